This design comes from an exercise in tuning for small area, a short achievable clock period and few clock cycles per item on the open sky130 flow, not from production work. Where RTL was checked, it was by simulation tests only, not by an equivalence proof against the original. Runs are listed by start time; runs that overlapped did not see each other's results, and the first one shown may already differ from the original design. The series may have gaps, and a smaller design here may also do less where the tests do not look. The RTL of runs 3, 6, 8, 15 and 16 was laid out without a check of its function.

[flow/constraint.sdc]
create_clock -name core_clock -period 11.0 [get_ports {CLK}]
set_input_delay 2.2000 -clock core_clock [delete_from_list [all_inputs] [get_ports {CLK}]]
set_output_delay 2.2000 -clock core_clock [all_outputs]
set_load 0.01 [all_outputs]
[flow/design.v]
package muldiv_controller_pkg;
   localparam int XLEN_DEF = 32;
   localparam logic [2:0] F3_MUL    = 3'b000;
   localparam logic [2:0] F3_MULH   = 3'b001;
   localparam logic [2:0] F3_MULHSU = 3'b010;
   localparam logic [2:0] F3_MULHU  = 3'b011;
   localparam logic [2:0] F3_DIV    = 3'b100;
   localparam logic [2:0] F3_DIVU   = 3'b101;
   localparam logic [2:0] F3_REM    = 3'b110;
   localparam logic [2:0] F3_REMU   = 3'b111;
   typedef enum logic [2:0] {
      ST_IDLE,
      ST_MUL,
      ST_DIV,
      ST_FIX,
      ST_DONE
   } state_t;
   function automatic logic is_div(input logic [2:0] f3);
      is_div = (f3 == F3_DIV) || (f3 == F3_DIVU) || (f3 == F3_REM) || (f3 == F3_REMU);
   endfunction
   function automatic logic is_div_signed(input logic [2:0] f3);
      is_div_signed = (f3 == F3_DIV) || (f3 == F3_REM);
   endfunction
   function automatic logic is_rem(input logic [2:0] f3);
      is_rem = (f3 == F3_REM) || (f3 == F3_REMU);
   endfunction
endpackage
module muldiv_multiplier
#(
   parameter int XLEN = muldiv_controller_pkg::XLEN_DEF
) (
   input  logic [2:0]      i_funct3,
   input  logic [XLEN-1:0] i_a,
   input  logic [XLEN-1:0] i_b,
   output logic [XLEN-1:0] o_result
);
   logic              w_a_signed;
   logic              w_b_signed;
   logic              w_high;
   logic [XLEN:0]     w_a_ext;
   logic [XLEN:0]     w_b_ext;
   logic [2*XLEN-1:0] w_a_wide;
   logic [2*XLEN-1:0] w_b_wide;
   logic [2*XLEN-1:0] w_prod;
   assign w_a_signed = (i_funct3 == muldiv_controller_pkg::F3_MULH) || (i_funct3 == muldiv_controller_pkg::F3_MULHSU);
   assign w_b_signed = (i_funct3 == muldiv_controller_pkg::F3_MULH);
   assign w_high     = (i_funct3 == muldiv_controller_pkg::F3_MULH) || (i_funct3 == muldiv_controller_pkg::F3_MULHSU) || (i_funct3 == muldiv_controller_pkg::F3_MULHU);
   assign w_a_ext = {w_a_signed & i_a[XLEN-1], i_a};
   assign w_b_ext = {w_b_signed & i_b[XLEN-1], i_b};
   assign w_a_wide = {{(XLEN-1){w_a_ext[XLEN]}}, w_a_ext};
   assign w_b_wide = {{(XLEN-1){w_b_ext[XLEN]}}, w_b_ext};
   assign w_prod   = w_a_wide * w_b_wide;
   assign o_result = w_high ? w_prod[2*XLEN-1:XLEN] : w_prod[XLEN-1:0];
endmodule
module muldiv_controller
#(
   parameter int XLEN = muldiv_controller_pkg::XLEN_DEF
) (
   input  logic            CLK,
   input  logic            RESET,
   input  logic            START,
   input  logic [2:0]      FUNCT3,
   input  logic [XLEN-1:0] OPERAND_A,
   input  logic [XLEN-1:0] OPERAND_B,
   input  logic            FLUSH,
   output logic            BUSY,
   output logic            DONE,
   output logic [XLEN-1:0] RESULT
);
   localparam int            CW       = $clog2(XLEN);
   localparam logic [CW-1:0] CNT_LAST = CW'(XLEN - 1);
   muldiv_controller_pkg::state_t          r_state;
   muldiv_controller_pkg::state_t          w_next;
   logic [2:0]      r_funct3;
   logic [XLEN-1:0] r_op_a;
   logic [XLEN-1:0] r_op_b;
   logic [XLEN-1:0] r_quot;
   logic [XLEN-1:0] r_rem;
   logic [XLEN-1:0] r_divisor;
   logic [XLEN-1:0] r_result;
   logic [CW-1:0]   r_cnt;
   logic            r_neg_q;
   logic            r_neg_r;
   logic            w_accept;
   logic            w_div_op;
   logic            w_signed;
   logic            w_a_neg;
   logic            w_b_neg;
   logic [XLEN-1:0] w_a_mag;
   logic [XLEN-1:0] w_b_mag;
   logic            w_div_zero;
   logic            w_overflow;
   logic            w_early;
   logic [XLEN-1:0] w_early_res;
   logic [XLEN-1:0] w_mul_res;
   logic [XLEN:0]   w_rem_shift;
   logic            w_ge;
   logic [XLEN-1:0] w_diff;
   logic [XLEN-1:0] w_fix_res;
   assign w_accept = ((r_state == muldiv_controller_pkg::ST_IDLE) || (r_state == muldiv_controller_pkg::ST_DONE)) && START && !FLUSH;
   assign w_div_op = muldiv_controller_pkg::is_div(FUNCT3);
   assign w_signed = muldiv_controller_pkg::is_div_signed(FUNCT3);
   assign w_a_neg  = w_signed & OPERAND_A[XLEN-1];
   assign w_b_neg  = w_signed & OPERAND_B[XLEN-1];
   assign w_a_mag  = w_a_neg ? -OPERAND_A : OPERAND_A;
   assign w_b_mag  = w_b_neg ? -OPERAND_B : OPERAND_B;
   assign w_div_zero  = (OPERAND_B == '0);
   assign w_overflow  = w_signed && (OPERAND_A == {1'b1, {(XLEN-1){1'b0}}}) && (OPERAND_B == '1);
   assign w_early     = w_div_op && (w_div_zero || w_overflow);
   assign w_early_res = w_div_zero ? (muldiv_controller_pkg::is_rem(FUNCT3) ? OPERAND_A : '1)
                                   : (muldiv_controller_pkg::is_rem(FUNCT3) ? '0 : OPERAND_A);
   muldiv_multiplier #(.XLEN(XLEN)) u_mul (
      .i_funct3 (r_funct3),
      .i_a      (r_op_a),
      .i_b      (r_op_b),
      .o_result (w_mul_res)
   );
   assign w_rem_shift = {r_rem, r_quot[XLEN-1]};
   assign w_ge        = (w_rem_shift >= {1'b0, r_divisor});
   assign w_diff      = w_rem_shift[XLEN-1:0] - r_divisor;
   assign w_fix_res = muldiv_controller_pkg::is_rem(r_funct3) ? (r_neg_r ? -r_rem : r_rem)
                                       : (r_neg_q ? -r_quot : r_quot);
   always_ff @(posedge CLK) begin
      if (RESET) r_state <= muldiv_controller_pkg::ST_IDLE;
      else       r_state <= w_next;
   end
   always_comb begin
      w_next = r_state;
      unique case (r_state)
         muldiv_controller_pkg::ST_IDLE, muldiv_controller_pkg::ST_DONE: begin
            w_next = muldiv_controller_pkg::ST_IDLE;
            if (START) begin
               if (!w_div_op)   w_next = muldiv_controller_pkg::ST_MUL;
               else if (w_early) w_next = muldiv_controller_pkg::ST_DONE;
               else             w_next = muldiv_controller_pkg::ST_DIV;
            end
         end
         muldiv_controller_pkg::ST_MUL:  w_next = muldiv_controller_pkg::ST_DONE;
         muldiv_controller_pkg::ST_DIV:  if (r_cnt == '0) w_next = muldiv_controller_pkg::ST_FIX;
         muldiv_controller_pkg::ST_FIX:  w_next = muldiv_controller_pkg::ST_DONE;
         default: w_next = muldiv_controller_pkg::ST_IDLE;
      endcase
      if (FLUSH) w_next = muldiv_controller_pkg::ST_IDLE;
   end
   always_ff @(posedge CLK) begin
      if (RESET) begin
         r_funct3  <= '0;
         r_op_a    <= '0;
         r_op_b    <= '0;
         r_quot    <= '0;
         r_rem     <= '0;
         r_divisor <= '0;
         r_result  <= '0;
         r_cnt     <= '0;
         r_neg_q   <= 1'b0;
         r_neg_r   <= 1'b0;
      end else if (w_accept) begin
         r_funct3  <= FUNCT3;
         r_op_a    <= OPERAND_A;
         r_op_b    <= OPERAND_B;
         r_quot    <= w_a_mag;
         r_rem     <= '0;
         r_divisor <= w_b_mag;
         r_cnt     <= CNT_LAST;
         r_neg_q   <= w_a_neg ^ w_b_neg;
         r_neg_r   <= w_a_neg;
         if (w_early) r_result <= w_early_res;
      end else if (!FLUSH) begin
         unique case (r_state)
            muldiv_controller_pkg::ST_MUL: r_result <= w_mul_res;
            muldiv_controller_pkg::ST_DIV: begin
               r_rem  <= w_ge ? w_diff : w_rem_shift[XLEN-1:0];
               r_quot <= {r_quot[XLEN-2:0], w_ge};
               r_cnt  <= r_cnt - CW'(1);
            end
            muldiv_controller_pkg::ST_FIX: r_result <= w_fix_res;
            default: ;
         endcase
      end
   end
   assign BUSY   = (r_state == muldiv_controller_pkg::ST_MUL) || (r_state == muldiv_controller_pkg::ST_DIV) || (r_state == muldiv_controller_pkg::ST_FIX);
   assign DONE   = (r_state == muldiv_controller_pkg::ST_DONE);
   assign RESULT = r_result;
endmodule
[flow/config.mk]
export PLATFORM = sky130hd
export DESIGN_NAME = muldiv_controller
export DESIGN_NICKNAME = muldiv_controller
export VERILOG_FILES = /design/flow/design.v
export SDC_FILE = /design/flow/constraint.sdc
export NUM_CORES = 4
export LEC_CHECK = 0
export CAP_MARGIN = 20
export CORE_MARGIN = 2
export CORE_UTILIZATION = 40
export SLEW_MARGIN = 20
[flow/run.sh]
#!/bin/bash
# synth_recipe.tcl (not shown) runs the flow's synth.tcl, then flattens the netlist and writes it again
# the make line also repeats each setting of config.mk as NAME=value (left out here)
make -C /OpenROAD-flow-scripts/flow DESIGN_CONFIG=/design/flow/config.mk WORK_HOME=/design/flow/orfs CLKGATE_MAP_FILE= SYNTH_SCRIPT=/design/flow/synth_recipe.tcl finish
==> results of run 1 <==
## cells by family (layout without fill, tap and decap cells)
| group | after synthesis | after routing | synth area share |
|---|---|---|---|
| xor+xnor | 198 | 198 | 0.03369 |
| simple gates | 1883 | 1883 | 0.1660 |
| compound gates | 807 | 807 | 0.1001 |
| mux | 27 | 27 | 0.005299 |
| buf+inv | 1592 | 1483 | 0.1165 |
| flops | 204 | 204 | 0.07935 |
| other cells | 0 | 3 | 0 |
| fa+ha+maj | 1377 | 1377 | 0.4990 |
## cell usage after synthesis (all sizes together) (19+ instances only)
cell / count / share of area
nand3: 39 / 0.0038
xor2: 86 / 0.015
a211oi: 65 / 0.0095
ha: 251 / 0.061
dfxtp: 204 / 0.079
o21ai: 159 / 0.016
nand4: 26 / 0.0032
nor2b: 23 / 0.0028
nor4: 20 / 0.0027
a21oi: 283 / 0.028
nand2: 1051 / 0.077
mux2i: 25 / 0.0049
a31oi: 24 / 0.0029
o41ai: 19 / 0.0032
inv: 1230 / 0.090
xnor2: 112 / 0.019
and2: 322 / 0.039
nor3: 54 / 0.0053
fa: 1126 / 0.44
o21a: 19 / 0.0028
a21o: 54 / 0.0079
nor2: 238 / 0.017
clkbuf: 347 / 0.025
a311oi: 19 / 0.0032
o31ai: 33 / 0.0048
or2: 23 / 0.0028
## final timing paths
kind                                                from                        end  slack [ns]  depth (start not counted)
worst max-delay path            r_funct3[1]$_SDFFE_PP0P_  r_result[21]$_SDFFE_PP0P_        1.48                         29
worst min-delay path              r_op_b[7]$_SDFFE_PP0P_     r_op_b[7]$_SDFFE_PP0P_        0.46                          2
worst max register to register  r_funct3[1]$_SDFFE_PP0P_  r_result[21]$_SDFFE_PP0P_        1.48                         29
worst min register to register    r_op_b[7]$_SDFFE_PP0P_     r_op_b[7]$_SDFFE_PP0P_        0.46                          2
## layout by cell type (no fill, tap or decap), drive strengths merged, types with 7 or more instances in the layout
| cell | instances |
|---|---|
| a2111oi | 11 |
| a211oi | 65 |
| a21o | 54 |
| a21oi | 283 |
| a221oi | 17 |
| a22oi | 7 |
| a311oi | 19 |
| a31oi | 24 |
| and2 | 322 |
| and3 | 16 |
| buf | 110 |
| clkbuf | 32 |
| clkdlybuf4s50 | 103 |
| dfxtp | 204 |
| fa | 1126 |
| ha | 251 |
| inv | 1231 |
| mux2i | 25 |
| nand2 | 1051 |
| nand2b | 18 |
| nand3 | 39 |
| nand4 | 26 |
| nor2 | 238 |
| nor2b | 23 |
| nor3 | 54 |
| nor4 | 20 |
| o211ai | 13 |
| o21a | 19 |
| o21ai | 159 |
| o21bai | 16 |
| o221a | 13 |
| o22ai | 7 |
| o31ai | 33 |
| o41ai | 19 |
| or2 | 23 |
| or3 | 17 |
| or4 | 15 |
| xnor2 | 112 |
| xor2 | 86 |
## final cells by class
type	instances	area share
inverters	1230	0.08416
repair buffers	213	0.03426
well taps	1662	0.03791
diodes	3	0.0001369
multi-input cells	4292	0.7550
clock buffers	32	0.01225
clock inverters	8	0.001711
flip-flops and latches	204	0.07454
## critical path, delay by kind of cell (launching register included)
family / cells / cell delay [ns]
DFF: 1 / 0.51
adders and majority gates: 9 / 4.21
buffers and inverters: 9 / 1.97
xor gates and xnor gates: 2 / 0.34
and+or+nand+nor: 6 / 1.63
AOI/OAI and AO/OA: 3 / 0.72
## routing by layer
layer  wire (um)  up-vias
li1            -    18300
met1       69200    21540
met2       76160     1586
met3       13220      301
met4        7649        0
met5           0        -
## sequential cells by signal, summed over array words and instances (netlist names)
| name | count |
|---|---|
| r_result | 32 |
| r_state | 3 |
| r_neg_q | 1 |
| r_funct3 | 3 |
| r_quot | 32 |
| r_divisor | 31 |
| r_cnt | 5 |
| r_op_b | 32 |
| r_neg_r | 1 |
| r_op_a | 32 |
| r_rem | 32 |
## through the flow
stage	setup WS, ns	util	area (um^2)	std cells	hold slack (ns)
2_1_floorplan	2.426	-	51470	6088	0.4402
3_3_place_gp	1.700	0.4235	54070	7600	0.4434
3_5_place_dp	1.505	0.4235	54070	7600	0.4467
4_1_cts	1.491	0.4295	54840	7640	0.4546
5_1_grt	0.8499	0.4296	54850	7641	0.4686
6_report	1.482	0.4296	54860	7644	0.4567
==> results.yml, run 1 <==
clocking:
  tritoncts.num_buffers: 24
  post_cts_resized: 0
  htreeDepth: 1
  cts_tree: "built"
  cts_hold_buf: 0
  cts.sinks: 204
  clkLatencyLatePin_ns: 0.56
  clk_pin_slew_worst_paths_ns: 0.06
  cts_setup_buffers: 0
  cts_buffer_depth: 3
  clock_tree.root_cell: "clkbuf_16"
critical_path:
  end_kind: "register"
  crit_required_ns: 11.45
  crit_type: "reg -> reg"
  slowest_delay_ns: 0.69
  critical-path-slowest-cell: "nor3_1"
  cp.arrival_ns: 9.96
  critPathLaunchType: "register"
  critical_path.max_fanout: 31
global_routing:
  track_usage: 0.2572
  gr-usage-met2: 0.4125
  grt_busiest_layer: "met2"
  use_met3: 0.04006
  antenna_found_initial: 2
  use_met1: 0.3506
  grt_max_degree: 78
  gr-total-overflow: 0
  grt_pass1_vias: 43050
  grt_pass1_wl_um: 259500
timing:
  finalSetupTns_ns: 0
  grt_setup_unrepaired: "no"
  fin_crit_sh: 0.8652
  worst_slew_pin_slew_ns: 1.256
  max_freq_ghz: 0.1051
  drv_slew: 0
  fin_crit_ns: 9.518
  max_slew_margin: 0.1593
  hold_viol_final: 0
  setup_viol: 0
  finClkSkew_ns: 0.01140
floorplan:
  coreArea_um2: 127700
  io_pins: 105
  fp.dieArea_um2: 131600
  initial_core_util: 0.4031
  fp.dieW_um: 362.7
  placementRows: 131
  die_h_um: 362.7
cells_and_area:
  drive_gt1_frac: 0.03529
  multi_input_area_um2: 41420
  register_area_um2: 4089
  nNetsFinal: 7413
  nFillCells: 12690
  area_growth_pct: 6.581
yosys:
  yosys_register_bits: 204
  syn-num-nets: 7536
  synth.yosys.warnings: 1
  ys_seq_area_frac: 0.07935
  async_reset_ff_frac: 0
  synthDistinctLibCells: 83
  synth_ff_type: "dfxtp_1"
  syn_avg_cell_area_um2: 8.454
  syn_area_um2: 51470
  synth_edf_count: 0
  synthCells: 6088
placed_design:
  io_buffer_count: 104
  gp_congestion: 0.9648
  dp_hpwl_um: 132400
routing:
  drtIter0Drc: 3419
  dr.pass1.iters: 6
  ant_nets: 0
  wl_per_cell_um: 21.75
  vias_per_cell: 5.459
  drc_errors: 0
  vias: 41730
  drt-total-wl_um: 166200
flow_run:
  max_cap_viol_count: 0
status:
  status: "complete, no violations"
min_path:
  min_path_type: "reg -> reg"
Testbench counts, summed over its fixed seeds: cycles 83,073, ops 4,800.
Power of run 1 is not shown: the default activity estimate is doubtful for this run.
==> run 2, diff against run 1 <==
==> flow/design.v (replaced) <==
package muldiv_controller_pkg;
   localparam int XLEN_DEF = 32;
   localparam logic [2:0] F3_MUL    = 3'b000;
   localparam logic [2:0] F3_MULH   = 3'b001;
   localparam logic [2:0] F3_MULHSU = 3'b010;
   localparam logic [2:0] F3_MULHU  = 3'b011;
   localparam logic [2:0] F3_DIV    = 3'b100;
   localparam logic [2:0] F3_DIVU   = 3'b101;
   localparam logic [2:0] F3_REM    = 3'b110;
   localparam logic [2:0] F3_REMU   = 3'b111;
   function automatic logic is_div(input logic [2:0] f3);
      is_div = f3[2];
   endfunction
   function automatic logic is_div_signed(input logic [2:0] f3);
      is_div_signed = f3[2] & ~f3[0];
   endfunction
   function automatic logic is_rem(input logic [2:0] f3);
      is_rem = f3[2] & f3[1];
   endfunction
endpackage
module muldiv_multiplier (
   input  logic [34:0] i_op1,
   input  logic [32:0] i_m,       
   input  logic        i_one,
   input  logic        i_two,
   input  logic        i_neg,
   input  logic        i_cin,
   output logic [34:0] o_sum
);
   logic [34:0] w_pp;
   always_comb begin
      w_pp = '0;
      if (i_one) w_pp = {{2{i_m[32]}}, i_m};
      if (i_two) w_pp = {i_m[32], i_m, 1'b0};
   end
   assign o_sum = i_op1 + (w_pp ^ {35{i_neg}}) + {34'b0, i_cin};
endmodule
module muldiv_controller
#(
   parameter int XLEN = muldiv_controller_pkg::XLEN_DEF
) (
   input  logic            CLK,
   input  logic            RESET,
   input  logic            START,
   input  logic [2:0]      FUNCT3,
   input  logic [XLEN-1:0] OPERAND_A,
   input  logic [XLEN-1:0] OPERAND_B,
   input  logic            FLUSH,
   output logic            BUSY,
   output logic            DONE,
   output logic [XLEN-1:0] RESULT
);
   logic        r_busy;
   logic        r_done;
   logic        r_first;     
   logic        r_fix;       
   logic        r_fixflag;   
   logic [2:0]  r_f3;
   logic        r_hi;        
   logic [5:0]  r_n;         
   logic [31:0] r_x;         
   logic [31:0] r_l;         
   logic [33:0] r_h;         
   logic        r_e;         
   logic        w_mul, w_dsgn, w_rem, w_mcs, w_sb;
   logic [32:0] w_m;
   logic        w_div0, w_nega;
   logic [34:0] w_op1;
   logic        w_one, w_two, w_neg, w_cin;
   logic [34:0] w_sum;
   logic        w_ge;
   assign w_mul  = ~r_f3[2];
   assign w_dsgn = muldiv_controller_pkg::is_div_signed(r_f3);
   assign w_rem  = muldiv_controller_pkg::is_rem(r_f3);
   assign w_mcs  = w_mul ? (r_f3[1:0] == 2'b01) : w_dsgn;
   assign w_m    = {w_mcs & r_x[31], r_x};
   assign w_sb   = w_dsgn & r_x[31];
   assign w_div0 = r_first & ~w_mul & (r_x == 32'b0);
   assign w_nega = r_first & w_dsgn & r_l[31];
   logic w_ms16, w_ms8, w_ms4;
   assign w_ms16 = (r_l[15:0] == {16{r_e}}) && (r_n >= 6'd16);
   assign w_ms8  = (r_l[7:0]  == {8{r_e}})  && (r_n >= 6'd8);
   assign w_ms4  = (r_l[3:0]  == {4{r_e}})  && (r_n >= 6'd4);
   logic [31:0] w_bm;
   logic [32:0] w_s;         
   logic [31:0] w_f;         
   logic [47:0] w_r16;
   logic [39:0] w_r8;
   logic [35:0] w_r4;
   logic        w_ds16, w_ds8, w_ds4;
   assign w_bm = r_x ^ {32{w_sb}};
   always_comb begin
      logic [31:0] p;
      p = w_bm;
      for (int d = 1; d < 32; d = d * 2)
         for (int i = 0; i < 32; i++)
            if (i + d < 32) p[i] = p[i] | p[i + d];
      w_s = {1'b0, p};
   end
   assign w_f   = ~w_s[32:1];
   assign w_r16 = {r_h[31:0], r_l[31:16]};
   assign w_r8  = {r_h[31:0], r_l[31:24]};
   assign w_r4  = {r_h[31:0], r_l[31:28]};
   assign w_ds16 = ~|(w_r16[31:0] & w_f) && ~|w_r16[47:32] && (r_n >= 6'd16);
   assign w_ds8  = ~|(w_r8[31:0]  & w_f) && ~|w_r8[39:32]  && (r_n >= 6'd8);
   assign w_ds4  = ~|(w_r4[31:0]  & w_f) && ~|w_r4[35:32]  && (r_n >= 6'd4);
   logic w_s16, w_s8, w_s4;
   assign w_s16 = w_mul ? w_ms16 : w_ds16;
   assign w_s8  = w_mul ? w_ms8  : w_ds8;
   assign w_s4  = w_mul ? w_ms4  : w_ds4;
   always_comb begin
      w_op1 = {r_h[33], r_h};
      w_one = 1'b0;
      w_two = 1'b0;
      w_neg = 1'b0;
      w_cin = 1'b0;
      if (r_fix) begin
         if (w_mul) begin
            w_one = 1'b1;                     
         end else begin
            w_op1 = ~{3'b000, (w_rem ? r_h[31:0] : r_l)};
            w_cin = 1'b1;
         end
      end else if (w_nega) begin
         w_op1 = ~{3'b000, r_l};
         w_cin = 1'b1;
      end else if (w_mul) begin
         w_one = r_l[0] ^ r_e;
         w_two = (r_l[1] & ~r_l[0] & ~r_e) | (~r_l[1] & r_l[0] & r_e);
         w_neg = r_l[1];
         w_cin = r_l[1];
      end else begin
         w_op1 = {2'b00, r_h[31:0], r_l[31]};
         w_one = 1'b1;
         w_neg = ~w_sb;
         w_cin = ~w_sb;
      end
   end
   muldiv_multiplier u_mul (
      .i_op1 (w_op1),
      .i_m   (w_m),
      .i_one (w_one),
      .i_two (w_two),
      .i_neg (w_neg),
      .i_cin (w_cin),
      .o_sum (w_sum)
   );
   assign w_ge = ~w_sum[34];
   logic [5:0] w_take;        
   logic       w_iter;
   assign w_iter = r_busy & ~r_fix & ~w_div0 & ~w_nega;
   always_comb begin
      if (w_s16)      w_take = 6'd16;
      else if (w_s8)  w_take = 6'd8;
      else if (w_s4)  w_take = 6'd4;
      else if (w_mul) w_take = 6'd2;
      else            w_take = 6'd1;
   end
   logic w_last;
   assign w_last = (r_n == w_take);
   always_ff @(posedge CLK) begin
      if (RESET || FLUSH) begin
         r_busy <= 1'b0;
         r_done <= 1'b0;
      end else if (!r_busy) begin
         r_busy <= START;
         r_done <= 1'b0;
      end else if (w_div0 || r_fix) begin
         r_busy <= 1'b0;
         r_done <= 1'b1;
      end else if (w_iter && w_last && !r_fixflag) begin
         r_busy <= 1'b0;
         r_done <= 1'b1;
      end
   end
   always_ff @(posedge CLK) begin
      if (!r_busy) begin
         r_first <= 1'b1;
         r_fix   <= 1'b0;
      end else begin
         r_first <= 1'b0;
         if (w_iter && w_last) r_fix <= 1'b1;
      end
      if (r_first)
         r_fixflag <= w_mul ? ((r_f3[1:0] == 2'b11) & r_l[31])
                            : (w_dsgn & (r_l[31] ^ (r_x[31] & ~w_rem)));
   end
   always_ff @(posedge CLK) begin
      if (!r_busy) begin
         r_f3 <= FUNCT3;
         r_hi <= FUNCT3[2] ? FUNCT3[1] : (FUNCT3[1:0] != 2'b00);
         r_x  <= OPERAND_B;
         r_l  <= OPERAND_A;
         r_h  <= '0;
         r_e  <= 1'b0;
         r_n  <= 6'd32;
      end else if (w_div0) begin
         r_h <= {2'b00, r_l};
         r_l <= '1;
      end else if (r_fix) begin
         if (w_mul)      r_h <= w_sum[33:0];
         else if (w_rem) r_h <= {2'b00, w_sum[31:0]};
         else            r_l <= w_sum[31:0];
      end else if (w_nega) begin
         r_l <= w_sum[31:0];
      end else begin
         r_n <= r_n - w_take;
         if (w_mul) begin
            if (w_s16) begin
               r_h <= {{16{r_h[33]}}, r_h[33:16]};
               r_l <= {r_h[15:0], r_l[31:16]};
            end else if (w_s8) begin
               r_h <= {{8{r_h[33]}}, r_h[33:8]};
               r_l <= {r_h[7:0], r_l[31:8]};
            end else if (w_s4) begin
               r_h <= {{4{r_h[33]}}, r_h[33:4]};
               r_l <= {r_h[3:0], r_l[31:4]};
            end else begin
               r_h <= {w_sum[34], w_sum[34:2]};
               r_l <= {w_sum[1:0], r_l[31:2]};
               r_e <= r_l[1];
            end
         end else begin
            if (w_s16) begin
               r_h <= {2'b00, w_r16[31:0]};
               r_l <= {r_l[15:0], 16'b0};
            end else if (w_s8) begin
               r_h <= {2'b00, w_r8[31:0]};
               r_l <= {r_l[23:0], 8'b0};
            end else if (w_s4) begin
               r_h <= {2'b00, w_r4[31:0]};
               r_l <= {r_l[27:0], 4'b0};
            end else begin
               r_h <= w_ge ? {2'b00, w_sum[31:0]} : {2'b00, r_h[30:0], r_l[31]};
               r_l <= {r_l[30:0], w_ge};
            end
         end
      end
   end
   assign BUSY   = r_busy;
   assign DONE   = r_done;
   assign RESULT = r_hi ? r_h[31:0] : r_l;
endmodule
==> results.yml, run 2 <==
clocking:
  clk_pin_slew_worst_paths_ns: 0.06
  post_cts_resized: 0
  cts.sinks: 114
  tritoncts.num_buffers: 17
  cts_setup_buffers: 0
  cts_buffer_depth: 2
  clkLatencyLatePin_ns: 0.48
  cts_tree: "built"
  clock_tree.root_cell: "clkbuf_16"
  htreeDepth: 4
  cts_hold_buf: 0
critical_path:
  path_delay_family: "simple AND/OR/NAND/NOR gates"
  path_buf_inv: 3
  end_kind: "register"
  crit_type: "reg -> reg"
  slowest_delay_ns: 0.88
  path_cells: "inv_1 > buf_4 > nor2_1 > nand3_1 > nand2_1 > nor2_4 > xor2_1 > fa_1 > inv_1 > fa_1 > a211oi_1 > o21ai_0 > or4b_1 > a21oi_1 > o22ai_1 > nor3_1 > nor3_1 > xnor2_1 > nand3_1 > a31oi_1 > o21a_1"
  critical-path-slowest-cell: "xnor2_1"
  cp.arrival_ns: 7.99
  critPathLaunchType: "register"
  crit_required_ns: 11.41
  critical_path.max_fanout: 16
cells_and_area:
  reg_top3: "r_h x34, r_l x32, r_x x32"
  top_register: "r_h"
  largest_register_ffs: 34
  nNetsFinal: 2115
  final_cell_mix: "218 x nand2_1, 212 x a21oi_1, 147 x nor2_1, 145 x o21ai_0, 104 x clkdlybuf4s50_1"
  area_growth_pct: 13.48
  final_common_cell: "nand2_1"
  drive_gt1_frac: 0.09226
  fin_area_um2: 16480
floorplan:
  coreArea_um2: 35660
  placementRows: 69
  die_h_um: 194.6
  io_pins: 105
  initial_core_util: 0.4073
  fp.dieArea_um2: 37850
  fp.dieW_um: 194.6
timing:
  max_freq_ghz: 0.1320
  drv_slew: 0
  finClkSkew_ns: 0.02253
  max_slew_margin: 0.1644
  setup_viol: 0
  finalSetupTns_ns: 0
  hold_viol_final: 0
  worst_slew_pin_slew_ns: 1.249
  fin_crit_sh: 0.6888
  grt_setup_unrepaired: "no"
  layout_setup_ws_ns: 3.423
  fin_crit_ns: 7.577
yosys:
  synth.yosys.warnings: 2
  synth.most_common_cell: "nand2_1"
  synthDistinctLibCells: 88
  ys_top_cells_by_area: "edfxtp_1 14%, a21oi_1 7.4%, dfxtp_1 6.2%"
  synthCells: 2016
  syn_area_um2: 14520
  synth_largest_area_cell: "edfxtp_1"
  synth_edf_count: 69
  syn-num-nets: 2128
  yosys-top-cells-count: "218 x nand2_1, 214 x a21oi_1, 149 x nor2_1"
  syn_avg_cell_area_um2: 7.204
  yosys_register_bits: 114
  async_reset_ff_frac: 0
  synth_ff_type: "edfxtp_1"
  ys_seq_area_frac: 0.2047
  synth_top_cell_area_share: 0.1427
routing:
  drtIter0Drc: 3574
  wl_per_cell_um: 36.25
  vias: 19270
  drt-total-wl_um: 90150
  ant_nets: 0
  dr.pass1.iters: 10
  drc_errors: 0
  vias_per_cell: 7.748
placed_design:
  io_buffer_count: 104
  placed_cell_area_um2: 15830
  gp_congestion: 1.099
  place_worst_setup_slack_ns: 4.197
  dp_hpwl_um: 60060
min_path:
  min_path_type: "reg -> reg"
global_routing:
  grt_max_degree: 78
  track_usage: 0.4649
  grt_pass1_wl_um: 127300
  antenna_found_initial: 11
  gr-total-overflow: 0
  grt_pass1_vias: 17600
flow_run:
  max_cap_viol_count: 0
status:
  status: "complete, no violations"
run 2: cell types whose count changed in the layout (fill, tap and decap cells not counted), moves of 88 or more:
cell / change
and2_1: -316
fa_1: -1122
nor2_1: -88
ha_1: -213
dfxtp_1: -157
inv_1: -1188
nand2_1: -831
run 2: metal layers:
| layer | GRT usage | up-vias | wire length [um] |
|---|---|---|---|
| met3 | 0.2556 | 628 | 15750 |
| met2 | 0.6391 | 1977 | 34740 |
| li1 | - | 7692 | - |
| met4 | 0.3191 | 14 | 8251 |
| met5 | 0.02171 | - | 159 |
| met1 | 0.5459 | 8958 | 31240 |
run 2: worst reg2reg max path, delay by kind of cell, from the launching register on:
family / cells / cell delay [ns]
simple gates: 8 / 2.74
buf+inv: 3 / 0.74
flops: 1 / 0.39
compound gates: 6 / 1.95
fa+ha+maj: 2 / 0.65
xor+xnor: 2 / 1.06
run 2: final cells by class:
class	count	area (um^2)
fill	3657	19170
multi-input combinational	1649	10560
sequential	114	2975
timing repair buffer	178	1597
tap	461	576.8
clock buffer	23	457.9
inverter	43	161.4
clock inverter	9	132.6
antenna	10	25.02
run 2: final timing paths:
path,start,end,slack [ns],cells after the start
max,r_f3[2]$_DFFE_PN_,r_h[30]$_SDFFE_PN0P_,3.42,21
min,r_done$_SDFFE_PP0N_,r_done$_SDFFE_PP0N_,0.47,2
max reg2reg,r_f3[2]$_DFFE_PN_,r_h[30]$_SDFFE_PN0P_,3.42,21
min reg2reg,r_done$_SDFFE_PP0N_,r_done$_SDFFE_PP0N_,0.47,2
run 2: cell families (layout without fill, tap and decap cells):
group	Yosys count	in the layout	synth area share
fa+ha+maj	41	41	0.03687
mux	72	72	0.05332
xor+xnor	70	70	0.04221
compound gates	810	810	0.3710
other cells	0	10	0
buf+inv	253	253	0.07650
simple gates	656	656	0.2155
flops	114	114	0.2047
run 2: stage by stage:
| step | hold slack (ns) | instances | util |
|---|---|---|---|
| floorplan | 0.4544 | 2016 | - |
| global placement | 0.4502 | 2445 | 0.4440 |
| detailed placement | 0.4604 | 2445 | 0.4440 |
| CTS | 0.4698 | 2477 | 0.4606 |
| global route | 0.4965 | 2478 | 0.4616 |
| finish | 0.4654 | 2487 | 0.4623 |
Testbench counts for the RTL of run 2, summed over its fixed seeds: cycles 53,610, ops 4,800.
Power of run 2 is not shown: the default activity estimate is doubtful for this run.
==> run 3, diff against run 2 <==
==> flow/design.v (replaced) <==
package muldiv_controller_pkg;
   localparam int XLEN_DEF = 32;
   localparam logic [2:0] F3_MUL    = 3'b000;
   localparam logic [2:0] F3_MULH   = 3'b001;
   localparam logic [2:0] F3_MULHSU = 3'b010;
   localparam logic [2:0] F3_MULHU  = 3'b011;
   localparam logic [2:0] F3_DIV    = 3'b100;
   localparam logic [2:0] F3_DIVU   = 3'b101;
   localparam logic [2:0] F3_REM    = 3'b110;
   localparam logic [2:0] F3_REMU   = 3'b111;
   function automatic logic is_div(input logic [2:0] f3);
      is_div = f3[2];
   endfunction
   function automatic logic is_div_signed(input logic [2:0] f3);
      is_div_signed = f3[2] & ~f3[0];
   endfunction
   function automatic logic is_rem(input logic [2:0] f3);
      is_rem = f3[2] & f3[1];
   endfunction
endpackage
module muldiv_multiplier (
   input  logic [34:0] i_op1,
   input  logic [32:0] i_m,       
   input  logic        i_one,
   input  logic        i_two,
   input  logic        i_neg,
   input  logic        i_cin,
   output logic [34:0] o_sum
);
   logic [34:0] w_pp;
   always_comb begin
      w_pp = '0;
      if (i_one) w_pp = {{2{i_m[32]}}, i_m};
      if (i_two) w_pp = {i_m[32], i_m, 1'b0};
   end
   assign o_sum = i_op1 + (w_pp ^ {35{i_neg}}) + {34'b0, i_cin};
endmodule
module muldiv_controller
#(
   parameter int XLEN = muldiv_controller_pkg::XLEN_DEF
) (
   input  logic            CLK,
   input  logic            RESET,
   input  logic            START,
   input  logic [2:0]      FUNCT3,
   input  logic [XLEN-1:0] OPERAND_A,
   input  logic [XLEN-1:0] OPERAND_B,
   input  logic            FLUSH,
   output logic            BUSY,
   output logic            DONE,
   output logic [XLEN-1:0] RESULT
);
   logic        r_busy;
   logic        r_done;
   logic        r_mul;       
   logic        r_div;       
   logic        r_nega;      
   logic        r_fixn;      
   logic        r_mfix;      
   logic        r_div0;      
   logic        r_rem;       
   logic        r_hi;        
   logic        r_mcs;       
   logic        r_sb;        
   logic        r_fixflag;   
   logic [5:0]  r_n;         
   logic [31:0] r_x;         
   logic [31:0] r_l;         
   logic [33:0] r_h;         
   logic        r_e;         
   logic w_in_div, w_in_sdiv, w_in_rem, w_in_b0;
   assign w_in_div  = muldiv_controller_pkg::is_div(FUNCT3);
   assign w_in_sdiv = muldiv_controller_pkg::is_div_signed(FUNCT3);
   assign w_in_rem  = muldiv_controller_pkg::is_rem(FUNCT3);
   assign w_in_b0   = (OPERAND_B == 32'b0);
   logic w_ms16, w_ms8, w_ms4;
   assign w_ms16 = (r_l[15:0] == {16{r_e}}) && (r_n >= 6'd16);
   assign w_ms8  = (r_l[7:0]  == {8{r_e}})  && (r_n >= 6'd8);
   assign w_ms4  = (r_l[3:0]  == {4{r_e}})  && (r_n >= 6'd4);
   logic [31:0] w_bm;
   logic [32:0] w_s;         
   logic [31:0] w_f;         
   logic [47:0] w_r16;
   logic [39:0] w_r8;
   logic [35:0] w_r4;
   logic        w_ds16, w_ds8, w_ds4;
   assign w_bm = r_x ^ {32{r_sb}};
   always_comb begin
      logic [31:0] p;
      p = w_bm;
      for (int d = 1; d < 32; d = d * 2)
         for (int i = 0; i < 32; i++)
            if (i + d < 32) p[i] = p[i] | p[i + d];
      w_s = {1'b0, p};
   end
   assign w_f   = ~w_s[32:1];
   assign w_r16 = {r_h[31:0], r_l[31:16]};
   assign w_r8  = {r_h[31:0], r_l[31:24]};
   assign w_r4  = {r_h[31:0], r_l[31:28]};
   assign w_ds16 = ~|(w_r16[31:0] & w_f) && ~|w_r16[47:32] && (r_n >= 6'd16);
   assign w_ds8  = ~|(w_r8[31:0]  & w_f) && ~|w_r8[39:32]  && (r_n >= 6'd8);
   assign w_ds4  = ~|(w_r4[31:0]  & w_f) && ~|w_r4[35:32]  && (r_n >= 6'd4);
   logic w_s16, w_s8, w_s4, w_skip;
   assign w_s16  = r_mul ? w_ms16 : w_ds16;
   assign w_s8   = r_mul ? w_ms8  : w_ds8;
   assign w_s4   = r_mul ? w_ms4  : w_ds4;
   assign w_skip = w_s16 | w_s8 | w_s4;
   logic [32:0] w_m;
   logic [34:0] w_op1;
   logic        w_one, w_two, w_neg, w_cin;
   logic [34:0] w_sum;
   logic        w_ge;
   assign w_m = {r_mcs & r_x[31], r_x};
   always_comb begin
      if (r_mul | r_mfix)  w_op1 = {r_h[33], r_h};
      else if (r_div)      w_op1 = {2'b00, r_h[31:0], r_l[31]};
      else                 w_op1 = ~{3'b000, ((r_fixn & r_rem) ? r_h[31:0] : r_l)};
   end
   assign w_one = r_mul ? (r_l[0] ^ r_e) : (r_div | r_mfix);
   assign w_two = r_mul & ((r_l[1] & ~r_l[0] & ~r_e) | (~r_l[1] & r_l[0] & r_e));
   assign w_neg = r_mul ? r_l[1] : (r_div & ~r_sb);
   assign w_cin = r_mul ? r_l[1] : ((r_div & ~r_sb) | r_nega | r_fixn);
   muldiv_multiplier u_mul (
      .i_op1 (w_op1),
      .i_m   (w_m),
      .i_one (w_one),
      .i_two (w_two),
      .i_neg (w_neg),
      .i_cin (w_cin),
      .o_sum (w_sum)
   );
   assign w_ge = ~w_sum[34];
   logic [5:0] w_take;        
   logic       w_iter, w_last, w_end;
   assign w_iter = r_mul | r_div;
   always_comb begin
      if (w_s16)      w_take = 6'd16;
      else if (w_s8)  w_take = 6'd8;
      else if (w_s4)  w_take = 6'd4;
      else if (r_mul) w_take = 6'd2;
      else            w_take = 6'd1;
   end
   assign w_last = w_iter & (r_n == w_take);
   assign w_end  = r_div0 | r_mfix | r_fixn | (w_last & ~r_fixflag);
   always_ff @(posedge CLK) begin
      if (RESET || FLUSH) begin
         r_busy <= 1'b0;
         r_done <= 1'b0;
      end else if (!r_busy) begin
         r_busy <= START;
         r_done <= 1'b0;
      end else if (w_end) begin
         r_busy <= 1'b0;
         r_done <= 1'b1;
      end
   end
   always_ff @(posedge CLK) begin
      if (!r_busy) begin
         r_mul  <= ~w_in_div;
         r_div  <= w_in_div & ~w_in_b0 & ~(w_in_sdiv & OPERAND_A[31]);
         r_nega <= w_in_div & ~w_in_b0 & w_in_sdiv & OPERAND_A[31];
         r_div0 <= w_in_div & w_in_b0;
         r_fixn <= 1'b0;
         r_mfix <= 1'b0;
         r_rem  <= w_in_rem;
         r_hi   <= w_in_div ? (w_in_rem & ~w_in_b0) : (FUNCT3[1:0] != 2'b00);
         r_mcs  <= w_in_div ? w_in_sdiv : (FUNCT3[1:0] == 2'b01);
         r_sb   <= w_in_sdiv & OPERAND_B[31];
         r_fixflag <= w_in_div ? (w_in_sdiv & (OPERAND_A[31] ^ (OPERAND_B[31] & ~w_in_rem)))
                               : ((FUNCT3[1:0] == 2'b11) & OPERAND_A[31]);
      end else begin
         if (r_nega) begin
            r_nega <= 1'b0;
            r_div  <= 1'b1;
         end
         if (w_last) begin
            r_mul  <= 1'b0;
            r_div  <= 1'b0;
            r_mfix <= r_mul;
            r_fixn <= r_div;
         end
      end
   end
   always_ff @(posedge CLK) begin
      if (!r_busy) begin
         r_x <= OPERAND_B;
         r_l <= OPERAND_A;
         r_h <= '0;
         r_e <= 1'b0;
         r_n <= 6'd32;
      end else begin
         if (w_iter) r_n <= r_n - w_take;
         if (r_mul & ~w_skip) r_e <= r_l[1];
         if (r_mul) begin
            if (w_s16)      r_h <= {{16{r_h[33]}}, r_h[33:16]};
            else if (w_s8)  r_h <= {{8{r_h[33]}}, r_h[33:8]};
            else if (w_s4)  r_h <= {{4{r_h[33]}}, r_h[33:4]};
            else            r_h <= {w_sum[34], w_sum[34:2]};
         end else if (r_div) begin
            if (w_s16)      r_h <= {2'b00, w_r16[31:0]};
            else if (w_s8)  r_h <= {2'b00, w_r8[31:0]};
            else if (w_s4)  r_h <= {2'b00, w_r4[31:0]};
            else if (w_ge)  r_h <= w_sum[33:0];
            else            r_h <= {2'b00, r_h[30:0], r_l[31]};
         end else if (r_mfix | (r_fixn & r_rem)) begin
            r_h <= w_sum[33:0];
         end
         if (r_mul) begin
            if (w_s16)      r_l <= {r_h[15:0], r_l[31:16]};
            else if (w_s8)  r_l <= {r_h[7:0], r_l[31:8]};
            else if (w_s4)  r_l <= {r_h[3:0], r_l[31:4]};
            else            r_l <= {w_sum[1:0], r_l[31:2]};
         end else if (r_div) begin
            if (w_s16)      r_l <= {r_l[15:0], 16'b0};
            else if (w_s8)  r_l <= {r_l[23:0], 8'b0};
            else if (w_s4)  r_l <= {r_l[27:0], 4'b0};
            else            r_l <= {r_l[30:0], w_ge};
         end else if (r_nega | (r_fixn & ~r_rem)) begin
            r_l <= w_sum[31:0];
         end else if (r_div0 & ~r_rem) begin
            r_l <= '1;
         end
      end
   end
   assign BUSY   = r_busy;
   assign DONE   = r_done;
   assign RESULT = r_hi ? r_h[31:0] : r_l;
endmodule
--- a/flow/config.mk
+++ b/flow/config.mk
@@ -5,7 +5,9 @@
 export SDC_FILE = /design/flow/constraint.sdc
 export NUM_CORES = 4
 export LEC_CHECK = 0
+export ABC_CLOCK_PERIOD_IN_PS = 3500
 export CAP_MARGIN = 20
 export CORE_MARGIN = 2
 export CORE_UTILIZATION = 40
+export SETUP_SLACK_MARGIN = 5
 export SLEW_MARGIN = 20
==> results.yml, run 3 <==
timing:
  drv_slew: 0
  finalSetupTns_ns: 0
  fin_crit_sh: 0.5318
  worst_slew_pin_slew_ns: 1.340
  grt_setup_unrepaired: "yes"
  setup_viol: 0
  hold_viol_final: 0
  fin_crit_ns: 5.850
  max_slew_margin: 0.1053
  whs_ns: 0.5073
  max_freq_ghz: 0.1709
  finClkSkew_ns: 0.01444
yosys:
  synthDistinctLibCells: 101
  synth.most_common_cell: "nand2_1"
  yosys-top-cells-count: "270 x nand2_1, 214 x a21oi_1, 167 x o21ai_0"
  synth.yosys.warnings: 2
  synth_ff_type: "edfxtp_1"
  syn-num-nets: 2163
  synth_largest_area_cell: "edfxtp_1"
  syn_area_um2: 14900
  yosys_register_bits: 118
  synth_edf_count: 72
  synthCells: 2051
  ys_seq_area_frac: 0.2070
  syn_avg_cell_area_um2: 7.263
  synth_top_cell_area_share: 0.1451
  ys_top_cells_by_area: "edfxtp_1 15%, a21oi_1 7.2%, nand2_1 6.8%"
  async_reset_ff_frac: 0
critical_path:
  critical_path.max_fanout: 40
  crit_type: "reg -> reg"
  r2r-end: "r_busy$_SDFF_PP0_"
  cp.arrival_ns: 6.21
  cp-startpoint: "r_h[17]$_SDFFE_PN0N_"
  crit_required_ns: 11.36
  critical-path-slowest-cell: "nor4b_1"
  critPathLaunchType: "register"
  slowest_delay_ns: 0.91
  endpoint: "r_busy$_SDFF_PP0_"
  end_kind: "register"
  regToRegSetupSlack_ns: 5.15
  path_cells: "buf_4 > or4_1 > nor3_1 > nand2_1 > nor4_1 > o2111ai_1 > nor4b_1 > a21o_1 > buf_4 > inv_1 > ha_1 > nand4_1 > or4b_2 > o21ai_0 > o21ai_0 > nor3b_1"
  rr_worst_depth: 16
  r2r-start: "r_h[17]$_SDFFE_PN0N_"
global_routing:
  grt_max_degree: 72
  grt_pass1_vias: 17400
  grt_pass1_wl_um: 116300
  gr-total-overflow: 0
  track_usage: 0.4062
  antenna_found_initial: 4
cells_and_area:
  finalNonFillerCells: 2519
  area_growth_pct: 13.39
  multi_input_area_um2: 10840
  nNetsFinal: 2150
  top_register: "r_h"
  nFillCells: 3717
  reg_top3: "r_h x34, r_l x32, r_x x32"
  register_area_um2: 3084
  final_util: 0.4614
  drive_gt1_frac: 0.1097
  n_antenna_cell: 0
  final_common_cell: "nand2_1"
  largest_register_ffs: 34
  final_cell_mix: "269 x nand2_1, 211 x a21oi_1, 167 x o21ai_0, 126 x nor2_1, 104 x clkdlybuf4s50_1"
clocking:
  cts.sinks: 118
  tritoncts.num_buffers: 17
  clock_tree.root_cell: "clkbuf_16"
  cts_buffer_depth: 2
  clk_pin_slew_worst_paths_ns: 0.07
  cts_hold_buf: 0
  htreeDepth: 4
  cts_tree: "built"
  clkLatencyLatePin_ns: 0.47
status:
  status: "complete, no violations"
floorplan:
  placementRows: 70
  fp.dieArea_um2: 38800
  die_h_um: 197.0
  fp.dieW_um: 197.0
  io_pins: 105
  initial_core_util: 0.4069
  coreArea_um2: 36610
placed_design:
  dp_hpwl_um: 54730
  io_buffer_count: 104
  dp_cells: 2483
  gp_congestion: 1.049
routing:
  drc_errors: 0
  wl_per_cell_um: 32.04
  dr.pass1.iters: 9
  vias: 18720
  drtIter0Drc: 3263
  ant_nets: 0
  drt-total-wl_um: 80710
  vias_per_cell: 7.433
flow_run:
  max_cap_viol_count: 0
min_path:
  min_path_type: "reg -> reg"
## run 3: cells by family after synthesis
| group | synth area share |
|---|---|
| AO/OA/AOI/OAI | 0.3606 |
| buffers and inverters | 0.07484 |
| flip-flops | 0.2070 |
| adder cells (fa/ha/maj) | 0.03595 |
| multiplexers | 0.05745 |
| AND/OR/NAND/NOR | 0.2237 |
| XOR/XNOR | 0.04057 |
## run 3: critical path, delay by kind of cell, from the launching register on
family | cells | cell delay, ns
DFF | 1 | 0.30
buffers and inverters | 3 | 0.86
and+or+nand+nor | 8 | 3.44
AOI/OAI and AO/OA | 4 | 0.74
adders and majority gates | 1 | 0.37
## run 3: cell type report
| class | instances | share of cell area |
|---|---|---|
| well taps | 468 | 0.03467 |
| repair buffers | 181 | 0.09785 |
| multi-input cells | 1683 | 0.6419 |
| inverters | 37 | 0.008444 |
| clock inverters | 13 | 0.007704 |
| flip-flops and latches | 118 | 0.1826 |
| clock buffers | 19 | 0.02681 |
## run 3: how the worst min path moves through the flow
| stage | startpoint | to | cells after the start |
|---|---|---|---|
| floorplan | r_n[3]$_SDFFE_PN0P_ | r_n[3]$_SDFFE_PN0P_ | 2 |
| global placement | r_n[4]$_SDFFE_PN0P_ | r_n[4]$_SDFFE_PN0P_ | 2 |
| detailed placement | r_n[3]$_SDFFE_PN0P_ | r_n[3]$_SDFFE_PN0P_ | 2 |
| CTS | r_n[3]$_SDFFE_PN0P_ | r_n[3]$_SDFFE_PN0P_ | 2 |
| global route | r_done$_SDFFE_PP0P_ | r_done$_SDFFE_PP0P_ | 2 |
| finish | r_done$_SDFFE_PP0P_ | r_done$_SDFFE_PP0P_ | 2 |
## run 3: metrics by stage
stage | area (um^2) | setup slack [ns]
final | 16890 | 5.150
after floorplan | 14900 | 5.745
after CTS | 16780 | 5.008
after global placement | 16190 | 4.781
after detailed placement | 16190 | 4.756
after global routing | 16890 | 4.977
## run 3: repair_timing
action | CTS | global route
gates resized for setup | 3 | 19
cloned | 0 | 0
setup endpoints to repair | 17 | 34
pin swaps | 0 | 0
setup buffers | 0 | 4
## run 3: metal layers
layer / global-route usage / part of all wire / vias up
li1: - / - / 7747
met1: 0.5018 / 0.35 / 8697
met2: 0.5673 / 0.40 / 1750
met3: 0.1735 / 0.16 / 528
met4: 0.2790 / 0.085 / 2
met5: 0 / 0.00016 / -
Power of run 3 is not shown: the default activity estimate is doubtful for this run.
==> run 4, diff against run 3 <==
==> flow/design.v (replaced) <==
package muldiv_controller_pkg;
   localparam int XLEN_DEF = 32;
   localparam logic [2:0] F3_MUL    = 3'b000;
   localparam logic [2:0] F3_MULH   = 3'b001;
   localparam logic [2:0] F3_MULHSU = 3'b010;
   localparam logic [2:0] F3_MULHU  = 3'b011;
   localparam logic [2:0] F3_DIV    = 3'b100;
   localparam logic [2:0] F3_DIVU   = 3'b101;
   localparam logic [2:0] F3_REM    = 3'b110;
   localparam logic [2:0] F3_REMU   = 3'b111;
   function automatic logic is_div(input logic [2:0] f3);
      is_div = f3[2];
   endfunction
   function automatic logic is_div_signed(input logic [2:0] f3);
      is_div_signed = f3[2] & ~f3[0];
   endfunction
   function automatic logic is_rem(input logic [2:0] f3);
      is_rem = f3[2] & f3[1];
   endfunction
endpackage
module muldiv_multiplier (
   input  logic [36:0] i_op1,
   input  logic [32:0] i_m,       
   input  logic        i_one0,
   input  logic        i_two0,
   input  logic        i_neg0,
   input  logic        i_cin0,
   input  logic        i_one1,
   input  logic        i_two1,
   input  logic        i_neg1,
   input  logic        i_cin1,
   output logic [36:0] o_sum
);
   logic [36:0] w_pp0, w_pp1, w_s, w_c;
   always_comb begin
      w_pp0 = '0;
      if (i_one0) w_pp0 = {{4{i_m[32]}}, i_m};
      if (i_two0) w_pp0 = {{3{i_m[32]}}, i_m, 1'b0};
      w_pp0 = w_pp0 ^ {37{i_neg0}};
      w_pp1 = '0;
      if (i_one1) w_pp1 = {{2{i_m[32]}}, i_m, 2'b00};
      if (i_two1) w_pp1 = {i_m[32], i_m, 3'b000};
      w_pp1 = w_pp1 ^ {37{i_neg1}};
   end
   assign w_s   = i_op1 ^ w_pp0 ^ w_pp1;
   assign w_c   = {(i_op1[35:0] & w_pp0[35:0]) | (i_op1[35:0] & w_pp1[35:0]) | (w_pp0[35:0] & w_pp1[35:0]), i_cin1};
   assign o_sum = w_s + w_c + {36'b0, i_cin0};
endmodule
module muldiv_controller
#(
   parameter int XLEN = muldiv_controller_pkg::XLEN_DEF
) (
   input  logic            CLK,
   input  logic            RESET,
   input  logic            START,
   input  logic [2:0]      FUNCT3,
   input  logic [XLEN-1:0] OPERAND_A,
   input  logic [XLEN-1:0] OPERAND_B,
   input  logic            FLUSH,
   output logic            BUSY,
   output logic            DONE,
   output logic [XLEN-1:0] RESULT
);
   logic        r_busy;
   logic        r_done;
   logic        r_mul;       
   logic        r_div;       
   logic        r_nega;      
   logic        r_fix;       
   logic        r_div0;      
   logic        r_rem;       
   logic        r_hi;        
   logic        r_mcs;       
   logic        r_sb;        
   logic        r_negres;    
   logic [5:0]  r_n;         
   logic        c_oph, c_opd, c_opnl, c_opnh;
   logic        c_one0, c_two0, c_neg0, c_cin0, c_one1, c_two1, c_neg1, c_cin1;
   logic [31:0] r_x;         
   logic [31:0] r_l;         
   logic [33:0] r_h;         
   logic        r_e;         
   logic w_in_div, w_in_sdiv, w_in_rem, w_in_b0, w_in_nega, w_in_sb;
   assign w_in_div  = muldiv_controller_pkg::is_div(FUNCT3);
   assign w_in_sdiv = muldiv_controller_pkg::is_div_signed(FUNCT3);
   assign w_in_rem  = muldiv_controller_pkg::is_rem(FUNCT3);
   assign w_in_b0   = (OPERAND_B == 32'b0);
   assign w_in_nega = w_in_sdiv & OPERAND_A[31];
   assign w_in_sb   = w_in_sdiv & OPERAND_B[31];
   logic w_ms12;
   assign w_ms12 = (r_l[11:0] == {12{r_e}}) && (r_n >= 6'd12);
   logic [31:0] w_bm;
   logic [32:0] w_s;         
   logic [31:0] w_f;         
   logic [47:0] w_r16;
   logic [36:0] w_r5;
   logic        w_ds16, w_ds5;
   assign w_bm = r_x ^ {32{r_sb}};
   always_comb begin
      logic [31:0] p;
      p = w_bm;
      for (int d = 1; d < 32; d = d * 2)
         for (int i = 0; i < 32; i++)
            if (i + d < 32) p[i] = p[i] | p[i + d];
      w_s = {1'b0, p};
   end
   assign w_f   = ~w_s[32:1];
   assign w_r16 = {r_h[31:0], r_l[31:16]};
   assign w_r5  = {r_h[31:0], r_l[31:27]};
   assign w_ds16 = ~r_h[33] && ~|(w_r16[31:0] & w_f) && ~|w_r16[47:32] && (r_n >= 6'd16);
   assign w_ds5  = ~r_h[33] && ~|(w_r5[31:0]  & w_f) && ~|w_r5[36:32]  && (r_n >= 6'd5);
   logic w_s16, w_s12, w_s5, w_skip;
   assign w_s12  = r_mul & w_ms12;
   assign w_s16  = r_div & w_ds16;
   assign w_s5   = r_div & w_ds5;
   assign w_skip = w_s16 | w_s12 | w_s5;
   logic [32:0] w_m;
   logic [36:0] w_op1;
   logic [36:0] w_sum;
   logic        w_ge;
   assign w_m   = {r_mcs & r_x[31], r_x};
   assign w_op1 = ({37{c_oph}}  & {{3{r_h[33]}}, r_h})
                | ({37{c_opd}}  & {{2{r_h[33]}}, r_h, r_l[31]})
                | ({37{c_opnl}} & ~{5'b00000, r_l})
                | ({37{c_opnh}} & ~{{3{r_h[33]}}, r_h});
   muldiv_multiplier u_mul (
      .i_op1  (w_op1),
      .i_m    (w_m),
      .i_one0 (c_one0),
      .i_two0 (c_two0),
      .i_neg0 (c_neg0),
      .i_cin0 (c_cin0),
      .i_one1 (c_one1),
      .i_two1 (c_two1),
      .i_neg1 (c_neg1),
      .i_cin1 (c_cin1),
      .o_sum  (w_sum)
   );
   assign w_ge = ~w_sum[36];
   logic [5:0] w_nn;          
   logic       w_last, w_fixnext, w_end;
   always_comb begin
      if (w_s16)      w_nn = r_n - 6'd16;
      else if (w_s12) w_nn = r_n - 6'd12;
      else if (w_s5)  w_nn = r_n - 6'd5;
      else if (r_mul) w_nn = r_n - 6'd4;
      else            w_nn = r_n - 6'd1;
   end
   assign w_last = (w_s16 & (r_n == 6'd16)) | (w_s12 & (r_n == 6'd12)) | (w_s5 & (r_n == 6'd5))
                 | (~w_skip & ((r_mul & (r_n == 6'd4)) | (r_div & (r_n == 6'd1))));
   logic f_corr, f_mfix, f_neg;
   assign f_mfix = r_mul;
   assign f_corr = r_div & r_rem & ~w_skip & ~w_ge;
   assign f_neg  = r_div & r_negres;
   assign w_fixnext = r_negres | f_corr;
   assign w_end  = r_div0 | r_fix | (w_last & ~w_fixnext);
   logic n_mul, n_div, n_nega, n_fix, n_sub;
   always_comb begin
      if (!r_busy) begin
         n_mul  = ~w_in_div;
         n_div  = w_in_div & ~w_in_nega;
         n_nega = w_in_nega;
         n_fix  = 1'b0;
         n_sub  = 1'b1;
      end else begin
         n_mul  = r_mul & ~w_last;
         n_div  = (r_div & ~w_last) | r_nega;
         n_nega = 1'b0;
         n_fix  = w_last & w_fixnext;
         n_sub  = r_nega | w_skip | w_ge;
      end
   end
   logic [3:0] n_lb;
   logic       n_e;
   always_comb begin
      if (!r_busy) begin
         n_lb = OPERAND_A[3:0];
         n_e  = 1'b0;
      end else if (w_s12) begin
         n_lb = r_l[15:12];
         n_e  = r_e;
      end else begin
         n_lb = r_l[7:4];
         n_e  = r_l[3];
      end
   end
   always_ff @(posedge CLK) begin
      if (RESET || FLUSH) begin
         r_busy <= 1'b0;
         r_done <= 1'b0;
      end else if (!r_busy) begin
         r_busy <= START;
         r_done <= 1'b0;
      end else if (w_end) begin
         r_busy <= 1'b0;
         r_done <= 1'b1;
      end
   end
   always_ff @(posedge CLK) begin
      r_mul  <= n_mul;
      r_div  <= n_div;
      r_nega <= n_nega;
      r_fix  <= n_fix;
      r_div0 <= ~r_busy & w_in_div & w_in_b0;
      if (n_fix) begin
         c_oph  <= f_mfix | (f_corr & ~f_neg);
         c_opd  <= 1'b0;
         c_opnl <= f_neg & ~r_rem;
         c_opnh <= f_neg & r_rem;
         c_one0 <= f_mfix | f_corr;
         c_two0 <= 1'b0;
         c_neg0 <= f_corr & (f_neg ^ r_sb);
         c_cin0 <= (f_corr & r_sb) | f_neg;
         c_one1 <= 1'b0;
         c_two1 <= 1'b0;
         c_neg1 <= 1'b0;
         c_cin1 <= f_corr & f_neg & ~r_sb;
      end else begin
         c_oph  <= n_mul;
         c_opd  <= n_div;
         c_opnl <= n_nega;
         c_opnh <= 1'b0;
         c_one0 <= n_mul ? (n_lb[0] ^ n_e) : n_div;
         c_two0 <= n_mul & ((n_lb[1] & ~n_lb[0] & ~n_e) | (~n_lb[1] & n_lb[0] & n_e));
         c_neg0 <= n_mul ? n_lb[1] : (n_div & (n_sub ^ (r_busy ? r_sb : w_in_sb)));
         c_cin0 <= n_mul ? n_lb[1] : ((n_div & (n_sub ^ (r_busy ? r_sb : w_in_sb))) | n_nega);
         c_one1 <= n_mul & (n_lb[2] ^ n_lb[1]);
         c_two1 <= n_mul & ((n_lb[3] & ~n_lb[2] & ~n_lb[1]) | (~n_lb[3] & n_lb[2] & n_lb[1]));
         c_neg1 <= n_mul & n_lb[3];
         c_cin1 <= n_mul & n_lb[3];
      end
      if (!r_busy) begin
         r_rem    <= w_in_rem;
         r_hi     <= w_in_div ? (w_in_rem & ~w_in_b0) : (FUNCT3[1:0] != 2'b00);
         r_mcs    <= w_in_div ? w_in_sdiv : (FUNCT3[1:0] == 2'b01);
         r_sb     <= w_in_sb;
         r_negres <= w_in_div ? (w_in_sdiv & (OPERAND_A[31] ^ (OPERAND_B[31] & ~w_in_rem)))
                              : ((FUNCT3[1:0] == 2'b11) & OPERAND_A[31]);
      end
   end
   always_ff @(posedge CLK) begin
      if (!r_busy) begin
         r_x <= OPERAND_B;
         r_l <= OPERAND_A;
         r_h <= '0;
         r_e <= 1'b0;
         r_n <= 6'd32;
      end else if (r_div0) begin
         if (!r_rem) r_l <= '1;
      end else begin
         if (r_mul | r_div) r_n <= w_nn;
         if (r_mul) r_e <= n_e;
         if (r_mul) begin
            if (w_s12)      r_h <= {{12{r_h[33]}}, r_h[33:12]};
            else            r_h <= {w_sum[36], w_sum[36:4]};
         end else if (r_div) begin
            if (w_s16)      r_h <= {2'b00, w_r16[31:0]};
            else if (w_s5)  r_h <= {2'b00, w_r5[31:0]};
            else            r_h <= w_sum[33:0];
         end else if (r_fix & r_hi) begin
            r_h <= w_sum[33:0];
         end
         if (r_mul) begin
            if (w_s12)      r_l <= {r_h[11:0], r_l[31:12]};
            else            r_l <= {w_sum[3:0], r_l[31:4]};
         end else if (r_div) begin
            if (w_s16)      r_l <= {r_l[15:0], 16'b0};
            else if (w_s5)  r_l <= {r_l[26:0], 5'b0};
            else            r_l <= {r_l[30:0], w_ge};
         end else if (r_nega | (r_fix & ~r_hi)) begin
            r_l <= w_sum[31:0];
         end
      end
   end
   assign BUSY   = r_busy;
   assign DONE   = r_done;
   assign RESULT = r_hi ? r_h[31:0] : r_l;
endmodule
==> flow/flow/run.sh (new file) <==
#!/bin/bash
set -euo pipefail
MARGIN=$(cat flow/margin.txt)
bash standard.sh finish SETUP_SLACK_MARGIN=$MARGIN > flow_make.log 2>&1
==> flow/flow/margin.txt (new file) <==
7
==> flow/standard.sh (new file) <==
#!/bin/bash
# synth_recipe.tcl (not shown) runs the flow's synth.tcl, then flattens the netlist and writes it again
# the make line also repeats each setting of config.mk as NAME=value (left out here)
make -C /OpenROAD-flow-scripts/flow DESIGN_CONFIG=/design/flow/config.mk WORK_HOME=/design/flow/orfs CLKGATE_MAP_FILE= SYNTH_SCRIPT=/design/flow/synth_recipe.tcl "${@:-finish}"
==> flow/config.mk (replaced) <==
export PLATFORM = sky130hd
export DESIGN_NAME = muldiv_controller
export DESIGN_NICKNAME = muldiv_controller
export VERILOG_FILES = /design/flow/design.v
export SDC_FILE = /design/flow/constraint.sdc
export NUM_CORES = 4
export LEC_CHECK = 0
export CAP_MARGIN = 20
export CORE_MARGIN = 2
export CORE_UTILIZATION = 30
export SLEW_MARGIN = 20
removed: flow/run.sh
==> results.yml, run 4 <==
cells_and_area:
  fin_area_um2: 19070
  drive_gt1_frac: 0.2431
  nFillCells: 4729
  n_antenna_cell: 0
  largest_register_ffs: 34
  reg_top3: "r_h x34, r_l x32, r_x x32"
  final_common_cell: "nand2_1"
  multi_input_area_um2: 11530
  nNetsFinal: 2117
  register_area_um2: 3318
  final_cell_mix: "214 x nand2_1, 145 x a21oi_1, 106 x buf_4, 105 x nor2_1, 81 x o21ai_0"
  top_register: "r_h"
  area_growth_pct: 32.71
yosys:
  yosys_register_bits: 129
  synthCells: 1859
  synth_largest_area_cell: "edfxtp_1"
  ys_seq_area_frac: 0.2271
  syn_avg_cell_area_um2: 7.729
  synth.yosys.warnings: 2
  synth.most_common_cell: "nand2_1"
  synthDistinctLibCells: 89
  async_reset_ff_frac: 0
  ys_top_cells_by_area: "edfxtp_1 14%, dfxtp_1 8.5%, nand2_1 5.8%"
  syn-num-nets: 2010
  syn_area_um2: 14370
  yosys-top-cells-count: "221 x nand2_1, 162 x a21oi_1, 127 x o21ai_0"
  synth_top_cell_area_share: 0.1421
  synth_edf_count: 68
  synth_ff_type: "edfxtp_1"
routing:
  vias: 16680
  drc_errors: 0
  vias_per_cell: 6.431
  wl_per_cell_um: 28.59
  drt-total-wl_um: 74170
  ant_nets: 0
  dr.pass1.iters: 6
  drtIter0Drc: 2279
placed_design:
  placed_cell_area_um2: 15840
  dp_hpwl_um: 51270
  gp_congestion: 1.043
  io_buffer_count: 104
critical_path:
  crit_required_ns: 11.15
  end_kind: "register"
  path_cells: "nor2b_4 > buf_12 > nand2_4 > xnor2_2 > fa_1 > fa_2 > fa_2 > a211oi_2 > o211ai_1 > a221oi_4 > buf_6 > a221oi_4 > buf_4 > buf_6 > o21a_4 > buf_4 > nor2_4 > xor2_4 > nor2_2 > a2111oi_2 > a311oi_1"
  crit_type: "reg -> reg"
  critPathLaunchType: "register"
  critical_path.max_fanout: 5
  slowest_delay_ns: 0.49
  critical-path-slowest-cell: "fa_1"
  cp.arrival_ns: 5.16
global_routing:
  track_usage: 0.2929
  antenna_found_initial: 0
  gr-total-overflow: 0
  grt_pass1_vias: 15820
  grt_pass1_wl_um: 107700
  grt_max_degree: 79
timing:
  hold_viol_final: 0
  max_freq_ghz: 0.1994
  drv_slew: 0
  finalSetupTns_ns: 0
  fin_crit_sh: 0.4559
  worst_slew_pin_slew_ns: 1.052
  setup_viol: 0
  grt_setup_unrepaired: "yes"
  max_slew_margin: 0.2935
  fin_crit_ns: 5.015
  finClkSkew_ns: 0.01580
floorplan:
  fp.dieW_um: 222.8
  die_h_um: 222.8
  coreArea_um2: 47550
  io_pins: 105
  fp.dieArea_um2: 49660
  initial_core_util: 0.3022
  placementRows: 80
clocking:
  tritoncts.num_buffers: 17
  htreeDepth: 4
  cts.sinks: 129
  cts_hold_buf: 0
  clk_pin_slew_worst_paths_ns: 0.07
  cts_buffer_depth: 2
  clock_tree.root_cell: "clkbuf_16"
  cts_tree: "built"
  clkLatencyLatePin_ns: 0.47
min_path:
  min_path_type: "reg -> reg"
status:
  status: "complete, no violations"
flow_run:
  max_cap_viol_count: 0
run 4: final cells by class:
class | count | area share
sequential | 129 | 0.1740
clock inverter | 13 | 0.007087
multi-input combinational | 1483 | 0.6047
clock buffer | 19 | 0.02494
tap | 615 | 0.04036
timing repair buffer | 252 | 0.1306
inverter | 83 | 0.01831
run 4: worst max-delay path: cells and delay by family (launching register included):
kind / cells / cell delay [ns]
compound gates: 7 / 1.44
fa+ha+maj: 3 / 1.24
buf+inv: 5 / 0.72
simple gates: 4 / 0.50
flops: 1 / 0.42
xor+xnor: 2 / 0.37
run 4: timing repair:
action,4_1_cts,5_1_grt
resized for setup,337,89
cloned,6,1
setup endpoints to repair,121,103
setup buffers,88,22
pin swaps,83,51
run 4: path summary, 6_finish.rpt:
path / start / endpoint / slack, ns / cells after the start
worst max register to register: c_one0$_DFF_P_ / r_l[22]$_DFFE_PP_ / 5.98 / 21
worst min register to register: r_e$_SDFFE_PN0P_ / r_e$_SDFFE_PN0P_ / 0.52 / 2
worst min-delay path: r_e$_SDFFE_PN0P_ / r_e$_SDFFE_PN0P_ / 0.52 / 2
worst max-delay path: c_one0$_DFF_P_ / r_l[22]$_DFFE_PP_ / 5.98 / 21
run 4: cells by family after synthesis:
kind of cell             Yosys count  synth area share
AO/OA/AOI/OAI                    675            0.3233
AND/OR/NAND/NOR                  580            0.1928
buffers and inverters            247           0.06871
flip-flops                       129            0.2271
XOR/XNOR                         105           0.06401
adder cells (fa/ha/maj)           80           0.08952
multiplexers                      43           0.03457
run 4: through the flow:
step | util | hold slack, ns | worst slack (ns) | std cells
2_1_floorplan | - | 0.4712 | 6.685 | 1859
3_3_place_gp | 0.3331 | 0.4982 | 5.257 | 2445
3_5_place_dp | 0.3331 | 0.5027 | 5.217 | 2445
4_1_cts | 0.3888 | 0.5156 | 6.012 | 2571
5_1_grt | 0.4010 | 0.5585 | 5.906 | 2594
6_report | 0.4010 | 0.5162 | 5.985 | 2594
run 4: routing by layer:
layer / vias up / global-route usage / wire [um]
met3: 313 / 0.07154 / 8448
met4: 0 / 0.1972 / 5779
met5: - / 0 / 0
met2: 1203 / 0.4458 / 32190
li1: 7124 / - / -
met1: 8043 / 0.3669 / 27750
Testbench counts for the RTL of run 4, summed over its fixed seeds: cycles 41,404, ops 4,800.
Power of run 4 is not shown: the default activity estimate is doubtful for this run.
==> run 5, diff against run 4 <==
==> flow/run.sh (new file) <==
#!/bin/bash
# synth_recipe.tcl (not shown) runs the flow's synth.tcl, then flattens the netlist and writes it again
# the make line also repeats each setting of config.mk as NAME=value (left out here)
make -C /OpenROAD-flow-scripts/flow DESIGN_CONFIG=/design/flow/config.mk WORK_HOME=/design/flow/orfs CLKGATE_MAP_FILE= SYNTH_SCRIPT=/design/flow/synth_recipe.tcl finish
--- a/flow/config.mk
+++ b/flow/config.mk
@@ -8,4 +8,5 @@
 export CAP_MARGIN = 20
 export CORE_MARGIN = 2
 export CORE_UTILIZATION = 30
+export SETUP_SLACK_MARGIN = 5
 export SLEW_MARGIN = 20
removed: flow/flow/run.sh
removed: flow/flow/margin.txt
removed: flow/standard.sh
==> results.yml, run 5 <==
status:
  status: "complete, no violations"
critical_path:
  path_buf_inv: 0
  crit_required_ns: 11.22
  path_delay_family: "compound AO/OA/AOI/OAI gates"
  critPathLaunchType: "register"
  slowest_delay_ns: 1.05
  crit_type: "reg -> reg"
  end_kind: "register"
  cp.arrival_ns: 6.07
  critical_path.max_fanout: 34
  path_cells: "mux2_2 > a221o_1 > fa_1 > fa_1 > fa_1 > a211oi_1 > o211ai_1 > a221o_1 > a21o_1 > a221o_1 > a21oi_1 > xor2_1 > o221ai_1 > o21ai_0 > a21oi_1"
  critical-path-slowest-cell: "dfxtp_1"
floorplan:
  initial_core_util: 0.3022
  die_h_um: 222.8
  fp.dieArea_um2: 49660
  io_pins: 105
  fp.dieW_um: 222.8
  placementRows: 80
  coreArea_um2: 47550
clocking:
  tritoncts.num_buffers: 17
  cts_hold_buf: 0
  cts_buffer_depth: 2
  clk_pin_slew_worst_paths_ns: 0.07
  clock_tree.root_cell: "clkbuf_16"
  cts.sinks: 129
  cts_tree: "built"
  htreeDepth: 4
  clkLatencyLatePin_ns: 0.47
yosys:
  ys_seq_area_frac: 0.2271
  synthDistinctLibCells: 89
  ys_top_cells_by_area: "edfxtp_1 14%, dfxtp_1 8.5%, nand2_1 5.8%"
  syn_avg_cell_area_um2: 7.729
  yosys-top-cells-count: "221 x nand2_1, 162 x a21oi_1, 127 x o21ai_0"
  synth_largest_area_cell: "edfxtp_1"
  syn-num-nets: 2010
  synthCells: 1859
  syn_area_um2: 14370
  synth_ff_type: "edfxtp_1"
  yosys_register_bits: 129
  synth_edf_count: 68
  synth.most_common_cell: "nand2_1"
  synth.yosys.warnings: 2
  synth_top_cell_area_share: 0.1421
  async_reset_ff_frac: 0
min_path:
  min_path_type: "reg -> reg"
timing:
  finalSetupTns_ns: 0
  max_slew_margin: 0.1631
  drv_slew: 0
  max_freq_ghz: 0.1707
  grt_setup_unrepaired: "yes"
  fin_crit_ns: 5.859
  hold_viol_final: 0
  finClkSkew_ns: 0.01655
  fin_crit_sh: 0.5326
  worst_slew_pin_slew_ns: 1.242
  setup_viol: 0
flow_run:
  max_cap_viol_count: 0
routing:
  drt-total-wl_um: 69750
  drtIter0Drc: 1859
  wl_per_cell_um: 28.16
  dr.pass1.iters: 5
  vias: 15750
  vias_per_cell: 6.357
  ant_nets: 0
  drc_errors: 0
cells_and_area:
  n_antenna_cell: 0
  reg_top3: "r_h x34, r_l x32, r_x x32"
  drive_gt1_frac: 0.07734
  multi_input_area_um2: 10150
  nFillCells: 4971
  top_register: "r_h"
  nNetsFinal: 2000
  final_common_cell: "nand2_1"
  largest_register_ffs: 34
  area_growth_pct: 13.93
  register_area_um2: 3268
  final_cell_mix: "221 x nand2_1, 162 x a21oi_1, 127 x o21ai_0, 111 x nor2_1, 104 x clkdlybuf4s50_1"
placed_design:
  io_buffer_count: 104
  gp_congestion: 0.9986
  dp_hpwl_um: 52200
global_routing:
  grt_pass1_wl_um: 101800
  grt_max_degree: 85
  gr-total-overflow: 0
  track_usage: 0.2779
  antenna_found_initial: 1
  grt_pass1_vias: 14970
-- run 5: final timing paths --
path	start	slack (ns)	to	cells past startpoint
worst max-delay path	c_oph$_DFF_P_	5.14	r_l[18]$_DFFE_PP_	15
worst min-delay path	r_e$_SDFFE_PN0P_	0.50	r_e$_SDFFE_PN0P_	2
worst max register to register	c_oph$_DFF_P_	5.14	r_l[18]$_DFFE_PP_	15
worst min register to register	r_e$_SDFFE_PN0P_	0.50	r_e$_SDFFE_PN0P_	2
-- run 5: area by class of cell --
| type | instances | share of cell area |
|---|---|---|
| inverter | 83 | 0.01903 |
| tap | 615 | 0.04701 |
| sequential | 129 | 0.1996 |
| clock buffer | 25 | 0.03034 |
| clock inverter | 7 | 0.005962 |
| timing repair buffer | 135 | 0.07781 |
| multi-input combinational | 1483 | 0.6202 |
-- run 5: timing repair --
action / CTS / global route
resized for setup: 0 / 2
endpoints found under the setup margin: 0 / 17
setup buffers: 0 / 0
-- run 5: logic make-up after synthesis --
group | after synthesis | share of synthesized area
DFF | 129 | 0.2271
buffers and inverters | 247 | 0.06871
AOI/OAI and AO/OA | 675 | 0.3233
adders and majority gates | 80 | 0.08952
muxes | 43 | 0.03457
xor gates and xnor gates | 105 | 0.06401
and+or+nand+nor | 580 | 0.1928
-- run 5: worst min-delay path, stage by stage, from the launching register on --
cell	delay, ns
dfxtp_1	0.34
nand2_1	0.06
a21oi_1	0.06
-- run 5: metrics by stage --
step	setup slack [ns]	util	hold WS [ns]	area [um^2]	cells
after CTS	5.028	0.3439	0.5000	16350	2477
final	5.141	0.3443	0.5019	16370	2477
after floorplan	6.028	-	0.4712	14370	1859
after global placement	5.180	0.3314	0.4899	15760	2445
after global routing	4.965	0.3443	0.5455	16370	2477
after detailed placement	5.047	0.3314	0.4898	15760	2445
-- run 5: layer usage --
layer / part of all wire / global-route usage / vias up
met3: 0.092 / 0.05581 / 239
met1: 0.39 / 0.3471 / 7621
met5: 0.00014 / 0 / -
met4: 0.068 / 0.1684 / 2
met2: 0.45 / 0.4418 / 992
li1: - / - / 6892
Power of run 5 is not shown: the default activity estimate is doubtful for this run.
==> run 6, diff against run 5 <==
--- a/flow/design.v
+++ b/flow/design.v
@@ -44,7 +44,27 @@
    end
    assign w_s   = i_op1 ^ w_pp0 ^ w_pp1;
    assign w_c   = {(i_op1[35:0] & w_pp0[35:0]) | (i_op1[35:0] & w_pp1[35:0]) | (w_pp0[35:0] & w_pp1[35:0]), i_cin1};
-   assign o_sum = w_s + w_c + {36'b0, i_cin0};
+   logic [36:0] w_g, w_p;
+   always_comb begin
+      logic [36:0] g, p, gn, pn;
+      g = w_s & w_c;
+      p = w_s ^ w_c;
+      g[0] = g[0] | (p[0] & i_cin0);
+      for (int d = 1; d < 37; d = d * 2) begin
+         gn = g;
+         pn = p;
+         for (int i = 0; i < 37; i++)
+            if (i >= d) begin
+               gn[i] = g[i] | (p[i] & g[i - d]);
+               pn[i] = p[i] & p[i - d];
+            end
+         g = gn;
+         p = pn;
+      end
+      w_g = g;
+   end
+   assign w_p   = w_s ^ w_c;
+   assign o_sum = w_p ^ {w_g[35:0], i_cin0};
 endmodule
 module muldiv_controller
 #(
==> flow/flow/run.sh (new file) <==
#!/bin/bash
set -euo pipefail
MARGIN=$(cat flow/margin.txt)
bash standard.sh finish SETUP_SLACK_MARGIN=$MARGIN > flow_make.log 2>&1
==> flow/flow/margin.txt (new file) <==
7
==> flow/standard.sh (new file) <==
#!/bin/bash
# synth_recipe.tcl (not shown) runs the flow's synth.tcl, then flattens the netlist and writes it again
# the make line also repeats each setting of config.mk as NAME=value (left out here)
make -C /OpenROAD-flow-scripts/flow DESIGN_CONFIG=/design/flow/config.mk WORK_HOME=/design/flow/orfs CLKGATE_MAP_FILE= SYNTH_SCRIPT=/design/flow/synth_recipe.tcl "${@:-finish}"
--- a/flow/config.mk
+++ b/flow/config.mk
@@ -8,5 +8,5 @@
 export CAP_MARGIN = 20
 export CORE_MARGIN = 2
 export CORE_UTILIZATION = 30
-export SETUP_SLACK_MARGIN = 5
 export SLEW_MARGIN = 20
+export TNS_END_PERCENT = 0
removed: flow/run.sh
==> results.yml, run 6 <==
yosys:
  synth.yosys.warnings: 2
  synth_edf_count: 68
  syn-num-nets: 2029
  yosys-top-cells-count: "228 x nand2_1, 158 x a21oi_1, 156 x o21ai_0"
  async_reset_ff_frac: 0
  syn_avg_cell_area_um2: 7.541
  synth.most_common_cell: "nand2_1"
  ys_top_cells_by_area: "edfxtp_1 14%, dfxtp_1 8.6%, nand2_1 6.0%"
  yosys_register_bits: 129
  syn_area_um2: 14160
  synth_ff_type: "edfxtp_1"
  synthCells: 1878
  synthDistinctLibCells: 82
  synth_largest_area_cell: "edfxtp_1"
  synth_top_cell_area_share: 0.1442
  ys_seq_area_frac: 0.2304
global_routing:
  grt_max_degree: 75
  gr-total-overflow: 0
  track_usage: 0.2662
  grt_pass1_vias: 14930
  antenna_found_initial: 1
  grt_pass1_wl_um: 98500
floorplan:
  coreArea_um2: 46560
  placementRows: 79
  fp.dieArea_um2: 48960
  io_pins: 105
  fp.dieW_um: 221.3
  initial_core_util: 0.3042
  die_h_um: 221.3
placed_design:
  dp_hpwl_um: 48640
  io_buffer_count: 104
  gp_congestion: 0.9923
critical_path:
  crit_required_ns: 8.80
  end_kind: "primary output"
  regToRegSetupSlack_ns: 6.18
  cp.arrival_ns: 2.66
  crit_type: "reg -> out"
  critPathLaunchType: "register"
  critical_path.max_fanout: 5
cells_and_area:
  area_growth_pct: 21.05
  nNetsFinal: 2041
  reg_top3: "r_h x34, r_l x32, r_x x32"
  final_common_cell: "nand2_1"
  final_cell_mix: "226 x nand2_1, 155 x a21oi_1, 150 x o21ai_0, 139 x nor2_1, 121 x inv_1"
  top_register: "r_h"
  drive_gt1_frac: 0.1303
  largest_register_ffs: 34
  n_antenna_cell: 0
routing:
  vias_per_cell: 6.202
  wl_per_cell_um: 26.89
  drtIter0Drc: 2079
  ant_nets: 0
  drc_errors: 0
  vias: 15570
  dr.pass1.iters: 8
  drt-total-wl_um: 67480
clocking:
  cts_buffer_depth: 2
  htreeDepth: 4
  clock_tree.root_cell: "clkbuf_16"
  clk_pin_slew_worst_paths_ns: 0.07
  cts.sinks: 129
  clkLatencyLatePin_ns: 0.46
  tritoncts.num_buffers: 17
  cts_tree: "built"
status:
  status: "complete, no violations"
min_path:
  min_path_type: "reg -> reg"
timing:
  grt_setup_unrepaired: "yes"
  max_freq_ghz: 0.2059
  max_slew_margin: 0.3996
  finClkSkew_ns: 0.01982
  drv_slew: 0
  fin_crit_ns: 4.856
  finalSetupTns_ns: 0
  worst_slew_pin_slew_ns: 0.9007
  setup_viol: 0
  hold_viol_final: 0
  fin_crit_sh: 0.4414
flow_run:
  max_cap_viol_count: 0
run 6: critical path, stage by stage, from the launching register on:
cell	delay, ns
edfxtp_1	0.64
inv_1	0.30
o21ai_0	0.59
clkdlybuf4s50_1	0.67
run 6: routing by layer:
| metal | vias to the layer above | track usage | part of all wire |
|---|---|---|---|
| met2 | 1015 | 0.4140 | 0.44 |
| met5 | - | 0 | 0.00010 |
| met1 | 7439 | 0.3326 | 0.39 |
| met4 | 2 | 0.1691 | 0.073 |
| li1 | 6871 | - | - |
| met3 | 241 | 0.05989 | 0.10 |
run 6: final timing paths:
kind / end / startpoint / cells after the start
max: RESULT[18] / r_l[18]$_DFFE_PP_ / 3
min: r_n[4]$_SDFFE_PN0P_ / r_n[4]$_SDFFE_PN0P_ / 2
max reg2reg: c_one0$_DFF_P_ / c_two0$_SDFF_PP0_ / 20
min reg2reg: r_n[4]$_SDFFE_PN0P_ / r_n[4]$_SDFFE_PN0P_ / 2
run 6: timing repair:
| item | CTS | global route |
|---|---|---|
| pin swaps | 21 | 24 |
| setup buffers | 24 | 6 |
| endpoints found under the setup margin | 121 | 121 |
| hold buffers | 0 | 0 |
| resized for setup | 105 | 33 |
| gates cloned | 3 | 2 |
run 6: kinds of logic (layout without fill, tap and decap cells):
kind of cell	count (synthesis)	after routing	share of synthesized area
compound gates	641	641	0.3022
simple gates	566	566	0.1831
buf+inv	294	319	0.08163
flops	129	129	0.2304
xor+xnor	112	112	0.06926
fa+ha+maj	80	80	0.09082
mux	56	56	0.04258
run 6: metrics by stage:
| stage | setup slack, ns | instance area, um^2 | instances | hold slack [ns] | util |
|---|---|---|---|---|---|
| finish | 6.144 | 17140 | 2510 | 0.4923 | 0.3682 |
| global route | 6.064 | 17140 | 2510 | 0.5273 | 0.3682 |
| CTS | 6.237 | 16870 | 2502 | 0.4937 | 0.3623 |
| detailed placement | 5.433 | 15570 | 2443 | 0.4837 | 0.3344 |
| global placement | 5.327 | 15570 | 2443 | 0.4579 | 0.3344 |
| floorplan | 6.637 | 14230 | 1878 | 0.4553 | - |
run 6: layout make-up:
type | count | area (um^2)
fillers | 4767 | 29410
multi-input cells | 1455 | 10400
flip-flops and latches | 129 | 3318
repair buffers | 163 | 1645
well taps | 607 | 759.5
clock buffers | 21 | 481.7
inverters | 124 | 465.4
clock inverters | 11 | 75.07
Power of run 6 is not shown: the default activity estimate is doubtful for this run.
==> run 7, diff against run 6 <==
--- a/flow/design.v
+++ b/flow/design.v
@@ -54,9 +54,9 @@
          gn = g;
          pn = p;
          for (int i = 0; i < 37; i++)
-            if (i >= d) begin
-               gn[i] = g[i] | (p[i] & g[i - d]);
-               pn[i] = p[i] & p[i - d];
+            if ((i / d) % 2 == 1) begin
+               gn[i] = g[i] | (p[i] & g[(i / d) * d - 1]);
+               pn[i] = p[i] & p[(i / d) * d - 1];
             end
          g = gn;
          p = pn;
@@ -100,6 +100,9 @@
    logic [31:0] r_l;         
    logic [33:0] r_h;         
    logic        r_e;         
+   localparam int MS  = 12;    
+   localparam int DSA = 16;    
+   localparam int DSB = 5;
    logic w_in_div, w_in_sdiv, w_in_rem, w_in_b0, w_in_nega, w_in_sb;
    assign w_in_div  = muldiv_controller_pkg::is_div(FUNCT3);
    assign w_in_sdiv = muldiv_controller_pkg::is_div_signed(FUNCT3);
@@ -108,12 +111,12 @@
    assign w_in_nega = w_in_sdiv & OPERAND_A[31];
    assign w_in_sb   = w_in_sdiv & OPERAND_B[31];
    logic w_ms12;
-   assign w_ms12 = (r_l[11:0] == {12{r_e}}) && (r_n >= 6'd12);
+   assign w_ms12 = (r_l[MS-1:0] == {MS{r_e}}) && (r_n >= 6'(MS));
    logic [31:0] w_bm;
    logic [32:0] w_s;         
    logic [31:0] w_f;         
-   logic [47:0] w_r16;
-   logic [36:0] w_r5;
+   logic [31+DSA:0] w_r16;
+   logic [31+DSB:0] w_r5;
    logic        w_ds16, w_ds5;
    assign w_bm = r_x ^ {32{r_sb}};
    always_comb begin
@@ -125,10 +128,10 @@
       w_s = {1'b0, p};
    end
    assign w_f   = ~w_s[32:1];
-   assign w_r16 = {r_h[31:0], r_l[31:16]};
-   assign w_r5  = {r_h[31:0], r_l[31:27]};
-   assign w_ds16 = ~r_h[33] && ~|(w_r16[31:0] & w_f) && ~|w_r16[47:32] && (r_n >= 6'd16);
-   assign w_ds5  = ~r_h[33] && ~|(w_r5[31:0]  & w_f) && ~|w_r5[36:32]  && (r_n >= 6'd5);
+   assign w_r16 = {r_h[31:0], r_l[31:32-DSA]};
+   assign w_r5  = {r_h[31:0], r_l[31:32-DSB]};
+   assign w_ds16 = ~r_h[33] && ~|(w_r16[31:0] & w_f) && ~|w_r16[31+DSA:32] && (r_n >= 6'(DSA));
+   assign w_ds5  = ~r_h[33] && ~|(w_r5[31:0]  & w_f) && ~|w_r5[31+DSB:32]  && (r_n >= 6'(DSB));
    logic w_s16, w_s12, w_s5, w_skip;
    assign w_s12  = r_mul & w_ms12;
    assign w_s16  = r_div & w_ds16;
@@ -160,13 +163,13 @@
    logic [5:0] w_nn;          
    logic       w_last, w_fixnext, w_end;
    always_comb begin
-      if (w_s16)      w_nn = r_n - 6'd16;
-      else if (w_s12) w_nn = r_n - 6'd12;
-      else if (w_s5)  w_nn = r_n - 6'd5;
+      if (w_s16)      w_nn = r_n - 6'(DSA);
+      else if (w_s12) w_nn = r_n - 6'(MS);
+      else if (w_s5)  w_nn = r_n - 6'(DSB);
       else if (r_mul) w_nn = r_n - 6'd4;
       else            w_nn = r_n - 6'd1;
    end
-   assign w_last = (w_s16 & (r_n == 6'd16)) | (w_s12 & (r_n == 6'd12)) | (w_s5 & (r_n == 6'd5))
+   assign w_last = (w_s16 & (r_n == 6'(DSA))) | (w_s12 & (r_n == 6'(MS))) | (w_s5 & (r_n == 6'(DSB)))
                  | (~w_skip & ((r_mul & (r_n == 6'd4)) | (r_div & (r_n == 6'd1))));
    logic f_corr, f_mfix, f_neg;
    assign f_mfix = r_mul;
@@ -197,7 +200,7 @@
          n_lb = OPERAND_A[3:0];
          n_e  = 1'b0;
       end else if (w_s12) begin
-         n_lb = r_l[15:12];
+         n_lb = r_l[MS+3:MS];
          n_e  = r_e;
       end else begin
          n_lb = r_l[7:4];
@@ -271,7 +274,7 @@
          if (r_mul | r_div) r_n <= w_nn;
          if (r_mul) r_e <= n_e;
          if (r_mul) begin
-            if (w_s12)      r_h <= {{12{r_h[33]}}, r_h[33:12]};
+            if (w_s12)      r_h <= {{MS{r_h[33]}}, r_h[33:MS]};
             else            r_h <= {w_sum[36], w_sum[36:4]};
          end else if (r_div) begin
             if (w_s16)      r_h <= {2'b00, w_r16[31:0]};
@@ -281,11 +284,11 @@
             r_h <= w_sum[33:0];
          end
          if (r_mul) begin
-            if (w_s12)      r_l <= {r_h[11:0], r_l[31:12]};
+            if (w_s12)      r_l <= {r_h[MS-1:0], r_l[31:MS]};
             else            r_l <= {w_sum[3:0], r_l[31:4]};
          end else if (r_div) begin
-            if (w_s16)      r_l <= {r_l[15:0], 16'b0};
-            else if (w_s5)  r_l <= {r_l[26:0], 5'b0};
+            if (w_s16)      r_l <= {r_l[31-DSA:0], DSA'(0)};
+            else if (w_s5)  r_l <= {r_l[31-DSB:0], DSB'(0)};
             else            r_l <= {r_l[30:0], w_ge};
          end else if (r_nega | (r_fix & ~r_hi)) begin
             r_l <= w_sum[31:0];
==> flow/flow/margin.txt (replaced) <==
8
==> results.yml, run 7 <==
timing:
  fin_crit_ns: 4.669
  drv_slew: 0
  max_slew_margin: 0.1920
  finalSetupTns_ns: 0
  worst_slew_pin_slew_ns: 1.208
  fin_crit_sh: 0.4245
  max_freq_ghz: 0.2142
  grt_setup_unrepaired: "yes"
  setup_viol: 0
  finClkSkew_ns: 0.01991
  hold_viol_final: 0
status:
  status: "complete, no violations"
clocking:
  cts_buffer_depth: 2
  cts_hold_buf: 0
  htreeDepth: 4
  cts.sinks: 129
  clkLatencyLatePin_ns: 0.47
  clock_tree.root_cell: "clkbuf_16"
  tritoncts.num_buffers: 17
  clk_pin_slew_worst_paths_ns: 0.07
  cts_tree: "built"
yosys:
  yosys_register_bits: 129
  yosys-top-cells-count: "238 x nand2_1, 128 x a21oi_1, 121 x o21ai_0"
  synthCells: 1758
  syn_avg_cell_area_um2: 7.948
  synth_largest_area_cell: "edfxtp_1"
  synthDistinctLibCells: 98
  ys_top_cells_by_area: "edfxtp_1 15%, dfxtp_1 8.7%, nand2_1 6.4%"
  synth_top_cell_area_share: 0.1461
  synth_edf_count: 68
  syn-num-nets: 1913
  synth.yosys.warnings: 2
  ys_seq_area_frac: 0.2335
  synth.most_common_cell: "nand2_1"
  synth_ff_type: "edfxtp_1"
  syn_area_um2: 13970
  async_reset_ff_frac: 0
global_routing:
  grt_pass1_wl_um: 97610
  antenna_found_initial: 4
  grt_max_degree: 70
  grt_pass1_vias: 14250
  gr-total-overflow: 0
  track_usage: 0.2761
floorplan:
  fp.dieArea_um2: 48320
  coreArea_um2: 46260
  placementRows: 79
  fp.dieW_um: 219.8
  io_pins: 105
  initial_core_util: 0.3021
  die_h_um: 219.8
routing:
  drtIter0Drc: 2304
  drc_errors: 0
  drt-total-wl_um: 67070
  vias: 15190
  dr.pass1.iters: 8
  vias_per_cell: 6.288
  wl_per_cell_um: 27.76
  ant_nets: 0
critical_path:
  crit_type: "reg -> out"
  r2r-end: "r_l[19]$_DFFE_PP_"
  critical-path-slowest-cell: "clkdlybuf4s50_1"
  regToRegSetupSlack_ns: 6.41
  end_kind: "primary output"
  crit_required_ns: 8.80
  slowest_delay_ns: 0.65
  cp.arrival_ns: 2.47
  r2r-start: "r_h[1]$_SDFFE_PN0P_"
  path_cells: "inv_1 > o21ai_0 > clkdlybuf4s50_1"
  rr_worst_depth: 16
  critPathLaunchType: "register"
  critical_path.max_fanout: 6
placed_design:
  dp_cells: 2334
  dp_hpwl_um: 47940
  io_buffer_count: 104
  gp_congestion: 0.9832
cells_and_area:
  largest_register_ffs: 34
  final_cell_mix: "235 x nand2_1, 118 x a21oi_1, 112 x o21ai_0, 104 x clkdlybuf4s50_1"
  final_common_cell: "nand2_1"
  nNetsFinal: 1948
  nFillCells: 4819
  area_growth_pct: 20.74
  finalNonFillerCells: 2416
  top_register: "r_h"
  reg_top3: "r_h x34, r_l x32, r_x x32"
  drive_gt1_frac: 0.1573
flow_run:
  max_cap_viol_count: 0
min_path:
  min_path_type: "reg -> reg"
  worstHoldEndpoint: "r_n[4]$_SDFFE_PN0P_"
  holdCritStartpoint: "r_n[4]$_SDFFE_PN0P_"
  hold_path_depth: 2
## run 7: kinds of logic after synthesis
family | Yosys count | synth area share
AOI/OAI and AO/OA | 604 | 0.3010
muxes | 63 | 0.04844
adders and majority gates | 84 | 0.09832
buffers and inverters | 261 | 0.08112
and+or+nand+nor | 513 | 0.1724
xor gates and xnor gates | 104 | 0.06519
DFF | 129 | 0.2335
## run 7: worst max path at each step
stage / from / end / slack [ns]
after floorplan: r_h[0]$_SDFFE_PN0P_ / r_h[19]$_SDFFE_PN0P_ / 6.93
after global placement: c_two1$_SDFF_PP0_ / r_l[28]$_DFFE_PP_ / 5.28
after detailed placement: c_two1$_SDFF_PP0_ / r_l[28]$_DFFE_PP_ / 5.30
after CTS: c_two0$_SDFF_PP0_ / r_h[17]$_SDFFE_PN0P_ / 6.47
after global routing: c_two0$_SDFF_PP0_ / r_l[31]$_DFFE_PP_ / 6.20
final: r_l[18]$_DFFE_PP_ / RESULT[18] / 6.33
## run 7: final cells by class
| cell class | count | area [um^2] | area share |
|---|---|---|---|
| Multi-Input combinational cell | 1369 | 10160 | 0.6020 |
| Sequential cell | 129 | 3304 | 0.1959 |
| Timing Repair Buffer | 179 | 1723 | 0.1021 |
| Tap cell | 607 | 759.5 | 0.04502 |
| Clock buffer | 18 | 450.4 | 0.02670 |
| Inverter | 97 | 367.9 | 0.02180 |
| Clock inverter | 14 | 101.3 | 0.006007 |
| Antenna cell | 3 | 7.507 | 0.0004450 |
## run 7: what timing repair did
item / CTS / global route
cloned: 3 / 0
endpoints found under the setup margin: 128 / 128
setup buffers: 32 / 12
pin swaps: 23 / 31
gates resized for setup: 85 / 33
## run 7: metal layers
layer	GRT usage	share of wire
met2	0.4110	0.42
met1	0.3657	0.39
met5	0	0
met3	0.06763	0.12
met4	0.1503	0.063
## run 7: through the flow
step | utilization | setup slack, ns | hold WS, ns | instance area, um^2
floorplan | - | 6.934 | 0.4521 | 14050
global placement | 0.3310 | 5.278 | 0.4651 | 15310
detailed placement | 0.3310 | 5.303 | 0.4769 | 15310
CTS | 0.3586 | 6.467 | 0.4878 | 16590
global route | 0.3645 | 6.197 | 0.5204 | 16860
finish | 0.3647 | 6.331 | 0.4810 | 16870
## run 7: critical path: cells and delay by family, from the launching register on
family	cells	cell delay [ns]
buffers and inverters	2	0.83
flip-flops	1	0.64
AO/OA/AOI/OAI	1	0.53
Testbench counts for the RTL of run 7, summed over its fixed seeds: cycles 41,404, ops 4,800.
Power of run 7 is not shown: the default activity estimate is doubtful for this run.
==> run 8, diff against run 7 <==
--- a/flow/design.v
+++ b/flow/design.v
@@ -268,8 +268,6 @@
          r_h <= '0;
          r_e <= 1'b0;
          r_n <= 6'd32;
-      end else if (r_div0) begin
-         if (!r_rem) r_l <= '1;
       end else begin
          if (r_mul | r_div) r_n <= w_nn;
          if (r_mul) r_e <= n_e;
@@ -280,17 +278,21 @@
             if (w_s16)      r_h <= {2'b00, w_r16[31:0]};
             else if (w_s5)  r_h <= {2'b00, w_r5[31:0]};
             else            r_h <= w_sum[33:0];
-         end else if (r_fix & r_hi) begin
+         end else if (r_nega) begin
+            r_h <= '0;
+         end else begin
             r_h <= w_sum[33:0];
          end
-         if (r_mul) begin
+         if (r_div0) begin
+            r_l <= r_l | {32{~r_rem}};
+         end else if (r_mul) begin
             if (w_s12)      r_l <= {r_h[MS-1:0], r_l[31:MS]};
             else            r_l <= {w_sum[3:0], r_l[31:4]};
          end else if (r_div) begin
             if (w_s16)      r_l <= {r_l[31-DSA:0], DSA'(0)};
             else if (w_s5)  r_l <= {r_l[31-DSB:0], DSB'(0)};
             else            r_l <= {r_l[30:0], w_ge};
-         end else if (r_nega | (r_fix & ~r_hi)) begin
+         end else begin
             r_l <= w_sum[31:0];
          end
       end
==> flow/flow/run.sh (replaced) <==
#!/bin/bash
# Standard ORFS layout (standard.sh), with two changes to how it is made:
#  - timing repair aims for MARGIN ns of setup slack at the design's clock period
#    (the SDC is unchanged), repairing only the worst path (TNS_END_PERCENT in config.mk);
#  - the port buffers that buffer_ports puts on every input and output are buf_1 cells.
# make's full output goes to flow_make.log in this folder.
set -euo pipefail
MARGIN=$(cat flow/margin.txt)
export BUFFER_PORTS_ARGS="-buffer_cell sky130_fd_sc_hd__buf_1"
bash standard.sh finish SETUP_SLACK_MARGIN=$MARGIN > flow_make.log 2>&1
==> results.yml, run 8 <==
floorplan:
  coreArea_um2: 44320
  placementRows: 77
  fp.dieW_um: 215.9
  initial_core_util: 0.3040
  io_pins: 105
  die_h_um: 215.9
  fp.dieArea_um2: 46630
yosys:
  synth_edf_count: 36
  syn-num-nets: 1940
  ys_seq_area_frac: 0.2184
  synthDistinctLibCells: 84
  synth_largest_area_cell: "dfxtp_1"
  yosys.area_share.adder: 0.1020
  synth-simple-area-share: 0.1808
  muxShareOfSynthArea: 0.04810
  synthCells: 1785
  synth_top_cell_area_share: 0.1382
  synth_compound_area_frac: 0.3051
  synth.most_common_cell: "nand2_1"
  synth.yosys.warnings: 2
  syn_avg_cell_area_um2: 7.549
  ys_top_cells_by_area: "dfxtp_1 14%, edfxtp_1 8.0%, fa_1 6.4%"
  syn_area_um2: 13470
  async_reset_ff_frac: 0
  synth_comb_area_leader: "compound AO/OA/AOI/OAI gates"
  synth_xor_xnor_area_share: 0.06890
  yosys_register_bits: 129
  yosys-top-cells-count: "218 x nand2_1, 147 x o21ai_0, 138 x a21oi_1"
  synth_ff_type: "dfxtp_1"
cells_and_area:
  largest_register_ffs: 34
  nNetsFinal: 1962
  final_cell_mix: "215 x nand2_1, 144 x o21ai_0, 132 x a21oi_1, 117 x nor2_1, 104 x buf_1"
  area_growth_pct: 16.29
  final_util: 0.3536
  top_register: "r_h"
  final_common_cell: "nand2_1"
  reg_top3: "r_h x34, r_l x32, r_x x32"
  register_area_um2: 2978
  nFillCells: 4759
  multi_input_area_um2: 9898
  drive_gt1_frac: 0.1226
global_routing:
  grt_pass1_vias: 13840
  use_met1: 0.3253
  gr-total-overflow: 0
  grt_busiest_layer: "met2"
  antenna_found_initial: 1
  grt_pass1_wl_um: 90250
  use_met3: 0.05370
  track_usage: 0.2594
  gr-usage-met2: 0.4099
  grt_max_degree: 76
routing:
  wl_per_cell_um: 25.58
  ant_nets: 0
  drtIter0Drc: 1902
  vias: 14760
  drt-total-wl_um: 61720
  vias_per_cell: 6.116
  dr.pass1.iters: 7
  drc_errors: 0
clocking:
  clock_tree.root_cell: "clkbuf_16"
  htreeDepth: 4
  clkLatencyLatePin_ns: 0.47
  tritoncts.num_buffers: 17
  cts_tree: "built"
  cts.sinks: 129
  clk_pin_slew_worst_paths_ns: 0.06
  cts_buffer_depth: 2
timing:
  setup_viol: 0
  fin_crit_sh: 0.4449
  grt_setup_unrepaired: "yes"
  worst_slew_pin_slew_ns: 1.208
  max_slew_margin: 0.1916
  drv_slew: 0
  whs_ns: 0.4912
  finClkSkew_ns: 0.01932
  fin_crit_ns: 4.894
  max_freq_ghz: 0.2043
  finalSetupTns_ns: 0
  hold_viol_final: 0
status:
  status: "complete, no violations"
critical_path:
  slowest_delay_ns: 0.59
  r2r-end: "c_cin0$_DFF_P_"
  end_kind: "register"
  rr_worst_depth: 16
  critPathLaunchType: "register"
  crit_type: "reg -> reg"
  critical_path.max_fanout: 5
  critical-path-slowest-cell: "dfxtp_1"
  r2r-start: "r_l[21]$_DFF_P_"
  crit_required_ns: 11.33
  cp_common_cell: "a221o_1"
  path_cells: "clkinvlp_4 > a221o_1 > fa_1 > ha_1 > and4_1 > and4_4 > a221o_1 > a21oi_2 > a21oi_4 > o21ba_4 > xnor2_4 > buf_12 > or3_4 > nand2b_4 > a2111oi_4 > or4_1"
  cp.arrival_ns: 5.23
  cp-startpoint: "r_l[21]$_DFF_P_"
  regToRegSetupSlack_ns: 6.11
min_path:
  worstHoldEndpoint: "r_busy$_SDFF_PP0_"
  hold_path_depth: 2
  min_path_type: "reg -> reg"
  holdCritStartpoint: "r_busy$_SDFF_PP0_"
placed_design:
  dp_hpwl_um: 44650
  gp_congestion: 0.9917
  io_buffer_count: 104
flow_run:
  max_cap_viol_count: 0
-- run 8: cell types whose count changed in the layout (fill, tap and decap cells not counted), sizes merged, moves of 23 or more --
cell / previous run / this run
dfxtp: 61 / 93
o22ai: 16 / 53
clkdlybuf4s50: 104 / 0
nor2: 94 / 117
buf: 72 / 157
edfxtp: 68 / 36
-- run 8: layer usage --
metal  vias up  routed length [um]
met2       966               27710
met4         0                3953
li1       6562                   -
met1      7029               23890
met5         -                   0
met3       202                6177
-- run 8: critical path: cells and delay by family, from the launching register on --
kind / cells / cell delay [ns]
AOI/OAI and AO/OA: 6 / 1.35
and+or+nand+nor: 5 / 1.40
adders and majority gates: 2 / 0.83
DFF: 1 / 0.59
buffers and inverters: 2 / 0.47
xor gates and xnor gates: 1 / 0.13
-- run 8: through the flow --
stage	cells	area, um^2	setup slack, ns
after global routing	2411	15660	6.061
after CTS	2392	15210	6.078
after global placement	2346	14190	5.717
final	2413	15670	6.106
after floorplan	1785	13540	6.599
after detailed placement	2346	14190	5.618
-- run 8: logic make-up after synthesis --
group	Yosys count
compound gates	619
buf+inv	264
flops	129
simple gates	524
xor+xnor	106
fa+ha+maj	84
mux	59
-- run 8: area by class of cell --
cell class | count | share of cell area
diodes | 2 | 0.0003194
clock buffers | 20 | 0.02987
clock inverters | 11 | 0.01102
inverters | 106 | 0.02571
multi-input cells | 1392 | 0.6317
flip-flops and latches | 129 | 0.1901
well taps | 592 | 0.04727
repair buffers | 161 | 0.06404
-- run 8: what timing repair did --
item | 4_1_cts | 5_1_grt
setup buffers | 10 | 19
pin swaps | 10 | 26
setup endpoints to repair | 124 | 125
gates cloned | 5 | 0
gates resized for setup | 41 | 58
hold buffers | 0 | 0
-- run 8: how the worst max path moves through the flow --
stage | to | slack, ns | depth (start not counted)
after CTS | c_cin0$_DFF_P_ | 6.08 | 18
final | c_cin0$_DFF_P_ | 6.11 | 16
after detailed placement | r_h[26]$_SDFF_PN0_ | 5.62 | 17
after global routing | c_cin0$_DFF_P_ | 6.06 | 22
after floorplan | c_cin0$_DFF_P_ | 6.60 | 18
after global placement | r_h[26]$_SDFF_PN0_ | 5.72 | 17
Power of run 8 is not shown: the default activity estimate is doubtful for this run.
==> run 9, diff against run 8 <==
--- a/flow/design.v
+++ b/flow/design.v
@@ -268,6 +268,8 @@
          r_h <= '0;
          r_e <= 1'b0;
          r_n <= 6'd32;
+      end else if (r_div0) begin
+         if (!r_rem) r_l <= '1;
       end else begin
          if (r_mul | r_div) r_n <= w_nn;
          if (r_mul) r_e <= n_e;
@@ -278,21 +280,17 @@
             if (w_s16)      r_h <= {2'b00, w_r16[31:0]};
             else if (w_s5)  r_h <= {2'b00, w_r5[31:0]};
             else            r_h <= w_sum[33:0];
-         end else if (r_nega) begin
-            r_h <= '0;
-         end else begin
+         end else if (r_fix & r_hi) begin
             r_h <= w_sum[33:0];
          end
-         if (r_div0) begin
-            r_l <= r_l | {32{~r_rem}};
-         end else if (r_mul) begin
+         if (r_mul) begin
             if (w_s12)      r_l <= {r_h[MS-1:0], r_l[31:MS]};
             else            r_l <= {w_sum[3:0], r_l[31:4]};
          end else if (r_div) begin
             if (w_s16)      r_l <= {r_l[31-DSA:0], DSA'(0)};
             else if (w_s5)  r_l <= {r_l[31-DSB:0], DSB'(0)};
             else            r_l <= {r_l[30:0], w_ge};
-         end else begin
+         end else if (r_nega | (r_fix & ~r_hi)) begin
             r_l <= w_sum[31:0];
          end
       end
==> results.yml, run 9 <==
status:
  status: "complete, no violations"
timing:
  worst_slew_pin_slew_ns: 1.135
  grt_setup_unrepaired: "yes"
  max_freq_ghz: 0.2198
  hold_viol_final: 0
  max_slew_margin: 0.2407
  setup_viol: 0
  finClkSkew_ns: 0.01722
  fin_crit_ns: 4.550
  fin_crit_sh: 0.4137
  whs_ns: 0.4812
  drv_slew: 0
  finalSetupTns_ns: 0
global_routing:
  grt_pass1_vias: 14330
  grt_pass1_wl_um: 98250
  track_usage: 0.2792
  grt_max_degree: 73
  gr-total-overflow: 0
  antenna_found_initial: 9
clocking:
  clkLatencyLatePin_ns: 0.48
  cts_tree: "built"
  clock_tree.root_cell: "clkbuf_16"
  cts_hold_buf: 0
  clk_pin_slew_worst_paths_ns: 0.07
  cts_buffer_depth: 2
  htreeDepth: 4
  tritoncts.num_buffers: 17
  cts.sinks: 129
routing:
  drtIter0Drc: 2219
  wl_per_cell_um: 27.90
  ant_nets: 0
  vias_per_cell: 6.304
  dr.pass1.iters: 8
  drt-total-wl_um: 67370
  vias: 15230
  drc_errors: 0
yosys:
  yosys_register_bits: 129
  synth_largest_area_cell: "edfxtp_1"
  yosys-top-cells-count: "238 x nand2_1, 128 x a21oi_1, 121 x o21ai_0"
  syn-num-nets: 1913
  synthCells: 1758
  synth_top_cell_area_share: 0.1461
  synth.yosys.warnings: 2
  async_reset_ff_frac: 0
  syn_avg_cell_area_um2: 7.948
  ys_top_cells_by_area: "edfxtp_1 15%, dfxtp_1 8.7%, nand2_1 6.4%"
  ys_seq_area_frac: 0.2335
  synth.most_common_cell: "nand2_1"
  syn_area_um2: 13970
  synth_edf_count: 68
  synth_ff_type: "edfxtp_1"
  synthDistinctLibCells: 98
placed_design:
  io_buffer_count: 104
  dp_hpwl_um: 47070
  gp_congestion: 1.023
floorplan:
  fp.dieW_um: 219.8
  die_h_um: 219.8
  io_pins: 105
  placementRows: 79
  fp.dieArea_um2: 48320
  initial_core_util: 0.3021
  coreArea_um2: 46260
min_path:
  worstHoldEndpoint: "r_n[4]$_SDFFE_PN0P_"
  min_path_type: "reg -> reg"
  hold_path_depth: 2
  holdCritStartpoint: "r_n[4]$_SDFFE_PN0P_"
critical_path:
  cp.arrival_ns: 4.86
  critical_path.max_fanout: 9
  crit_type: "reg -> reg"
  r2r-end: "r_l[28]$_DFFE_PP_"
  regToRegSetupSlack_ns: 6.45
  end_kind: "register"
  critPathLaunchType: "register"
  rr_worst_depth: 14
  crit_required_ns: 11.31
  r2r-start: "r_h[13]$_SDFFE_PN0P_"
cells_and_area:
  top_register: "r_h"
  largest_register_ffs: 34
  drive_gt1_frac: 0.1530
  area_growth_pct: 16.48
  reg_top3: "r_h x34, r_l x32, r_x x32"
  nFillCells: 4893
  nNetsFinal: 1946
  final_cell_mix: "237 x nand2_1, 119 x a21oi_1, 116 x o21ai_0, 104 x buf_1, 93 x inv_1"
  final_common_cell: "nand2_1"
flow_run:
  max_cap_viol_count: 0
-- run 9: cell types whose count changed after synthesis, sizes merged, moves of 16 or more --
cell,change
nand2,+22
nor2,-23
edfxtp,+32
nor3,-16
o22ai,-37
dfxtp,-32
-- run 9: timing repair --
action,in CTS,in global routing
endpoints found under the setup margin,125,125
setup buffers,28,8
gates resized for setup,74,41
gates cloned,4,0
pin swaps,20,36
-- run 9: per-layer routing --
metal,share of wire,vias to the layer above,GRT usage
met5,0.00049,-,0
met4,0.068,6,0.1642
met3,0.13,273,0.08765
met2,0.41,1182,0.4014
met1,0.39,7220,0.3648
li1,-,6544,-
-- run 9: cells by family after synthesis --
group                      count (synthesis)  synth area share
adders and majority gates                 84           0.09832
buffers and inverters                    261           0.08112
xor gates and xnor gates                 104           0.06519
AOI/OAI and AO/OA                        604            0.3010
DFF                                      129            0.2335
and+or+nand+nor                          513            0.1724
muxes                                     63           0.04844
-- run 9: worst max-delay path by stage --
stage / startpoint / endpoint / slack [ns] / cells past startpoint
global placement: c_two1$_SDFF_PP0_ / r_l[28]$_DFFE_PP_ / 5.41 / 16
floorplan: r_h[0]$_SDFFE_PN0P_ / r_h[19]$_SDFFE_PN0P_ / 6.93 / 16
finish: r_h[13]$_SDFFE_PN0P_ / r_l[28]$_DFFE_PP_ / 6.45 / 14
global route: c_two0$_SDFF_PP0_ / r_h[19]$_SDFFE_PN0P_ / 6.34 / 19
detailed placement: c_two1$_SDFF_PP0_ / r_l[28]$_DFFE_PP_ / 5.38 / 15
CTS: r_h[0]$_SDFFE_PN0P_ / r_h[17]$_SDFFE_PN0P_ / 6.53 / 16
-- run 9: worst max-delay path: stages, from the launching register on --
cell	delay, ns
dfxtp_1	0.83
mux2_2	0.41
a221o_1	0.30
fa_1	0.44
ha_1	0.34
a21oi_1	0.18
o21ai_0	0.16
a32oi_2	0.26
nand3_4	0.18
a21oi_4	0.23
o21bai_4	0.11
buf_12	0.14
o311ai_4	0.41
o21ai_1	0.14
a221oi_2	0.24
-- run 9: cell type report --
class | instances | area, um^2 | area share
repair buffers | 177 | 1106 | 0.06796
inverters | 97 | 364.1 | 0.02237
clock buffers | 21 | 471.7 | 0.02898
diodes | 4 | 10.01 | 0.0006150
well taps | 607 | 759.5 | 0.04666
multi-input cells | 1369 | 10160 | 0.6243
clock inverters | 11 | 103.9 | 0.006381
flip-flops and latches | 129 | 3299 | 0.2027
-- run 9: per-stage QoR --
| step | instance area, um^2 | std cells | worst slack (ns) | utilization |
|---|---|---|---|---|
| 2_1_floorplan | 14050 | 1758 | 6.934 | - |
| 3_3_place_gp | 14700 | 2339 | 5.411 | 0.3177 |
| 3_5_place_dp | 14700 | 2339 | 5.383 | 0.3177 |
| 4_1_cts | 15980 | 2403 | 6.533 | 0.3455 |
| 5_1_grt | 16270 | 2412 | 6.339 | 0.3517 |
| 6_report | 16280 | 2415 | 6.450 | 0.3518 |
Testbench counts for the RTL of run 9, summed over its fixed seeds: cycles 41,404, ops 4,800.
Power of run 9 is not shown: the default activity estimate is doubtful for this run.
==> run 10, diff against run 9 <==
--- a/flow/config.mk
+++ b/flow/config.mk
@@ -7,6 +7,6 @@
 export LEC_CHECK = 0
 export CAP_MARGIN = 20
 export CORE_MARGIN = 2
-export CORE_UTILIZATION = 30
+export CORE_UTILIZATION = 50
 export SLEW_MARGIN = 20
 export TNS_END_PERCENT = 0
==> results.yml, run 10 <==
yosys:
  syn_area_um2: 13970
  synth_ff_type: "edfxtp_1"
  yosys_register_bits: 129
  async_reset_ff_frac: 0
  synth.yosys.warnings: 2
  synth_edf_count: 68
  ys_top_cells_by_area: "edfxtp_1 15%, dfxtp_1 8.7%, nand2_1 6.4%"
  synthDistinctLibCells: 98
  synth_largest_area_cell: "edfxtp_1"
  yosys-top-cells-count: "238 x nand2_1, 128 x a21oi_1, 121 x o21ai_0"
  syn_avg_cell_area_um2: 7.948
  synthCells: 1758
  synth_top_cell_area_share: 0.1461
  synth.most_common_cell: "nand2_1"
  syn-num-nets: 1913
  ys_seq_area_frac: 0.2335
floorplan:
  coreArea_um2: 27630
  fp.dieW_um: 171.2
  fp.dieArea_um2: 29300
  initial_core_util: 0.5058
  placementRows: 61
  die_h_um: 171.2
  io_pins: 105
critical_path:
  critical_path.max_fanout: 5
  crit_required_ns: 11.32
  slowest_delay_ns: 0.64
  cp_common_cell: "a21o_1"
  critical-path-slowest-cell: "edfxtp_1"
  path_cells: "inv_1 > a221o_1 > fa_1 > ha_1 > nand4_1 > nor4_2 > nand3_1 > nand3_4 > a21o_1 > a21o_1 > a31oi_1 > a211o_1 > nand4b_1 > o311ai_2"
  cp.arrival_ns: 4.95
  crit_type: "reg -> reg"
  critPathLaunchType: "register"
  end_kind: "register"
timing:
  hold_viol_final: 0
  fin_crit_ns: 4.626
  max_freq_ghz: 0.2162
  setup_viol: 0
  grt_setup_unrepaired: "yes"
  finalSetupTns_ns: 0
  drv_slew: 0
  worst_slew_pin_slew_ns: 1.204
  finClkSkew_ns: 0.02846
  max_slew_margin: 0.1947
  fin_crit_sh: 0.4206
cells_and_area:
  final_common_cell: "nand2_1"
  final_cell_mix: "237 x nand2_1, 120 x a21oi_1, 117 x o21ai_0, 104 x buf_1"
  reg_top3: "r_h x34, r_l x32, r_x x32"
  top_register: "r_h"
  final_util: 0.5696
  fin_area_um2: 15740
  finalNonFillerCells: 2179
  area_growth_pct: 12.63
  drive_gt1_frac: 0.1417
  nNetsFinal: 1941
  largest_register_ffs: 34
clocking:
  tritoncts.num_buffers: 17
  cts_buffer_depth: 2
  clkLatencyLatePin_ns: 0.48
  clk_pin_slew_worst_paths_ns: 0.08
  cts_hold_buf: 0
  cts_tree: "built"
  cts.sinks: 129
  clock_tree.root_cell: "clkbuf_16"
  htreeDepth: 4
global_routing:
  antenna_found_initial: 2
  grt_pass1_vias: 13960
  gr-usage-met2: 0.6147
  grt_max_degree: 76
  track_usage: 0.4242
  gr-total-overflow: 0
  grt_pass1_wl_um: 90520
  grt_busiest_layer: "met2"
  use_met1: 0.5313
  use_met3: 0.1399
routing:
  wl_per_cell_um: 28.49
  drc_errors: 0
  drtIter0Drc: 2184
  drt-total-wl_um: 62070
  vias_per_cell: 6.936
  dr.pass1.iters: 6
  vias: 15110
  ant_nets: 0
placed_design:
  dp_hpwl_um: 43670
  dp_cells: 2109
  placed_cell_area_um2: 14400
  io_buffer_count: 104
  gp_congestion: 1.011
min_path:
  min_path_type: "reg -> reg"
status:
  status: "complete, no violations"
flow_run:
  max_cap_viol_count: 0
-- run 10: cell counts after synthesis --
No cell type changed its count.
-- run 10: worst paths after layout --
check / endpoint / cells past startpoint / startpoint / slack, ns
worst max-delay path: c_neg0$_DFF_P_ / 14 / r_l[23]$_DFFE_PP_ / 6.37
worst min-delay path: r_n[4]$_SDFFE_PN0P_ / 2 / r_n[4]$_SDFFE_PN0P_ / 0.48
worst max register to register: c_neg0$_DFF_P_ / 14 / r_l[23]$_DFFE_PP_ / 6.37
worst min register to register: r_n[4]$_SDFFE_PN0P_ / 2 / r_n[4]$_SDFFE_PN0P_ / 0.48
-- run 10: routing by layer --
| metal | part of all wire | up-vias |
|---|---|---|
| met5 | 0.00037 | - |
| met4 | 0.084 | 4 |
| met3 | 0.13 | 318 |
| met2 | 0.41 | 1122 |
| met1 | 0.37 | 7131 |
| li1 | - | 6539 |
-- run 10: repair_timing --
item | 4_1_cts | 5_1_grt
gates cloned | 5 | 0
pin swaps | 20 | 20
gates resized for setup | 65 | 19
endpoints found under the hold margin | 0 | 0
setup endpoints to repair | 125 | 125
setup buffers | 23 | 8
-- run 10: layout make-up --
class                           instances  area (um^2)
Antenna cell                            2        5.005
Clock buffer                           19        436.7
Clock inverter                         13        86.33
Fill cell                            2602        11890
Inverter                               97        364.1
Multi-Input combinational cell       1369        10000
Sequential cell                       129         3299
Tap cell                              378        473.0
Timing Repair Buffer                  172         1071
-- run 10: worst max-delay path, delay by kind of cell (launching register included) --
family	cells	cell delay, ns
AO/OA/AOI/OAI	6	1.49
buffers and inverters	1	0.31
adder cells (fa/ha/maj)	2	0.87
AND/OR/NAND/NOR	5	1.15
flip-flops	1	0.64
-- run 10: logic make-up after synthesis --
family | Yosys count | share of synthesized area
and+or+nand+nor | 513 | 0.1724
xor gates and xnor gates | 104 | 0.06519
AOI/OAI and AO/OA | 604 | 0.3010
buffers and inverters | 261 | 0.08112
adders and majority gates | 84 | 0.09832
DFF | 129 | 0.2335
muxes | 63 | 0.04844
-- run 10: per-stage QoR --
step	worst slack, ns	hold slack [ns]
after detailed placement	5.659	0.4791
after CTS	6.539	0.4869
after global placement	5.682	0.4645
after floorplan	6.934	0.4521
after global routing	6.311	0.4969
final	6.374	0.4809
Power of run 10 is not shown: the default activity estimate is doubtful for this run.
==> run 11, diff against run 10 <==
--- a/flow/config.mk
+++ b/flow/config.mk
@@ -5,8 +5,9 @@
 export SDC_FILE = /design/flow/constraint.sdc
 export NUM_CORES = 4
 export LEC_CHECK = 0
+export ABC_AREA = 1
 export CAP_MARGIN = 20
 export CORE_MARGIN = 2
-export CORE_UTILIZATION = 50
+export CORE_UTILIZATION = 30
 export SLEW_MARGIN = 20
 export TNS_END_PERCENT = 0
==> results.yml, run 11 <==
status:
  status: "complete, no violations"
critical_path:
  endpoint: "RESULT[23]"
  rr_worst_depth: 17
  crit_required_ns: 8.80
  critical_path.max_fanout: 5
  cp.arrival_ns: 1.86
  r2r-start: "r_h[0]$_SDFFE_PN0P_"
  cp-startpoint: "r_l[23]$_DFFE_PP_"
  regToRegSetupSlack_ns: 6.95
  r2r-end: "r_l[13]$_DFFE_PP_"
  critPathLaunchType: "register"
  crit_type: "reg -> out"
  end_kind: "primary output"
routing:
  drt-total-wl_um: 72780
  drc_errors: 0
  ant_nets: 0
  dr.pass1.iters: 6
  vias: 16550
  vias_per_cell: 5.854
  wl_per_cell_um: 25.74
  drtIter0Drc: 2299
yosys:
  synth_ff_type: "edfxtp_1"
  synthDistinctLibCells: 56
  syn_avg_cell_area_um2: 6.648
  ys_top_cells_by_area: "edfxtp_1 15%, nand2_1 14%, dfxtp_1 8.7%"
  syn-num-nets: 2264
  yosys_register_bits: 129
  syn_area_um2: 14020
  synth_edf_count: 68
  synth_largest_area_cell: "edfxtp_1"
  synth.yosys.warnings: 2
  async_reset_ff_frac: 0
  synth.most_common_cell: "nand2_1"
  synth_top_cell_area_share: 0.1456
  yosys-top-cells-count: "507 x nand2_1, 228 x inv_1, 190 x nor2_1"
  synthCells: 2109
  ys_seq_area_frac: 0.2327
global_routing:
  gr-total-overflow: 0
  track_usage: 0.2977
  grt_max_degree: 79
  grt_pass1_wl_um: 104400
  grt_pass1_vias: 15350
  antenna_found_initial: 2
floorplan:
  initial_core_util: 0.3024
  placementRows: 79
  fp.dieW_um: 220.2
  io_pins: 105
  die_h_um: 220.2
  fp.dieArea_um2: 48480
  coreArea_um2: 46360
cells_and_area:
  largest_register_ffs: 34
  final_cell_mix: "489 x nand2_1, 218 x inv_1, 183 x nor2_1, 162 x o21ai_0, 104 x buf_1"
  n_antenna_cell: 0
  top_register: "r_h"
  nNetsFinal: 2363
  area_growth_pct: 24.09
  drive_gt1_frac: 0.1621
  finalNonFillerCells: 2828
  reg_top3: "r_h x34, r_l x32, r_x x32"
  final_common_cell: "nand2_1"
timing:
  fin_crit_sh: 0.3689
  drv_slew: 0
  worst_slew_pin_slew_ns: 0.9094
  finalSetupTns_ns: 0
  max_freq_ghz: 0.2465
  grt_setup_unrepaired: "yes"
  hold_viol_final: 0
  finClkSkew_ns: 0.01862
  setup_viol: 0
  fin_crit_ns: 4.057
  max_slew_margin: 0.3873
clocking:
  tritoncts.num_buffers: 17
  cts_tree: "built"
  cts_buffer_depth: 2
  cts.sinks: 129
  clock_tree.root_cell: "clkbuf_16"
  clkLatencyLatePin_ns: 0.48
  clk_pin_slew_worst_paths_ns: 0.07
  htreeDepth: 4
placed_design:
  gp_congestion: 0.9935
  io_buffer_count: 104
  dp_cells: 2716
  dp_hpwl_um: 51860
flow_run:
  max_cap_viol_count: 0
min_path:
  min_path_type: "reg -> reg"
## run 11: cell count changes after synthesis, moves of 53 or more
| cell | previous run | this run |
|---|---|---|
| o22ai_1 | 14 | 82 |
| nand3_1 | 34 | 102 |
| inv_1 | 94 | 228 |
| xnor2_1 | 75 | 13 |
| nor2_1 | 93 | 190 |
| a22oi_1 | 63 | 2 |
| nand2_1 | 238 | 507 |
| xor2_1 | 29 | 87 |
| o21ai_0 | 121 | 174 |
## run 11: worst max-delay path, cell delays in order (launching register included)
cell	delay, ns
edfxtp_1	0.61
inv_1	0.33
o21ai_0	0.24
buf_1	0.20
## run 11: timing repair
| action | 4_1_cts | 5_1_grt |
|---|---|---|
| pin swaps | 35 | 57 |
| gates cloned | 7 | 1 |
| hold buffers | 0 | 0 |
| setup buffers | 54 | 18 |
| resized for setup | 143 | 99 |
| setup endpoints to repair | 125 | 157 |
## run 11: stage by stage
stage / hold WS [ns] / utilization / setup WS [ns] / cell area, um^2
after floorplan: 0.4949 / - / 7.296 / 14090
after global placement: 0.4688 / 0.3197 / 5.980 / 14820
after detailed placement: 0.4517 / 0.3197 / 5.924 / 14820
after CTS: 0.4666 / 0.3594 / 7.020 / 16660
after global routing: 0.5026 / 0.3753 / 6.817 / 17400
final: 0.4552 / 0.3753 / 6.943 / 17400
## run 11: worst min path at each step
stage,startpoint,end,slack [ns],depth (start not counted)
after global routing,r_done$_SDFFE_PP0N_,r_done$_SDFFE_PP0N_,0.50,2
after CTS,r_done$_SDFFE_PP0N_,r_done$_SDFFE_PP0N_,0.47,2
after global placement,r_done$_SDFFE_PP0N_,r_done$_SDFFE_PP0N_,0.47,2
after detailed placement,r_done$_SDFFE_PP0N_,r_done$_SDFFE_PP0N_,0.45,2
final,r_done$_SDFFE_PP0N_,r_done$_SDFFE_PP0N_,0.46,2
after floorplan,r_done$_SDFFE_PP0N_,r_done$_SDFFE_PP0N_,0.49,2
## run 11: cell type report
type                            count  area, um^2
Inverter                          243       948.4
Sequential cell                   129        3303
Timing Repair inverter              3       23.77
Clock buffer                       19       432.9
Fill cell                        4945       28960
Clock inverter                     13       209.0
Multi-Input combinational cell   1612       10360
Tap cell                          607       759.5
Timing Repair Buffer              202        1360
## run 11: kinds of logic (layout without fill, tap and decap cells)
logic type / after synthesis / in the layout / share of synthesized area
AO/OA/AOI/OAI: 534 / 534 / 0.2309
XOR/XNOR: 100 / 100 / 0.06247
adder cells (fa/ha/maj): 84 / 84 / 0.09798
buffers and inverters: 369 / 480 / 0.1070
flip-flops: 129 / 129 / 0.2327
AND/OR/NAND/NOR: 893 / 894 / 0.2689
## run 11: routing by layer
layer  wire (um)  share of wire  track usage
met5           0              0            0
met2       30930           0.42       0.4440
met1       28740           0.39       0.4037
met3        9174           0.13      0.07546
met4        3946          0.054       0.1338
Power of run 11 is not shown: the default activity estimate is doubtful for this run.
==> run 12, diff against run 11 <==
--- a/flow/config.mk
+++ b/flow/config.mk
@@ -8,6 +8,6 @@
 export ABC_AREA = 1
 export CAP_MARGIN = 20
 export CORE_MARGIN = 2
-export CORE_UTILIZATION = 30
+export CORE_UTILIZATION = 50
 export SLEW_MARGIN = 20
 export TNS_END_PERCENT = 0
==> results.yml, run 12 <==
status:
  status: "complete, no violations"
critical_path:
  crit_type: "reg -> reg"
  r2r-start: "c_two1$_SDFF_PP0_"
  endpoint: "r_l[28]$_DFFE_PP_"
  crit_required_ns: 11.21
  cp.depth: 19
  rr_worst_depth: 19
  critical-path-slowest-cell: "fa_1"
  regToRegSetupSlack_ns: 6.95
  cp-startpoint: "c_two1$_SDFF_PP0_"
  cp.arrival_ns: 4.27
  critPathLaunchType: "register"
  r2r-end: "r_l[28]$_DFFE_PP_"
  end_kind: "register"
  path_buf_inv: 4
  critical_path.max_fanout: 7
  slowest_delay_ns: 0.55
  path_delay_family: "compound AO/OA/AOI/OAI gates"
  path_cells: "nor2_4 > buf_4 > clkinvlp_4 > buf_4 > o22ai_1 > xor2_1 > fa_1 > inv_1 > ha_1 > a21oi_1 > o21ai_2 > a21oi_2 > nand2_8 > a21oi_4 > o21bai_4 > xnor2_2 > o221ai_1 > nand2_1 > a21oi_1"
placed_design:
  place_worst_setup_slack_ns: 6.155
  dp_hpwl_um: 47270
  gp_congestion: 0.9957
  io_buffer_count: 104
routing:
  drtIter0Drc: 2509
  drt-total-wl_um: 68190
  vias_per_cell: 6.434
  drc_errors: 0
  dr.pass1.iters: 10
  vias: 16680
  wl_per_cell_um: 26.31
  ant_nets: 0
yosys:
  syn_area_um2: 14020
  yosys-top-cells-count: "507 x nand2_1, 228 x inv_1, 190 x nor2_1"
  synth_edf_count: 68
  async_reset_ff_frac: 0
  syn-num-nets: 2264
  synthDistinctLibCells: 56
  synth.most_common_cell: "nand2_1"
  yosys_register_bits: 129
  synth_largest_area_cell: "edfxtp_1"
  ys_seq_area_frac: 0.2327
  syn_avg_cell_area_um2: 6.648
  synth_top_cell_area_share: 0.1456
  synthCells: 2109
  synth_ff_type: "edfxtp_1"
  synth.yosys.warnings: 2
  ys_top_cells_by_area: "edfxtp_1 15%, nand2_1 14%, dfxtp_1 8.7%"
cells_and_area:
  multi_input_area_um2: 10260
  reg_top3: "r_h x34, r_l x32, r_x x32"
  final_cell_mix: "484 x nand2_1, 212 x inv_1, 182 x nor2_1, 169 x o21ai_0, 104 x buf_1"
  top_register: "r_h"
  register_area_um2: 3309
  final_common_cell: "nand2_1"
  nFillCells: 2603
  drive_gt1_frac: 0.1513
  largest_register_ffs: 34
  area_growth_pct: 20.63
  nNetsFinal: 2349
clocking:
  cts_hold_buf: 0
  cts_buffer_depth: 2
  cts_tree: "built"
  clkLatencyLatePin_ns: 0.47
  clk_pin_slew_worst_paths_ns: 0.07
  htreeDepth: 4
  cts.sinks: 129
  tritoncts.num_buffers: 17
  clock_tree.root_cell: "clkbuf_16"
global_routing:
  gr-total-overflow: 0
  antenna_found_initial: 6
  grt_pass1_vias: 15380
  grt_pass1_wl_um: 97900
  grt_max_degree: 91
  track_usage: 0.4610
timing:
  grt_setup_unrepaired: "yes"
  setup_viol: 0
  fin_crit_ns: 4.054
  drv_slew: 0
  fin_crit_sh: 0.3686
  layout_setup_ws_ns: 6.946
  finClkSkew_ns: 0.01712
  worst_slew_pin_slew_ns: 0.9365
  max_slew_margin: 0.3757
  finalSetupTns_ns: 0
  hold_viol_final: 0
  max_freq_ghz: 0.2466
min_path:
  min_path_type: "reg -> reg"
flow_run:
  max_cap_viol_count: 0
floorplan:
  coreArea_um2: 27710
  initial_core_util: 0.5061
  placementRows: 61
  fp.dieArea_um2: 29400
  die_h_um: 171.5
  io_pins: 105
  fp.dieW_um: 171.5
## run 12: per-stage QoR
stage,cell area (um^2),std cells,utilization,hold slack [ns]
finish,16910,2592,0.6105,0.4492
CTS,16290,2575,0.5880,0.4665
global route,16900,2586,0.6099,0.4874
detailed placement,14530,2486,0.5243,0.4502
floorplan,14090,2109,-,0.4949
global placement,14530,2486,0.5243,0.4516
## run 12: how the worst min path moves through the flow
stage / start / end / slack, ns / cells past startpoint
2_1_floorplan: r_done$_SDFFE_PP0N_ / r_done$_SDFFE_PP0N_ / 0.49 / 2
3_3_place_gp: r_done$_SDFFE_PP0N_ / r_done$_SDFFE_PP0N_ / 0.45 / 2
3_5_place_dp: r_done$_SDFFE_PP0N_ / r_done$_SDFFE_PP0N_ / 0.45 / 2
4_1_cts: r_done$_SDFFE_PP0N_ / r_done$_SDFFE_PP0N_ / 0.47 / 2
5_1_grt: r_done$_SDFFE_PP0N_ / r_done$_SDFFE_PP0N_ / 0.49 / 2
6_report: r_done$_SDFFE_PP0N_ / r_done$_SDFFE_PP0N_ / 0.45 / 2
## run 12: tightest hold or removal path: stages (launching register included)
cell and delay [ns]:
dfxtp_1 0.32, o21ai_1 0.06, inv_1 0.04
## run 12: kinds of logic after synthesis
group           after synthesis  synth area share
buf+inv                     369            0.1070
fa+ha+maj                    84           0.09798
compound gates              534            0.2309
xor+xnor                    100           0.06247
simple gates                893            0.2689
flops                       129            0.2327
## run 12: layout make-up
type	count	share of cell area
repair inverters	4	0.001849
clock buffers	29	0.03322
flip-flops and latches	129	0.1957
clock inverters	3	0.0009617
multi-input cells	1612	0.6066
repair buffers	187	0.07634
well taps	378	0.02796
inverters	243	0.05637
diodes	7	0.001036
## run 12: metal layers
metal  vias to the layer above  global-route usage  routed length [um]
met5                         -             0.01391                  26
met4                         4              0.2789                5385
met3                       383              0.1848                9931
met2                      1336              0.6702               27760
met1                      7649              0.5699               25090
li1                       7305                   -                   -
## run 12: what timing repair did
action / in CTS / in global routing
resized for setup: 140 / 91
setup buffers: 47 / 10
pin swaps: 35 / 55
setup endpoints to repair: 157 / 157
cloned: 10 / 0
Power of run 12 is not shown: the default activity estimate is doubtful for this run.
==> run 13, diff against run 12 <==
--- a/flow/config.mk
+++ b/flow/config.mk
@@ -9,5 +9,6 @@
 export CAP_MARGIN = 20
 export CORE_MARGIN = 2
 export CORE_UTILIZATION = 50
+export CTS_BUF_LIST = sky130_fd_sc_hd__clkbuf_4 sky130_fd_sc_hd__clkbuf_8
 export SLEW_MARGIN = 20
 export TNS_END_PERCENT = 0
==> results.yml, run 13 <==
clocking:
  htreeDepth: 4
  cts_buffer_depth: 2
  clk_pin_slew_worst_paths_ns: 0.08
  clock_tree.root_cell: "clkbuf_8"
  tritoncts.num_buffers: 17
  clkLatencyLatePin_ns: 0.53
  cts_hold_buf: 0
  cts_tree: "built"
  cts.sinks: 129
timing:
  finClkSkew_ns: 0.02696
  max_slew_margin: 0.3696
  fin_crit_ns: 4.142
  drv_slew: 0
  fin_crit_sh: 0.3765
  grt_setup_unrepaired: "yes"
  worst_slew_pin_slew_ns: 0.9456
  layout_setup_ws_ns: 6.858
  hold_viol_final: 0
  max_freq_ghz: 0.2415
  finalSetupTns_ns: 0
  setup_viol: 0
routing:
  vias: 16760
  wl_per_cell_um: 26.26
  drc_errors: 0
  ant_nets: 0
  drt-total-wl_um: 68370
  vias_per_cell: 6.434
  drtIter0Drc: 2580
  dr.pass1.iters: 9
placed_design:
  gp_congestion: 0.9957
  place_worst_setup_slack_ns: 6.155
  dp_hpwl_um: 47270
  placed_cell_area_um2: 14530
  dp_cells: 2486
  io_buffer_count: 104
global_routing:
  antenna_found_initial: 3
  grt_busiest_layer: "met2"
  gr-total-overflow: 0
  use_met3: 0.1763
  use_met1: 0.5727
  grt_pass1_vias: 15400
  grt_max_degree: 91
  track_usage: 0.4612
  grt_pass1_wl_um: 97950
  gr-usage-met2: 0.6735
cells_and_area:
  final_common_cell: "nand2_1"
  nNetsFinal: 2364
  drive_gt1_frac: 0.1674
  nFillCells: 2575
  largest_register_ffs: 34
  final_cell_mix: "480 x nand2_1, 208 x inv_1, 182 x nor2_1, 169 x o21ai_0, 104 x buf_1"
  finalNonFillerCells: 2604
  reg_top3: "r_h x34, r_l x32, r_x x32"
  area_growth_pct: 21.32
  fin_area_um2: 17010
  top_register: "r_h"
yosys:
  synth_comb_area_leader: "simple AND/OR/NAND/NOR gates"
  ys_seq_area_frac: 0.2327
  muxShareOfSynthArea: 0
  yosys.area_share.adder: 0.09798
  synth.most_common_cell: "nand2_1"
  synthDistinctLibCells: 56
  ys_top_cells_by_area: "edfxtp_1 15%, nand2_1 14%, dfxtp_1 8.7%"
  synth.yosys.warnings: 2
  yosys_register_bits: 129
  syn_area_um2: 14020
  synth_top_cell_area_share: 0.1456
  syn_avg_cell_area_um2: 6.648
  synthCells: 2109
  yosys-top-cells-count: "507 x nand2_1, 228 x inv_1, 190 x nor2_1"
  synth_edf_count: 68
  synth_ff_type: "edfxtp_1"
  synth_compound_area_frac: 0.2309
  synth_largest_area_cell: "edfxtp_1"
  synth-simple-area-share: 0.2689
  async_reset_ff_frac: 0
  syn-num-nets: 2264
  synth_xor_xnor_area_share: 0.06247
critical_path:
  end_kind: "register"
  crit_required_ns: 11.27
  critical-path-slowest-cell: "fa_1"
  cp_common_cell: "nand2_2"
  path_cells: "nor2_4 > buf_6 > clkinvlp_4 > o22ai_2 > xor2_1 > fa_1 > ha_2 > nand4_1 > nor3_2 > nand2_4 > nand2_8 > nand2_2 > nand2_2 > inv_1 > o21bai_2 > xor2_2 > nor2_1 > o21ai_1 > a31oi_1"
  slowest_delay_ns: 0.43
  cp-startpoint: "c_two1$_SDFF_PP0_"
  critPathLaunchType: "register"
  cp.arrival_ns: 4.41
  critical_path.max_fanout: 7
  path_buf_inv: 3
  crit_type: "reg -> reg"
  path_delay_family: "simple AND/OR/NAND/NOR gates"
  r2r-start: "c_two1$_SDFF_PP0_"
floorplan:
  placementRows: 61
  fp.dieW_um: 171.5
  die_h_um: 171.5
  initial_core_util: 0.5061
  coreArea_um2: 27710
  fp.dieArea_um2: 29400
  io_pins: 105
flow_run:
  max_cap_viol_count: 0
min_path:
  holdCritStartpoint: "r_done$_SDFFE_PP0N_"
  min_path_type: "reg -> reg"
status:
  status: "complete, no violations"
## run 13: cell types whose count changed in the layout (fill, tap and decap cells not counted), sizes merged
cell	delta
bufinv	+1
clkbuf	-1
buf	+15
clkinvlp	+1
inv	-1
diode	-3
## run 13: cell type report
cell class / count / area [um^2] / share of cell area
Clock inverter: 4 / 46.29 / 0.002722
Sequential cell: 129 / 3307 / 0.1944
Timing Repair inverter: 4 / 31.28 / 0.001839
Multi-Input combinational cell: 1612 / 10400 / 0.6111
Tap cell: 378 / 473.0 / 0.02780
Timing Repair Buffer: 202 / 1428 / 0.08393
Clock buffer: 28 / 360.3 / 0.02118
Antenna cell: 4 / 10.01 / 0.0005885
Inverter: 243 / 959.7 / 0.05642
## run 13: metal layers
layer	wire (um)	up-vias
met2	27990	1365
met5	58	-
met3	10050	375
met4	5367	3
met1	24900	7678
li1	-	7334
## run 13: worst register-to-register path, stage by stage, from the launching register on
cell and delay, ns:
dfxtp_4 0.37, nor2_4 0.15, buf_6 0.15, clkinvlp_4 0.19, o22ai_2 0.17, xor2_1 0.24
fa_1 0.43, ha_2 0.39, nand4_1 0.15, nor3_2 0.30, nand2_4 0.11, nand2_8 0.13
nand2_2 0.07, nand2_2 0.10, inv_1 0.06, o21bai_2 0.18, xor2_2 0.38, nor2_1 0.10
o21ai_1 0.14, a31oi_1 0.09
## run 13: path summary, 6_finish.rpt
path                                       endpoint  slack (ns)  depth (start not counted)
worst max-delay path              r_l[23]$_DFFE_PP_        6.86                         19
worst min-delay path            r_done$_SDFFE_PP0N_        0.45                          2
worst max register to register    r_l[23]$_DFFE_PP_        6.86                         19
worst min register to register  r_done$_SDFFE_PP0N_        0.45                          2
## run 13: per-stage QoR
step           utilization  hold slack [ns]
6_report            0.6140           0.4530
5_1_grt             0.6137           0.4922
4_1_cts             0.5842           0.4704
3_5_place_dp        0.5243           0.4502
3_3_place_gp        0.5243           0.4516
2_1_floorplan            -           0.4949
## run 13: kinds of logic (layout without fill, tap and decap cells)
| kind of cell | Yosys count | after routing |
|---|---|---|
| AOI/OAI and AO/OA | 534 | 534 |
| xor gates and xnor gates | 100 | 100 |
| adders and majority gates | 84 | 84 |
| buffers and inverters | 369 | 481 |
| DFF | 129 | 129 |
| other | 0 | 4 |
| and+or+nand+nor | 893 | 894 |
## run 13: what timing repair did
item / CTS / global route
setup buffers: 52 / 20
gates cloned: 10 / 0
resized for setup: 149 / 114
setup endpoints to repair: 156 / 156
pin swaps: 40 / 63
Power of run 13 is not shown: the default activity estimate is doubtful for this run.
==> run 14, diff against run 13 <==
--- a/flow/config.mk
+++ b/flow/config.mk
@@ -9,6 +9,6 @@
 export CAP_MARGIN = 20
 export CORE_MARGIN = 2
 export CORE_UTILIZATION = 50
-export CTS_BUF_LIST = sky130_fd_sc_hd__clkbuf_4 sky130_fd_sc_hd__clkbuf_8
+export PLACE_DENSITY = 0.7
 export SLEW_MARGIN = 20
 export TNS_END_PERCENT = 0
==> results.yml, run 14 <==
global_routing:
  grt_max_degree: 80
  grt_pass1_vias: 15360
  antenna_found_initial: 4
  grt_pass1_wl_um: 98440
  gr-total-overflow: 0
  track_usage: 0.4651
critical_path:
  regToRegSetupSlack_ns: 6.83
  r2r-end: "r_done$_SDFFE_PP0N_"
  r2r-start: "r_l[16]$_DFFE_PP_"
  critPathLaunchType: "register"
  end_kind: "register"
  crit_required_ns: 11.35
  crit_type: "reg -> reg"
  rr_worst_depth: 25
  critical_path.max_fanout: 5
  cp.arrival_ns: 4.53
yosys:
  synth_edf_count: 68
  yosys-top-cells-count: "507 x nand2_1, 228 x inv_1, 190 x nor2_1"
  synth_compound_area_frac: 0.2309
  yosys.area_share.adder: 0.09798
  syn-num-nets: 2264
  yosys_register_bits: 129
  muxShareOfSynthArea: 0
  synth_largest_area_cell: "edfxtp_1"
  ys_top_cells_by_area: "edfxtp_1 15%, nand2_1 14%, dfxtp_1 8.7%"
  async_reset_ff_frac: 0
  synth.most_common_cell: "nand2_1"
  ys_seq_area_frac: 0.2327
  synth.yosys.warnings: 2
  synth-simple-area-share: 0.2689
  synthCells: 2109
  synth_ff_type: "edfxtp_1"
  synth_xor_xnor_area_share: 0.06247
  synth_comb_area_leader: "simple AND/OR/NAND/NOR gates"
  syn_avg_cell_area_um2: 6.648
  synthDistinctLibCells: 56
  synth_top_cell_area_share: 0.1456
  syn_area_um2: 14020
timing:
  setup_viol: 0
  fin_crit_sh: 0.3794
  max_freq_ghz: 0.2396
  fin_crit_ns: 4.174
  hold_viol_final: 0
  finalSetupTns_ns: 0
  grt_setup_unrepaired: "yes"
  max_slew_margin: 0.3372
  worst_slew_pin_slew_ns: 0.9839
  drv_slew: 0
  finClkSkew_ns: 0.01610
cells_and_area:
  top_register: "r_h"
  multi_input_area_um2: 9920
  reg_top3: "r_h x34, r_l x32, r_x x32"
  final_cell_mix: "493 x nand2_1, 218 x inv_1, 185 x nor2_1, 169 x o21ai_0, 104 x buf_1"
  final_common_cell: "nand2_1"
  nNetsFinal: 2338
  nFillCells: 2746
  largest_register_ffs: 34
  drive_gt1_frac: 0.1243
  area_growth_pct: 17.21
  register_area_um2: 3296
  n_antenna_cell: 0
placed_design:
  gp_congestion: 1.031
  dp_hpwl_um: 48430
  io_buffer_count: 104
routing:
  drt-total-wl_um: 68050
  dr.pass1.iters: 10
  drc_errors: 0
  vias_per_cell: 6.453
  ant_nets: 0
  vias: 16610
  wl_per_cell_um: 26.44
  drtIter0Drc: 2730
min_path:
  hold_path_depth: 2
  min_path_type: "reg -> reg"
  holdCritStartpoint: "r_done$_SDFFE_PP0N_"
  worstHoldEndpoint: "r_done$_SDFFE_PP0N_"
clocking:
  clkLatencyLatePin_ns: 0.47
  cts_tree: "built"
  tritoncts.num_buffers: 17
  clock_tree.root_cell: "clkbuf_16"
  cts_hold_buf: 0
  cts_buffer_depth: 2
  cts.sinks: 129
  htreeDepth: 4
  clk_pin_slew_worst_paths_ns: 0.06
status:
  status: "complete, no violations"
floorplan:
  fp.dieW_um: 171.5
  placementRows: 61
  fp.dieArea_um2: 29400
  die_h_um: 171.5
  io_pins: 105
  coreArea_um2: 27710
  initial_core_util: 0.5061
flow_run:
  max_cap_viol_count: 0
-- run 14: changes by cell type in the layout (fill, tap and decap cells not counted), moves of 6 or more --
cell and change:
buf_4 -19, clkbuf_16 +19, clkbuf_8 -24, ha_1 +8, inv_1 +10, inv_2 -6
nand2_1 +13, nand2_2 -6, nand2_4 -7, o22ai_1 +11, o22ai_4 -6, xor2_1 +14
xor2_2 -9
-- run 14: worst max-delay path: stages, from the launching register on --
cell and delay (ns):
edfxtp_1 0.63, inv_1 0.34, a221oi_2 0.38, fa_1 0.46, inv_1 0.12, ha_1 0.16
a21o_1 0.13, nand3_1 0.07, nand2_1 0.15, nand2_1 0.07, nand3_1 0.11, inv_1 0.09
nor2_1 0.11, nor2_2 0.06, nand2_2 0.10, nand2_2 0.07, nand2_1 0.07, nand2_1 0.10
nand2_4 0.16, nand3_4 0.11, nand2_4 0.11, inv_2 0.05, nand2_1 0.05, nand2_1 0.11
o21ai_2 0.20, inv_1 0.05
-- run 14: worst max-delay path by stage --
stage                            startpoint             endpoint  slack (ns)  cells after the start
after floorplan           c_two0$_SDFF_PP0_    r_l[17]$_DFFE_PP_        7.30                     21
after global placement    c_neg1$_SDFF_PP0_       c_one0$_DFF_P_        6.05                     21
after detailed placement  c_neg1$_SDFF_PP0_       c_one0$_DFF_P_        5.95                     21
after CTS                 r_l[31]$_DFFE_PP_  r_done$_SDFFE_PP0N_        7.06                     25
after global routing       r_l[0]$_DFFE_PP_  r_done$_SDFFE_PP0N_        6.75                     25
final                     r_l[16]$_DFFE_PP_  r_done$_SDFFE_PP0N_        6.83                     25
-- run 14: kinds of logic (layout without fill, tap and decap cells) --
logic type / Yosys count / in the layout
AND/OR/NAND/NOR: 893 / 894
AO/OA/AOI/OAI: 534 / 534
buffers and inverters: 369 / 455
adder cells (fa/ha/maj): 84 / 84
flip-flops: 129 / 129
XOR/XNOR: 100 / 100
-- run 14: what timing repair did --
item,4_1_cts,5_1_grt
setup buffers,36,7
resized for setup,127,30
pin swaps,32,15
gates cloned,6,0
endpoints found under the hold margin,0,0
setup endpoints to repair,124,157
-- run 14: cell type report --
| type | count | area share |
|---|---|---|
| multi-input cells | 1612 | 0.6036 |
| flip-flops and latches | 129 | 0.2005 |
| repair buffers | 179 | 0.07316 |
| inverters | 243 | 0.05771 |
| clock buffers | 20 | 0.02916 |
| well taps | 378 | 0.02878 |
| clock inverters | 12 | 0.006547 |
| repair inverters | 1 | 0.0005329 |
-- run 14: routing by layer --
layer,track usage,share of wire
met5,0,0.00069
met4,0.2745,0.067
met3,0.1843,0.15
met2,0.6558,0.40
met1,0.5972,0.38
-- run 14: through the flow --
stage / hold WS [ns] / util / std cells / area (um^2) / worst slack [ns]
after floorplan: 0.4949 / - / 2109 / 14090 / 7.296
after global placement: 0.4585 / 0.5262 / 2493 / 14580 / 6.048
after detailed placement: 0.4585 / 0.5262 / 2493 / 14580 / 5.946
after CTS: 0.4780 / 0.5848 / 2567 / 16200 / 7.057
after global routing: 0.5354 / 0.5932 / 2574 / 16430 / 6.747
final: 0.5369 / 0.5932 / 2574 / 16430 / 6.826
Power of run 14 is not shown: the default activity estimate is doubtful for this run.
==> run 15, diff against run 14 <==
--- a/flow/design.v
+++ b/flow/design.v
@@ -21,27 +21,19 @@
 module muldiv_multiplier (
    input  logic [36:0] i_op1,
    input  logic [32:0] i_m,       
-   input  logic        i_one0,
-   input  logic        i_two0,
-   input  logic        i_neg0,
+   input  logic [3:0]  i_sel0,    
    input  logic        i_cin0,
-   input  logic        i_one1,
-   input  logic        i_two1,
-   input  logic        i_neg1,
+   input  logic [3:0]  i_sel1,    
    input  logic        i_cin1,
    output logic [36:0] o_sum
 );
-   logic [36:0] w_pp0, w_pp1, w_s, w_c;
-   always_comb begin
-      w_pp0 = '0;
-      if (i_one0) w_pp0 = {{4{i_m[32]}}, i_m};
-      if (i_two0) w_pp0 = {{3{i_m[32]}}, i_m, 1'b0};
-      w_pp0 = w_pp0 ^ {37{i_neg0}};
-      w_pp1 = '0;
-      if (i_one1) w_pp1 = {{2{i_m[32]}}, i_m, 2'b00};
-      if (i_two1) w_pp1 = {i_m[32], i_m, 3'b000};
-      w_pp1 = w_pp1 ^ {37{i_neg1}};
-   end
+   logic [36:0] w_pp0, w_pp1, w_s, w_c, w_m1, w_m2;
+   assign w_m1  = {{4{i_m[32]}}, i_m};
+   assign w_m2  = {{3{i_m[32]}}, i_m, 1'b0};
+   assign w_pp0 = ({37{i_sel0[0]}} & w_m1) | ({37{i_sel0[1]}} & ~w_m1)
+                | ({37{i_sel0[2]}} & w_m2) | ({37{i_sel0[3]}} & ~w_m2);
+   assign w_pp1 = ({37{i_sel1[0]}} & {w_m1[34:0], 2'b00}) | ({37{i_sel1[1]}} & ~{w_m1[34:0], 2'b00})
+                | ({37{i_sel1[2]}} & {w_m2[34:0], 2'b00}) | ({37{i_sel1[3]}} & ~{w_m2[34:0], 2'b00});
    assign w_s   = i_op1 ^ w_pp0 ^ w_pp1;
    assign w_c   = {(i_op1[35:0] & w_pp0[35:0]) | (i_op1[35:0] & w_pp1[35:0]) | (w_pp0[35:0] & w_pp1[35:0]), i_cin1};
    logic [36:0] w_g, w_p;
@@ -95,7 +87,8 @@
    logic        r_negres;    
    logic [5:0]  r_n;         
    logic        c_oph, c_opd, c_opnl, c_opnh;
-   logic        c_one0, c_two0, c_neg0, c_cin0, c_one1, c_two1, c_neg1, c_cin1;
+   logic [3:0]  c_sel0, c_sel1;    
+   logic        c_cin0, c_cin1;
    logic [31:0] r_x;         
    logic [31:0] r_l;         
    logic [33:0] r_h;         
@@ -149,13 +142,9 @@
    muldiv_multiplier u_mul (
       .i_op1  (w_op1),
       .i_m    (w_m),
-      .i_one0 (c_one0),
-      .i_two0 (c_two0),
-      .i_neg0 (c_neg0),
+      .i_sel0 (c_sel0),
       .i_cin0 (c_cin0),
-      .i_one1 (c_one1),
-      .i_two1 (c_two1),
-      .i_neg1 (c_neg1),
+      .i_sel1 (c_sel1),
       .i_cin1 (c_cin1),
       .o_sum  (w_sum)
    );
@@ -225,32 +214,40 @@
       r_nega <= n_nega;
       r_fix  <= n_fix;
       r_div0 <= ~r_busy & w_in_div & w_in_b0;
-      if (n_fix) begin
-         c_oph  <= f_mfix | (f_corr & ~f_neg);
-         c_opd  <= 1'b0;
-         c_opnl <= f_neg & ~r_rem;
-         c_opnh <= f_neg & r_rem;
-         c_one0 <= f_mfix | f_corr;
-         c_two0 <= 1'b0;
-         c_neg0 <= f_corr & (f_neg ^ r_sb);
-         c_cin0 <= (f_corr & r_sb) | f_neg;
-         c_one1 <= 1'b0;
-         c_two1 <= 1'b0;
-         c_neg1 <= 1'b0;
-         c_cin1 <= f_corr & f_neg & ~r_sb;
-      end else begin
-         c_oph  <= n_mul;
-         c_opd  <= n_div;
-         c_opnl <= n_nega;
-         c_opnh <= 1'b0;
-         c_one0 <= n_mul ? (n_lb[0] ^ n_e) : n_div;
-         c_two0 <= n_mul & ((n_lb[1] & ~n_lb[0] & ~n_e) | (~n_lb[1] & n_lb[0] & n_e));
-         c_neg0 <= n_mul ? n_lb[1] : (n_div & (n_sub ^ (r_busy ? r_sb : w_in_sb)));
-         c_cin0 <= n_mul ? n_lb[1] : ((n_div & (n_sub ^ (r_busy ? r_sb : w_in_sb))) | n_nega);
-         c_one1 <= n_mul & (n_lb[2] ^ n_lb[1]);
-         c_two1 <= n_mul & ((n_lb[3] & ~n_lb[2] & ~n_lb[1]) | (~n_lb[3] & n_lb[2] & n_lb[1]));
-         c_neg1 <= n_mul & n_lb[3];
-         c_cin1 <= n_mul & n_lb[3];
+      begin
+         logic one0, two0, neg0, cin0, one1, two1, neg1, cin1;
+         if (n_fix) begin
+            c_oph  <= f_mfix | (f_corr & ~f_neg);
+            c_opd  <= 1'b0;
+            c_opnl <= f_neg & ~r_rem;
+            c_opnh <= f_neg & r_rem;
+            one0   = f_mfix | f_corr;
+            two0   = 1'b0;
+            neg0   = f_corr & (f_neg ^ r_sb);
+            cin0   = (f_corr & r_sb) | f_neg;
+            one1   = 1'b0;
+            two1   = 1'b0;
+            neg1   = 1'b0;
+            cin1   = f_corr & f_neg & ~r_sb;
+         end else begin
+            c_oph  <= n_mul;
+            c_opd  <= n_div;
+            c_opnl <= n_nega;
+            c_opnh <= 1'b0;
+            one0   = n_mul ? (n_lb[0] ^ n_e) : n_div;
+            two0   = n_mul & ((n_lb[1] & ~n_lb[0] & ~n_e) | (~n_lb[1] & n_lb[0] & n_e));
+            neg0   = n_mul ? n_lb[1] : (n_div & (n_sub ^ (r_busy ? r_sb : w_in_sb)));
+            cin0   = n_mul ? (n_lb[1] & (one0 | two0))
+                           : ((n_div & (n_sub ^ (r_busy ? r_sb : w_in_sb))) | n_nega);
+            one1   = n_mul & (n_lb[2] ^ n_lb[1]);
+            two1   = n_mul & ((n_lb[3] & ~n_lb[2] & ~n_lb[1]) | (~n_lb[3] & n_lb[2] & n_lb[1]));
+            neg1   = n_mul & n_lb[3];
+            cin1   = neg1 & (one1 | two1);
+         end
+         c_sel0 <= {two0 & neg0, two0 & ~neg0, one0 & neg0, one0 & ~neg0};
+         c_sel1 <= {two1 & neg1, two1 & ~neg1, one1 & neg1, one1 & ~neg1};
+         c_cin0 <= cin0;
+         c_cin1 <= cin1;
       end
       if (!r_busy) begin
          r_rem    <= w_in_rem;
--- a/flow/config.mk
+++ b/flow/config.mk
@@ -9,6 +9,5 @@
 export CAP_MARGIN = 20
 export CORE_MARGIN = 2
 export CORE_UTILIZATION = 50
-export PLACE_DENSITY = 0.7
 export SLEW_MARGIN = 20
 export TNS_END_PERCENT = 0
==> results.yml, run 15 <==
clocking:
  clk_pin_slew_worst_paths_ns: 0.06
  clkLatencyLatePin_ns: 0.45
  cts.sinks: 131
  cts_hold_buf: 0
  tritoncts.num_buffers: 17
  cts_tree: "built"
  htreeDepth: 4
  clock_tree.root_cell: "clkbuf_16"
  cts_buffer_depth: 2
global_routing:
  track_usage: 0.4426
  antenna_found_initial: 3
  gr-total-overflow: 0
  grt_pass1_vias: 15080
  grt_pass1_wl_um: 95430
  grt_max_degree: 91
min_path:
  worstHoldEndpoint: "r_done$_SDFFE_PP0N_"
  hold_path_depth: 2
  min_path_type: "reg -> reg"
  holdCritStartpoint: "r_done$_SDFFE_PP0N_"
yosys:
  synthDistinctLibCells: 57
  synth.yosys.warnings: 2
  synth_edf_count: 68
  async_reset_ff_frac: 0
  syn-num-nets: 2304
  ys_seq_area_frac: 0.2342
  yosys-top-cells-count: "543 x nand2_1, 243 x o21ai_0, 215 x inv_1"
  synth.most_common_cell: "nand2_1"
  syn_area_um2: 14100
  synthCells: 2149
  synth_top_cell_area_share: 0.1448
  ys_top_cells_by_area: "edfxtp_1 14%, nand2_1 14%, dfxtp_1 8.9%"
  synth_largest_area_cell: "edfxtp_1"
  synth_ff_type: "edfxtp_1"
  syn_avg_cell_area_um2: 6.563
  yosys_register_bits: 131
critical_path:
  r2r-end: "r_l[28]$_DFFE_PP_"
  regToRegSetupSlack_ns: 6.86
  critical_path.max_fanout: 9
  cp.arrival_ns: 4.42
  crit_type: "reg -> reg"
  critPathLaunchType: "register"
  end_kind: "register"
  crit_required_ns: 11.28
  rr_worst_depth: 19
  r2r-start: "r_h[8]$_SDFFE_PN0P_"
cells_and_area:
  nFillCells: 2738
  largest_register_ffs: 34
  area_growth_pct: 16.04
  reg_top3: "r_h x34, r_l x32, r_x x32"
  final_cell_mix: "530 x nand2_1, 228 x o21ai_0, 201 x inv_1, 162 x nor2_1, 104 x buf_1"
  nNetsFinal: 2356
  top_register: "r_h"
  finalNonFillerCells: 2594
  final_common_cell: "nand2_1"
  drive_gt1_frac: 0.1197
  fin_area_um2: 16370
routing:
  ant_nets: 0
  wl_per_cell_um: 25.42
  drc_errors: 0
  vias_per_cell: 6.481
  drtIter0Drc: 2821
  drt-total-wl_um: 65930
  vias: 16810
  dr.pass1.iters: 10
placed_design:
  gp_congestion: 1.019
  io_buffer_count: 104
  dp_cells: 2499
  placed_cell_area_um2: 14550
  dp_hpwl_um: 46920
floorplan:
  fp.dieW_um: 172.0
  placementRows: 61
  io_pins: 105
  fp.dieArea_um2: 29570
  coreArea_um2: 27780
  die_h_um: 172.0
  initial_core_util: 0.5077
status:
  status: "complete, no violations"
timing:
  max_slew_margin: 0.3333
  fin_crit_sh: 0.3767
  finalSetupTns_ns: 0
  worst_slew_pin_slew_ns: 0.9896
  grt_setup_unrepaired: "yes"
  drv_slew: 0
  hold_viol_final: 0
  setup_viol: 0
  finClkSkew_ns: 0.01369
  max_freq_ghz: 0.2413
  fin_crit_ns: 4.144
flow_run:
  max_cap_viol_count: 0
run 15: timing repair:
item | CTS | global route
pin swaps | 23 | 18
gates cloned | 6 | 1
setup buffers | 34 | 20
gates resized for setup | 129 | 26
endpoints found under the hold margin | 0 | 0
endpoints found under the setup margin | 127 | 127
run 15: worst max-delay path by stage:
stage                   startpoint           endpoint  slack (ns)  cells past startpoint
4_1_cts           c_opd$_SDFF_PP0_  r_l[26]$_DFFE_PP_        6.99                     25
3_5_place_dp     c_sel1[0]$_DFF_P_  r_l[28]$_DFFE_PP_        5.94                     20
6_report       r_h[8]$_SDFFE_PN0P_  r_l[28]$_DFFE_PP_        6.86                     19
2_1_floorplan    r_l[31]$_DFFE_PP_  c_sel0[0]$_DFF_P_        7.20                     29
3_3_place_gp          r_sb$_DFF_P_  r_l[12]$_DFFE_PP_        6.06                     23
5_1_grt           c_opd$_SDFF_PP0_  r_l[26]$_DFFE_PP_        6.68                     25
run 15: worst max-delay path: stages, from the launching register on:
cell and delay, ns:
dfxtp_1 0.73, o21ai_0 0.29, a221oi_4 0.30, fa_1 0.46
inv_1 0.12, ha_1 0.16, a21oi_1 0.07, o21ai_0 0.24
nand2_1 0.09, nand4_1 0.11, buf_6 0.15, nand2_4 0.05
nand2_4 0.08, nand2_1 0.06, nand2_1 0.14, xor2_2 0.41
nand2_1 0.11, o211ai_1 0.14, nand2_1 0.08, a31oi_1 0.18
run 15: kinds of logic after synthesis:
| logic type | after synthesis | share of synthesized area |
|---|---|---|
| AOI/OAI and AO/OA | 631 | 0.2765 |
| xor gates and xnor gates | 43 | 0.02724 |
| adders and majority gates | 84 | 0.09741 |
| buffers and inverters | 388 | 0.1081 |
| DFF | 131 | 0.2342 |
| and+or+nand+nor | 872 | 0.2566 |
run 15: per-layer routing:
metal  global-route usage  up-vias  share of wire  wire [um]
met5                    0        -        0.00074         49
met4               0.2492        2          0.069       4517
met3               0.1398      281           0.14       9115
met2               0.6511     1301           0.42      27370
met1               0.5738     7724           0.38      24880
li1                     -     7504              -          -
run 15: cell type report:
cell class                      count  area (um^2)  share of cell area
Sequential cell                   131         3339              0.2041
Timing Repair Buffer              187         1236             0.07554
Timing Repair inverter              2        15.01           0.0009174
Multi-Input combinational cell   1631         9774              0.5972
Inverter                          231        910.9             0.05566
Tap cell                          378        473.0             0.02890
Clock buffer                       20        457.9             0.02798
Antenna cell                        2        5.005           0.0003058
Clock inverter                     12        153.9            0.009404
run 15: per-stage QoR:
| step | hold slack [ns] | util | worst slack, ns |
|---|---|---|---|
| global placement | 0.4892 | 0.5236 | 6.061 |
| global route | 0.5591 | 0.5890 | 6.683 |
| detailed placement | 0.4884 | 0.5236 | 5.937 |
| floorplan | 0.4707 | - | 7.197 |
| CTS | 0.5135 | 0.5791 | 6.990 |
| finish | 0.5059 | 0.5891 | 6.857 |
Power of run 15 is not shown: the default activity estimate is doubtful for this run.
==> run 16, diff against run 15 <==
==> flow/design.v: back to that of run 8 <==
==> results.yml, run 16 <==
placed_design:
  gp_congestion: 1.025
  dp_hpwl_um: 48480
  placed_cell_area_um2: 14560
  io_buffer_count: 104
floorplan:
  coreArea_um2: 27780
  fp.dieArea_um2: 29580
  fp.dieW_um: 172
  die_h_um: 172
  placementRows: 61
  io_pins: 105
  initial_core_util: 0.5080
global_routing:
  antenna_found_initial: 5
  track_usage: 0.4571
  grt_max_degree: 73
  gr-total-overflow: 0
  grt_pass1_vias: 15440
  grt_pass1_wl_um: 97650
critical_path:
  cp.depth: 18
  critPathLaunchType: "register"
  crit_type: "reg -> reg"
  rr_worst_depth: 18
  cp_common_cell: "nand2_1"
  cp.arrival_ns: 4.82
  slowest_delay_ns: 0.72
  crit_required_ns: 11.36
  critical-path-slowest-cell: "dfxtp_1"
  critical_path.max_fanout: 8
  end_kind: "register"
  path_buf_inv: 1
  path_cells: "o21ai_0 > a221oi_1 > fa_1 > inv_1 > ha_1 > a21o_1 > a21oi_1 > o21bai_1 > nand2_1 > nand2_1 > a21oi_1 > nand2_1 > xor2_2 > o221ai_1 > nand2_1 > nand2_1 > nand2_1 > nand2_1"
  path_delay_family: "compound AO/OA/AOI/OAI gates"
timing:
  grt_setup_unrepaired: "yes"
  finalSetupTns_ns: 0
  hold_viol_final: 0
  drv_slew: 0
  max_freq_ghz: 0.2241
  fin_crit_ns: 4.462
  finClkSkew_ns: 0.02434
  max_slew_margin: 0.2392
  setup_viol: 0
  worst_slew_pin_slew_ns: 1.140
  fin_crit_sh: 0.4056
yosys:
  ys_top_cells_by_area: "nand2_1 16%, dfxtp_1 13%, edfxtp_1 7.7%"
  synth_ff_type: "dfxtp_1"
  synth.most_common_cell: "nand2_1"
  synth_comb_area_leader: "simple AND/OR/NAND/NOR gates"
  syn_area_um2: 14110
  yosys-top-cells-count: "618 x nand2_1, 245 x inv_1, 207 x o21ai_0"
  synth_largest_area_cell: "nand2_1"
  synth_top_cell_area_share: 0.1644
  synth_compound_area_frac: 0.2391
  ys_seq_area_frac: 0.2085
  yosys.area_share.adder: 0.09735
  yosys_register_bits: 129
  syn-num-nets: 2409
  synthCells: 2254
  async_reset_ff_frac: 0
  synth_edf_count: 36
  muxShareOfSynthArea: 0
  synthDistinctLibCells: 56
  synth.yosys.warnings: 2
  synth_xor_xnor_area_share: 0.05275
  syn_avg_cell_area_um2: 6.261
  synth-simple-area-share: 0.2906
flow_run:
  max_cap_viol_count: 0
clocking:
  cts_tree: "built"
  clk_pin_slew_worst_paths_ns: 0.06
  tritoncts.num_buffers: 17
  clkLatencyLatePin_ns: 0.47
  cts.sinks: 129
  cts_buffer_depth: 2
  htreeDepth: 4
  clock_tree.root_cell: "clkbuf_16"
routing:
  vias_per_cell: 6.291
  drtIter0Drc: 2708
  wl_per_cell_um: 24.88
  ant_nets: 0
  dr.pass1.iters: 12
  drc_errors: 0
  vias: 17060
  drt-total-wl_um: 67480
cells_and_area:
  fin_area_um2: 16050
  final_cell_mix: "602 x nand2_1, 234 x inv_1, 203 x o21ai_0, 166 x nor2_1"
  drive_gt1_frac: 0.1073
  largest_register_ffs: 34
  final_common_cell: "nand2_1"
  nNetsFinal: 2473
  reg_top3: "r_h x34, r_l x32, r_x x32"
  area_growth_pct: 13.76
  top_register: "r_h"
  nFillCells: 2843
min_path:
  min_path_type: "reg -> reg"
  hold_path_depth: 2
status:
  status: "complete, no violations"
==> run 16: changes by cell type in the layout (fill, tap and decap cells not counted), moves of 25 or more <==
cell / before / now
a22oi_1: 26 / 0
edfxtp_1: 68 / 36
dfxtp_1: 50 / 81
a31oi_1: 42 / 8
o22ai_1: 6 / 67
o21ai_0: 228 / 203
inv_1: 201 / 234
o211ai_1: 52 / 23
nand2_1: 530 / 602
xor2_1: 20 / 72
o221ai_1: 46 / 18
==> run 16: final cells by class <==
cell class | instances | area, um^2 | share of cell area
Clock inverter | 13 | 112.6 | 0.007014
Multi-Input combinational cell | 1725 | 9991 | 0.6223
Sequential cell | 129 | 2975 | 0.1853
Antenna cell | 3 | 7.507 | 0.0004676
Clock buffer | 19 | 432.9 | 0.02697
Inverter | 266 | 1042 | 0.06492
Tap cell | 378 | 473.0 | 0.02946
Timing Repair Buffer | 174 | 983.4 | 0.06126
Timing Repair inverter | 5 | 36.28 | 0.002260
==> run 16: routing by layer <==
metal	global-route usage	up-vias	part of all wire
met4	0.2846	4	0.077
met2	0.6412	1261	0.39
met1	0.5830	7766	0.38
li1	-	7667	-
met5	0.003478	-	0.00040
met3	0.1822	363	0.14
==> run 16: worst min-delay path, stage by stage, from the launching register on <==
cell and delay, ns:
dfxtp_1 0.32, o21ai_1 0.07, inv_1 0.04
==> run 16: per-stage QoR <==
step	worst slack, ns	std cells	hold slack, ns	utilization
floorplan	6.948	2254	0.4405	-
global placement	5.687	2617	0.4513	0.5241
detailed placement	5.682	2617	0.4489	0.5242
CTS	6.792	2701	0.4645	0.5701
global route	6.465	2709	0.4749	0.5776
finish	6.538	2712	0.4598	0.5779
==> run 16: cells by family (layout without fill, tap and decap cells) <==
family / Yosys count / after routing
AO/OA/AOI/OAI: 568 / 568
XOR/XNOR: 85 / 85
adder cells (fa/ha/maj): 84 / 84
buffers and inverters: 401 / 477
flip-flops: 129 / 129
other: 0 / 3
AND/OR/NAND/NOR: 987 / 988
==> run 16: what timing repair did <==
item                                    4_1_cts  5_1_grt
endpoints found under the setup margin      125      125
setup buffers                                45        8
pin swaps                                    25       21
gates resized for setup                      78       31
hold buffers                                  0        0
gates cloned                                  7        0
==> run 16: path summary, 6_finish.rpt <==
check	startpoint	end	slack, ns
hold reg to reg	r_done$_SDFFE_PP0N_	r_done$_SDFFE_PP0N_	0.46
setup reg to reg	r_h[16]$_SDFF_PN0_	r_l[26]$_DFF_P_	6.54
setup / recovery	r_h[16]$_SDFF_PN0_	r_l[26]$_DFF_P_	6.54
hold / removal	r_done$_SDFFE_PP0N_	r_done$_SDFFE_PP0N_	0.46
Power of run 16 is not shown: the default activity estimate is doubtful for this run.

==> separate check: timing with driven ports <==
Ports are ideal in the flow. The routed layouts listed here were re-timed in OpenROAD. Step 1 assumes that a clkbuf_16 drives the clock port and a buf_2 every other input. Step 2 times the ports against the registers' clock, not the clock port: input delays grow and output delays shrink by t, the midpoint of the rising clock arrivals with the driver on. Three values: ideal, step 1, step 2; two values: the first two.
| run | t, ns | setup WS [ns] | clock arrival spread, ns |
|---|---|---|---|
| run 1 | 0.597 | 1.482 / 1.482 / 1.482 | 0.015 / 0.015 |
| run 2 | 0.526 | 3.423 / 3.423 / 3.423 | 0.023 / 0.023 |
| run 3 | 0.516 | 5.150 / 5.150 / 5.150 | 0.014 / 0.014 |
| run 4 | 0.514 | 5.985 / 5.985 / 5.985 | 0.016 / 0.015 |
| run 5 | 0.522 | 5.141 / 5.141 / 5.141 | 0.017 / 0.017 |
| run 6 | 0.512 | 6.144 / 6.087 / 6.175 | 0.020 / 0.020 |
| run 7 | 0.511 | 6.331 / 6.277 / 6.406 | 0.020 / 0.020 |
| run 8 | 0.508 | 6.106 / 6.106 / 6.106 | 0.019 / 0.020 |
| run 9 | 0.528 | 6.450 / 6.450 / 6.450 | 0.017 / 0.017 |
| run 10 | 0.514 | 6.374 / 6.374 / 6.374 | 0.029 / 0.029 |
| run 11 | 0.520 | 6.943 / 6.889 / 6.953 | 0.018 / 0.019 |
| run 12 | 0.510 | 6.946 / 6.905 / 6.946 | 0.017 / 0.017 |
| run 13 | 0.571 | 6.858 / 6.858 / 6.858 | 0.027 / 0.027 |
| run 14 | 0.512 | 6.826 / 6.826 / 6.826 | 0.017 / 0.016 |
| run 15 | 0.495 | 6.856 / 6.856 / 6.856 | 0.014 / 0.014 |
| run 16 | 0.510 | 6.538 / 6.538 / 6.538 | 0.024 / 0.024 |
After both steps every run listed still meets setup and hold.
